From an optimization exercise on the open Yosys and OpenROAD flow, aimed at small area and a short achievable clock period; shortcuts taken in it are not production practice. RTL that was checked went through simulation tests only; none was proved equivalent to the original. Runs are listed by start time; runs that overlapped did not see each other's results, and the first one shown may already differ from the original design. The series may have gaps, and a smaller design here may also do less where the tests do not look. No functional check of the RTL was part of runs 5 and 6. No activity file was given, so power comes from the tool's default toggle rates.

$ cat flow/constraint.sdc
create_clock -name core_clock -period 6.0 [get_ports {i_clk_axi}]
set_input_delay 1.2000 -clock core_clock [delete_from_list [all_inputs] [get_ports {i_clk_axi}]]
set_output_delay 1.2000 -clock core_clock [all_outputs]
set_load 0.01 [all_outputs]
$ cat flow/design.v
package udp_pkg;
  typedef struct packed {
    logic [15:0] src_port;
    logic [15:0] dst_port;
    logic [15:0] length;
  } udp_hdr_t;
  typedef struct packed {
    logic [8-1:0] data;
    logic                   last;
  } rx_beat_t;
  typedef enum logic [3-1:0] {
    CTRL       = 3'd0,
    SEND_PORTS = 3'd1,
    SEND_LEN   = 3'd2,
    RECV_PORTS = 3'd3,
    RECV_LEN   = 3'd4,
    STATUS     = 3'd5
  } csr_addr_e;
endpackage
`timescale 1ns/1ns
module eth_csr
(
  input  logic                   i_clk_axi,
  input  logic                   i_rst_axi,
  input  logic                   i_csr_wr,
  input  logic                   i_csr_rd,
  input  logic [3-1:0] i_csr_addr,
  input  logic [32-1:0] i_csr_wdata,
  output logic [32-1:0] o_csr_rdata,
  output logic                   o_send_valid,
  output logic [47:0]            o_send_hdr,
  input  logic                   i_send_ready,
  input  logic                   i_recv_valid,
  input  logic [47:0]            i_recv_hdr,
  input  logic                   i_tx_done,
  input  logic [($clog2(16 + 1))-1:0]  i_in_count,
  input  logic [($clog2(16 + 1))-1:0]  i_out_count,
  output logic                   o_pkt_sent,
  output logic                   o_pkt_recv
);
  udp_pkg::csr_addr_e     addr;
  logic [15:0]            send_src;
  logic [15:0]            send_dst;
  logic [15:0]            send_len;
  udp_pkg::udp_hdr_t      recv_q;
  logic                   send_pending;
  logic                   irq_sent;
  logic                   irq_recv;
  logic                   send_req;
  logic                   clear_irq;
  logic [32-1:0] rd_mux;
  assign addr      = udp_pkg::csr_addr_e'(i_csr_addr);
  assign send_req  = i_csr_wr && (addr == udp_pkg::CTRL) && i_csr_wdata[0];
  assign clear_irq = i_csr_wr && (addr == udp_pkg::CTRL) && i_csr_wdata[1];
  assign o_send_valid = send_pending;
  assign o_send_hdr   = {send_src, send_dst, send_len};
  assign o_pkt_sent = irq_sent;
  assign o_pkt_recv = irq_recv;
  always_ff @(posedge i_clk_axi) begin
    if (i_rst_axi) begin
      send_src <= '0;
      send_dst <= '0;
      send_len <= '0;
    end else if (i_csr_wr) begin
      case (addr)
        udp_pkg::SEND_PORTS: begin
          send_src <= i_csr_wdata[15:0];
          send_dst <= i_csr_wdata[31:16];
        end
        udp_pkg::SEND_LEN: send_len <= i_csr_wdata[15:0];
        default: ;
      endcase
    end
  end
  always_ff @(posedge i_clk_axi) begin
    if (i_rst_axi) begin
      send_pending <= 1'b0;
      irq_sent     <= 1'b0;
      irq_recv     <= 1'b0;
      recv_q       <= '0;
    end else begin
      if (i_send_ready) send_pending <= 1'b0;
      if (send_req) send_pending <= 1'b1;
      if (clear_irq) begin
        irq_sent <= 1'b0;
        irq_recv <= 1'b0;
      end
      if (i_tx_done) irq_sent <= 1'b1;
      if (i_recv_valid) begin
        irq_recv <= 1'b1;
        recv_q   <= i_recv_hdr;
      end
    end
  end
  always_comb begin
    case (addr)
      udp_pkg::SEND_PORTS: rd_mux = {send_dst, send_src};
      udp_pkg::SEND_LEN:   rd_mux = {16'h0000, send_len};
      udp_pkg::RECV_PORTS: rd_mux = {recv_q.dst_port, recv_q.src_port};
      udp_pkg::RECV_LEN:   rd_mux = {16'h0000, recv_q.length};
      udp_pkg::STATUS:     rd_mux = {8'h00, 8'(i_out_count), 8'(i_in_count), 6'b0, irq_sent, irq_recv};
      default:    rd_mux = '0;
    endcase
  end
  always_ff @(posedge i_clk_axi) begin
    if (i_rst_axi) begin
      o_csr_rdata <= '0;
    end else if (i_csr_rd) begin
      o_csr_rdata <= rd_mux;
    end
  end
endmodule
`timescale 1ns/1ns
module byte_fifo #(
  parameter int WIDTH = 8,
  parameter int DEPTH = 16,
  parameter int CNT_W = $clog2(DEPTH + 1)
) (
  input  logic             i_clk_axi,
  input  logic             i_rst_axi,
  input  logic             i_push,
  input  logic [WIDTH-1:0] i_wdata,
  output logic             o_full,
  input  logic             i_pop,
  output logic [WIDTH-1:0] o_rdata,
  output logic             o_empty,
  output logic [CNT_W-1:0] o_count
);
  localparam int PTR_W = $clog2(DEPTH);
  localparam logic [PTR_W-1:0] LAST_IDX = PTR_W'(DEPTH - 1);
  logic [WIDTH-1:0] mem [DEPTH];
  logic [PTR_W-1:0] wr_ptr;
  logic [PTR_W-1:0] rd_ptr;
  logic [CNT_W-1:0] count;
  assign o_full  = (count == CNT_W'(DEPTH));
  assign o_empty = (count == '0);
  assign o_count = count;
  assign o_rdata = mem[rd_ptr];
  always_ff @(posedge i_clk_axi) begin
    if (i_push) mem[wr_ptr] <= i_wdata;
  end
  always_ff @(posedge i_clk_axi) begin
    if (i_rst_axi) begin
      wr_ptr <= '0;
      rd_ptr <= '0;
      count  <= '0;
    end else begin
      if (i_push) wr_ptr <= (wr_ptr == LAST_IDX) ? '0 : wr_ptr + 1'b1;
      if (i_pop) rd_ptr <= (rd_ptr == LAST_IDX) ? '0 : rd_ptr + 1'b1;
      case ({i_push, i_pop})
        2'b10:   count <= count + 1'b1;
        2'b01:   count <= count - 1'b1;
        default: count <= count;
      endcase
    end
  end
endmodule
`timescale 1ns/1ns
module udp_tx_framer
(
  input  logic                   i_clk_axi,
  input  logic                   i_rst_axi,
  input  logic                   i_send_valid,
  input  logic [47:0]            i_send_hdr,
  output logic                   o_send_ready,
  output logic                   o_pop,
  input  logic [8-1:0] i_pop_data,
  input  logic                   i_fifo_empty,
  output logic                   o_tx_valid,
  output logic [8-1:0] o_tx_data,
  output logic                   o_tx_last,
  input  logic                   i_tx_credit,
  output logic                   o_done
);
  localparam int CRED_W = $clog2(4 + 1);
  localparam int IDX_W = $clog2(8);
  localparam logic [IDX_W-1:0] HDR_TOP = IDX_W'(8 - 1);
  typedef enum logic [1:0] {ST_IDLE, ST_HDR, ST_PAY} state_e;
  state_e                                         state;
  logic [15:0]                                    byte_cnt;
  logic [CRED_W-1:0]                              credits;
  udp_pkg::udp_hdr_t      hdr_q;
  logic [8-1:0][8-1:0]     hdr_bytes;
  logic [IDX_W-1:0]                               hdr_idx;
  logic                                           has_credit;
  assign o_send_ready = (state == ST_IDLE);
  assign has_credit = (credits != '0);
  assign hdr_idx = byte_cnt[IDX_W-1:0];
  assign hdr_bytes = {hdr_q.src_port, hdr_q.dst_port,
                      hdr_q.length + 16'(8), 16'h0000};
  always_comb begin
    o_tx_valid = 1'b0;
    o_tx_data  = '0;
    o_tx_last  = 1'b0;
    case (state)
      ST_HDR: begin
        o_tx_valid = has_credit;
        o_tx_data  = hdr_bytes[HDR_TOP - hdr_idx];
        o_tx_last  = (hdr_idx == HDR_TOP) && (hdr_q.length == 16'd0);
      end
      ST_PAY: begin
        o_tx_valid = has_credit && !i_fifo_empty;
        o_tx_data  = i_pop_data;
        o_tx_last  = (byte_cnt == hdr_q.length - 16'd1);
      end
      default: ;
    endcase
  end
  assign o_pop  = o_tx_valid && (state == ST_PAY);
  assign o_done = o_tx_valid && o_tx_last;
  always_ff @(posedge i_clk_axi) begin
    if (i_rst_axi) begin
      state    <= ST_IDLE;
      byte_cnt <= '0;
      credits  <= CRED_W'(4);
    end else begin
      credits <= credits - CRED_W'(o_tx_valid) + CRED_W'(i_tx_credit);
      case (state)
        ST_IDLE: begin
          if (i_send_valid) begin
            state    <= ST_HDR;
            byte_cnt <= '0;
          end
        end
        ST_HDR: begin
          if (o_tx_valid) begin
            if (o_tx_last) begin
              state <= ST_IDLE;
            end else if (hdr_idx == HDR_TOP) begin
              state    <= ST_PAY;
              byte_cnt <= '0;
            end else begin
              byte_cnt <= byte_cnt + 16'd1;
            end
          end
        end
        ST_PAY: begin
          if (o_tx_valid) begin
            if (o_tx_last) state <= ST_IDLE;
            byte_cnt <= byte_cnt + 16'd1;
          end
        end
        default: state <= ST_IDLE;
      endcase
    end
  end
  always_ff @(posedge i_clk_axi) begin
    if ((state == ST_IDLE) && i_send_valid) hdr_q <= i_send_hdr;
  end
endmodule
`timescale 1ns/1ns
module udp_rx_parser
(
  input  logic                   i_clk_axi,
  input  logic                   i_rst_axi,
  input  logic                   i_rx_valid,
  input  logic [8-1:0] i_rx_data,
  input  logic                   i_rx_last,
  output logic                   o_push,
  output logic [8:0]             o_push_beat,
  input  logic                   i_fifo_full,
  input  logic                   i_host_pop,
  output logic                   o_rx_credit,
  output logic                   o_recv_valid,
  output logic [47:0]            o_recv_hdr
);
  localparam int HCNT_W = $clog2(8 + 1);
  localparam int HDR_BITS = 8 * 8;
  localparam int OWE_W = $clog2(16 + 1);
  localparam int SUM_W = OWE_W + 1;
  localparam logic [HCNT_W-1:0] HDR_DONE = HCNT_W'(8);
  logic [HCNT_W-1:0]   hdr_cnt;
  logic [HDR_BITS-1:0] hdr_shift;
  logic                in_hdr;
  logic                hdr_take;
  logic [OWE_W-1:0]    owed;
  logic [SUM_W-1:0]    credit_sum;
  assign in_hdr   = (hdr_cnt != HDR_DONE);
  assign hdr_take = i_rx_valid && in_hdr;
  assign o_push           = i_rx_valid && !in_hdr;
  assign o_push_beat      = {i_rx_data, i_rx_last};
  assign o_recv_valid = o_push && i_rx_last;
  assign o_recv_hdr        = hdr_shift[HDR_BITS-1 -: 48];
  always_ff @(posedge i_clk_axi) begin
    if (i_rst_axi) begin
      hdr_cnt <= '0;
    end else if (hdr_take) begin
      hdr_cnt <= hdr_cnt + 1'b1;
    end else if (o_recv_valid) begin
      hdr_cnt <= '0;
    end
  end
  always_ff @(posedge i_clk_axi) begin
    if (hdr_take) hdr_shift <= {hdr_shift[HDR_BITS-8-1:0], i_rx_data};
  end
  assign credit_sum = SUM_W'(owed) + SUM_W'(hdr_take) + SUM_W'(i_host_pop);
  always_ff @(posedge i_clk_axi) begin
    if (i_rst_axi) begin
      o_rx_credit <= 1'b0;
      owed        <= '0;
    end else if (credit_sum != '0) begin
      o_rx_credit <= 1'b1;
      owed        <= OWE_W'(credit_sum - 1'b1);
    end else begin
      o_rx_credit <= 1'b0;
      owed        <= '0;
    end
  end
endmodule
`timescale 1ns/1ns
module udp_bridge_top
(
  input  logic                   i_clk_axi,
  input  logic                   i_rst_axi,
  input  logic                   i_csr_wr,
  input  logic                   i_csr_rd,
  input  logic [3-1:0] i_csr_addr,
  input  logic [32-1:0] i_csr_wdata,
  output logic [32-1:0] o_csr_rdata,
  input  logic                   i_out_wr,
  input  logic [8-1:0] i_out_data,
  output logic                   o_out_full,
  input  logic                   i_in_rd,
  output logic [8-1:0] o_in_data,
  output logic                   o_in_last,
  output logic                   o_in_empty,
  output logic                   o_tx_valid,
  output logic [8-1:0] o_tx_data,
  output logic                   o_tx_last,
  input  logic                   i_tx_credit,
  input  logic                   i_rx_valid,
  input  logic [8-1:0] i_rx_data,
  input  logic                   i_rx_last,
  output logic                   o_rx_credit,
  output logic                   o_pkt_sent,
  output logic                   o_pkt_recv
);
  logic                   send_valid;
  logic                   send_ready;
  udp_pkg::udp_hdr_t      send_hdr;
  logic                   recv_valid;
  udp_pkg::udp_hdr_t      recv_hdr;
  logic                   out_pop;
  logic [8-1:0] out_rdata;
  logic                   out_empty;
  logic [($clog2(16 + 1))-1:0]  out_count;
  logic                   in_push;
  udp_pkg::rx_beat_t      in_wbeat;
  udp_pkg::rx_beat_t      in_rbeat;
  logic                   in_full;
  logic [($clog2(16 + 1))-1:0]  in_count;
  logic                   tx_done;
  assign o_in_data = in_rbeat.data;
  assign o_in_last = in_rbeat.last;
  eth_csr u_eth_csr (
    .i_clk_axi   (i_clk_axi),
    .i_rst_axi   (i_rst_axi),
    .i_csr_wr    (i_csr_wr),
    .i_csr_rd    (i_csr_rd),
    .i_csr_addr  (i_csr_addr),
    .i_csr_wdata (i_csr_wdata),
    .o_csr_rdata (o_csr_rdata),
    .o_send_valid(send_valid),
    .o_send_hdr  (send_hdr),
    .i_send_ready(send_ready),
    .i_recv_valid(recv_valid),
    .i_recv_hdr  (recv_hdr),
    .i_tx_done   (tx_done),
    .i_in_count  (in_count),
    .i_out_count (out_count),
    .o_pkt_sent  (o_pkt_sent),
    .o_pkt_recv  (o_pkt_recv)
  );
  byte_fifo #(
    .WIDTH   (8),
    .DEPTH   (16)
  ) u_outfifo (
    .i_clk_axi (i_clk_axi),
    .i_rst_axi (i_rst_axi),
    .i_push    (i_out_wr),
    .i_wdata   (i_out_data),
    .o_full    (o_out_full),
    .i_pop     (out_pop),
    .o_rdata   (out_rdata),
    .o_empty   (out_empty),
    .o_count   (out_count)
  );
  byte_fifo #(
    .WIDTH   (8 + 1),
    .DEPTH   (16)
  ) u_infifo (
    .i_clk_axi (i_clk_axi),
    .i_rst_axi (i_rst_axi),
    .i_push    (in_push),
    .i_wdata   (in_wbeat),
    .o_full    (in_full),
    .i_pop     (i_in_rd),
    .o_rdata   (in_rbeat),
    .o_empty   (o_in_empty),
    .o_count   (in_count)
  );
  udp_tx_framer u_udp_tx_framer (
    .i_clk_axi    (i_clk_axi),
    .i_rst_axi    (i_rst_axi),
    .i_send_valid (send_valid),
    .i_send_hdr   (send_hdr),
    .o_send_ready (send_ready),
    .o_pop        (out_pop),
    .i_pop_data   (out_rdata),
    .i_fifo_empty (out_empty),
    .o_tx_valid   (o_tx_valid),
    .o_tx_data    (o_tx_data),
    .o_tx_last    (o_tx_last),
    .i_tx_credit  (i_tx_credit),
    .o_done       (tx_done)
  );
  udp_rx_parser u_udp_rx_parser (
    .i_clk_axi   (i_clk_axi),
    .i_rst_axi   (i_rst_axi),
    .i_rx_valid  (i_rx_valid),
    .i_rx_data   (i_rx_data),
    .i_rx_last   (i_rx_last),
    .o_push      (in_push),
    .o_push_beat (in_wbeat),
    .i_fifo_full (in_full),
    .i_host_pop  (i_in_rd),
    .o_rx_credit (o_rx_credit),
    .o_recv_valid(recv_valid),
    .o_recv_hdr  (recv_hdr)
  );
endmodule
$ cat flow/run.sh
#!/bin/bash
# synth_recipe.tcl (not shown) runs the flow's synth.tcl, then flattens the netlist and writes it again
# the make line also repeats each setting of config.mk as NAME=value (left out here)
make -C /OpenROAD-flow-scripts/flow DESIGN_CONFIG=/design/flow/config.mk WORK_HOME=/design/flow/orfs CLKGATE_MAP_FILE= SYNTH_SCRIPT=/design/flow/synth_recipe.tcl finish
$ cat flow/config.mk
export PLATFORM = sky130hd
export DESIGN_NAME = udp_bridge_top
export DESIGN_NICKNAME = udp_bridge_top
export VERILOG_FILES = /design/flow/design.v
export SDC_FILE = /design/flow/constraint.sdc
export NUM_CORES = 4
export LEC_CHECK = 0
export CAP_MARGIN = 20
export CORE_MARGIN = 2
export CORE_UTILIZATION = 40
export SLEW_MARGIN = 20
==> metrics.yaml, run 1 <==
clock_network:
  tritoncts: "done"
  clock_latency_ps: 620
  cts_setup_buffers: 0
  cts.clk_slew.worst_paths_ps: 60
  ctsHoldBuffers: 0
  clock-sinks: 580
  clockBufferDepth: 3
  htree_levels: 2
  cts_buffers: 60
  cts-root-buf: "clkbuf_16"
  cts_resized: 0
power:
  intPower_w: 0.00663
  p_sw_share_pct: 22.1
  power_density_mw_per_mm2: 311
  p_sw_w: 0.00188
  p_clk_share_pct: 42.1
  ir_drop_mv: 0.256
  p_seq_share_pct: 51.6
  p_comb_share_pct: 6.2
  leakage_nw: 8.94
detailed_routing:
  drc: 0
  ant_nets: 0
  avgRoutedWirePerCell_um: 20.8
  first_pass_iters: 5
  drt_wl_total_mm: 55.5
  drt-initial-drc-count: 926
  dr_total_vias: 14297
  drt-vias-per-instance: 5.36
timing:
  max_slew_margin_pct: 26.6
  rsz0062_at_grt: "false"
  worst_pin_slew_ps: 1100
  setup_viol: 0
  finalCritPeriodShare_pct: 91.2
  period_minus_slack_ps: 5470
  hold_viol_final: 0
  fin_ws_ps: 529
  setup_tns_ps: 0
  clock_skew_ps: 29.8
  drv_slew: 0
  clock.fmax_mhz: 183
logic_synthesis:
  ys_ff_latch: 580
  ys_warn_count: 5
  synth_nets: 1858
  synth-edff-count: 384
  synthesis.instances: 1760
  synth_ff_type: "edfxtp_1"
  synthDistinctLibCells: 61
  synthArstFlopShare_pct: 0
  synth_seq_area_share_pct: 65.5
  avgSynthCellArea_um2: 13.4
  syn_area_mm2: 0.0236
final_layout:
  flow.area_growth_from_synthesis_pct: 15.9
  finalNonFillerCells: 2665
  layout_common_cells: "edfxtp_1, nand2_1, dfxtp_1, a21oi_1, nor2_1"
  multi_input_area_mm2: 0.00756
  drive_gt1_share_pct: 12.2
  antenna_cells: 0
  n_fill_cell: 5122
  final_util_pct: 46.6
  register_area_mm2: 0.0155
  final_common_cell: "edfxtp_1"
  fin_nets: 1940
floorplanning:
  io_pins: 116
  initial_core_util_pct: 40.2
  die_y_um: 247
  rows: 89
  dieArea_mm2: 0.0610
  core-area_mm2: 0.0587
  die_x_um: 247
global_routing:
  grt.total_usage_pct: 18.2
  grt_busiest_layer: "met2"
  grt_pass1_vias: 14114
  grt_overflow: 0
  antenna_found_initial: 0
  grtUsageMet3_pct: 2.62
  grt_use_met1_pct: 24.8
  use_met2_pct: 30.4
  grt_start_max_net_pins: 91
  grt_pass1_wl_mm: 84.6
critical_path:
  worstSetupPathType: "flop to output port"
  worstPathMaxFanout: 6
  slowest_delay_ps: 560
  cp_slowest_cell: "or4b_1"
  cp.buffers_inverters: 3
  arrival_ps: 4270
  required_ps: 4800
  start_kind: "flop"
  cp_common_cell: "inv_1"
  crit_path_end_kind: "output port"
  path_cells: "inv_1 > ha_1 > or4b_1 > o21a_1 > o31a_1 > a2111oi_0 > nor4bb_1 > o21ai_0 > inv_1 > clkdlybuf4s50_1"
  cp_top_family: "compound AO/OA/AOI/OAI gates"
placement:
  placed_cells: 2551
  place_congestion: 0.835
  post-place-ws_ps: 1170
  portBuffers: 115
  hpwl_mm: 37.1
run:
  drv_cap: 0
outcome:
  status: "complete, no violations"
worst_hold_path:
  hold_path_class: "flop to flop"
-- area by class of cell --
| type | count | share of cell area (%) |
|---|---|---|
| timing repair buffer | 136 | 4.78 |
| tap | 773 | 3.54 |
| clock inverter | 31 | 1.03 |
| clock buffer | 81 | 5.85 |
| inverter | 47 | 0.645 |
| sequential | 580 | 56.5 |
| multi-input combinational | 1017 | 27.6 |
-- per-layer routing --
metal / share of wire (%) / up-vias
met4: 2.3 / 0
met5: 0 / -
li1: - / 6672
met2: 49 / 361
met1: 43 / 7181
met3: 5.7 / 83
-- stage by stage --
| stage | hold WS, ps | total power [W] | instance area, um^2 |
|---|---|---|---|
| floorplan | 400 | 0.00480 | 23600 |
| global placement | 404 | 0.00500 | 25400 |
| detailed placement | 406 | 0.00501 | 25400 |
| CTS | 419 | 0.00860 | 27300 |
| global route | 430 | 0.00880 | 27400 |
| finish | 417 | 0.00851 | 27400 |
-- cells in the mapped netlist, drive strengths merged, types with 3 or more instances --
cell type | instances | area (um^2)
o21ai | 31 | 155
a311oi | 3 | 26.3
o21a | 3 | 22.5
or4b | 4 | 40.0
o22ai | 16 | 100
o211ai | 3 | 22.5
edfxtp | 384 | 11500
or3 | 5 | 31.3
o31ai | 9 | 67.6
buf | 23 | 97.6
a22oi | 38 | 285
xnor2 | 23 | 201
inv | 47 | 176
mux2 | 16 | 180
o311ai | 10 | 87.6
xor2 | 29 | 254
fa | 4 | 80.1
clkbuf | 93 | 349
a21o | 6 | 45.0
a32oi | 5 | 43.8
and2 | 23 | 144
dfxtp | 196 | 3920
mux2i | 33 | 330
a31oi | 7 | 43.8
nand2b | 8 | 50.1
or4 | 6 | 45.0
mux4 | 93 | 2090
o41ai | 4 | 35.0
nand3 | 20 | 100
a21oi | 141 | 706
nor3 | 21 | 105
nor2 | 120 | 450
nand4 | 3 | 18.8
or2 | 3 | 18.8
a211oi | 4 | 30.0
and3 | 9 | 56.3
nor2b | 10 | 62.6
nand2 | 246 | 923
ha | 34 | 425
-- state kept, by name, indices dropped and copies added (netlist names), 32 cells and up, named ones only --
| name | flops |
|---|---|
| u_eth_csr.o_csr_rdata | 32 |
| u_eth_csr.recv_q | 48 |
| u_infifo.mem | 144 |
| u_outfifo.mem | 128 |
| u_udp_rx_parser.hdr_shift | 64 |
| u_udp_tx_framer.hdr_q | 48 |
-- kinds of logic (layout without fill, tap and decap cells) --
logic type | after synthesis | in the layout | synth area share (%)
fa+ha+maj | 38 | 38 | 2.14
flops | 580 | 580 | 65.5
simple gates | 493 | 493 | 9.21
mux | 142 | 142 | 11.0
compound gates | 292 | 292 | 7.56
buf+inv | 163 | 295 | 2.64
xor+xnor | 52 | 52 | 1.93
-- power groups by stage --
| stage | registers (W) | logic [W] | clock network [W] |
|---|---|---|---|
| finish | 0.00440 | 0.000532 | 0.00358 |
| global route | 0.00440 | 0.000588 | 0.00381 |
| CTS | 0.00440 | 0.000537 | 0.00367 |
| detailed placement | 0.00448 | 0.000534 | 0 |
| global placement | 0.00448 | 0.000521 | 0 |
| floorplan | 0.00445 | 0.000349 | 0 |
-- path summary, 6_finish.rpt --
kind                           startpoint                             to  slack, ps  cells after the start
min          u_udp_rx_parser.hdr_shift[2]  u_udp_rx_parser.hdr_shift[10]        420                      0
max              u_udp_tx_framer.hdr_q[0]                      o_tx_last        530                     10
max reg2reg      u_udp_tx_framer.state[1]             u_outfifo.count[4]       1970                     14
min reg2reg  u_udp_rx_parser.hdr_shift[2]  u_udp_rx_parser.hdr_shift[10]        420                      0
==> run 2, diff against run 1 <==
==> flow/design.v (replaced) <==
package udp_pkg;
  typedef struct packed {
    logic [15:0] src_port;
    logic [15:0] dst_port;
    logic [15:0] length;
  } udp_hdr_t;
  typedef struct packed {
    logic [8-1:0] data;
    logic                   last;
  } rx_beat_t;
  typedef enum logic [3-1:0] {
    CTRL       = 3'd0,
    SEND_PORTS = 3'd1,
    SEND_LEN   = 3'd2,
    RECV_PORTS = 3'd3,
    RECV_LEN   = 3'd4,
    STATUS     = 3'd5
  } csr_addr_e;
endpackage
`timescale 1ns/1ns
module udp_bridge_top
(
  input  logic                   i_clk_axi,
  input  logic                   i_rst_axi,
  input  logic                   i_csr_wr,
  input  logic                   i_csr_rd,
  input  logic [3-1:0] i_csr_addr,
  input  logic [32-1:0] i_csr_wdata,
  output logic [32-1:0] o_csr_rdata,
  input  logic                   i_out_wr,
  input  logic [8-1:0] i_out_data,
  output logic                   o_out_full,
  input  logic                   i_in_rd,
  output logic [8-1:0] o_in_data,
  output logic                   o_in_last,
  output logic                   o_in_empty,
  output logic                   o_tx_valid,
  output logic [8-1:0] o_tx_data,
  output logic                   o_tx_last,
  input  logic                   i_tx_credit,
  input  logic                   i_rx_valid,
  input  logic [8-1:0] i_rx_data,
  input  logic                   i_rx_last,
  output logic                   o_rx_credit,
  output logic                   o_pkt_sent,
  output logic                   o_pkt_recv
);
  logic [15:0] send_src, send_dst, send_len;
  logic [47:0] recv_q;
  logic        irq_sent, irq_recv;
  logic [31:0] rdata_q;
  logic        wr_ctrl, send_req, clear_irq, tx_done, recv_valid;
  logic [31:0] rd_mux;
  logic [4:0]  ocnt, icnt;
  assign wr_ctrl   = i_csr_wr && (i_csr_addr == 3'd0);
  assign send_req  = wr_ctrl && i_csr_wdata[0];
  assign clear_irq = wr_ctrl && i_csr_wdata[1];
  always_ff @(posedge i_clk_axi) begin
    if (i_rst_axi) begin
      send_src <= '0;
      send_dst <= '0;
      send_len <= '0;
    end else if (i_csr_wr) begin
      if (i_csr_addr == 3'd1) begin
        send_src <= i_csr_wdata[15:0];
        send_dst <= i_csr_wdata[31:16];
      end
      if (i_csr_addr == 3'd2) send_len <= i_csr_wdata[15:0];
    end
  end
  always_ff @(posedge i_clk_axi) begin
    if (i_rst_axi) begin
      irq_sent <= 1'b0;
      irq_recv <= 1'b0;
    end else begin
      if (clear_irq) begin
        irq_sent <= 1'b0;
        irq_recv <= 1'b0;
      end
      if (tx_done) irq_sent <= 1'b1;
      if (recv_valid) irq_recv <= 1'b1;
    end
  end
  always_comb begin
    case (i_csr_addr)
      3'd1:    rd_mux = {send_dst, send_src};
      3'd2:    rd_mux = {16'h0000, send_len};
      3'd3:    rd_mux = {recv_q[31:16], recv_q[47:32]};
      3'd4:    rd_mux = {16'h0000, recv_q[15:0]};
      3'd5:    rd_mux = {11'h000, ocnt, 3'b000, icnt, 6'b0, irq_sent, irq_recv};
      default: rd_mux = '0;
    endcase
  end
  always_ff @(posedge i_clk_axi) begin
    if (i_rst_axi) rdata_q <= '0;
    else if (i_csr_rd) rdata_q <= rd_mux;
  end
  localparam logic [1:0] S_IDLE = 2'd0, S_PEND = 2'd1, S_HDR = 2'd2, S_PAY = 2'd3;
  logic [1:0]  st;
  logic [2:0]  idx;
  logic [7:0]  h_srclo;
  logic [15:0] h_dst, h_len;
  logic [2:0]  cred;
  logic        tx_valid_q, tx_last_q, hd_valid;
  logic [7:0]  tx_data_q;
  logic [7:0]  omem [16];
  logic [3:0]  owr, ord;
  logic        beat, in_hdr, in_pay, pay_pop, ring_ne, need_head, bypass;
  logic        hd_valid_n, cred_nz_n;
  logic [1:0]  st_n;
  logic [15:0] len8;
  logic [7:0]  hbyte;
  assign beat    = tx_valid_q;
  assign in_hdr  = (st == S_HDR);
  assign in_pay  = (st == S_PAY);
  assign pay_pop = beat && in_pay;
  assign tx_done = beat && tx_last_q;
  assign ring_ne = (ocnt != {4'b0, hd_valid});
  assign need_head = (in_pay && (!hd_valid || beat)) || (in_hdr && beat && (idx == 3'd7));
  assign bypass  = need_head && !ring_ne && i_out_wr;
  assign hd_valid_n = need_head ? (ring_ne || i_out_wr) : hd_valid;
  assign cred_nz_n = i_tx_credit || (cred > 3'd1) || ((cred == 3'd1) && !beat);
  assign len8    = h_len + 16'd8;
  always_comb begin
    case (idx)
      3'd0:    hbyte = h_srclo;
      3'd1:    hbyte = h_dst[15:8];
      3'd2:    hbyte = h_dst[7:0];
      3'd3:    hbyte = len8[15:8];
      3'd4:    hbyte = len8[7:0];
      default: hbyte = 8'h00;
    endcase
  end
  always_comb begin
    st_n = st;
    case (st)
      S_IDLE: if (send_req) st_n = S_PEND;
      S_PEND: st_n = S_HDR;
      S_HDR:  if (beat && idx == 3'd7) st_n = tx_last_q ? S_IDLE : S_PAY;
      S_PAY:  if (beat && tx_last_q) st_n = S_IDLE;
      default: st_n = S_IDLE;
    endcase
  end
  always_ff @(posedge i_clk_axi) begin
    if (i_rst_axi) begin
      st         <= S_IDLE;
      idx        <= '0;
      cred       <= 3'(4);
      tx_valid_q <= 1'b0;
      hd_valid   <= 1'b0;
      ocnt       <= '0;
      owr        <= '0;
      ord        <= '0;
    end else begin
      st         <= st_n;
      cred       <= cred - 3'(beat) + 3'(i_tx_credit);
      tx_valid_q <= ((st_n == S_HDR) || ((st_n == S_PAY) && hd_valid_n)) && cred_nz_n;
      hd_valid   <= hd_valid_n;
      ocnt       <= ocnt + 5'(i_out_wr) - 5'(pay_pop);
      if (st == S_PEND) idx <= '0;
      else if (in_hdr && beat) idx <= idx + 3'd1;
      if (i_out_wr && !bypass) owr <= owr + 4'd1;
      if (need_head && ring_ne) ord <= ord + 4'd1;
    end
  end
  always_ff @(posedge i_clk_axi) begin
    if (i_out_wr && !bypass) omem[owr] <= i_out_data;
  end
  always_ff @(posedge i_clk_axi) begin
    if (st == S_PEND) begin
      h_srclo <= send_src[7:0];
      h_dst   <= send_dst;
      h_len   <= send_len;
    end else if (pay_pop) begin
      h_len   <= h_len - 16'd1;
    end
  end
  always_ff @(posedge i_clk_axi) begin
    if (st == S_PEND) begin
      tx_data_q <= send_src[15:8];
      tx_last_q <= 1'b0;
    end else if (in_hdr && beat && idx != 3'd7) begin
      tx_data_q <= hbyte;
      tx_last_q <= (idx == 3'd6) && (h_len == 16'd0);
    end else if (need_head) begin
      tx_data_q <= ring_ne ? omem[ord] : i_out_data;
      tx_last_q <= pay_pop ? (h_len == 16'd2) : (h_len == 16'd1);
    end
  end
  logic [2:0]  hcnt;
  logic        pay_ph;
  logic [47:0] hsh;
  logic [3:0]  owed;
  logic        rxc_q;
  logic [8:0]  imem [15];
  logic [3:0]  iwr, ird;
  logic [8:0]  ihead;
  logic        iempty;
  logic        hdr_take, ipush, ipop, head_w, ring_w, ring_r, icnt1;
  logic [4:0]  csum;
  assign hdr_take   = i_rx_valid && !pay_ph;
  assign ipush      = i_rx_valid && pay_ph;
  assign recv_valid = ipush && i_rx_last;
  assign ipop       = i_in_rd;
  assign icnt1      = (icnt == 5'd1);
  assign head_w     = ipush && (iempty || (ipop && icnt1));
  assign ring_w     = ipush && !head_w;
  assign ring_r     = ipop && !icnt1;
  always_ff @(posedge i_clk_axi) begin
    if (i_rst_axi) begin
      hcnt   <= '0;
      pay_ph <= 1'b0;
      recv_q <= '0;
    end else begin
      if (hdr_take) begin
        hcnt <= hcnt + 3'd1;
        if (hcnt == 3'd7) pay_ph <= 1'b1;
      end else if (recv_valid) begin
        pay_ph <= 1'b0;
      end
      if (recv_valid) recv_q <= hsh;
    end
  end
  always_ff @(posedge i_clk_axi) begin
    if (hdr_take && (hcnt < 3'd6)) hsh <= {hsh[39:0], i_rx_data};
  end
  always_ff @(posedge i_clk_axi) begin
    if (i_rst_axi) begin
      icnt   <= '0;
      iempty <= 1'b1;
      iwr    <= '0;
      ird    <= '0;
    end else begin
      icnt   <= icnt + 5'(ipush) - 5'(ipop);
      iempty <= (iempty && !ipush) || (icnt1 && ipop && !ipush);
      if (ring_w) iwr <= (iwr == 4'd14) ? 4'd0 : iwr + 4'd1;
      if (ring_r) ird <= (ird == 4'd14) ? 4'd0 : ird + 4'd1;
    end
  end
  always_ff @(posedge i_clk_axi) begin
    if (ring_w) imem[iwr] <= {i_rx_data, i_rx_last};
  end
  always_ff @(posedge i_clk_axi) begin
    if (ring_r) ihead <= imem[ird];
    else if (head_w) ihead <= {i_rx_data, i_rx_last};
  end
  assign csum = 5'(owed) + 5'(hdr_take) + 5'(ipop);
  always_ff @(posedge i_clk_axi) begin
    if (i_rst_axi) begin
      rxc_q <= 1'b0;
      owed  <= '0;
    end else begin
      rxc_q <= (csum != 5'd0);
      owed  <= (csum != 5'd0) ? 4'(csum - 5'd1) : 4'd0;
    end
  end
  assign o_csr_rdata = rdata_q;
  assign o_out_full  = ocnt[4];
  assign o_in_data   = ihead[8:1];
  assign o_in_last   = ihead[0];
  assign o_in_empty  = iempty;
  assign o_tx_valid  = tx_valid_q;
  assign o_tx_data   = tx_data_q;
  assign o_tx_last   = tx_last_q;
  assign o_rx_credit = rxc_q;
  assign o_pkt_sent  = irq_sent;
  assign o_pkt_recv  = irq_recv;
endmodule
==> run 2 against run 1 <==
Compared with the run above: core utilization up 0.27 points; first-iteration DRC count up 31%; register-to-register slack better by 810 ps; synthesized cell count down 0.40%; via count down 0.55%; clock skew up 11 ps; worst setup slack better by 2100 ps; power down 1.3%; fmax up 61%; flip-flop and latch count down 27; sequential share of layout area down 0.37 points; critical path depth down 4; critical endpoint is now imem[3][0].
==> metrics.yaml, run 2 <==
detailed_routing:
  drt-vias-per-instance: 5.39
  dr_total_vias: 14218
  avgRoutedWirePerCell_um: 21.5
  drt-initial-drc-count: 1214
  drc: 0
  drt_wl_total_mm: 56.8
  ant_nets: 0
  first_pass_iters: 6
timing:
  clock_skew_ps: 40.6
  finalCritPeriodShare_pct: 56.6
  clock.fmax_mhz: 295
  worst_pin_slew_ps: 1120
  setup_tns_ps: 0
  drv_slew: 0
  rsz0062_at_grt: "false"
  setup_viol: 0
  period_minus_slack_ps: 3390
  hold_viol_final: 0
  max_slew_margin_pct: 25.6
critical_path:
  crit-reg2reg-launch: "idx[0]"
  slowest_delay_ps: 830
  worstSetupPathType: "input port to flop"
  cp_slowest_cell: "nor2_1"
  start_kind: "input port"
  crit_path_end_kind: "flop"
  required_ps: 6210
  path_cells: "clkdlybuf4s50_1 > and2_1 > inv_1 > a211o_1 > or3_1 > nor2_1"
  worstPathMaxFanout: 9
  reg2regPathDepth: 7
  arrival_ps: 3600
  cp-startpoint: "i_rx_valid"
clock_network:
  htree_levels: 2
  cts_setup_buffers: 0
  cts.clk_slew.worst_paths_ps: 60
  clock-sinks: 553
  cts_buffers: 56
  cts_resized: 0
  clock_latency_ps: 620
  clockBufferDepth: 3
  tritoncts: "done"
  ctsHoldBuffers: 0
  cts-root-buf: "clkbuf_16"
logic_synthesis:
  yosysMostFrequentCell: "edfxtp_1"
  synth_ff_type: "edfxtp_1"
  synth_seq_area_share_pct: 65.4
  synthTopCellsByArea: "edfxtp_1, dfxtp_1, mux4_2"
  synth_nets: 1855
  avgSynthCellArea_um2: 12.9
  syn_area_mm2: 0.0226
  yosysTopAreaCellShare_pct: 49.0
  ys_ff_latch: 553
  synthTopCellsByCount: "edfxtp_1, nand2_1, dfxtp_1"
  synthDistinctLibCells: 69
  synth-edff-count: 368
  ys_warn_count: 1
  synthesis.instances: 1753
  yosys.area.top_type: "edfxtp_1"
  synthArstFlopShare_pct: 0
floorplanning:
  initial_core_util_pct: 40.2
  rows: 87
  io_pins: 116
  die_y_um: 241
  dieArea_mm2: 0.0583
  core-area_mm2: 0.0561
  die_x_um: 241
worst_hold_path:
  worstHoldStart: "hsh[2]"
  hold_path_class: "flop to flop"
  whs_path_depth: 0
final_layout:
  antenna_cells: 0
  top_register: "imem"
  final_common_cell: "edfxtp_1"
  n_fill_cell: 4990
  layout_common_cells: "edfxtp_1, nand2_1, dfxtp_1, a21oi_1, nor2_1"
  final_util_pct: 46.9
  drive_gt1_share_pct: 10.2
  flow.area_growth_from_synthesis_pct: 16.5
  fin_nets: 1938
  largestRegisters: "imem: 135 flops, omem: 128 flops"
  finalNonFillerCells: 2640
  largest_register_ffs: 135
outcome:
  status: "complete, no violations"
global_routing:
  grt_overflow: 0
  grt_pass1_vias: 13895
  grt_pass1_wl_mm: 84.7
  antenna_found_initial: 0
  grt_start_max_net_pins: 106
  grt.total_usage_pct: 19.5
power:
  total_power_w: 0.00840
  leakage_nw: 8.69
  ir_drop_mv: 0.245
  power_density_mw_per_mm2: 320
placement:
  portBuffers: 115
  place_congestion: 0.893
  hpwl_mm: 37.7
  placed_cells: 2534
run:
  drv_cap: 0
[run 2: changes by cell type after synthesis, moves of 7 or more]
cell,change
a222oi_1,+13
and2_1,-22
buf_1,-13
buf_2,+15
dfxtp_1,-11
edfxtp_1,-16
mux2i_1,+34
mux4_2,-40
nand2_1,+25
o21ai_0,+17
o311ai_0,-9
o31ai_1,-7
xor2_1,-11
[run 2: critical path: cells and delay by family]
kind | cells | cell delay (ps)
compound gates | 1 | 330
buf+inv | 2 | 650
simple gates | 3 | 1420
[run 2: report_power, final]
group | switching, W | internal (W) | total, W
Combinational | 0.000383 | 0.000287 | 0.000671
Clock | 0.00146 | 0.00203 | 0.00349
Sequential | 0.0000786 | 0.00417 | 0.00425
[run 2: kinds of logic (layout without fill, tap and decap cells)]
| group | count (synthesis) | count (layout) | synth area share, % |
|---|---|---|---|
| AO/OA/AOI/OAI | 322 | 322 | 8.78 |
| XOR/XNOR | 39 | 39 | 1.51 |
| adder cells (fa/ha/maj) | 42 | 42 | 2.46 |
| buffers and inverters | 155 | 286 | 2.71 |
| flip-flops | 553 | 553 | 65.4 |
| multiplexers | 140 | 140 | 9.53 |
| AND/OR/NAND/NOR | 502 | 502 | 9.60 |
[run 2: final timing paths]
check | end | slack [ps]
setup / recovery | imem[3][0] | 2610
hold / removal | hsh[10] | 440
setup reg to reg | tx_data_q[0] | 2780
hold reg to reg | hsh[10] | 440
[run 2: final cells by class]
class                   count  area [um^2]  share of cell area, %
multi-input cells        1045         7250                   27.6
inverters                  43          161                  0.614
repair buffers            137         1310                   4.99
clock inverters            21          283                   1.08
clock buffers              85         1570                   5.97
flip-flops and latches    553        14800                   56.1
well taps                 756          946                   3.60
[run 2: through the flow]
step	worst slack (ps)	instance area, um^2	hold slack (ps)
after floorplan	1740	22600	426
after global placement	1990	24400	430
after detailed placement	1920	24400	432
after CTS	2520	26300	448
after global routing	2490	26300	453
final	2610	26300	442
[run 2: layer usage]
| layer | track usage (%) | up-vias | part of all wire, % |
|---|---|---|---|
| met1 | 26.1 | 7067 | 43 |
| met5 | 0 | - | 0 |
| met4 | 6.02 | 0 | 2.6 |
| li1 | - | 6609 | - |
| met2 | 32.4 | 462 | 49 |
| met3 | 3.34 | 80 | 6.1 |
==> run 3, diff against run 2 <==
--- a/flow/config.mk
+++ b/flow/config.mk
@@ -10,2 +10,3 @@
 export CORE_UTILIZATION = 40
+export SETUP_SLACK_MARGIN = 3.6
 export SLEW_MARGIN = 20
==> run 3 against run 2 <==
Compared with the run above: still clean; clock-buffer cell count fell by 10; register-to-register slack improved by 790 ps; combinational power rose by 9.1%; worst setup slack improved by 960 ps; critical path type unchanged.
==> metrics.yaml, run 3 <==
logic_synthesis:
  synthDistinctLibCells: 69
  yosys.area.top_type: "edfxtp_1"
  synthesis.instances: 1753
  ys_warn_count: 1
  synth_ff_type: "edfxtp_1"
  synth_nets: 1855
  synthTopCellsByCount: "edfxtp_1, nand2_1, dfxtp_1"
  avgSynthCellArea_um2: 12.9
  synth_seq_area_share_pct: 65.4
  synth-edff-count: 368
  synthTopCellsByArea: "edfxtp_1, dfxtp_1, mux4_2"
  yosysTopAreaCellShare_pct: 49.0
  yosysMostFrequentCell: "edfxtp_1"
  ys_ff_latch: 553
  syn_area_mm2: 0.0226
  synthArstFlopShare_pct: 0
placement:
  placed_cells: 2529
  place_congestion: 0.852
  post-place-ws_ps: 1790
  portBuffers: 115
  hpwl_mm: 37.1
detailed_routing:
  ant_nets: 0
  drt-initial-drc-count: 1224
  dr_total_vias: 14461
  drt-vias-per-instance: 5.36
  first_pass_iters: 7
  drc: 0
  drt_wl_total_mm: 57.7
  avgRoutedWirePerCell_um: 21.4
timing:
  hold_viol_final: 0
  max_slew_margin_pct: 33.6
  setup_tns_ps: 0
  fin_ws_ps: 3560
  setup_viol: 0
  drv_slew: 0
  fin_hold_ws_ps: 425
  period_minus_slack_ps: 2440
  clock_skew_ps: 30.8
  rsz0062_at_grt: "true"
  worst_pin_slew_ps: 996
  clock.fmax_mhz: 410
  finalCritPeriodShare_pct: 40.6
clock_network:
  cts.clk_slew.worst_paths_ps: 60
  clockBufferDepth: 3
  tritoncts: "done"
  clock-sinks: 553
  htree_levels: 2
  cts-root-buf: "clkbuf_16"
  clock_latency_ps: 640
  ctsHoldBuffers: 0
  cts_buffers: 59
floorplanning:
  die_x_um: 241
  initial_core_util_pct: 40.2
  core-area_mm2: 0.0561
  io_pins: 116
  die_y_um: 241
  dieArea_mm2: 0.0583
  rows: 87
global_routing:
  grt_pass1_wl_mm: 87.2
  grt_start_max_net_pins: 118
  antenna_found_initial: 0
  grt.total_usage_pct: 19.9
  grt_pass1_vias: 14287
  grt_overflow: 0
power:
  power_density_mw_per_mm2: 314
  p_clk_share_pct: 41.9
  leakage_nw: 9.22
  p_comb_share_pct: 8.5
  p_seq_share_pct: 49.5
  p_sw_share_pct: 23.6
  ir_drop_mv: 0.233
  p_sw_w: 0.00202
  intPower_w: 0.00654
worst_hold_path:
  hold_path_class: "flop to flop"
  whs_path_depth: 0
critical_path:
  worstPathMaxFanout: 3
  crit_path_end_kind: "flop"
  reg2regPathDepth: 7
  required_ps: 6540
  worstSetupPathType: "input port to flop"
  start_kind: "input port"
  path_cells: "buf_12 > and2_4 > inv_4 > ha_4 > inv_4 > ha_4 > fa_2 > a21oi_2 > nor2_2 > or3_1 > a21oi_2"
  arrival_ps: 2980
  cp_slowest_cell: "fa_2"
  slowest_delay_ps: 370
final_layout:
  largestRegisters: "imem: 135 flops, omem: 128 flops"
  register_area_mm2: 0.0148
  multi_input_area_mm2: 0.00782
  final_common_cell: "edfxtp_1"
  top_register: "imem"
  largest_register_ffs: 135
  flow.area_growth_from_synthesis_pct: 21.1
  final_util_pct: 48.7
  antenna_cells: 0
  drive_gt1_share_pct: 22.3
  finalNonFillerCells: 2699
  n_fill_cell: 4897
  layout_common_cells: "edfxtp_1, nand2_1, dfxtp_1, a21oi_1, nor2_1"
  fin_nets: 1994
outcome:
  status: "complete, no violations"
run:
  drv_cap: 0
## run 3: cell counts after synthesis
Identical to the previous run, type by type.
## run 3: per-layer routing
layer  vias to the layer above  routed length (um)  part of all wire, %  global-route usage, %
met5                         -                   0                    0                      0
met4                         0                1390                  2.4                   5.67
met3                        87                3490                  6.1                   3.56
met2                       421               28300                   49                   33.5
met1                      7222               24500                   42                   26.6
li1                       6731                   -                    -                      -
## run 3: path summary, 6_finish.rpt
kind,startpoint,endpoint,slack [ps]
min,hsh[13],hsh[21],420
min reg2reg,hsh[13],hsh[21],420
max,i_rx_valid,icnt[4],3560
max reg2reg,idx[1],tx_data_q[0],3570
## run 3: power by group through the flow
stage,clock network (W),logic [W],registers [W]
floorplan,0,0.000435,0.00430
global placement,0,0.000658,0.00432
detailed placement,0,0.000676,0.00432
CTS,0.00366,0.000721,0.00424
global route,0.00382,0.000807,0.00425
finish,0.00359,0.000732,0.00424
## run 3: repair_timing
action | in CTS | in global routing
endpoints found under the setup margin | 562 | 290
cloned | 1 | 1
resized for setup | 345 | 39
setup buffers | 40 | 16
pin swaps | 30 | 18
## run 3: area by class of cell
type | instances | share of cell area, %
clock buffer | 75 | 5.96
sequential | 553 | 54.3
inverter | 43 | 0.641
timing repair buffer | 188 | 5.92
multi-input combinational | 1047 | 28.6
tap | 756 | 3.46
clock inverter | 37 | 1.10
## run 3: kinds of logic (layout without fill, tap and decap cells)
logic type               after synthesis  count (layout)  synth area share, %
XOR/XNOR                              39              39                 1.51
flip-flops                           553             553                 65.4
adder cells (fa/ha/maj)               42              42                 2.46
AND/OR/NAND/NOR                      502             504                 9.60
buffers and inverters                155             343                 2.71
multiplexers                         140             140                 9.53
AO/OA/AOI/OAI                        322             322                 8.78
## run 3: critical path: cells and delay by family
family / cells / cell delay, ps
adders and majority gates: 3 / 790
and+or+nand+nor: 3 / 570
AOI/OAI and AO/OA: 2 / 250
buffers and inverters: 3 / 160
## run 3: metrics by stage
stage,total power [W],instance area (um^2)
6_report,0.00857,27300
2_1_floorplan,0.00473,22900
3_5_place_dp,0.00500,24700
3_3_place_gp,0.00498,24600
4_1_cts,0.00862,27100
5_1_grt,0.00888,27300
==> run 4, diff against run 3 <==
--- a/flow/config.mk
+++ b/flow/config.mk
@@ -10,3 +10,3 @@
 export CORE_UTILIZATION = 40
-export SETUP_SLACK_MARGIN = 3.6
+export SETUP_SLACK_MARGIN = 3.9
 export SLEW_MARGIN = 20
==> run 4 against run 3 <==
Compared with the run above: first-iteration DRC count fell by 0.82%; critical path depth stayed put; worst setup slack better by 48 ps; final cell count up 3.0%; core utilization grew 3.3 points; sequential power hardly changed; final area increased by 6.8%; area after synthesis is the same; non-clock buffer count up 86; global-route usage rose by 1.1 points.
==> metrics.yaml, run 4 <==
clock_network:
  ctsHoldBuffers: 0
  clock_latency_ps: 630
  cts_buffers: 58
  cts.clk_slew.worst_paths_ps: 60
  htree_levels: 2
  tritoncts: "done"
  cts-root-buf: "clkbuf_16"
  clock-sinks: 553
  clockBufferDepth: 3
logic_synthesis:
  synthTopCellsByArea: "edfxtp_1, dfxtp_1, mux4_2"
  synth_nets: 1855
  synth-edff-count: 368
  synth_ff_type: "edfxtp_1"
  synthTopCellsByCount: "edfxtp_1, nand2_1, dfxtp_1"
  synthesis.instances: 1753
  avgSynthCellArea_um2: 12.9
  synthDistinctLibCells: 69
  yosysMostFrequentCell: "edfxtp_1"
  ys_warn_count: 1
  synthArstFlopShare_pct: 0
  yosysTopAreaCellShare_pct: 49.0
  syn_area_mm2: 0.0226
  yosys.area.top_type: "edfxtp_1"
  synth_seq_area_share_pct: 65.4
  ys_ff_latch: 553
detailed_routing:
  first_pass_iters: 6
  dr_total_vias: 15097
  drt-vias-per-instance: 5.43
  avgRoutedWirePerCell_um: 22.1
  drt_wl_total_mm: 61.6
  ant_nets: 0
  drc: 0
  drt-initial-drc-count: 1214
critical_path:
  worstPathMaxFanout: 2
  cp_top_family: "adder cells"
  cp_slowest_cell: "fa_2"
  worstSetupPathType: "input port to flop"
  arrival_ps: 2940
  required_ps: 6560
  start_kind: "input port"
  cp_common_cell: "ha_4"
  cp.buffers_inverters: 3
  slowest_delay_ps: 370
  crit_path_end_kind: "flop"
  path_cells: "buf_12 > and2_4 > inv_4 > ha_4 > inv_2 > ha_4 > fa_2 > a21oi_2 > nor2_1 > or3_1 > a21oi_1"
final_layout:
  largestRegisters: "imem: 135 flops, omem: 128 flops"
  multi_input_area_mm2: 0.00818
  register_area_mm2: 0.0149
  finalNonFillerCells: 2781
  antenna_cells: 0
  top_register: "imem"
  n_fill_cell: 4669
  flow.area_growth_from_synthesis_pct: 29.4
  largest_register_ffs: 135
  drive_gt1_share_pct: 28.8
  fin_nets: 2079
  final_common_cell: "edfxtp_1"
  layout_common_cells: "edfxtp_1, nand2_1, a21oi_1, dfxtp_1, nor2_1"
timing:
  clock_skew_ps: 31.1
  period_minus_slack_ps: 2390
  fin_hold_ws_ps: 442
  setup_viol: 0
  worst_pin_slew_ps: 872
  rsz0062_at_grt: "true"
  clock.fmax_mhz: 419
  finalCritPeriodShare_pct: 39.8
  setup_tns_ps: 0
  hold_viol_final: 0
  drv_slew: 0
  max_slew_margin_pct: 41.8
floorplanning:
  rows: 87
  core-area_mm2: 0.0561
  io_pins: 116
  die_y_um: 241
  dieArea_mm2: 0.0583
  die_x_um: 241
  initial_core_util_pct: 40.2
outcome:
  status: "complete, no violations"
run:
  drv_cap: 0
global_routing:
  grt_pass1_wl_mm: 91.8
  grt_overflow: 0
  grt_pass1_vias: 14879
  grt.total_usage_pct: 21.0
  grt_start_max_net_pins: 95
  antenna_found_initial: 0
placement:
  placed_cells: 2530
  place_congestion: 0.862
  hpwl_mm: 38.7
  portBuffers: 115
power:
  total_power_w: 0.00890
  power_density_mw_per_mm2: 305
  ir_drop_mv: 0.242
  leakage_nw: 9.97
worst_hold_path:
  hold_path_class: "flop to flop"
run 4: cell count changes in the layout (fill, tap and decap cells not counted), moves of 15 or more:
cell / before / now
buf_4: 54 / 82
dfxtp_1: 145 / 130
buf_6: 8 / 80
buf_2: 55 / 18
buf_12: 13 / 29
run 4: per-layer routing:
metal / GRT usage, % / vias up / wire [um]
li1: - / 6921 / -
met3: 3.53 / 102 / 3990
met1: 28.3 / 7519 / 25900
met5: 0 / - / 0
met2: 34.8 / 555 / 29800
met4: 6.81 / 0 / 1890
run 4: final timing paths:
kind / from / to / slack [ps] / cells after the start
setup reg to reg: pay_ph / icnt[4] / 3680 / 10
setup / recovery: i_rx_valid / icnt[4] / 3610 / 11
hold reg to reg: hsh[1] / hsh[9] / 440 / 0
hold / removal: hsh[1] / hsh[9] / 440 / 0
run 4: area by class of cell:
type,instances,share of cell area (%)
clock inverters,35,1.59
multi-input cells,1047,28.0
well taps,756,3.24
flip-flops and latches,553,50.9
repair buffers,274,10.3
clock buffers,73,5.27
inverters,43,0.647
run 4: kinds of logic (layout without fill, tap and decap cells):
group | count (synthesis) | count (layout) | share of synthesized area [%]
DFF | 553 | 553 | 65.4
xor gates and xnor gates | 39 | 39 | 1.51
and+or+nand+nor | 502 | 503 | 9.60
buffers and inverters | 155 | 425 | 2.71
muxes | 140 | 140 | 9.53
adders and majority gates | 42 | 42 | 2.46
AOI/OAI and AO/OA | 322 | 323 | 8.78
run 4: what timing repair did:
action	4_1_cts	5_1_grt
gates cloned	8	0
setup buffers	102	33
endpoints found under the setup margin	591	399
resized for setup	477	65
pin swaps	69	66
run 4: power breakdown:
group          internal (W)  total (W)  switching, W
sequential          0.00417    0.00424     0.0000787
combinational      0.000410   0.000880      0.000470
clock               0.00225    0.00378       0.00153
total               0.00683    0.00890       0.00208
run 4: stage by stage:
stage                     cell area, um^2  util (%)  worst slack [ps]
after floorplan                     23300         -              3140
after global placement              24900      44.3              2280
after detailed placement            24900      44.4              2210
after CTS                           28600      51.0              3600
after global routing                29200      52.1              3580
final                               29200      52.1              3610
==> run 5, diff against run 4 <==
--- a/flow/design.v
+++ b/flow/design.v
@@ -50,2 +50,3 @@
   logic        irq_sent, irq_recv;
+  logic        recv_seen;
   logic [31:0] rdata_q;
@@ -83,15 +84,15 @@
   end
-  always_comb begin
-    case (i_csr_addr)
-      3'd1:    rd_mux = {send_dst, send_src};
-      3'd2:    rd_mux = {16'h0000, send_len};
-      3'd3:    rd_mux = {recv_q[31:16], recv_q[47:32]};
-      3'd4:    rd_mux = {16'h0000, recv_q[15:0]};
-      3'd5:    rd_mux = {11'h000, ocnt, 3'b000, icnt, 6'b0, irq_sent, irq_recv};
-      default: rd_mux = '0;
-    endcase
-  end
-  always_ff @(posedge i_clk_axi) begin
-    if (i_rst_axi) rdata_q <= '0;
-    else if (i_csr_rd) rdata_q <= rd_mux;
+  logic sel1, sel2, sel3, sel4, sel5;
+  assign sel1 = !i_rst_axi && (i_csr_addr == 3'd1);
+  assign sel2 = !i_rst_axi && (i_csr_addr == 3'd2);
+  assign sel3 = !i_rst_axi && (i_csr_addr == 3'd3) && recv_seen;
+  assign sel4 = !i_rst_axi && (i_csr_addr == 3'd4) && recv_seen;
+  assign sel5 = !i_rst_axi && (i_csr_addr == 3'd5);
+  assign rd_mux = ({32{sel1}} & {send_dst, send_src})
+                | ({32{sel2}} & {16'h0000, send_len})
+                | ({32{sel3}} & {recv_q[31:16], recv_q[47:32]})
+                | ({32{sel4}} & {16'h0000, recv_q[15:0]})
+                | ({32{sel5}} & {11'h000, ocnt, 3'b000, icnt, 6'b0, irq_sent, irq_recv});
+  always_ff @(posedge i_clk_axi) begin
+    if (i_csr_rd || i_rst_axi) rdata_q <= rd_mux;
   end
@@ -210,5 +211,5 @@
     if (i_rst_axi) begin
-      hcnt   <= '0;
-      pay_ph <= 1'b0;
-      recv_q <= '0;
+      hcnt      <= '0;
+      pay_ph    <= 1'b0;
+      recv_seen <= 1'b0;
     end else begin
@@ -220,4 +221,7 @@
       end
-      if (recv_valid) recv_q <= hsh;
-    end
+      if (recv_valid) recv_seen <= 1'b1;
+    end
+  end
+  always_ff @(posedge i_clk_axi) begin
+    if (recv_valid) recv_q <= hsh;
   end
--- a/flow/config.mk
+++ b/flow/config.mk
@@ -9,4 +9,6 @@
 export CORE_MARGIN = 2
-export CORE_UTILIZATION = 40
-export SETUP_SLACK_MARGIN = 3.9
+export CORE_UTILIZATION = 60
+export CTS_CLUSTER_DIAMETER = 60
+export CTS_CLUSTER_SIZE = 24
+export SETUP_SLACK_MARGIN = 3.6
 export SLEW_MARGIN = 20
==> run 5 against run 4 <==
Compared with the run above: via count fell by 14%; flip-flop and latch count rose by 1; final area fell by 11%.
==> metrics.yaml, run 5 <==
critical_path:
  arrival_ps: 2950
  cp_slowest_cell: "clkdlybuf4s50_1"
  cp-startpoint: "i_csr_addr[1]"
  crit_path_end_kind: "flop"
  path_cells: "clkdlybuf4s50_1 > nand2b_1 > nor3_1 > nand2_1 > a21oi_1 > nor2_1"
  cp.buffers_inverters: 1
  slowest_delay_ps: 550
  worstPathMaxFanout: 7
  required_ps: 6430
  worstSetupPathType: "input port to flop"
  cp_top_family: "simple AND/OR/NAND/NOR gates"
  start_kind: "input port"
final_layout:
  register_area_mm2: 0.0156
  largest_register_ffs: 135
  final_common_cell: "edfxtp_1"
  fin_nets: 1738
  antenna_cells: 0
  largestRegisters: "imem: 135 flops, omem: 128 flops"
  layout_common_cells: "edfxtp_1, nand2_1, dfxtp_1, a21oi_1, nor2_1"
  flow.area_growth_from_synthesis_pct: 17.4
  n_fill_cell: 2432
  top_register: "imem"
  multi_input_area_mm2: 0.00674
  drive_gt1_share_pct: 21.5
global_routing:
  antenna_found_initial: 0
  grt_overflow: 0
  grt_pass1_wl_mm: 77.0
  grt.total_usage_pct: 27.0
  grt_pass1_vias: 12701
  grt_start_max_net_pins: 61
logic_synthesis:
  synthArstFlopShare_pct: 0
  synthTopCellsByCount: "edfxtp_1, nand2_1, dfxtp_1"
  syn_area_mm2: 0.0222
  yosysTopAreaCellShare_pct: 60.6
  synth_ff_type: "edfxtp_1"
  avgSynthCellArea_um2: 14.7
  ys_ff_latch: 554
  yosysMostFrequentCell: "edfxtp_1"
  ys_warn_count: 1
  synth_seq_area_share_pct: 70.2
  synthTopCellsByArea: "edfxtp_1, dfxtp_1, mux4_2"
  synth_nets: 1608
  synth-edff-count: 448
  yosys.area.top_type: "edfxtp_1"
  synthesis.instances: 1507
  synthDistinctLibCells: 65
floorplanning:
  rows: 70
  die_x_um: 196
  io_pins: 116
  initial_core_util_pct: 60.7
  core-area_mm2: 0.0365
  die_y_um: 196
  dieArea_mm2: 0.0385
clock_network:
  clock_latency_ps: 570
  tritoncts: "done"
  clockBufferDepth: 3
  ctsHoldBuffers: 0
  cts.clk_slew.worst_paths_ps: 80
  htree_levels: 2
  clock-sinks: 554
  cts-root-buf: "clkbuf_16"
  cts_buffers: 38
timing:
  setup_viol: 0
  clock.fmax_mhz: 397
  drv_slew: 0
  finalCritPeriodShare_pct: 42.0
  period_minus_slack_ps: 2520
  worst_pin_slew_ps: 787
  hold_viol_final: 0
  clock_skew_ps: 26.8
  max_slew_margin_pct: 47.3
  setup_tns_ps: 0
  rsz0062_at_grt: "true"
detailed_routing:
  first_pass_iters: 7
  dr_total_vias: 13043
  drt_wl_total_mm: 51.0
  ant_nets: 0
  drc: 0
  avgRoutedWirePerCell_um: 23.9
  drt-vias-per-instance: 6.11
  drt-initial-drc-count: 1319
power:
  p_sw_w: 0.00189
  power_density_mw_per_mm2: 300
  p_clk_share_pct: 35.1
  intPower_w: 0.00593
  leakage_nw: 8.74
  p_sw_share_pct: 24.2
  p_comb_share_pct: 9.4
  total_power_w: 0.00782
  p_seq_share_pct: 55.5
  ir_drop_mv: 0.346
placement:
  portBuffers: 115
  hpwl_mm: 34.5
  place_congestion: 0.911
outcome:
  status: "complete, no violations"
worst_hold_path:
  hold_path_class: "flop to flop"
  worstHoldStart: "hsh[45]"
run:
  drv_cap: 0
## run 5: changes by cell type after synthesis, sizes merged, moves of 22 or more
| cell | previous run | this run |
|---|---|---|
| a22oi | 37 | 15 |
| dfxtp | 185 | 106 |
| nor2 | 119 | 80 |
| a21oi | 145 | 85 |
| edfxtp | 368 | 448 |
| clkbuf | 87 | 64 |
| mux2i | 67 | 36 |
| nand2 | 271 | 204 |
## run 5: final timing paths
check | endpoint | slack, ps | cells after the start
worst max-delay path | irq_recv | 3480 | 6
worst min-delay path | recv_q[45] | 420 | 0
worst max register to register | tx_data_q[3] | 3630 | 7
worst min register to register | recv_q[45] | 420 | 0
## run 5: layout make-up
class	instances	area share, %
Sequential cell	554	59.9
Timing Repair Buffer	174	6.28
Inverter	44	0.644
Clock inverter	31	1.35
Tap cell	468	2.25
Clock buffer	38	3.65
Multi-Input combinational cell	825	25.9
## run 5: worst reg2reg max path, cell delays in order, from the launching register on
cell,delay (ps)
dfxtp_4,390
buf_12,130
buf_4,110
mux4_1,590
mux2_2,300
nand3_1,90
a21boi_0,110
a2111o_1,370
## run 5: power groups by stage
stage / registers (W) / logic [W] / clock network, W
2_1_floorplan: 0.00440 / 0.000443 / 0
3_3_place_gp: 0.00443 / 0.000688 / 0
3_5_place_dp: 0.00443 / 0.000699 / 0
4_1_cts: 0.00434 / 0.000710 / 0.00279
5_1_grt: 0.00435 / 0.000805 / 0.00292
6_report: 0.00434 / 0.000732 / 0.00275
## run 5: repair_timing
action | CTS | global route
setup buffers | 41 | 2
resized for setup | 246 | 57
cloned | 1 | 1
setup endpoints to repair | 542 | 364
pin swaps | 25 | 8
## run 5: cell families after synthesis
kind of cell,count (synthesis),share of synthesized area [%]
flops,554,70.2
xor+xnor,35,1.38
simple gates,398,8.03
fa+ha+maj,41,2.45
buf+inv,128,2.31
mux,106,8.33
compound gates,245,7.29
## run 5: routing by layer
layer  track usage [%]  part of all wire (%)  vias up
li1                  -                     -     5973
met1              38.3                    42     6519
met2              43.5                    48      475
met3              3.92                   6.8       76
met4              9.23                   3.2        0
met5                 0                     0        -
## run 5: through the flow
step / hold WS, ps / cells / setup WS, ps / cell area, um^2 / util (%)
2_1_floorplan: 400 / 1507 / 3320 / 22600 / -
5_1_grt: 433 / 2134 / 3440 / 26000 / 71.3
6_report: 425 / 2134 / 3480 / 26000 / 71.3
3_3_place_gp: 402 / 2020 / 2500 / 24000 / 65.8
4_1_cts: 424 / 2131 / 3550 / 26000 / 71.1
3_5_place_dp: 405 / 2020 / 2410 / 24000 / 65.8
==> run 6, diff against run 5 <==
--- a/flow/config.mk
+++ b/flow/config.mk
@@ -9,5 +9,3 @@
 export CORE_MARGIN = 2
-export CORE_UTILIZATION = 60
-export CTS_CLUSTER_DIAMETER = 60
-export CTS_CLUSTER_SIZE = 24
+export CORE_UTILIZATION = 70
 export SETUP_SLACK_MARGIN = 3.6
==> run 6 against run 5 <==
Compared with the run above: clock-buffer cell count up 38; first-iteration DRC count is 37% higher; synthesized cell count unchanged; combinational power is 4.9% higher; clock skew down 0.82 ps; hold slack got worse by 5.5 ps; non-clock buffer count decreased by 7; area after synthesis unchanged; global-route usage rose by 6.3 points; die area fell by 14%.
==> metrics.yaml, run 6 <==
clock_network:
  clock_latency_ps: 580
  ctsHoldBuffers: 0
  clockBufferDepth: 3
  tritoncts: "done"
  cts-root-buf: "clkbuf_16"
  clock-sinks: 554
  cts.clk_slew.worst_paths_ps: 60
  htree_levels: 2
  cts_buffers: 52
logic_synthesis:
  synth-edff-count: 448
  yosysTopAreaCellShare_pct: 60.6
  yosysMostFrequentCell: "edfxtp_1"
  synth_seq_area_share_pct: 70.2
  synth_nets: 1608
  syn_area_mm2: 0.0222
  ys_ff_latch: 554
  avgSynthCellArea_um2: 14.7
  synthDistinctLibCells: 65
  synthTopCellsByArea: "edfxtp_1, dfxtp_1, mux4_2"
  ys_warn_count: 1
  synthesis.instances: 1507
  yosys.area.top_type: "edfxtp_1"
  synth_ff_type: "edfxtp_1"
  synthArstFlopShare_pct: 0
  synthTopCellsByCount: "edfxtp_1, nand2_1, dfxtp_1"
critical_path:
  reg2reg_to: "tx_data_q[7]"
  required_ps: 6280
  arrival_ps: 2840
  reg2regPathDepth: 6
  worstPathMaxFanout: 17
  worstSetupPathType: "input port to flop"
  start_kind: "input port"
  crit_path_end_kind: "flop"
  r2r_slack_ps: 3510
final_layout:
  largestRegisters: "imem: 135 flops, omem: 128 flops"
  layout_common_cells: "edfxtp_1, nand2_1, dfxtp_1, a21oi_1, clkbuf_16"
  final_common_cell: "edfxtp_1"
  n_fill_cell: 1507
  top_register: "imem"
  fin_nets: 1745
  largest_register_ffs: 135
  flow.area_growth_from_synthesis_pct: 18.4
  finalNonFillerCells: 2089
  design_area_mm2: 0.0263
  drive_gt1_share_pct: 21.2
worst_hold_path:
  worstHoldStart: "hsh[45]"
  whs_endpoint: "recv_q[45]"
  hold_path_class: "flop to flop"
  whs_path_depth: 0
detailed_routing:
  drt_wl_total_mm: 55.3
  ant_nets: 0
  drt-vias-per-instance: 6.63
  first_pass_iters: 6
  avgRoutedWirePerCell_um: 26.4
  drt-initial-drc-count: 1807
  dr_total_vias: 13859
  drc: 0
floorplanning:
  io_pins: 116
  initial_core_util_pct: 70.7
  die_x_um: 182
  core-area_mm2: 0.0314
  die_y_um: 182
  rows: 65
  dieArea_mm2: 0.0331
timing:
  finalCritPeriodShare_pct: 42.5
  setup_tns_ps: 0
  fin_hold_ws_ps: 419
  setup_viol: 0
  clock_skew_ps: 26.0
  drv_slew: 0
  max_slew_margin_pct: 44.0
  worst_pin_slew_ps: 838
  rsz0062_at_grt: "true"
  hold_viol_final: 0
  period_minus_slack_ps: 2550
  clock.fmax_mhz: 392
power:
  p_comb_share_pct: 9.1
  p_sw_w: 0.00189
  p_seq_share_pct: 51.7
  ir_drop_mv: 0.301
  p_sw_share_pct: 22.4
  intPower_w: 0.00654
  power_density_mw_per_mm2: 321
  p_clk_share_pct: 39.2
  leakage_nw: 8.92
placement:
  hpwl_mm: 34.8
  place_congestion: 0.910
  placed_area_mm2: 0.0240
  portBuffers: 115
  placed_cells: 1953
global_routing:
  grt_start_max_net_pins: 73
  grt_pass1_vias: 13487
  grt_overflow: 0
  grt.total_usage_pct: 33.3
  antenna_found_initial: 0
  grt_pass1_wl_mm: 81.6
run:
  drv_cap: 0
outcome:
  status: "complete, no violations"
-- run 6: area by class of cell --
class	instances	area (um^2)	area share, %
flip-flops and latches	554	15600	59.4
multi-input cells	825	6730	25.6
clock buffers	76	1560	5.93
repair buffers	167	1510	5.76
well taps	402	503	1.92
clock inverters	20	184	0.700
inverters	44	173	0.657
diodes	1	2.50	0.00953
-- run 6: worst max path at each step --
stage | start | endpoint | slack (ps) | cells after the start
after floorplan | i_rx_valid | owed[3] | 3320 | 8
after global placement | i_rx_valid | imem[8][4] | 2510 | 5
after detailed placement | i_rx_valid | imem[0][0] | 2450 | 5
after CTS | flop | tx_data_q[7] | 3500 | 6
after global routing | i_out_data[7] | tx_data_q[7] | 3430 | 3
final | i_out_data[7] | tx_data_q[7] | 3450 | 3
-- run 6: power groups by stage --
stage | combinational (W) | sequential (W) | clock (W)
5_1_grt | 0.000830 | 0.00436 | 0.00347
4_1_cts | 0.000725 | 0.00435 | 0.00330
3_3_place_gp | 0.000679 | 0.00442 | 0
2_1_floorplan | 0.000443 | 0.00440 | 0
3_5_place_dp | 0.000705 | 0.00443 | 0
6_report | 0.000768 | 0.00435 | 0.00331
-- run 6: critical path: stages --
cell             delay (ps)
clkdlybuf4s50_1         790
a32o_1                  420
or4_1                   420
-- run 6: logic make-up after synthesis --
logic type	after synthesis	synth area share, %
AOI/OAI and AO/OA	245	7.29
xor gates and xnor gates	35	1.38
adders and majority gates	41	2.45
buffers and inverters	128	2.31
DFF	554	70.2
muxes	106	8.33
and+or+nand+nor	398	8.03
-- run 6: what timing repair did --
action                     CTS  global route
setup buffers               25            13
gates resized for setup    243            60
pin swaps                   23            11
setup endpoints to repair  515           377
gates cloned                 0             1
-- run 6: layer usage --
| layer | GRT usage [%] | up-vias | part of all wire, % |
|---|---|---|---|
| met1 | 46.1 | 6903 | 37 |
| met4 | 12.8 | 0 | 4.8 |
| met3 | 5.56 | 168 | 9.2 |
| met5 | 0 | - | 0 |
| li1 | - | 5987 | - |
| met2 | 54.1 | 801 | 49 |
-- run 6: through the flow --
step | utilization, % | worst slack [ps] | total power (W)
final | 83.7 | 3450 | 0.00843
after global routing | 83.7 | 3430 | 0.00866
after CTS | 83.3 | 3500 | 0.00838
after detailed placement | 76.3 | 2450 | 0.00513
after global placement | 76.3 | 2510 | 0.00510
after floorplan | - | 3320 | 0.00485
==> run 7, diff against run 6 <==
--- a/flow/design.v
+++ b/flow/design.v
@@ -96,3 +96,4 @@
   always_ff @(posedge i_clk_axi) begin
-    if (i_csr_rd || i_rst_axi) rdata_q <= rd_mux;
+    if (i_rst_axi) rdata_q <= '0;
+    else if (i_csr_rd) rdata_q <= rd_mux;
   end
@@ -108,3 +109,3 @@
   logic [3:0]  owr, ord;
-  logic        beat, in_hdr, in_pay, pay_pop, ring_ne, need_head, bypass;
+  logic        beat, in_hdr, in_pay, pay_pop, ring_ne, need_head;
   logic        hd_valid_n, cred_nz_n;
@@ -120,3 +121,2 @@
   assign need_head = (in_pay && (!hd_valid || beat)) || (in_hdr && beat && (idx == 3'd7));
-  assign bypass  = need_head && !ring_ne && i_out_wr;
   assign hd_valid_n = need_head ? (ring_ne || i_out_wr) : hd_valid;
@@ -124,2 +124,7 @@
   assign len8    = h_len + 16'd8;
+  logic [4:0]  ocnt_wr, ocnt_nowr;
+  logic        oring_wsel;
+  assign ocnt_nowr  = pay_pop ? ocnt - 5'd1 : ocnt;
+  assign ocnt_wr    = pay_pop ? ocnt : ocnt + 5'd1;
+  assign oring_wsel = !(need_head && !ring_ne);
   always_comb begin
@@ -159,6 +164,6 @@
       hd_valid   <= hd_valid_n;
-      ocnt       <= ocnt + 5'(i_out_wr) - 5'(pay_pop);
+      ocnt       <= i_out_wr ? ocnt_wr : ocnt_nowr;
       if (st == S_PEND) idx <= '0;
       else if (in_hdr && beat) idx <= idx + 3'd1;
-      if (i_out_wr && !bypass) owr <= owr + 4'd1;
+      if (i_out_wr && oring_wsel) owr <= owr + 4'd1;
       if (need_head && ring_ne) ord <= ord + 4'd1;
@@ -166,4 +171,8 @@
   end
-  always_ff @(posedge i_clk_axi) begin
-    if (i_out_wr && !bypass) omem[owr] <= i_out_data;
+  for (genvar k = 0; k < 16; k++) begin : g_omem
+    logic osel;
+    assign osel = oring_wsel && (owr == 4'(k));
+    always_ff @(posedge i_clk_axi) begin
+      if (i_out_wr && osel) omem[k] <= i_out_data;
+    end
   end
@@ -179,3 +188,6 @@
   always_ff @(posedge i_clk_axi) begin
-    if (st == S_PEND) begin
+    if (i_rst_axi) begin
+      tx_data_q <= '0;
+      tx_last_q <= 1'b0;
+    end else if (st == S_PEND) begin
       tx_data_q <= send_src[15:8];
@@ -200,3 +212,2 @@
   logic        hdr_take, ipush, ipop, head_w, ring_w, ring_r, icnt1;
-  logic [4:0]  csum;
   assign hdr_take   = i_rx_valid && !pay_ph;
@@ -207,4 +218,12 @@
   assign head_w     = ipush && (iempty || (ipop && icnt1));
-  assign ring_w     = ipush && !head_w;
+  assign ring_w     = i_rx_valid && iring_wsel && !(ipop && icnt1);
   assign ring_r     = ipop && !icnt1;
+  logic        iring_wsel;
+  logic [4:0]  icnt_inc, icnt_dec;
+  logic [3:0]  owed_dec, owed_inc;
+  assign iring_wsel = pay_ph && !iempty;
+  assign icnt_inc   = icnt + 5'd1;
+  assign icnt_dec   = icnt - 5'd1;
+  assign owed_dec   = (owed == 4'd0) ? 4'd0 : owed - 4'd1;
+  assign owed_inc   = owed + 4'd1;
   always_ff @(posedge i_clk_axi) begin
@@ -237,4 +256,4 @@
     end else begin
-      icnt   <= icnt + 5'(ipush) - 5'(ipop);
-      iempty <= (iempty && !ipush) || (icnt1 && ipop && !ipush);
+      icnt   <= (ipush && !ipop) ? icnt_inc : (ipop && !ipush) ? icnt_dec : icnt;
+      iempty <= !ipush && (iempty || (icnt1 && ipop));
       if (ring_w) iwr <= (iwr == 4'd14) ? 4'd0 : iwr + 4'd1;
@@ -243,10 +262,14 @@
   end
-  always_ff @(posedge i_clk_axi) begin
-    if (ring_w) imem[iwr] <= {i_rx_data, i_rx_last};
-  end
-  always_ff @(posedge i_clk_axi) begin
-    if (ring_r) ihead <= imem[ird];
+  for (genvar k = 0; k < 15; k++) begin : g_imem
+    logic isel;
+    assign isel = iring_wsel && (iwr == 4'(k));
+    always_ff @(posedge i_clk_axi) begin
+      if (i_rx_valid && isel && !(ipop && icnt1)) imem[k] <= {i_rx_data, i_rx_last};
+    end
+  end
+  always_ff @(posedge i_clk_axi) begin
+    if (i_rst_axi) ihead <= '0;
+    else if (ring_r) ihead <= imem[ird];
     else if (head_w) ihead <= {i_rx_data, i_rx_last};
   end
-  assign csum = 5'(owed) + 5'(hdr_take) + 5'(ipop);
   always_ff @(posedge i_clk_axi) begin
@@ -256,4 +279,4 @@
     end else begin
-      rxc_q <= (csum != 5'd0);
-      owed  <= (csum != 5'd0) ? 4'(csum - 5'd1) : 4'd0;
+      rxc_q <= (owed != 4'd0) || hdr_take || ipop;
+      owed  <= (hdr_take && ipop) ? owed_inc : (hdr_take || ipop) ? owed : owed_dec;
     end
--- a/flow/config.mk
+++ b/flow/config.mk
@@ -9,3 +9,5 @@
 export CORE_MARGIN = 2
-export CORE_UTILIZATION = 70
+export CORE_UTILIZATION = 60
+export CTS_CLUSTER_DIAMETER = 60
+export CTS_CLUSTER_SIZE = 24
 export SETUP_SLACK_MARGIN = 3.6
==> run 7 against run 6 <==
Compared with the run above: final cell count up 13%; sequential share of layout area down 2.2 points; clock skew down 6.4 ps; hold slack better by 4.4 ps; critical path depth up 1; final area down 0.45%; still clean; global-route usage down 3.4 points; register-to-register slack better by 170 ps; combinational power down 37%; highest routed layer unchanged; routed wire length up 3.9%.
==> metrics.yaml, run 7 <==
logic_synthesis:
  synth_seq_area_share_pct: 67.2
  synthesis.instances: 1759
  synthDistinctLibCells: 75
  yosysMostFrequentCell: "edfxtp_1"
  yosys.area.top_type: "edfxtp_1"
  synthTopCellsByCount: "edfxtp_1, nand2_1, dfxtp_1"
  avgSynthCellArea_um2: 12.6
  ys_warn_count: 3
  yosysTopAreaCellShare_pct: 53.9
  syn_area_mm2: 0.0222
  synth_ff_type: "edfxtp_1"
  synthArstFlopShare_pct: 0
  synth-edff-count: 399
  synth_nets: 1857
  ys_ff_latch: 546
  synthTopCellsByArea: "edfxtp_1, dfxtp_1, nand2_1"
detailed_routing:
  wl_met3_mm: 4.50
  met2_length_mm: 26.9
  highest_layer: "met4"
  drt-initial-drc-count: 1615
  drt-vias-per-instance: 6.41
  dr_total_vias: 15153
  ant_nets: 0
  drc: 0
  drt_wl_total_mm: 57.4
  first_pass_iters: 6
  avgRoutedWirePerCell_um: 24.3
  wirelength_met1_mm: 24.2
critical_path:
  arrival_ps: 2820
  crit_path_end_kind: "flop"
  worstPathMaxFanout: 42
  reg2regPathDepth: 7
  reg2reg_to: "ihead[0]"
  crit-reg2reg-launch: "ird[0]"
  worstSetupPathType: "input port to flop"
  required_ps: 6280
  start_kind: "input port"
  r2r_slack_ps: 3680
clock_network:
  tritoncts: "done"
  cts-root-buf: "clkbuf_16"
  clock_latency_ps: 590
  htree_levels: 2
  clock-sinks: 546
  cts.clk_slew.worst_paths_ps: 80
  clockBufferDepth: 3
  cts_buffers: 39
final_layout:
  final_util_pct: 71.6
  drive_gt1_share_pct: 16.3
  design_area_mm2: 0.0261
  largest_register_ffs: 135
  flow.area_growth_from_synthesis_pct: 17.7
  n_fill_cell: 2551
  layout_common_cells: "edfxtp_1, nand2_1, dfxtp_1, nor2_1, a21oi_1"
  largestRegisters: "imem: 135 flops, omem: 128 flops"
  fin_nets: 1963
  top_register: "imem"
  final_common_cell: "edfxtp_1"
  antenna_cells: 0
timing:
  max_slew_margin_pct: 40.5
  fin_hold_ws_ps: 424
  worst_pin_slew_ps: 890
  drv_slew: 0
  clock.fmax_mhz: 394
  hold_viol_final: 0
  period_minus_slack_ps: 2540
  setup_tns_ps: 0
  clock_skew_ps: 19.6
  finalCritPeriodShare_pct: 42.3
  setup_viol: 0
  rsz0062_at_grt: "true"
worst_hold_path:
  whs_path_depth: 0
  hold_path_class: "flop to flop"
  whs_endpoint: "recv_q[43]"
  worstHoldStart: "hsh[43]"
global_routing:
  grt_pass1_wl_mm: 86.4
  grt_start_max_net_pins: 82
  grt_pass1_vias: 14294
  antenna_found_initial: 0
  grt_overflow: 0
  grt.total_usage_pct: 29.9
floorplanning:
  rows: 70
  die_y_um: 196
  die_x_um: 196
  io_pins: 116
  core-area_mm2: 0.0365
  initial_core_util_pct: 60.8
  dieArea_mm2: 0.0386
run:
  drv_cap: 0
placement:
  placed_area_mm2: 0.0239
  hpwl_mm: 36.3
  portBuffers: 115
  place_congestion: 0.859
power:
  power_density_mw_per_mm2: 290
  leakage_nw: 8.56
  ir_drop_mv: 0.238
  total_power_w: 0.00758
outcome:
  status: "complete, no violations"
run 7: cell types whose count changed in the layout (fill, tap and decap cells not counted), moves of 17 or more:
cell       before  now
a21oi_1        82  106
clkbuf_16      58   41
nand3_1        11   46
a22oi_1        15   76
edfxtp_1      448  399
mux4_2         50    5
nor2_1         53  117
a311oi_1        1   19
dfxtp_1        93  120
run 7: power by group:
part           switching (W)  internal, W  total (W)
clock                0.00148      0.00142    0.00290
combinational       0.000291     0.000192   0.000482
sequential         0.0000709      0.00412    0.00419
total                0.00184      0.00573    0.00758
run 7: area by class of cell:
type | count | area, um^2 | share of cell area (%)
well taps | 468 | 586 | 2.24
clock buffers | 46 | 1060 | 4.07
clock inverters | 25 | 337 | 1.29
inverters | 29 | 111 | 0.426
repair buffers | 179 | 1800 | 6.89
multi-input cells | 1070 | 7280 | 27.8
flip-flops and latches | 546 | 15000 | 57.2
run 7: repair_timing:
action                                  4_1_cts  5_1_grt
hold buffers                                  0        0
gates cloned                                  2        0
setup buffers                                34        5
endpoints found under the setup margin      518      314
pin swaps                                    25        8
resized for setup                           255       69
run 7: logic make-up after synthesis:
| logic type | count (synthesis) | share of synthesized area, % |
|---|---|---|
| and+or+nand+nor | 516 | 10.6 |
| xor gates and xnor gates | 39 | 1.54 |
| muxes | 52 | 2.66 |
| buffers and inverters | 144 | 2.61 |
| AOI/OAI and AO/OA | 424 | 13.2 |
| DFF | 546 | 67.2 |
| adders and majority gates | 38 | 2.21 |
run 7: stage by stage:
stage / setup WS, ps / std cells
3_5_place_dp: 2310 / 2251
4_1_cts: 3470 / 2358
2_1_floorplan: 3240 / 1759
3_3_place_gp: 2370 / 2251
6_report: 3460 / 2363
5_1_grt: 3370 / 2363
run 7: worst max path at each step:
stage	start	to	slack, ps
5_1_grt	i_rx_last	recv_q[28]	3370
3_5_place_dp	i_csr_addr[0]	rdata_q[10]	2310
3_3_place_gp	i_csr_addr[0]	rdata_q[10]	2370
2_1_floorplan	i_rx_valid	hsh[0]	3240
4_1_cts	i_rx_last	recv_q[31]	3470
6_report	i_rx_last	recv_q[46]	3460
run 7: routing by layer:
metal / up-vias / GRT usage (%)
met4: 0 / 11.4
met5: - / 0
met2: 676 / 47.0
li1: 6876 / -
met1: 7489 / 42.6
met3: 112 / 4.41
run 7: critical path: stages:
cell             delay [ps]
clkdlybuf4s50_1         450
buf_4                   220
and3_4                  610
buf_4                   300
==> run 8, diff against run 7 <==
==> flow/flow/run.sh (new file) <==
#!/bin/bash
# Own flow: the standard layout (standard.sh) with two changes: the port buffers start
# as buf_2 instead of the resizer's default pick, and clock tree synthesis adds no dummy
# loads. The whole make output goes to standard.log; ORFS keeps each step's log under orfs/logs.
set -uo pipefail
bash standard.sh \
  "BUFFER_PORTS_ARGS=-buffer_cell sky130_fd_sc_hd__buf_2" \
  "CTS_ARGS=-sink_clustering_enable -repair_clock_nets -sink_clustering_size 24 -sink_clustering_max_diameter 60 -dont_use_dummy_load" \
  finish > standard.log 2>&1
==> flow/standard.sh (new file) <==
#!/bin/bash
# synth_recipe.tcl (not shown) runs the flow's synth.tcl, then flattens the netlist and writes it again
# the make line also repeats each setting of config.mk as NAME=value (left out here)
make -C /OpenROAD-flow-scripts/flow DESIGN_CONFIG=/design/flow/config.mk WORK_HOME=/design/flow/orfs CLKGATE_MAP_FILE= SYNTH_SCRIPT=/design/flow/synth_recipe.tcl "${@:-finish}"
--- a/flow/config.mk
+++ b/flow/config.mk
@@ -10,4 +10,2 @@
 export CORE_UTILIZATION = 60
-export CTS_CLUSTER_DIAMETER = 60
-export CTS_CLUSTER_SIZE = 24
 export SETUP_SLACK_MARGIN = 3.6
removed: flow/run.sh
==> run 8 against run 7 <==
Compared with the run above: still clean; die area did not move; clock skew increased by 16 ps; clock-buffer cell count fell by 8; combinational power down 7.7%; register-to-register slack about the same; flip-flop and latch count stayed put; critical path type is now flop to output port; largest power group unchanged.
==> metrics.yaml, run 8 <==
timing:
  hold_viol_final: 0
  period_minus_slack_ps: 2330
  rsz0062_at_grt: "true"
  fin_ws_ps: 3670
  setup_tns_ps: 0
  clock.fmax_mhz: 429
  finalCritPeriodShare_pct: 38.9
  setup_viol: 0
  max_slew_margin_pct: 28.3
  drv_slew: 0
  clock_skew_ps: 35.8
  worst_pin_slew_ps: 1080
placement:
  portBuffers: 115
  post-place-ws_ps: 2900
  hpwl_mm: 36.6
  place_congestion: 0.942
global_routing:
  antenna_found_initial: 0
  grt.total_usage_pct: 28.9
  grt_overflow: 0
  grt_pass1_wl_mm: 84.4
  grt_pass1_vias: 13929
  grt_start_max_net_pins: 65
floorplanning:
  die_x_um: 196
  core-area_mm2: 0.0365
  die_y_um: 196
  initial_core_util_pct: 60.8
  io_pins: 116
  dieArea_mm2: 0.0386
  rows: 70
critical_path:
  cp_slowest_cell: "dfxtp_1"
  path_cells: "buf_2"
  arrival_ps: 1130
  reg2regPathDepth: 9
  cp.buffers_inverters: 1
  start_kind: "flop"
  worstSetupPathType: "flop to output port"
  required_ps: 4800
  worstPathMaxFanout: 2
  reg2reg_to: "omem[2][5]"
  slowest_delay_ps: 410
  r2r_slack_ps: 3670
  cp-startpoint: "ihead[3]"
  crit-reg2reg-launch: "idx[0]"
  cp_top_family: "flip-flops"
  crit_path_end_kind: "output port"
logic_synthesis:
  synthesis.instances: 1759
  synthArstFlopShare_pct: 0
  synthDistinctLibCells: 75
  synth_seq_area_share_pct: 67.2
  ys_ff_latch: 546
  ys_warn_count: 3
  yosysTopAreaCellShare_pct: 53.9
  synth_ff_type: "edfxtp_1"
  synth-edff-count: 399
  yosysMostFrequentCell: "edfxtp_1"
  synthTopCellsByCount: "edfxtp_1, nand2_1, dfxtp_1"
  synth_nets: 1857
  yosys.area.top_type: "edfxtp_1"
  synthTopCellsByArea: "edfxtp_1, dfxtp_1, nand2_1"
  avgSynthCellArea_um2: 12.6
  syn_area_mm2: 0.0222
worst_hold_path:
  worstHoldStart: "hsh[40]"
  whs_endpoint: "recv_q[40]"
  whs_path_depth: 0
  hold_path_class: "flop to flop"
final_layout:
  flow.area_growth_from_synthesis_pct: 13.1
  top_register: "imem"
  final_common_cell: "edfxtp_1"
  largest_register_ffs: 135
  largestRegisters: "imem: 135 flops, omem: 128 flops"
  fin_nets: 1956
  drive_gt1_share_pct: 17.0
  layout_common_cells: "edfxtp_1, nand2_1, dfxtp_1, nor2_1, buf_2"
outcome:
  status: "complete, no violations"
power:
  ir_drop_mv: 0.277
  leakage_nw: 8.28
  power_density_mw_per_mm2: 275
detailed_routing:
  ant_nets: 0
  dr_total_vias: 15033
  drt-vias-per-instance: 6.47
  first_pass_iters: 6
  drt-initial-drc-count: 1633
  drt_wl_total_mm: 56.5
  avgRoutedWirePerCell_um: 24.3
  drc: 0
clock_network:
  htree_levels: 2
  cts.clk_slew.worst_paths_ps: 80
  clock-sinks: 546
  clockBufferDepth: 3
  tritoncts: "done"
  cts_buffers: 38
  cts-root-buf: "clkbuf_16"
  clock_latency_ps: 550
  ctsHoldBuffers: 0
run:
  drv_cap: 0
run 8: repair_timing:
action	in CTS	in global routing
pin swaps	21	13
setup buffers	27	13
endpoints found under the setup margin	316	280
resized for setup	45	36
run 8: worst max path at each step:
stage | slack, ps | end | depth (start not counted)
2_1_floorplan | 3240 | hsh[0] | 3
3_3_place_gp | 2950 | ihead[8] | 6
3_5_place_dp | 2900 | ihead[8] | 6
4_1_cts | 3440 | ihead[0] | 6
5_1_grt | 3580 | imem[8][5] | 9
6_report | 3670 | o_in_data[2] | 1
run 8: per-layer routing:
metal | up-vias | part of all wire [%] | track usage (%) | wire length [um]
met3 | 102 | 8.4 | 3.85 | 4730
li1 | 6829 | - | - | -
met1 | 7408 | 42 | 42.3 | 23800
met2 | 694 | 47 | 45.9 | 26500
met5 | - | 0 | 0 | 0
met4 | 0 | 2.7 | 8.42 | 1530
run 8: layout make-up:
cell class | instances | area (um^2)
Fill cell | 2626 | 11400
Antenna cell | 1 | 2.50
Timing Repair Buffer | 174 | 1320
Multi-Input combinational cell | 1069 | 7200
Tap cell | 468 | 586
Inverter | 29 | 123
Clock buffer | 38 | 951
Sequential cell | 546 | 14900
run 8: stage by stage:
step / std cells / cell area (um^2) / hold slack, ps / utilization [%] / total power, W
final: 2325 / 25100 / 420 / 68.8 / 0.00692
after global routing: 2324 / 25100 / 429 / 68.8 / 0.00712
after CTS: 2311 / 24800 / 423 / 68.0 / 0.00694
after detailed placement: 2246 / 23300 / 406 / 63.8 / 0.00468
after global placement: 2246 / 23300 / 401 / 63.8 / 0.00467
after floorplan: 1759 / 22500 / 400 / - / 0.00450
run 8: kinds of logic after synthesis:
| group | count (synthesis) | share of synthesized area [%] |
|---|---|---|
| flops | 546 | 67.2 |
| simple gates | 516 | 10.6 |
| compound gates | 424 | 13.2 |
| buf+inv | 144 | 2.61 |
| mux | 52 | 2.66 |
| xor+xnor | 39 | 1.54 |
| fa+ha+maj | 38 | 2.21 |
run 8: report_power, final:
part,internal [W],switching [W],total (W)
sequential,0.00412,0.0000692,0.00419
combinational,0.000164,0.000281,0.000445
clock,0.00112,0.00116,0.00229
total,0.00541,0.00151,0.00692
==> run 9, diff against run 8 <==
==> flow/run.sh (new file) <==
#!/bin/bash
# synth_recipe.tcl (not shown) runs the flow's synth.tcl, then flattens the netlist and writes it again
# the make line also repeats each setting of config.mk as NAME=value (left out here)
make -C /OpenROAD-flow-scripts/flow DESIGN_CONFIG=/design/flow/config.mk WORK_HOME=/design/flow/orfs CLKGATE_MAP_FILE= SYNTH_SCRIPT=/design/flow/synth_recipe.tcl finish
--- a/flow/config.mk
+++ b/flow/config.mk
@@ -10,3 +10,6 @@
 export CORE_UTILIZATION = 60
-export SETUP_SLACK_MARGIN = 3.6
+export CTS_CLUSTER_DIAMETER = 60
+export CTS_CLUSTER_SIZE = 24
+export SETUP_SLACK_MARGIN = 3.9
 export SLEW_MARGIN = 20
+export TNS_END_PERCENT = 50
removed: flow/flow/run.sh
removed: flow/standard.sh
==> run 9 against run 8 <==
Compared with the run above: global-route usage grew 3.1 points; worst setup slack better by 72 ps; hold slack better by 0.95 ps; register-to-register slack better by 70 ps; area after synthesis unchanged; first-iteration DRC count rose by 9.2%; critical path depth rose by 7; sequential power about the same; sequential share of layout area is 6.2 points lower; critical endpoint is now tx_data_q[0]; highest routed layer unchanged.
==> metrics.yaml, run 9 <==
clock_network:
  clockBufferDepth: 3
  clock-sinks: 546
  htree_levels: 2
  clock_latency_ps: 570
  cts-root-buf: "clkbuf_16"
  cts_buffers: 37
  tritoncts: "done"
  cts.clk_slew.worst_paths_ps: 90
timing:
  setup_viol: 0
  drv_slew: 0
  worst_pin_slew_ps: 846
  rsz0062_at_grt: "true"
  period_minus_slack_ps: 2260
  max_slew_margin_pct: 43.4
  clock.fmax_mhz: 443
  finalCritPeriodShare_pct: 37.7
  hold_viol_final: 0
  setup_tns_ps: 0
  clock_skew_ps: 21.0
final_layout:
  n_fill_cell: 2189
  top_register: "imem"
  layout_common_cells: "edfxtp_1, nand2_1, buf_4, nor2_1, a21oi_1"
  register_area_mm2: 0.0150
  largest_register_ffs: 135
  drive_gt1_share_pct: 27.5
  finalNonFillerCells: 2482
  largestRegisters: "imem: 135 flops, omem: 128 flops"
  flow.area_growth_from_synthesis_pct: 27.0
  final_util_pct: 77.2
  final_common_cell: "edfxtp_1"
  multi_input_area_mm2: 0.00780
  fin_nets: 2085
detailed_routing:
  drt_wl_total_mm: 63.1
  dr_total_vias: 16002
  ant_nets: 0
  avgRoutedWirePerCell_um: 25.4
  drt-initial-drc-count: 1784
  drt-vias-per-instance: 6.45
  first_pass_iters: 7
  drc: 0
critical_path:
  required_ps: 6440
  start_kind: "flop"
  worstPathMaxFanout: 8
  arrival_ps: 2700
  reg2regPathDepth: 8
  worstSetupPathType: "flop to flop"
  crit_path_end_kind: "flop"
global_routing:
  grt_pass1_wl_mm: 92.0
  grt_overflow: 0
  antenna_found_initial: 2
  grt_start_max_net_pins: 65
  grt_pass1_vias: 14964
  grt.total_usage_pct: 32.0
floorplanning:
  io_pins: 116
  die_x_um: 196
  die_y_um: 196
  rows: 70
  core-area_mm2: 0.0365
  dieArea_mm2: 0.0386
  initial_core_util_pct: 60.8
power:
  ir_drop_mv: 0.350
  leakage_nw: 9.52
  power_density_mw_per_mm2: 266
worst_hold_path:
  whs_path_depth: 0
  hold_path_class: "flop to flop"
logic_synthesis:
  yosysTopAreaCellShare_pct: 53.9
  synth_seq_area_share_pct: 67.2
  synth_nets: 1857
  synthTopCellsByArea: "edfxtp_1, dfxtp_1, nand2_1"
  synthArstFlopShare_pct: 0
  ys_warn_count: 3
  synth-edff-count: 399
  avgSynthCellArea_um2: 12.6
  yosys.area.top_type: "edfxtp_1"
  yosysMostFrequentCell: "edfxtp_1"
  synthTopCellsByCount: "edfxtp_1, nand2_1, dfxtp_1"
  syn_area_mm2: 0.0222
  synthesis.instances: 1759
  synth_ff_type: "edfxtp_1"
  synthDistinctLibCells: 75
  ys_ff_latch: 546
placement:
  place_congestion: 0.907
  portBuffers: 115
  hpwl_mm: 37.3
  placed_cells: 2254
outcome:
  status: "complete, no violations"
run:
  drv_cap: 0
## run 9: cell counts after synthesis
No cell type changed its count.
## run 9: per-layer routing
metal	share of wire (%)	wire length, um	vias up	global-route usage (%)
met3	10	6330	130	6.42
met4	3.4	2120	0	10.1
li1	-	-	7134	-
met5	0	0	-	0
met2	47	29600	852	50.7
met1	40	25000	7886	45.0
## run 9: cells by family (layout without fill, tap and decap cells)
kind of cell               after synthesis  in the layout  synth area share [%]
muxes                                   52             52                  2.66
DFF                                    546            546                  67.2
and+or+nand+nor                        516            517                  10.6
xor gates and xnor gates                39             39                  1.54
other                                    0              1                     0
buffers and inverters                  144            396                  2.61
adders and majority gates               38             38                  2.21
AOI/OAI and AO/OA                      424            425                  13.2
## run 9: final timing paths
| path | startpoint | slack (ps) | to |
|---|---|---|---|
| worst max-delay path | ord[1] | 3740 | tx_data_q[0] |
| worst min-delay path | hsh[44] | 420 | recv_q[44] |
| worst max register to register | ord[1] | 3740 | tx_data_q[0] |
| worst min register to register | hsh[44] | 420 | recv_q[44] |
## run 9: worst max-delay path, stage by stage (launching register included)
cell and delay, ps:
dfxtp_4 380, inv_4 50, ha_4 170, buf_12 150, a222oi_1 550, mux4_2 350, and3_4 190, nor3_2 40
a221o_1 260
## run 9: cell type report
type / count / area share [%]
multi-input combinational: 1071 / 27.6
sequential: 546 / 53.3
antenna: 1 / 0.00887
tap: 468 / 2.08
clock buffer: 43 / 3.36
timing repair buffer: 302 / 12.1
inverter: 29 / 0.466
clock inverter: 22 / 1.04
## run 9: per-stage QoR
step	power (W)	worst slack (ps)	hold slack [ps]	instance area, um^2
floorplan	0.00451	3240	400	22700
global placement	0.00472	2360	401	24000
detailed placement	0.00473	2260	405	24000
CTS	0.00744	3730	420	27100
global route	0.00771	3720	428	28200
finish	0.00750	3740	421	28200
## run 9: report_power, final
| group | total, W | switching [W] | internal [W] |
|---|---|---|---|
| combinational | 0.000612 | 0.000336 | 0.000276 |
| sequential | 0.00419 | 0.0000745 | 0.00412 |
| clock | 0.00269 | 0.00136 | 0.00133 |
| total | 0.00750 | 0.00177 | 0.00573 |
## run 9: repair_timing
item / 4_1_cts / 5_1_grt
setup buffers: 89 / 59
hold buffers: 0 / 0
cloned: 13 / 1
resized for setup: 531 / 140
pin swaps: 57 / 62
setup endpoints to repair: 580 / 445
==> run 10, diff against run 9 <==
--- a/flow/config.mk
+++ b/flow/config.mk
@@ -12,3 +12,3 @@
 export CTS_CLUSTER_SIZE = 24
-export SETUP_SLACK_MARGIN = 3.9
+export SETUP_SLACK_MARGIN = 3.75
 export SLEW_MARGIN = 20
==> run 10 against run 9 <==
Compared with the run above: synthesized cell count unchanged; via count decreased by 4.6%; final area decreased by 5.7%; die area unchanged; final cell count decreased by 3.1%; fmax decreased by 0.12%; critical endpoint unchanged; core utilization decreased by 4.4 points; flip-flop and latch count unchanged.
==> metrics.yaml, run 10 <==
logic_synthesis:
  synthTopCellsByArea: "edfxtp_1, dfxtp_1, nand2_1"
  synth_comb_area_leader: "compound AO/OA/AOI/OAI gates"
  synthMuxAreaShare_pct: 2.66
  synth-compound-area-share_pct: 13.2
  synthAdderAreaFrac_pct: 2.21
  yosys.area.top_type: "edfxtp_1"
  synthArstFlopShare_pct: 0
  synthesis.instances: 1759
  syn_area_mm2: 0.0222
  ys_warn_count: 3
  synth_nets: 1857
  yosysTopAreaCellShare_pct: 53.9
  ys_ff_latch: 546
  avgSynthCellArea_um2: 12.6
  synthDistinctLibCells: 75
  synth_seq_area_share_pct: 67.2
  synth-edff-count: 399
  synth_xor_xnor_area_share_pct: 1.54
  synthTopCellsByCount: "edfxtp_1, nand2_1, dfxtp_1"
  synth_ff_type: "edfxtp_1"
  synth_simple_gate_area_share_pct: 10.6
  yosysMostFrequentCell: "edfxtp_1"
run:
  drv_cap: 0
clock_network:
  clockBufferDepth: 3
  htree_levels: 2
  cts_buffers: 38
  ctsHoldBuffers: 0
  clock-sinks: 546
  cts-root-buf: "clkbuf_16"
  cts.clk_slew.worst_paths_ps: 90
  clock_latency_ps: 550
  tritoncts: "done"
final_layout:
  drive_gt1_share_pct: 21.5
  flow.area_growth_from_synthesis_pct: 19.7
  n_fill_cell: 2443
  fin_nets: 2004
  layout_common_cells: "edfxtp_1, nand2_1, nor2_1, a21oi_1, dfxtp_1"
  final_util_pct: 72.8
  top_register: "imem"
  largestRegisters: "imem: 135 flops, omem: 128 flops"
  largest_register_ffs: 135
  multi_input_area_mm2: 0.00743
  finalNonFillerCells: 2405
  final_common_cell: "edfxtp_1"
  register_area_mm2: 0.0150
critical_path:
  worstPathMaxFanout: 5
  start_kind: "flop"
  crit_path_end_kind: "flop"
  required_ps: 6420
  r2r_slack_ps: 3740
  worstSetupPathType: "flop to flop"
  arrival_ps: 2680
floorplanning:
  core-area_mm2: 0.0365
  die_x_um: 196
  die_y_um: 196
  io_pins: 116
  initial_core_util_pct: 60.8
  rows: 70
  dieArea_mm2: 0.0386
detailed_routing:
  drc: 0
  dr_total_vias: 15267
  drt_wl_total_mm: 58.2
  avgRoutedWirePerCell_um: 24.2
  drt-initial-drc-count: 1794
  first_pass_iters: 7
  ant_nets: 0
  drt-vias-per-instance: 6.35
timing:
  clock.fmax_mhz: 442
  clock_skew_ps: 14.8
  setup_tns_ps: 0
  rsz0062_at_grt: "true"
  period_minus_slack_ps: 2260
  hold_viol_final: 0
  drv_slew: 0
  setup_viol: 0
  max_slew_margin_pct: 31.6
  worst_pin_slew_ps: 1030
  fin_hold_ws_ps: 413
  finalCritPeriodShare_pct: 37.7
worst_hold_path:
  hold_path_class: "flop to flop"
global_routing:
  grt_pass1_wl_mm: 87.1
  grt.total_usage_pct: 29.8
  grt_start_max_net_pins: 78
  grt_pass1_vias: 14324
  grt_overflow: 0
  antenna_found_initial: 1
placement:
  portBuffers: 115
  place_congestion: 0.878
  hpwl_mm: 36.0
  placed_cells: 2250
outcome:
  status: "complete, no violations"
power:
  leakage_nw: 8.86
  power_density_mw_per_mm2: 280
  ir_drop_mv: 0.263
==> run 10: changes by cell type in the layout (fill, tap and decap cells not counted), sizes merged, moves of 3 or more <==
cell | before | now
clkinv | 5 | 11
buf | 240 | 132
dlymetal6s2s | 1 | 5
bufinv | 3 | 0
bufbuf | 7 | 1
clkbuf | 47 | 79
inv | 41 | 44
==> run 10: layer usage <==
layer / GRT usage, % / up-vias / wire (um)
met5: 0 / - / 0
met4: 9.09 / 0 / 1700
met3: 4.67 / 107 / 4960
met2: 46.5 / 726 / 27100
met1: 43.6 / 7466 / 24400
li1: - / 6968 / -
==> run 10: final cells by class <==
class | count | share of cell area (%)
repair buffers | 220 | 7.92
multi-input cells | 1071 | 28.0
inverters | 29 | 0.456
diodes | 1 | 0.00941
flip-flops and latches | 546 | 56.4
clock inverters | 27 | 1.09
well taps | 468 | 2.20
clock buffers | 43 | 3.92
==> run 10: timing repair <==
action | in CTS | in global routing
setup endpoints to repair | 579 | 305
pin swaps | 32 | 17
resized for setup | 284 | 176
cloned | 3 | 3
setup buffers | 54 | 24
==> run 10: stage by stage <==
step                      total power (W)  worst slack, ps  area, um^2
after floorplan                   0.00450             3240       22500
after global placement            0.00471             2370       23900
after detailed placement          0.00472             2260       23900
after CTS                         0.00744             3580       26200
after global routing              0.00765             3680       26600
final                             0.00744             3740       26600
==> run 10: power by group <==
group / switching [W] / total, W / leakage (nW) / internal (W)
Combinational: 0.000301 / 0.000505 / 3.31 / 0.000204
Clock: 0.00141 / 0.00275 / 0.654 / 0.00134
Sequential: 0.0000679 / 0.00419 / 4.90 / 0.00412
==> run 10: path summary, 6_finish.rpt <==
kind / to / depth (start not counted) / from
max: tx_data_q[0] / 8 / ord[0]
min: recv_q[43] / 0 / hsh[43]
max reg2reg: tx_data_q[0] / 8 / ord[0]
min reg2reg: recv_q[43] / 0 / hsh[43]
==> run 10: cells by family after synthesis <==
| logic type | after synthesis |
|---|---|
| flip-flops | 546 |
| XOR/XNOR | 39 |
| multiplexers | 52 |
| AO/OA/AOI/OAI | 424 |
| buffers and inverters | 144 |
| adder cells (fa/ha/maj) | 38 |
| AND/OR/NAND/NOR | 516 |
==> run 10: worst max-delay path, stage by stage (launching register included) <==
cell      delay (ps)
dfxtp_4          400
inv_4             60
ha_4             180
buf_12           150
a222oi_1         510
mux4_2           360
and3_4           190
nor3_2            40
a221o_1          250
==> run 11, diff against run 10 <==
==> flow/flow/run.sh (new file) <==
#!/bin/bash
# Own flow: the standard layout (standard.sh) with two changes: the port buffers start
# as buf_2 instead of the resizer's default pick, and clock tree synthesis adds no dummy
# loads. The whole make output goes to standard.log; ORFS keeps each step's log under orfs/logs.
set -uo pipefail
bash standard.sh \
  "BUFFER_PORTS_ARGS=-buffer_cell sky130_fd_sc_hd__buf_2" \
  "CTS_ARGS=-sink_clustering_enable -repair_clock_nets -sink_clustering_size 24 -sink_clustering_max_diameter 60 -dont_use_dummy_load" \
  finish > standard.log 2>&1
==> flow/standard.sh (new file) <==
#!/bin/bash
# synth_recipe.tcl (not shown) runs the flow's synth.tcl, then flattens the netlist and writes it again
# the make line also repeats each setting of config.mk as NAME=value (left out here)
make -C /OpenROAD-flow-scripts/flow DESIGN_CONFIG=/design/flow/config.mk WORK_HOME=/design/flow/orfs CLKGATE_MAP_FILE= SYNTH_SCRIPT=/design/flow/synth_recipe.tcl "${@:-finish}"
--- a/flow/config.mk
+++ b/flow/config.mk
@@ -10,4 +10,2 @@
 export CORE_UTILIZATION = 60
-export CTS_CLUSTER_DIAMETER = 60
-export CTS_CLUSTER_SIZE = 24
 export SETUP_SLACK_MARGIN = 3.75
removed: flow/run.sh
==> run 11 against run 10 <==
Compared with the run above: still clean; sequential share of layout area rose by 1.8 points; non-clock buffer count down 16; register-to-register slack got worse by 50 ps; worst setup slack worse by 51 ps; global-route usage fell by 0.59 points; first-iteration DRC count decreased by 16%; combinational power decreased by 5.0%; power fell by 7.6%; via count down 0.86%; clock power is about 20% lower; hold slack better by 6.4 ps; area after synthesis unchanged; largest cell class unchanged; highest routed layer unchanged.
==> metrics.yaml, run 11 <==
final_layout:
  final_common_cell: "edfxtp_1"
  largest_register_ffs: 135
  flow.area_growth_from_synthesis_pct: 15.8
  n_fill_cell: 2585
  design_area_mm2: 0.0257
  drive_gt1_share_pct: 20.4
  top_register: "imem"
  fin_nets: 1986
  largestRegisters: "imem: 135 flops, omem: 128 flops"
  layout_common_cells: "edfxtp_1, nand2_1, dfxtp_1, nor2_1, a21oi_1"
floorplanning:
  io_pins: 116
  dieArea_mm2: 0.0386
  initial_core_util_pct: 60.8
  core-area_mm2: 0.0365
  die_y_um: 196
  die_x_um: 196
  rows: 70
logic_synthesis:
  yosysMostFrequentCell: "edfxtp_1"
  synthTopCellsByCount: "edfxtp_1, nand2_1, dfxtp_1"
  synth_nets: 1857
  avgSynthCellArea_um2: 12.6
  synthTopCellsByArea: "edfxtp_1, dfxtp_1, nand2_1"
  syn_area_mm2: 0.0222
  synth_ff_type: "edfxtp_1"
  synth_seq_area_share_pct: 67.2
  yosysTopAreaCellShare_pct: 53.9
  yosys.area.top_type: "edfxtp_1"
  ys_ff_latch: 546
  synthDistinctLibCells: 75
  synthesis.instances: 1759
  ys_warn_count: 3
  synthArstFlopShare_pct: 0
  synth-edff-count: 399
power:
  power_density_mw_per_mm2: 267
  leakage_nw: 8.50
  ir_drop_mv: 0.244
  total_power_w: 0.00688
critical_path:
  crit_path_end_kind: "flop"
  start_kind: "input port"
  cp-startpoint: "i_in_rd"
  arrival_ps: 2580
  path_cells: "buf_4 > a21oi_4 > nand2_4 > or3_4 > buf_4 > nor2_4 > buf_12"
  r2r_slack_ps: 3690
  required_ps: 6260
  cp_slowest_cell: "or3_4"
  worstSetupPathType: "input port to flop"
  slowest_delay_ps: 410
  cp_common_cell: "buf_4"
  worstPathMaxFanout: 9
  crit-reg2reg-launch: "icnt[1]"
timing:
  max_slew_margin_pct: 30.4
  finalCritPeriodShare_pct: 38.5
  drv_slew: 0
  clock.fmax_mhz: 432
  worst_pin_slew_ps: 1040
  period_minus_slack_ps: 2310
  setup_viol: 0
  hold_viol_final: 0
  rsz0062_at_grt: "true"
  setup_tns_ps: 0
  clock_skew_ps: 51.8
clock_network:
  cts_buffers: 36
  ctsHoldBuffers: 0
  cts-root-buf: "clkbuf_16"
  clock-sinks: 546
  htree_levels: 2
  tritoncts: "done"
  clockBufferDepth: 3
  cts.clk_slew.worst_paths_ps: 70
  clock_latency_ps: 570
global_routing:
  grt_start_max_net_pins: 89
  antenna_found_initial: 0
  grt.total_usage_pct: 29.2
  grt_pass1_vias: 13979
  grt_overflow: 0
  grt_pass1_wl_mm: 84.5
detailed_routing:
  drc: 0
  avgRoutedWirePerCell_um: 24.5
  first_pass_iters: 7
  dr_total_vias: 15135
  ant_nets: 0
  drt-vias-per-instance: 6.43
  drt_wl_total_mm: 57.8
  drt-initial-drc-count: 1514
placement:
  place_congestion: 0.942
  hpwl_mm: 36.6
  placed_area_mm2: 0.0233
  portBuffers: 115
worst_hold_path:
  hold_path_class: "flop to flop"
  worstHoldStart: "hsh[40]"
outcome:
  status: "complete, no violations"
run:
  drv_cap: 0
[run 11: cell count changes in the layout (fill, tap and decap cells not counted), sizes merged]
cell           delta
buf              +69
and3              -1
dlymetal6s2s      -5
clkbuf           -41
inv              -15
clkinvlp          -1
nand2b            +1
clkdlybuf4s50    -40
dlygate4sd2       -6
a21boi            -1
clkinv           -11
and4b             +1
[run 11: kinds of logic (layout without fill, tap and decap cells)]
family / count (synthesis) / count (layout) / synth area share (%)
adder cells (fa/ha/maj): 38 / 38 / 2.21
AND/OR/NAND/NOR: 516 / 518 / 10.6
buffers and inverters: 144 / 269 / 2.61
multiplexers: 52 / 52 / 2.66
AO/OA/AOI/OAI: 424 / 424 / 13.2
other: 0 / 1 / 0
flip-flops: 546 / 546 / 67.2
XOR/XNOR: 39 / 39 / 1.54
[run 11: area by class of cell]
cell class	count	area, um^2	area share (%)
diodes	1	2.50	0.00973
clock buffers	36	901	3.50
inverters	29	114	0.443
multi-input cells	1071	7380	28.7
flip-flops and latches	546	15000	58.3
well taps	468	586	2.28
repair buffers	204	1740	6.76
[run 11: power by group]
group | switching (W) | total (W) | internal [W]
registers | 0.0000712 | 0.00419 | 0.00412
clock network | 0.00114 | 0.00221 | 0.00107
logic | 0.000294 | 0.000480 | 0.000186
total | 0.00151 | 0.00688 | 0.00537
[run 11: final timing paths]
path                                    to  depth (start not counted)
worst min-delay path            recv_q[40]                          0
worst min register to register  recv_q[40]                          0
worst max-delay path            imem[3][8]                          7
worst max register to register  imem[3][8]                         10
[run 11: worst max-delay path, delay by kind of cell]
family,cells,cell delay (ps)
buffers and inverters,3,490
AND/OR/NAND/NOR,3,630
AO/OA/AOI/OAI,1,240
[run 11: layer usage]
metal / global-route usage, % / wire [um]
met5: 0 / 0
met2: 45.5 / 27300
met1: 43.0 / 24300
met3: 4.07 / 4670
met4: 9.09 / 1550
[run 11: timing repair]
item	4_1_cts	5_1_grt
setup buffers	23	45
cloned	1	4
pin swaps	19	23
gates resized for setup	104	81
setup endpoints to repair	450	279
[run 11: through the flow]
stage,worst slack (ps),hold slack (ps),utilization (%),instances
3_5_place_dp,2570,405,63.8,2245
6_report,3690,420,70.4,2355
2_1_floorplan,3240,400,-,1759
5_1_grt,3620,433,70.4,2354
3_3_place_gp,2530,403,63.7,2244
4_1_cts,3560,421,68.2,2305
==> run 12, diff against run 11 <==
--- a/flow/flow/run.sh
+++ b/flow/flow/run.sh
@@ -7,3 +7,3 @@
   "BUFFER_PORTS_ARGS=-buffer_cell sky130_fd_sc_hd__buf_2" \
-  "CTS_ARGS=-sink_clustering_enable -repair_clock_nets -sink_clustering_size 24 -sink_clustering_max_diameter 60 -dont_use_dummy_load" \
+  "CTS_ARGS=-sink_clustering_enable -repair_clock_nets -sink_clustering_size 24 -sink_clustering_max_diameter 60 -dont_use_dummy_load -buf_list {sky130_fd_sc_hd__clkbuf_8 sky130_fd_sc_hd__clkbuf_16}" \
   finish > standard.log 2>&1
==> run 12 against run 11 <==
Compared with the run above: final cell count is the same; die area unchanged; final area stayed put; largest cell class unchanged; non-clock buffer count did not move; sequential power about the same; still clean on timing, DRC and antenna; routed wire length stayed put; register-to-register slack is essentially flat; combinational power barely moved; clock skew stayed put; core utilization did not move; critical path depth unchanged.
==> metrics.yaml, run 12 <==
detailed_routing:
  dr_total_vias: 15135
  drt_wl_total_mm: 57.8
  first_pass_iters: 7
  drt-vias-per-instance: 6.43
  ant_nets: 0
  drc: 0
  avgRoutedWirePerCell_um: 24.5
  drt-initial-drc-count: 1514
final_layout:
  drive_gt1_share_pct: 20.4
  largest_register_ffs: 135
  final_common_cell: "edfxtp_1"
  fin_nets: 1986
  top_register: "imem"
  largestRegisters: "imem: 135 flops, omem: 128 flops"
  layout_common_cells: "edfxtp_1, nand2_1, dfxtp_1, nor2_1, a21oi_1"
  flow.area_growth_from_synthesis_pct: 15.8
  final_util_pct: 70.4
timing:
  hold_viol_final: 0
  setup_tns_ps: 0
  worst_pin_slew_ps: 1040
  period_minus_slack_ps: 2310
  clock_skew_ps: 51.8
  rsz0062_at_grt: "true"
  max_slew_margin_pct: 30.4
  drv_slew: 0
  clock.fmax_mhz: 432
  setup_viol: 0
  finalCritPeriodShare_pct: 38.5
placement:
  hpwl_mm: 36.6
  place_congestion: 0.942
  portBuffers: 115
critical_path:
  crit-reg2reg-launch: "icnt[1]"
  reg2reg_to: "imem[3][8]"
  worstSetupPathType: "input port to flop"
  cp_common_cell: "buf_4"
  reg2regPathDepth: 10
  crit_path_end_kind: "flop"
  cp_slowest_cell: "or3_4"
  required_ps: 6260
  slowest_delay_ps: 410
  worstPathMaxFanout: 9
  r2r_slack_ps: 3690
  start_kind: "input port"
  cp-startpoint: "i_in_rd"
  path_cells: "buf_4 > a21oi_4 > nand2_4 > or3_4 > buf_4 > nor2_4 > buf_12"
  arrival_ps: 2580
  endpoint: "imem[3][8]"
clock_network:
  cts_buffers: 36
  clockBufferDepth: 3
  ctsHoldBuffers: 0
  cts-root-buf: "clkbuf_16"
  tritoncts: "done"
  clock-sinks: 546
  cts.clk_slew.worst_paths_ps: 70
  clock_latency_ps: 570
  htree_levels: 2
logic_synthesis:
  synthTopCellsByArea: "edfxtp_1, dfxtp_1, nand2_1"
  syn_area_mm2: 0.0222
  synth_nets: 1857
  ys_warn_count: 3
  yosys.area.top_type: "edfxtp_1"
  yosysMostFrequentCell: "edfxtp_1"
  synthesis.instances: 1759
  avgSynthCellArea_um2: 12.6
  synth_seq_area_share_pct: 67.2
  synthTopCellsByCount: "edfxtp_1, nand2_1, dfxtp_1"
  ys_ff_latch: 546
  synth-edff-count: 399
  synthDistinctLibCells: 75
  synth_ff_type: "edfxtp_1"
  synthArstFlopShare_pct: 0
  yosysTopAreaCellShare_pct: 53.9
global_routing:
  grt_start_max_net_pins: 89
  antenna_found_initial: 0
  grt_pass1_vias: 13979
  grt_overflow: 0
  grtUsageMet3_pct: 4.07
  grt.total_usage_pct: 29.2
  grt_busiest_layer: "met2"
  use_met2_pct: 45.5
  grt_use_met1_pct: 43.0
  grt_pass1_wl_mm: 84.5
run:
  drv_cap: 0
floorplanning:
  core-area_mm2: 0.0365
  die_y_um: 196
  dieArea_mm2: 0.0386
  die_x_um: 196
  initial_core_util_pct: 60.8
  io_pins: 116
  rows: 70
outcome:
  status: "complete, no violations"
power:
  leakage_nw: 8.50
  ir_drop_mv: 0.244
  power_density_mw_per_mm2: 267
worst_hold_path:
  hold_path_class: "flop to flop"
==> run 12: logic make-up (layout without fill, tap and decap cells) <==
| logic type | Yosys count | count (layout) | synth area share, % |
|---|---|---|---|
| mux | 52 | 52 | 2.66 |
| flops | 546 | 546 | 67.2 |
| xor+xnor | 39 | 39 | 1.54 |
| buf+inv | 144 | 269 | 2.61 |
| compound gates | 424 | 424 | 13.2 |
| simple gates | 516 | 518 | 10.6 |
| other cells | 0 | 1 | 0 |
| fa+ha+maj | 38 | 38 | 2.21 |
==> run 12: layout make-up <==
cell class / count / area [um^2]
fill: 2585 / 10800
antenna: 1 / 2.50
sequential: 546 / 15000
multi-input combinational: 1071 / 7380
clock buffer: 36 / 901
inverter: 29 / 114
timing repair buffer: 204 / 1740
tap: 468 / 586
==> run 12: metal layers <==
metal	routed length [um]	part of all wire [%]
met1	24300	42
met2	27300	47
met4	1550	2.7
met3	4670	8.1
met5	0	0
==> run 12: where the power goes <==
group	leakage, nW	switching, W	internal, W	total [W]
Combinational	3.17	0.000294	0.000186	0.000480
Sequential	4.89	0.0000712	0.00412	0.00419
Clock	0.444	0.00114	0.00107	0.00221
==> run 12: worst min path at each step <==
stage	startpoint	to	slack (ps)	cells past startpoint
after floorplan	hsh[40]	recv_q[40]	400	0
after global placement	hsh[46]	recv_q[46]	400	0
after detailed placement	hsh[40]	recv_q[40]	400	0
after CTS	hsh[40]	recv_q[40]	420	0
after global routing	hsh[45]	recv_q[45]	430	0
final	hsh[40]	recv_q[40]	420	0
==> run 12: worst max-delay path: cells and delay by family <==
| family | cells | cell delay [ps] |
|---|---|---|
| AND/OR/NAND/NOR | 3 | 630 |
| buffers and inverters | 3 | 490 |
| AO/OA/AOI/OAI | 1 | 240 |
==> run 12: what timing repair did <==
item | in CTS | in global routing
setup buffers | 23 | 45
gates cloned | 1 | 4
resized for setup | 104 | 81
pin swaps | 19 | 23
endpoints found under the setup margin | 450 | 279
==> run 12: through the flow <==
stage | setup slack [ps] | cells | total power, W | instance area (um^2) | hold slack, ps
floorplan | 3240 | 1759 | 0.00450 | 22500 | 400
global placement | 2530 | 2244 | 0.00467 | 23300 | 403
detailed placement | 2570 | 2245 | 0.00468 | 23300 | 405
CTS | 3560 | 2305 | 0.00688 | 24900 | 421
global route | 3620 | 2354 | 0.00709 | 25700 | 433
finish | 3690 | 2355 | 0.00688 | 25700 | 420
==> run 13, diff against run 12 <==
--- a/flow/flow/run.sh
+++ b/flow/flow/run.sh
@@ -7,3 +7,3 @@
   "BUFFER_PORTS_ARGS=-buffer_cell sky130_fd_sc_hd__buf_2" \
-  "CTS_ARGS=-sink_clustering_enable -repair_clock_nets -sink_clustering_size 24 -sink_clustering_max_diameter 60 -dont_use_dummy_load -buf_list {sky130_fd_sc_hd__clkbuf_8 sky130_fd_sc_hd__clkbuf_16}" \
+  "CTS_ARGS=-sink_clustering_enable -repair_clock_nets -sink_clustering_size 30 -sink_clustering_max_diameter 45 -dont_use_dummy_load" \
   finish > standard.log 2>&1
==> run 13 against run 12 <==
Compared with the run above: first-iteration DRC count up 16%; clock-buffer cell count up 13; hold slack better by 0.65 ps; critical path depth down 6; clock skew grew 5.5 ps; core utilization up 1.1 points; critical path type is now flop to output port; power grew 6.6%; area after synthesis unchanged; final area grew 1.5%; sequential power about the same; non-clock buffer count fell by 1; critical endpoint is now o_csr_rdata[9]; fmax grew 0.26%; still clean.
==> metrics.yaml, run 13 <==
final_layout:
  largestRegisters: "imem: 135 flops, omem: 128 flops"
  antenna_cells: 0
  drive_gt1_share_pct: 20.7
  n_fill_cell: 2544
  largest_register_ffs: 135
  top_register: "imem"
  fin_nets: 1998
  layout_common_cells: "edfxtp_1, nand2_1, dfxtp_1, nor2_1, a21oi_1"
  flow.area_growth_from_synthesis_pct: 17.5
  final_util_pct: 71.5
  final_common_cell: "edfxtp_1"
detailed_routing:
  avgRoutedWirePerCell_um: 24.7
  drt_wl_total_mm: 58.4
  dr_total_vias: 15237
  ant_nets: 0
  drt-vias-per-instance: 6.44
  drt-initial-drc-count: 1750
  first_pass_iters: 7
  drc: 0
critical_path:
  endpoint: "o_csr_rdata[9]"
  arrival_ps: 1110
  crit-reg2reg-launch: "ord[0]"
  cp-startpoint: "rdata_q[9]"
  cp_top_family: "flip-flops"
  cp.buffers_inverters: 1
  slowest_delay_ps: 380
  start_kind: "flop"
  crit_path_end_kind: "output port"
  cp_num_cells: 1
  worstPathMaxFanout: 2
  r2r_slack_ps: 3780
  cp_slowest_cell: "dfxtp_1"
  worstSetupPathType: "flop to output port"
  path_cells: "buf_2"
  required_ps: 4800
  reg2reg_to: "tx_data_q[0]"
  reg2regPathDepth: 8
logic_synthesis:
  yosysTopAreaCellShare_pct: 53.9
  synthDistinctLibCells: 75
  ys_ff_latch: 546
  yosys.area.top_type: "edfxtp_1"
  syn_area_mm2: 0.0222
  synth_seq_area_share_pct: 67.2
  synthTopCellsByCount: "edfxtp_1, nand2_1, dfxtp_1"
  synth-edff-count: 399
  synthArstFlopShare_pct: 0
  synthTopCellsByArea: "edfxtp_1, dfxtp_1, nand2_1"
  ys_warn_count: 3
  synth_nets: 1857
  yosysMostFrequentCell: "edfxtp_1"
  avgSynthCellArea_um2: 12.6
  synthesis.instances: 1759
  synth_ff_type: "edfxtp_1"
placement:
  portBuffers: 115
  hpwl_mm: 36.6
  place_congestion: 0.942
timing:
  drv_slew: 0
  fin_hold_ws_ps: 421
  clock.fmax_mhz: 433
  period_minus_slack_ps: 2310
  worst_pin_slew_ps: 1060
  rsz0062_at_grt: "true"
  finalCritPeriodShare_pct: 38.4
  max_slew_margin_pct: 29.0
  setup_viol: 0
  clock_skew_ps: 57.3
  hold_viol_final: 0
  setup_tns_ps: 0
power:
  leakage_nw: 8.69
  ir_drop_mv: 0.284
  power_density_mw_per_mm2: 281
floorplanning:
  initial_core_util_pct: 60.8
  die_x_um: 196
  rows: 70
  die_y_um: 196
  io_pins: 116
  dieArea_mm2: 0.0386
  core-area_mm2: 0.0365
clock_network:
  clockBufferDepth: 3
  cts-root-buf: "clkbuf_16"
  cts_buffers: 49
  clock-sinks: 546
  tritoncts: "done"
  clock_latency_ps: 610
  htree_levels: 2
  cts.clk_slew.worst_paths_ps: 60
worst_hold_path:
  hold_path_class: "flop to flop"
  worstHoldStart: "hsh[44]"
global_routing:
  grt_start_max_net_pins: 89
  grt_pass1_vias: 14090
  grt.total_usage_pct: 29.3
  grt_pass1_wl_mm: 85.2
  grt_overflow: 0
  antenna_found_initial: 1
outcome:
  status: "complete, no violations"
run:
  drv_cap: 0
## run 13: logic make-up after synthesis
kind of cell             after synthesis  synth area share, %
adder cells (fa/ha/maj)               38                 2.21
XOR/XNOR                              39                 1.54
buffers and inverters                144                 2.61
multiplexers                          52                 2.66
AO/OA/AOI/OAI                        424                 13.2
flip-flops                           546                 67.2
AND/OR/NAND/NOR                      516                 10.6
## run 13: how the worst min path moves through the flow
stage | depth (start not counted) | slack [ps] | endpoint
final | 0 | 420 | recv_q[44]
after global routing | 0 | 430 | recv_q[45]
after CTS | 0 | 420 | recv_q[44]
after detailed placement | 0 | 400 | recv_q[40]
after global placement | 0 | 400 | recv_q[46]
after floorplan | 0 | 400 | recv_q[40]
## run 13: final cells by class
class | instances | area (um^2) | share of cell area [%]
clock buffer | 49 | 1230 | 4.70
inverter | 29 | 109 | 0.417
multi-input combinational | 1071 | 7410 | 28.4
sequential | 546 | 15000 | 57.4
tap | 468 | 586 | 2.24
timing repair buffer | 203 | 1790 | 6.87
## run 13: what timing repair did
item,4_1_cts,5_1_grt
pin swaps,26,24
gates cloned,0,5
setup buffers,36,31
setup endpoints to repair,461,336
gates resized for setup,105,80
hold buffers,0,0
## run 13: power by group
part / internal [W] / switching [W]
sequential: 0.00412 / 0.0000704
combinational: 0.000183 / 0.000294
clock: 0.00143 / 0.00124
## run 13: metrics by stage
stage	setup WS, ps	area [um^2]	total power, W	std cells
final	3690	26100	0.00733	2366
after global routing	3670	26100	0.00755	2366
after CTS	3590	25400	0.00735	2330
after detailed placement	2570	23300	0.00468	2245
after global placement	2530	23300	0.00467	2244
after floorplan	3240	22500	0.00450	1759
## run 13: per-layer routing
layer	vias to the layer above	wire, um	track usage (%)	share of wire (%)
li1	6917	-	-	-
met1	7509	24200	43.5	41
met2	699	27800	45.7	48
met3	110	4970	4.48	8.5
met4	2	1410	7.94	2.4
met5	-	12	0	0.021
==> run 14, diff against run 13 <==
--- a/flow/design.v
+++ b/flow/design.v
@@ -85,7 +85,7 @@
   logic sel1, sel2, sel3, sel4, sel5;
-  assign sel1 = !i_rst_axi && (i_csr_addr == 3'd1);
-  assign sel2 = !i_rst_axi && (i_csr_addr == 3'd2);
-  assign sel3 = !i_rst_axi && (i_csr_addr == 3'd3) && recv_seen;
-  assign sel4 = !i_rst_axi && (i_csr_addr == 3'd4) && recv_seen;
-  assign sel5 = !i_rst_axi && (i_csr_addr == 3'd5);
+  assign sel1 = (i_csr_addr == 3'd1);
+  assign sel2 = (i_csr_addr == 3'd2);
+  assign sel3 = (i_csr_addr == 3'd3) && recv_seen;
+  assign sel4 = (i_csr_addr == 3'd4) && recv_seen;
+  assign sel5 = (i_csr_addr == 3'd5);
   assign rd_mux = ({32{sel1}} & {send_dst, send_src})
--- a/flow/flow/run.sh
+++ b/flow/flow/run.sh
@@ -7,3 +7,3 @@
   "BUFFER_PORTS_ARGS=-buffer_cell sky130_fd_sc_hd__buf_2" \
-  "CTS_ARGS=-sink_clustering_enable -repair_clock_nets -sink_clustering_size 30 -sink_clustering_max_diameter 45 -dont_use_dummy_load" \
+  "CTS_ARGS=-sink_clustering_enable -repair_clock_nets -sink_clustering_size 24 -sink_clustering_max_diameter 60 -dont_use_dummy_load" \
   finish > standard.log 2>&1
--- a/flow/config.mk
+++ b/flow/config.mk
@@ -10,4 +10,3 @@
 export CORE_UTILIZATION = 60
-export SETUP_SLACK_MARGIN = 3.75
+export SETUP_SLACK_MARGIN = 3.6
 export SLEW_MARGIN = 20
-export TNS_END_PERCENT = 50
==> run 14 against run 13 <==
Compared with the run above: global-route usage increased by 0.34 points; sequential share of layout area increased by 1.7 points; critical endpoint is now omem[2][7]; largest power group unchanged; routed wire length decreased by 1.1%; sequential power about the same; first-iteration DRC count increased by 3.1%; largest cell class unchanged; fmax decreased by 2.7%; final cell count decreased by 0.46%.
==> metrics.yaml, run 14 <==
final_layout:
  drive_gt1_share_pct: 18.4
  top_register: "imem"
  register_area_mm2: 0.0149
  antenna_cells: 0
  largestRegisters: "imem: 135 flops, omem: 128 flops"
  layout_common_cells: "edfxtp_1, nand2_1, dfxtp_1, a21oi_1, nor2_1"
  largest_register_ffs: 135
  multi_input_area_mm2: 0.00730
  design_area_mm2: 0.0253
  n_fill_cell: 2660
  flow.area_growth_from_synthesis_pct: 13.8
  fin_nets: 1987
  final_common_cell: "edfxtp_1"
logic_synthesis:
  synthDistinctLibCells: 76
  synth_simple_gate_area_share_pct: 9.94
  ys_warn_count: 3
  yosys.area.top_type: "edfxtp_1"
  synthTopCellsByCount: "edfxtp_1, nand2_1, dfxtp_1"
  yosysMostFrequentCell: "edfxtp_1"
  synth_ff_type: "edfxtp_1"
  ys_ff_latch: 546
  synth_seq_area_share_pct: 67.1
  synthMuxAreaShare_pct: 1.96
  synthTopCellsByArea: "edfxtp_1, dfxtp_1, nand2_1"
  syn_area_mm2: 0.0222
  synthesis.instances: 1789
  synth-compound-area-share_pct: 14.3
  synth-edff-count: 399
  synthArstFlopShare_pct: 0
  synth_nets: 1887
  synth_xor_xnor_area_share_pct: 1.58
  avgSynthCellArea_um2: 12.4
  synth_comb_area_leader: "compound AO/OA/AOI/OAI gates"
  synthAdderAreaFrac_pct: 2.21
  yosysTopAreaCellShare_pct: 53.9
timing:
  setup_tns_ps: 0
  max_slew_margin_pct: 27.6
  hold_viol_final: 0
  clock.fmax_mhz: 422
  finalCritPeriodShare_pct: 39.5
  rsz0062_at_grt: "false"
  drv_slew: 0
  setup_viol: 0
  worst_pin_slew_ps: 1090
  clock_skew_ps: 44.7
  period_minus_slack_ps: 2370
  fin_ws_ps: 3630
global_routing:
  grt_start_max_net_pins: 77
  grt.total_usage_pct: 29.7
  antenna_found_initial: 1
  grt_pass1_wl_mm: 85.9
  grt_overflow: 0
  grt_pass1_vias: 14264
critical_path:
  arrival_ps: 2640
  required_ps: 6260
  worstSetupPathType: "flop to flop"
  slowest_delay_ps: 350
  start_kind: "flop"
  cp.buffers_inverters: 2
  cp_top_family: "compound AO/OA/AOI/OAI gates"
  cp_slowest_cell: "dfxtp_1"
  worstPathMaxFanout: 6
  crit_path_end_kind: "flop"
  path_cells: "ha_1 > ha_2 > a22o_2 > a31oi_4 > buf_6 > nand2_4 > nor3_4 > buf_4"
detailed_routing:
  ant_nets: 0
  drc: 0
  avgRoutedWirePerCell_um: 24.5
  first_pass_iters: 6
  drt_wl_total_mm: 57.7
  dr_total_vias: 15174
  drt-initial-drc-count: 1805
  drt-vias-per-instance: 6.44
placement:
  hpwl_mm: 37.4
  place_congestion: 0.874
  post-place-ws_ps: 2640
  portBuffers: 115
  placed_area_mm2: 0.0234
run:
  drv_cap: 0
floorplanning:
  core-area_mm2: 0.0365
  dieArea_mm2: 0.0386
  initial_core_util_pct: 60.9
  io_pins: 116
  die_x_um: 196
  rows: 70
  die_y_um: 196
power:
  total_power_w: 0.00691
  ir_drop_mv: 0.225
  power_density_mw_per_mm2: 273
  leakage_nw: 8.42
clock_network:
  cts.clk_slew.worst_paths_ps: 60
  cts-root-buf: "clkbuf_16"
  clock-sinks: 546
  clock_latency_ps: 570
  clockBufferDepth: 3
  tritoncts: "done"
  htree_levels: 2
  cts_buffers: 37
worst_hold_path:
  hold_path_class: "flop to flop"
outcome:
  status: "complete, no violations"
[run 14: path summary, 6_finish.rpt]
| kind | cells after the start | startpoint | slack [ps] | endpoint |
|---|---|---|---|---|
| worst max-delay path | 8 | idx[0] | 3630 | omem[2][7] |
| worst min register to register | 0 | hsh[46] | 420 | recv_q[46] |
| worst min-delay path | 0 | hsh[46] | 420 | recv_q[46] |
| worst max register to register | 8 | idx[0] | 3630 | omem[2][7] |
[run 14: stage by stage]
step           instances  hold slack (ps)  util, %
2_1_floorplan       1789              400        -
3_3_place_gp        2274              402     64.1
3_5_place_dp        2274              405     64.1
4_1_cts             2345              423     68.2
5_1_grt             2355              427     69.3
6_report            2355              421     69.3
[run 14: kinds of logic after synthesis]
logic type,Yosys count
AOI/OAI and AO/OA,473
xor gates and xnor gates,40
adders and majority gates,38
buffers and inverters,159
DFF,546
muxes,41
and+or+nand+nor,492
[run 14: per-layer routing]
| metal | part of all wire, % | global-route usage [%] |
|---|---|---|
| met1 | 43 | 43.0 |
| met2 | 47 | 46.5 |
| met3 | 7.4 | 3.95 |
| met4 | 3.2 | 11.0 |
| met5 | 0.014 | 0 |
[run 14: report_power, final]
| part | leakage, nW | internal [W] | switching, W |
|---|---|---|---|
| combinational | 3.09 | 0.000163 | 0.000289 |
| clock | 0.456 | 0.00110 | 0.00117 |
| sequential | 4.88 | 0.00412 | 0.0000728 |
| total | 8.42 | 0.00538 | 0.00154 |
[run 14: timing repair]
action / CTS / global route
gates resized for setup: 34 / 63
hold buffers: 0 / 0
pin swaps: 20 / 12
gates cloned: 1 / 0
endpoints found under the setup margin: 349 / 278
setup buffers: 33 / 10
[run 14: worst register-to-register path: stages, from the launching register on]
cell and delay [ps]:
dfxtp_1 350, ha_1 250, ha_2 210, a22o_2 280, a31oi_4 350, buf_6 180
nand2_4 100, nor3_4 220, buf_4 160
[run 14: layout make-up]
class	instances	area share, %
tap	468	2.31
timing repair buffer	180	5.54
clock buffer	37	3.66
multi-input combinational	1085	28.8
inverter	39	0.598
sequential	546	59.0
==> run 15, diff against run 14 <==
--- a/flow/config.mk
+++ b/flow/config.mk
@@ -9,3 +9,3 @@
 export CORE_MARGIN = 2
-export CORE_UTILIZATION = 60
+export CORE_UTILIZATION = 70
 export SETUP_SLACK_MARGIN = 3.6
==> run 15 against run 14 <==
Compared with the run above: core utilization grew 11 points; final area grew 0.16%; first-iteration DRC count grew 32%; combinational power grew 2%; still clean on timing, DRC and antenna; register-to-register slack lost 30 ps; clock skew grew 16 ps; critical path depth shrank 1; fmax shrank 1.3%; hold slack lost 9.6 ps; non-clock buffer count grew 13; area after synthesis is the same; final cell count shrank 2.3%.
==> metrics.yaml, run 15 <==
outcome:
  status: "complete, no violations"
logic_synthesis:
  synth_ff_type: "edfxtp_1"
  avgSynthCellArea_um2: 12.4
  ys_warn_count: 3
  synthDistinctLibCells: 76
  synth_nets: 1887
  syn_area_mm2: 0.0222
  synth_xor_xnor_area_share_pct: 1.58
  synthTopCellsByCount: "edfxtp_1, nand2_1, dfxtp_1"
  synthAdderAreaFrac_pct: 2.21
  synthArstFlopShare_pct: 0
  yosysTopAreaCellShare_pct: 53.9
  ys_ff_latch: 546
  yosys.area.top_type: "edfxtp_1"
  synth-edff-count: 399
  synthMuxAreaShare_pct: 1.96
  synth_comb_area_leader: "compound AO/OA/AOI/OAI gates"
  synth_simple_gate_area_share_pct: 9.94
  synthesis.instances: 1789
  synth_seq_area_share_pct: 67.1
  synth-compound-area-share_pct: 14.3
  synthTopCellsByArea: "edfxtp_1, dfxtp_1, nand2_1"
  yosysMostFrequentCell: "edfxtp_1"
critical_path:
  cp_common_cell: "buf_4"
  path_cells: "buf_4 > clkinvlp_4 > a31oi_4 > nand2_4 > buf_4 > nor2_4 > buf_4"
  arrival_ps: 2660
  worstPathMaxFanout: 7
  crit_path_end_kind: "flop"
  cp.buffers_inverters: 4
  start_kind: "input port"
  cp_slowest_cell: "a31oi_4"
  required_ps: 6260
  worstSetupPathType: "input port to flop"
  cp_top_family: "buffers and inverters"
  slowest_delay_ps: 470
power:
  p_sw_w: 0.00152
  p_seq_share_pct: 61.0
  intPower_w: 0.00535
  total_power_w: 0.00687
  p_clk_share_pct: 32.3
  p_comb_share_pct: 6.7
  ir_drop_mv: 0.339
  leakage_nw: 8.48
  power_density_mw_per_mm2: 271
  p_sw_share_pct: 22.1
clock_network:
  cts-root-buf: "clkbuf_16"
  clock-sinks: 546
  cts_buffers: 36
  clockBufferDepth: 3
  ctsHoldBuffers: 0
  htree_levels: 2
  clock_latency_ps: 550
  cts.clk_slew.worst_paths_ps: 90
  tritoncts: "done"
final_layout:
  layout_common_cells: "edfxtp_1, nand2_1, dfxtp_1, a21oi_1, nor2_1"
  final_common_cell: "edfxtp_1"
  antenna_cells: 0
  finalNonFillerCells: 2300
  largest_register_ffs: 135
  register_area_mm2: 0.0149
  final_util_pct: 80.7
  drive_gt1_share_pct: 18.7
  flow.area_growth_from_synthesis_pct: 14.0
  multi_input_area_mm2: 0.00728
  top_register: "imem"
  largestRegisters: "imem: 135 flops, omem: 128 flops"
  n_fill_cell: 1764
  fin_nets: 1998
detailed_routing:
  dr_total_vias: 15792
  drt-initial-drc-count: 2382
  drt_wl_total_mm: 58.8
  wirelength_met1_mm: 22.4
  drt-vias-per-instance: 6.87
  avgRoutedWirePerCell_um: 25.5
  wl_met3_mm: 5.98
  met2_length_mm: 28.4
  highest_layer: "met4"
  ant_nets: 0
  first_pass_iters: 6
  drc: 0
global_routing:
  grt_start_max_net_pins: 90
  grt.total_usage_pct: 34.4
  grt_pass1_wl_mm: 86.8
  grt_pass1_vias: 14790
  antenna_found_initial: 0
  grt_overflow: 0
placement:
  hpwl_mm: 36.8
  portBuffers: 115
  placed_cells: 2206
  place_congestion: 0.923
floorplanning:
  die_x_um: 182
  rows: 65
  io_pins: 116
  die_y_um: 182
  core-area_mm2: 0.0314
  initial_core_util_pct: 70.8
  dieArea_mm2: 0.0332
timing:
  fin_hold_ws_ps: 412
  finalCritPeriodShare_pct: 40.0
  clock.fmax_mhz: 416
  setup_tns_ps: 0
  max_slew_margin_pct: 30.4
  clock_skew_ps: 60.4
  hold_viol_final: 0
  rsz0062_at_grt: "true"
  setup_viol: 0
  worst_pin_slew_ps: 1040
  period_minus_slack_ps: 2400
  drv_slew: 0
run:
  drv_cap: 0
worst_hold_path:
  hold_path_class: "flop to flop"
-- run 15: cell families (layout without fill, tap and decap cells) --
group,after synthesis,count (layout)
compound gates,473,473
xor+xnor,40,40
fa+ha+maj,38,38
buf+inv,159,268
flops,546,546
mux,41,41
simple gates,492,492
-- run 15: final timing paths --
path                     end  depth (start not counted)      from  slack (ps)
setup / recovery  omem[6][6]                          7  i_out_wr        3600
hold / removal    recv_q[40]                          0   hsh[40]         410
setup reg to reg  omem[6][6]                          8    idx[0]        3600
hold reg to reg   recv_q[40]                          0   hsh[40]         410
-- run 15: cell type report --
cell class / instances / share of cell area (%)
Inverter: 39 / 0.622
Clock buffer: 36 / 3.55
Timing Repair Buffer: 193 / 6.16
Multi-Input combinational cell: 1084 / 28.7
Tap cell: 402 / 1.98
Sequential cell: 546 / 59.0
-- run 15: timing repair --
action / CTS / global route
hold endpoints to repair: 0 / 0
setup endpoints to repair: 364 / 326
resized for setup: 38 / 61
gates cloned: 0 / 0
setup buffers: 29 / 29
pin swaps: 22 / 28
-- run 15: power by group through the flow --
stage               Sequential [W]  Clock, W  Combinational, W
floorplan                  0.00425         0          0.000253
global placement           0.00427         0          0.000398
detailed placement         0.00427         0          0.000411
CTS                        0.00419   0.00221          0.000431
global route               0.00420   0.00236          0.000498
finish                     0.00419   0.00222          0.000461
-- run 15: metal layers --
| layer | vias up | global-route usage (%) |
|---|---|---|
| met5 | - | 0 |
| met4 | 0 | 11.5 |
| met3 | 141 | 5.67 |
| met2 | 988 | 55.5 |
| met1 | 7719 | 48.5 |
| li1 | 6944 | - |
-- run 15: through the flow --
step	setup slack (ps)	cell area (um^2)
CTS	3410	24700
floorplan	3240	22600
global route	3540	25300
detailed placement	2610	23300
finish	3600	25300
global placement	2690	23300
==> run 16, diff against run 15 <==
--- a/flow/design.v
+++ b/flow/design.v
@@ -85,7 +85,7 @@
   logic sel1, sel2, sel3, sel4, sel5;
-  assign sel1 = (i_csr_addr == 3'd1);
-  assign sel2 = (i_csr_addr == 3'd2);
-  assign sel3 = (i_csr_addr == 3'd3) && recv_seen;
-  assign sel4 = (i_csr_addr == 3'd4) && recv_seen;
-  assign sel5 = (i_csr_addr == 3'd5);
+  assign sel1 = !i_rst_axi && (i_csr_addr == 3'd1);
+  assign sel2 = !i_rst_axi && (i_csr_addr == 3'd2);
+  assign sel3 = !i_rst_axi && (i_csr_addr == 3'd3) && recv_seen;
+  assign sel4 = !i_rst_axi && (i_csr_addr == 3'd4) && recv_seen;
+  assign sel5 = !i_rst_axi && (i_csr_addr == 3'd5);
   assign rd_mux = ({32{sel1}} & {send_dst, send_src})
--- a/flow/config.mk
+++ b/flow/config.mk
@@ -7,6 +7,6 @@
 export LEC_CHECK = 0
-export CAP_MARGIN = 20
+export CAP_MARGIN = 10
 export CORE_MARGIN = 2
-export CORE_UTILIZATION = 70
+export CORE_UTILIZATION = 60
 export SETUP_SLACK_MARGIN = 3.6
-export SLEW_MARGIN = 20
+export SLEW_MARGIN = 10
==> run 16 against run 15 <==
Compared with the run above: first-iteration DRC count shrank 31%; still clean on timing, DRC and antenna; highest routed layer unchanged; critical path depth shrank 6; largest cell class unchanged; final area shrank 0.85%; final cell count grew 1.1%; core utilization shrank 12 points; sequential power is essentially flat; flip-flop and latch count is the same; clock-buffer cell count grew 2; largest power group unchanged; synthesized cell count shrank 1.7%.
==> metrics.yaml, run 16 <==
logic_synthesis:
  synthDistinctLibCells: 75
  synthesis.instances: 1759
  synth_seq_area_share_pct: 67.2
  ys_warn_count: 3
  synthTopCellsByCount: "edfxtp_1, nand2_1, dfxtp_1"
  synth_comb_area_leader: "compound AO/OA/AOI/OAI gates"
  avgSynthCellArea_um2: 12.6
  synth_ff_type: "edfxtp_1"
  synth-edff-count: 399
  yosys.area.top_type: "edfxtp_1"
  synthAdderAreaFrac_pct: 2.21
  ys_ff_latch: 546
  syn_area_mm2: 0.0222
  yosysTopAreaCellShare_pct: 53.9
  synth_xor_xnor_area_share_pct: 1.54
  synth_nets: 1857
  synthMuxAreaShare_pct: 2.66
  synth-compound-area-share_pct: 13.2
  yosysMostFrequentCell: "edfxtp_1"
  synth_simple_gate_area_share_pct: 10.6
  synthTopCellsByArea: "edfxtp_1, dfxtp_1, nand2_1"
  synthArstFlopShare_pct: 0
floorplanning:
  rows: 70
  die_y_um: 196
  io_pins: 116
  die_x_um: 196
  core-area_mm2: 0.0365
  initial_core_util_pct: 60.8
  dieArea_mm2: 0.0386
power:
  ir_drop_mv: 0.277
  total_power_w: 0.00692
  leakage_nw: 8.28
  power_density_mw_per_mm2: 275
critical_path:
  start_kind: "flop"
  cp_num_cells: 1
  path_cells: "buf_2"
  cp_slowest_cell: "dfxtp_1"
  reg2reg_to: "omem[2][5]"
  required_ps: 4800
  crit-reg2reg-launch: "idx[0]"
  worstSetupPathType: "flop to output port"
  reg2regPathDepth: 9
  worstPathMaxFanout: 2
  slowest_delay_ps: 410
  crit_path_end_kind: "output port"
  r2r_slack_ps: 3670
  cp-startpoint: "ihead[3]"
  arrival_ps: 1130
  endpoint: "o_in_data[2]"
  cp_top_family: "flip-flops"
  cp.buffers_inverters: 1
final_layout:
  drive_gt1_share_pct: 17.0
  fin_nets: 1956
  register_area_mm2: 0.0149
  flow.area_growth_from_synthesis_pct: 13.1
  largestRegisters: "imem: 135 flops, omem: 128 flops"
  multi_input_area_mm2: 0.00720
  n_fill_cell: 2626
  layout_common_cells: "edfxtp_1, nand2_1, dfxtp_1, nor2_1, buf_2"
  top_register: "imem"
  final_common_cell: "edfxtp_1"
  largest_register_ffs: 135
global_routing:
  grt_overflow: 0
  grt_pass1_wl_mm: 84.4
  grt_pass1_vias: 13929
  grt.total_usage_pct: 28.9
  grt_start_max_net_pins: 65
  antenna_found_initial: 0
detailed_routing:
  avgRoutedWirePerCell_um: 24.3
  drc: 0
  drt_wl_total_mm: 56.5
  ant_nets: 0
  dr_total_vias: 15033
  drt-initial-drc-count: 1633
  first_pass_iters: 6
  drt-vias-per-instance: 6.47
timing:
  max_slew_margin_pct: 28.3
  clock.fmax_mhz: 429
  finalCritPeriodShare_pct: 38.9
  fin_hold_ws_ps: 420
  hold_viol_final: 0
  clock_skew_ps: 35.8
  rsz0062_at_grt: "true"
  period_minus_slack_ps: 2330
  worst_pin_slew_ps: 1080
  drv_slew: 0
  setup_tns_ps: 0
  setup_viol: 0
clock_network:
  clock_latency_ps: 550
  htree_levels: 2
  tritoncts: "done"
  cts-root-buf: "clkbuf_16"
  clock-sinks: 546
  clockBufferDepth: 3
  cts.clk_slew.worst_paths_ps: 80
  cts_buffers: 38
placement:
  place_congestion: 0.942
  hpwl_mm: 36.6
  portBuffers: 115
outcome:
  status: "complete, no violations"
run:
  drv_cap: 0
worst_hold_path:
  hold_path_class: "flop to flop"
-- run 16: changes by cell type after synthesis, moves of 12 or more --
| cell | delta |
|---|---|
| clkbuf_1 | -17 |
| inv_1 | -12 |
| a21oi_1 | -29 |
| o21ai_0 | -26 |
| buf_2 | +16 |
| mux2i_1 | +12 |
| nor2b_1 | +14 |
-- run 16: how the worst min path moves through the flow --
stage                     startpoint  cells after the start         end  slack (ps)
after floorplan              hsh[40]                      0  recv_q[40]         400
after global placement       hsh[47]                      0  recv_q[47]         400
after detailed placement     hsh[47]                      0  recv_q[47]         410
after CTS                    hsh[47]                      0  recv_q[47]         420
after global routing         hsh[46]                      0  recv_q[46]         430
final                        hsh[40]                      0  recv_q[40]         420
-- run 16: metrics by stage --
stage	setup slack [ps]	cell area, um^2	utilization [%]	std cells
global placement	2950	23300	63.8	2246
detailed placement	2900	23300	63.8	2246
global route	3580	25100	68.8	2324
floorplan	3240	22500	-	1759
finish	3670	25100	68.8	2325
CTS	3440	24800	68.0	2311
-- run 16: layout make-up --
| class | instances | share of cell area, % |
|---|---|---|
| Antenna cell | 1 | 0.00996 |
| Timing Repair Buffer | 174 | 5.25 |
| Inverter | 29 | 0.488 |
| Tap cell | 468 | 2.33 |
| Sequential cell | 546 | 59.5 |
| Multi-Input combinational cell | 1069 | 28.6 |
| Clock buffer | 38 | 3.78 |
-- run 16: timing repair --
action | in CTS | in global routing
setup endpoints to repair | 316 | 280
pin swaps | 21 | 13
endpoints found under the hold margin | 0 | 0
gates resized for setup | 45 | 36
setup buffers | 27 | 13
hold buffers | 0 | 0
-- run 16: kinds of logic after synthesis --
| group | Yosys count |
|---|---|
| flops | 546 |
| mux | 52 |
| buf+inv | 144 |
| fa+ha+maj | 38 |
| xor+xnor | 39 |
| simple gates | 516 |
| compound gates | 424 |
-- run 16: where the power goes --
group          internal, W  switching (W)
Sequential         0.00412      0.0000692
Combinational     0.000164       0.000281
Clock              0.00112        0.00116
Total              0.00541        0.00151
-- run 16: metal layers --
| metal | up-vias | GRT usage [%] | part of all wire, % |
|---|---|---|---|
| met3 | 102 | 3.85 | 8.4 |
| met5 | - | 0 | 0 |
| met1 | 7408 | 42.3 | 42 |
| met2 | 694 | 45.9 | 47 |
| li1 | 6829 | - | - |
| met4 | 0 | 8.42 | 2.7 |
==> run 17, diff against run 16 <==
==> flow/flow/run.sh (replaced) <==
#!/bin/bash
# Own flow: the standard layout (standard.sh) with two changes: the port buffers start
# as buf_1 instead of the resizer's default pick, and clock tree synthesis adds no dummy
# loads. The whole make output goes to standard.log; ORFS keeps each step's log under orfs/logs.
set -uo pipefail
bash standard.sh \
  "BUFFER_PORTS_ARGS=-buffer_cell sky130_fd_sc_hd__buf_1" \
  "CTS_ARGS=-sink_clustering_enable -repair_clock_nets -sink_clustering_size 24 -sink_clustering_max_diameter 60 -dont_use_dummy_load" \
  finish > standard.log 2>&1
--- a/flow/config.mk
+++ b/flow/config.mk
@@ -7,3 +7,3 @@
 export LEC_CHECK = 0
-export CAP_MARGIN = 10
+export CAP_MARGIN = 20
 export CORE_MARGIN = 2
@@ -11,2 +11,2 @@
 export SETUP_SLACK_MARGIN = 3.6
-export SLEW_MARGIN = 10
+export SLEW_MARGIN = 20
==> run 17 against run 16 <==
Compared with the run above: largest power group unchanged; flip-flop and latch count unchanged; core utilization fell by 0.13 points; clock power is 2% lower; sequential power about the same; power decreased by 0.59%; final cell count grew 0.56%.
==> metrics.yaml, run 17 <==
critical_path:
  arrival_ps: 1160
  worstSetupPathType: "flop to output port"
  reg2reg_to: "omem[1][7]"
  r2r_slack_ps: 3680
  start_kind: "flop"
  worstPathMaxFanout: 3
  cp_top_family: "flip-flops"
  crit-reg2reg-launch: "idx[0]"
  cp_slowest_cell: "dfxtp_1"
  slowest_delay_ps: 380
  path_cells: "buf_1"
  crit_path_end_kind: "output port"
  cp.buffers_inverters: 1
  required_ps: 4800
  reg2regPathDepth: 8
final_layout:
  flow.area_growth_from_synthesis_pct: 12.9
  drive_gt1_share_pct: 11.7
  fin_nets: 1970
  layout_common_cells: "edfxtp_1, nand2_1, dfxtp_1, nor2_1, buf_1"
  antenna_cells: 0
  design_area_mm2: 0.0251
  final_common_cell: "edfxtp_1"
  finalNonFillerCells: 2338
  register_area_mm2: 0.0149
  top_register: "imem"
  n_fill_cell: 2577
  largest_register_ffs: 135
  largestRegisters: "imem: 135 flops, omem: 128 flops"
  multi_input_area_mm2: 0.00721
placement:
  placed_cells: 2254
  hpwl_mm: 35.9
  post-place-ws_ps: 2510
  place_congestion: 0.951
  placed_area_mm2: 0.0232
  portBuffers: 115
clock_network:
  tritoncts: "done"
  clock-sinks: 546
  cts-root-buf: "clkbuf_16"
  clockBufferDepth: 3
  clock_latency_ps: 560
  ctsHoldBuffers: 0
  cts_buffers: 37
  htree_levels: 2
  cts.clk_slew.worst_paths_ps: 90
floorplanning:
  die_x_um: 196
  initial_core_util_pct: 60.8
  dieArea_mm2: 0.0386
  io_pins: 116
  rows: 70
  die_y_um: 196
  core-area_mm2: 0.0365
detailed_routing:
  drt-vias-per-instance: 6.43
  dr_total_vias: 15024
  drt-initial-drc-count: 1690
  drt_wl_total_mm: 56.3
  avgRoutedWirePerCell_um: 24.1
  ant_nets: 0
  first_pass_iters: 7
  drc: 0
logic_synthesis:
  synth_seq_area_share_pct: 67.2
  synth-edff-count: 399
  synthTopCellsByArea: "edfxtp_1, dfxtp_1, nand2_1"
  synth_ff_type: "edfxtp_1"
  synthDistinctLibCells: 75
  syn_area_mm2: 0.0222
  yosysMostFrequentCell: "edfxtp_1"
  synth_nets: 1857
  synthesis.instances: 1759
  synthArstFlopShare_pct: 0
  yosys.area.top_type: "edfxtp_1"
  ys_warn_count: 3
  yosysTopAreaCellShare_pct: 53.9
  ys_ff_latch: 546
  synthTopCellsByCount: "edfxtp_1, nand2_1, dfxtp_1"
  avgSynthCellArea_um2: 12.6
timing:
  finalCritPeriodShare_pct: 39.3
  clock.fmax_mhz: 424
  drv_slew: 0
  period_minus_slack_ps: 2360
  setup_tns_ps: 0
  rsz0062_at_grt: "true"
  worst_pin_slew_ps: 927
  hold_viol_final: 0
  clock_skew_ps: 49.6
  max_slew_margin_pct: 38.2
  setup_viol: 0
  fin_ws_ps: 3640
global_routing:
  grt_overflow: 0
  antenna_found_initial: 0
  grt.total_usage_pct: 28.7
  grt_pass1_vias: 13780
  grt_start_max_net_pins: 87
  grt_pass1_wl_mm: 83.5
worst_hold_path:
  worstHoldStart: "hsh[45]"
  whs_path_depth: 0
  whs_endpoint: "recv_q[45]"
  hold_path_class: "flop to flop"
run:
  drv_cap: 0
outcome:
  status: "complete, no violations"
power:
  power_density_mw_per_mm2: 274
  ir_drop_mv: 0.268
  leakage_nw: 7.99
## run 17: cell counts after synthesis
Identical to the previous run, type by type.
## run 17: metal layers
| metal | global-route usage, % | wire, um | up-vias |
|---|---|---|---|
| met2 | 44.6 | 26200 | 677 |
| li1 | - | - | 6858 |
| met5 | 0 | 0 | - |
| met1 | 42.5 | 23800 | 7396 |
| met3 | 4.18 | 4750 | 93 |
| met4 | 8.47 | 1630 | 0 |
## run 17: metrics by stage
stage | utilization (%) | hold WS (ps) | power, W
6_report | 68.7 | 419 | 0.00688
5_1_grt | 68.7 | 426 | 0.00710
4_1_cts | 67.6 | 422 | 0.00691
3_5_place_dp | 63.6 | 405 | 0.00468
3_3_place_gp | 63.6 | 401 | 0.00466
2_1_floorplan | - | 400 | 0.00450
## run 17: timing repair
action | 4_1_cts | 5_1_grt
hold endpoints to repair | 0 | 0
cloned | 0 | 1
pin swaps | 23 | 15
setup buffers | 29 | 17
resized for setup | 50 | 37
setup endpoints to repair | 438 | 311
## run 17: how the worst max path moves through the flow
stage / from / endpoint / slack, ps / cells past startpoint
floorplan: i_rx_valid / hsh[0] / 3240 / 3
finish: irq_sent / o_pkt_sent / 3640 / 1
detailed placement: i_rst_axi / tx_data_q[0] / 2510 / 4
global placement: i_rst_axi / rdata_q[0] / 2400 / 4
CTS: icnt[1] / imem[11][0] / 3480 / 8
global route: idx[0] / omem[1][7] / 3560 / 8
## run 17: where the power goes
group	internal, W	total, W	leakage (nW)	switching (W)
logic	0.000157	0.000432	2.65	0.000275
clock network	0.00109	0.00225	0.456	0.00115
registers	0.00412	0.00420	4.88	0.0000780
## run 17: logic make-up (layout without fill, tap and decap cells)
kind of cell / count (synthesis) / count (layout) / share of synthesized area [%]
AOI/OAI and AO/OA: 424 / 424 / 13.2
adders and majority gates: 38 / 38 / 2.21
xor gates and xnor gates: 39 / 39 / 1.54
DFF: 546 / 546 / 67.2
and+or+nand+nor: 516 / 517 / 10.6
buffers and inverters: 144 / 254 / 2.61
muxes: 52 / 52 / 2.66
## run 17: worst reg2reg max path: stages, from the launching register on
cell     delay, ps
dfxtp_1        350
ha_1           240
ha_2           220
a22oi_2        240
o31a_1         280
buf_4          170
nand2_2        150
nor3_4         230
buf_12         160
## run 17: area by class of cell
type                            count  share of cell area (%)
Clock buffer                       37                    3.69
Tap cell                          468                    2.34
Multi-Input combinational cell   1070                    28.7
Inverter                           29                   0.489
Timing Repair Buffer              188                    5.14
Sequential cell                   546                    59.6
==> run 18, diff against run 17 <==
--- a/flow/design.v
+++ b/flow/design.v
@@ -85,7 +85,7 @@
   logic sel1, sel2, sel3, sel4, sel5;
-  assign sel1 = !i_rst_axi && (i_csr_addr == 3'd1);
-  assign sel2 = !i_rst_axi && (i_csr_addr == 3'd2);
-  assign sel3 = !i_rst_axi && (i_csr_addr == 3'd3) && recv_seen;
-  assign sel4 = !i_rst_axi && (i_csr_addr == 3'd4) && recv_seen;
-  assign sel5 = !i_rst_axi && (i_csr_addr == 3'd5);
+  assign sel1 = (i_csr_addr == 3'd1);
+  assign sel2 = (i_csr_addr == 3'd2);
+  assign sel3 = (i_csr_addr == 3'd3) && recv_seen;
+  assign sel4 = (i_csr_addr == 3'd4) && recv_seen;
+  assign sel5 = (i_csr_addr == 3'd5);
   assign rd_mux = ({32{sel1}} & {send_dst, send_src})
@@ -125,6 +125,4 @@
   logic [4:0]  ocnt_wr, ocnt_nowr;
-  logic        oring_wsel;
   assign ocnt_nowr  = pay_pop ? ocnt - 5'd1 : ocnt;
   assign ocnt_wr    = pay_pop ? ocnt : ocnt + 5'd1;
-  assign oring_wsel = !(need_head && !ring_ne);
   always_comb begin
@@ -167,4 +165,4 @@
       else if (in_hdr && beat) idx <= idx + 3'd1;
-      if (i_out_wr && oring_wsel) owr <= owr + 4'd1;
-      if (need_head && ring_ne) ord <= ord + 4'd1;
+      if (i_out_wr) owr <= owr + 4'd1;
+      if (need_head && (ring_ne || i_out_wr)) ord <= ord + 4'd1;
     end
@@ -173,3 +171,3 @@
     logic osel;
-    assign osel = oring_wsel && (owr == 4'(k));
+    assign osel = (owr == 4'(k));
     always_ff @(posedge i_clk_axi) begin
@@ -218,3 +216,3 @@
   assign head_w     = ipush && (iempty || (ipop && icnt1));
-  assign ring_w     = i_rx_valid && iring_wsel && !(ipop && icnt1);
+  assign ring_w     = ipush;
   assign ring_r     = ipop && !icnt1;
@@ -223,3 +221,3 @@
   logic [3:0]  owed_dec, owed_inc;
-  assign iring_wsel = pay_ph && !iempty;
+  assign iring_wsel = pay_ph;
   assign icnt_inc   = icnt + 5'd1;
@@ -259,3 +257,3 @@
       if (ring_w) iwr <= (iwr == 4'd14) ? 4'd0 : iwr + 4'd1;
-      if (ring_r) ird <= (ird == 4'd14) ? 4'd0 : ird + 4'd1;
+      if (ring_r || head_w) ird <= (ird == 4'd14) ? 4'd0 : ird + 4'd1;
     end
@@ -266,3 +264,3 @@
     always_ff @(posedge i_clk_axi) begin
-      if (i_rx_valid && isel && !(ipop && icnt1)) imem[k] <= {i_rx_data, i_rx_last};
+      if (i_rx_valid && isel) imem[k] <= {i_rx_data, i_rx_last};
     end
==> flow/flow/run.sh (replaced) <==
#!/bin/bash
# Own flow: the standard layout (standard.sh) with two changes: the port buffers start
# as buf_2 instead of the resizer's default pick, and clock tree synthesis adds no dummy
# loads. The whole make output goes to standard.log; ORFS keeps each step's log under orfs/logs.
set -uo pipefail
bash standard.sh \
  "BUFFER_PORTS_ARGS=-buffer_cell sky130_fd_sc_hd__buf_2" \
  "CTS_ARGS=-sink_clustering_enable -repair_clock_nets -sink_clustering_size 24 -sink_clustering_max_diameter 60 -dont_use_dummy_load" \
  finish > standard.log 2>&1
--- a/flow/config.mk
+++ b/flow/config.mk
@@ -10,3 +10,3 @@
 export CORE_UTILIZATION = 60
-export SETUP_SLACK_MARGIN = 3.6
+export SETUP_SLACK_MARGIN = 3.7
 export SLEW_MARGIN = 20
==> run 18 against run 17 <==
Compared with the run above: still clean; final area about the same; via count up 1.8%; register-to-register slack better by 20 ps; clock skew down 4.6 ps; first-iteration DRC count up 5.3%; critical path depth up 2; sequential power about the same; fmax up 2.5%; synthesized cell count up 0.74%; core utilization down 0.28 points; critical endpoint is now rxc_q; largest cell class unchanged; largest power group unchanged; highest routed layer unchanged.
==> metrics.yaml, run 18 <==
outcome:
  status: "complete, no violations"
timing:
  drv_slew: 0
  setup_tns_ps: 0
  finalCritPeriodShare_pct: 38.3
  rsz0062_at_grt: "true"
  clock.fmax_mhz: 435
  period_minus_slack_ps: 2300
  clock_skew_ps: 44.9
  max_slew_margin_pct: 29.2
  hold_viol_final: 0
  worst_pin_slew_ps: 1060
  setup_viol: 0
critical_path:
  crit_path_end_kind: "flop"
  reg2regPathDepth: 9
  reg2reg_to: "tx_data_q[4]"
  worstSetupPathType: "input port to flop"
  arrival_ps: 2700
  required_ps: 6400
  r2r_slack_ps: 3700
  start_kind: "input port"
  crit-reg2reg-launch: "ord[0]"
  worstPathMaxFanout: 83
global_routing:
  grt.total_usage_pct: 29.6
  use_met2_pct: 46.7
  grt_pass1_wl_mm: 85.6
  grt_busiest_layer: "met2"
  antenna_found_initial: 0
  grt_overflow: 0
  grt_pass1_vias: 14273
  grtUsageMet3_pct: 4.66
  grt_use_met1_pct: 41.9
  grt_start_max_net_pins: 84
floorplanning:
  rows: 70
  core-area_mm2: 0.0367
  io_pins: 116
  die_x_um: 197
  die_y_um: 197
  initial_core_util_pct: 61.1
  dieArea_mm2: 0.0389
logic_synthesis:
  synthTopCellsByArea: "edfxtp_1, dfxtp_1, nand2_1"
  synthTopCellsByCount: "edfxtp_1, nand2_1, dfxtp_1"
  synth_seq_area_share_pct: 66.6
  synthesis.instances: 1772
  avgSynthCellArea_um2: 12.7
  yosysTopAreaCellShare_pct: 53.4
  synthDistinctLibCells: 82
  ys_warn_count: 3
  syn_area_mm2: 0.0224
  synth_ff_type: "edfxtp_1"
  synth-edff-count: 399
  yosys.area.top_type: "edfxtp_1"
  ys_ff_latch: 546
  synthArstFlopShare_pct: 0
  synth_nets: 1870
  yosysMostFrequentCell: "edfxtp_1"
final_layout:
  layout_common_cells: "edfxtp_1, nand2_1, nor2_1, dfxtp_1, buf_2"
  fin_nets: 1975
  antenna_cells: 0
  final_common_cell: "edfxtp_1"
  largestRegisters: "imem: 135 flops, omem: 128 flops"
  final_util_pct: 68.4
  flow.area_growth_from_synthesis_pct: 11.9
  top_register: "imem"
  drive_gt1_share_pct: 18.3
  multi_input_area_mm2: 0.00722
  n_fill_cell: 2662
  largest_register_ffs: 135
  register_area_mm2: 0.0150
worst_hold_path:
  hold_path_class: "flop to flop"
  worstHoldStart: "hsh[45]"
  whs_path_depth: 0
  whs_endpoint: "recv_q[45]"
power:
  p_clk_share_pct: 32.9
  p_sw_w: 0.00152
  power_density_mw_per_mm2: 275
  p_seq_share_pct: 60.8
  p_sw_share_pct: 22.1
  p_comb_share_pct: 6.3
  leakage_nw: 8.42
  ir_drop_mv: 0.224
  intPower_w: 0.00537
clock_network:
  cts-root-buf: "clkbuf_16"
  tritoncts: "done"
  cts_buffers: 37
  cts.clk_slew.worst_paths_ps: 80
  clock-sinks: 546
  htree_levels: 2
  clock_latency_ps: 570
  clockBufferDepth: 3
detailed_routing:
  dr_total_vias: 15287
  drt_wl_total_mm: 59.0
  first_pass_iters: 8
  ant_nets: 0
  avgRoutedWirePerCell_um: 25.2
  drt-vias-per-instance: 6.52
  drt-initial-drc-count: 1780
  drc: 0
placement:
  place_congestion: 0.890
  portBuffers: 115
  hpwl_mm: 37.8
run:
  drv_cap: 0
## run 18: cell count changes after synthesis, sizes merged, moves of 10 or more
cell and delta:
and2 +17, mux2i -10, clkbuf -27, nand3 -17
buf +23
## run 18: kinds of logic (layout without fill, tap and decap cells)
kind of cell,Yosys count,count (layout),share of synthesized area [%]
multiplexers,43,43,2.04
AO/OA/AOI/OAI,442,442,13.7
buffers and inverters,146,249,2.86
AND/OR/NAND/NOR,515,515,11.0
flip-flops,546,546,66.6
XOR/XNOR,42,42,1.64
adder cells (fa/ha/maj),38,38,2.19
## run 18: power groups by stage
stage | clock [W] | combinational (W) | sequential [W]
global placement | 0 | 0.000401 | 0.00427
detailed placement | 0 | 0.000413 | 0.00427
CTS | 0.00230 | 0.000425 | 0.00419
global route | 0.00241 | 0.000473 | 0.00420
floorplan | 0 | 0.000251 | 0.00425
finish | 0.00226 | 0.000437 | 0.00419
## run 18: how the worst max path moves through the flow
stage / slack (ps) / to / from / cells after the start
final: 3700 / rxc_q / i_rst_axi / 3
after global routing: 3550 / tx_data_q[4] / ord[1] / 9
after CTS: 3650 / tx_data_q[4] / ord[1] / 9
after detailed placement: 2730 / send_src[13] / i_csr_addr[0] / 5
after global placement: 2840 / send_dst[11] / i_csr_addr[0] / 5
after floorplan: 3240 / hsh[0] / i_rx_valid / 3
## run 18: through the flow
stage / cells / total power [W] / area [um^2] / hold slack [ps] / setup slack, ps
after detailed placement: 2261 / 0.00469 / 23300 / 405 / 2730
final: 2343 / 0.00689 / 25100 / 409 / 3700
after global routing: 2343 / 0.00708 / 25100 / 421 / 3550
after global placement: 2261 / 0.00467 / 23300 / 402 / 2840
after CTS: 2316 / 0.00691 / 24600 / 417 / 3650
after floorplan: 1772 / 0.00451 / 22600 / 400 / 3240
## run 18: metal layers
layer  vias to the layer above  routed length, um
met4                         0               1980
met5                         -                  0
met2                       678              27800
met1                      7594              24600
li1                       6895                  -
met3                       120               4690
## run 18: final cells by class
cell class                      count  area share (%)
Clock buffer                       37            3.69
Timing Repair Buffer              177            4.91
Multi-Input combinational cell   1080            28.8
Sequential cell                   546            59.7
Inverter                           35           0.618
Tap cell                          468            2.33
## run 18: repair_timing
item | 4_1_cts | 5_1_grt
endpoints found under the setup margin | 245 | 61
endpoints found under the hold margin | 0 | 0
gates resized for setup | 63 | 63
setup buffers | 18 | 23
hold buffers | 0 | 0
pin swaps | 2 | 16
cloned | 0 | 4
## run 18: critical path, cell delays in order
cell and delay, ps:
buf_4 590, clkbuf_8 610, a21oi_1 150
==> run 19, diff against run 18 <==
--- a/flow/config.mk
+++ b/flow/config.mk
@@ -10,3 +10,3 @@
 export CORE_UTILIZATION = 60
-export SETUP_SLACK_MARGIN = 3.7
+export SETUP_SLACK_MARGIN = 3.6
 export SLEW_MARGIN = 20
==> run 19 against run 18 <==
Compared with the run above: sequential share of layout area is 0.63 points higher; area after synthesis stayed put; global-route usage is 0.087 points lower; register-to-register slack worse by 50 ps.
==> metrics.yaml, run 19 <==
critical_path:
  required_ps: 6150
  slowest_delay_ps: 850
  arrival_ps: 2570
  start_kind: "input port"
  cp.buffers_inverters: 1
  worstPathMaxFanout: 9
  cp_slowest_cell: "nor2_1"
  worstSetupPathType: "input port to flop"
  path_cells: "buf_2 > and3_1 > nand2b_1 > nor2_1"
  crit_path_end_kind: "flop"
  cp_top_family: "simple AND/OR/NAND/NOR gates"
detailed_routing:
  drt-initial-drc-count: 1874
  wl_met3_mm: 4.09
  met2_length_mm: 27.7
  drt-vias-per-instance: 6.47
  drt_wl_total_mm: 58.2
  avgRoutedWirePerCell_um: 25.0
  drc: 0
  dr_total_vias: 15040
  first_pass_iters: 8
  wirelength_met1_mm: 25.2
  ant_nets: 0
  highest_layer: "met5"
final_layout:
  layout_common_cells: "edfxtp_1, nand2_1, dfxtp_1, nor2_1, buf_2"
  largest_register_ffs: 135
  final_common_cell: "edfxtp_1"
  finalNonFillerCells: 2326
  top_register: "imem"
  antenna_cells: 0
  final_util_pct: 67.5
  drive_gt1_share_pct: 15.2
  fin_nets: 1958
  flow.area_growth_from_synthesis_pct: 10.5
  largestRegisters: "imem: 135 flops, omem: 128 flops"
placement:
  portBuffers: 115
  hpwl_mm: 38.2
  place_congestion: 0.886
  placed_cells: 2263
floorplanning:
  die_y_um: 197
  core-area_mm2: 0.0367
  die_x_um: 197
  dieArea_mm2: 0.0389
  io_pins: 116
  rows: 70
  initial_core_util_pct: 61.1
logic_synthesis:
  synth_seq_area_share_pct: 66.6
  synth-edff-count: 399
  synthArstFlopShare_pct: 0
  synthTopCellsByArea: "edfxtp_1, dfxtp_1, nand2_1"
  synth_ff_type: "edfxtp_1"
  synth_nets: 1870
  synth-compound-area-share_pct: 13.7
  synth_xor_xnor_area_share_pct: 1.64
  synth_comb_area_leader: "compound AO/OA/AOI/OAI gates"
  yosysTopAreaCellShare_pct: 53.4
  ys_ff_latch: 546
  avgSynthCellArea_um2: 12.7
  synthTopCellsByCount: "edfxtp_1, nand2_1, dfxtp_1"
  synthDistinctLibCells: 82
  ys_warn_count: 3
  syn_area_mm2: 0.0224
  yosysMostFrequentCell: "edfxtp_1"
  synth_simple_gate_area_share_pct: 11.0
  synthMuxAreaShare_pct: 2.04
  yosys.area.top_type: "edfxtp_1"
  synthesis.instances: 1772
  synthAdderAreaFrac_pct: 2.19
clock_network:
  cts_buffers: 37
  cts.clk_slew.worst_paths_ps: 60
  cts-root-buf: "clkbuf_16"
  tritoncts: "done"
  clock_latency_ps: 550
  htree_levels: 2
  clock-sinks: 546
  clockBufferDepth: 3
timing:
  rsz0062_at_grt: "true"
  setup_viol: 0
  fin_hold_ws_ps: 425
  max_slew_margin_pct: 27.1
  period_minus_slack_ps: 2420
  worst_pin_slew_ps: 1090
  drv_slew: 0
  clock.fmax_mhz: 414
  clock_skew_ps: 41.5
  finalCritPeriodShare_pct: 40.3
  hold_viol_final: 0
  setup_tns_ps: 0
global_routing:
  grt_pass1_vias: 13950
  grt_start_max_net_pins: 65
  grt_overflow: 0
  antenna_found_initial: 1
  grt_pass1_wl_mm: 85.9
  grt.total_usage_pct: 29.5
power:
  ir_drop_mv: 0.278
  leakage_nw: 8.31
  power_density_mw_per_mm2: 277
  total_power_w: 0.00687
outcome:
  status: "complete, no violations"
worst_hold_path:
  hold_path_class: "flop to flop"
run:
  drv_cap: 0
==> run 19: cell type report <==
| cell class | instances | area, um^2 |
|---|---|---|
| sequential | 546 | 14900 |
| fill | 2694 | 11900 |
| multi-input combinational | 1080 | 7130 |
| timing repair buffer | 160 | 1040 |
| clock buffer | 37 | 926 |
| tap | 468 | 586 |
| inverter | 35 | 150 |
==> run 19: final timing paths <==
check,startpoint,to,slack [ps],cells after the start
min reg2reg,hsh[46],recv_q[46],430,0
max,i_rx_valid,imem[6][3],3580,4
min,hsh[46],recv_q[46],430,0
max reg2reg,ord[0],tx_data_q[2],3650,10
==> run 19: cells by family (layout without fill, tap and decap cells) <==
family	Yosys count	count (layout)
buf+inv	146	232
simple gates	515	515
compound gates	442	442
flops	546	546
xor+xnor	42	42
fa+ha+maj	38	38
mux	43	43
==> run 19: what timing repair did <==
| action | CTS | global route |
|---|---|---|
| hold buffers | 0 | 0 |
| pin swaps | 4 | 9 |
| endpoints found under the setup margin | 147 | 100 |
| resized for setup | 33 | 42 |
| setup buffers | 2 | 22 |
| cloned | 0 | 2 |
==> run 19: per-layer routing <==
layer,vias up,global-route usage (%)
met4,2,6.71
met1,7498,43.9
li1,6844,-
met2,609,46.7
met3,87,3.84
met5,-,0
==> run 19: metrics by stage <==
stage	worst slack [ps]	area, um^2
final	3580	24800
after floorplan	3240	22500
after global placement	2850	23300
after detailed placement	2830	23300
after CTS	3580	24400
after global routing	3510	24800
==> run 19: report_power, final <==
group	internal, W	switching [W]
sequential	0.00412	0.0000667
clock	0.00110	0.00116
combinational	0.000149	0.000281
==> run 20, diff against run 19 <==
--- a/flow/config.mk
+++ b/flow/config.mk
@@ -10,3 +10,4 @@
 export CORE_UTILIZATION = 60
-export SETUP_SLACK_MARGIN = 3.6
+export SETUP_SLACK_MARGIN = 3.75
 export SLEW_MARGIN = 20
+export TNS_END_PERCENT = 50
==> run 20 against run 19 <==
Compared with the run above: still clean on timing, DRC and antenna; sequential share of layout area fell by 1.1 points; power rose by 0.11%; critical path depth rose by 4; final area rose by 2.0%; routed wire length rose by 0.71%; area after synthesis did not move; core utilization rose by 1.3 points; flip-flop and latch count did not move; synthesized cell count did not move; register-to-register slack improved by 130 ps; largest cell class unchanged; largest power group unchanged.
==> metrics.yaml, run 20 <==
logic_synthesis:
  synthesis.instances: 1772
  syn_area_mm2: 0.0224
  ys_warn_count: 3
  synthDistinctLibCells: 82
  synthTopCellsByCount: "edfxtp_1, nand2_1, dfxtp_1"
  synth-edff-count: 399
  synth_seq_area_share_pct: 66.6
  ys_ff_latch: 546
  synth_ff_type: "edfxtp_1"
  avgSynthCellArea_um2: 12.7
  synthArstFlopShare_pct: 0
  yosysTopAreaCellShare_pct: 53.4
  synth_nets: 1870
  yosys.area.top_type: "edfxtp_1"
  synthTopCellsByArea: "edfxtp_1, dfxtp_1, nand2_1"
  yosysMostFrequentCell: "edfxtp_1"
detailed_routing:
  drt-vias-per-instance: 6.46
  avgRoutedWirePerCell_um: 25.0
  drc: 0
  dr_total_vias: 15124
  first_pass_iters: 6
  drt_wl_total_mm: 58.6
  drt-initial-drc-count: 1579
  ant_nets: 0
final_layout:
  flow.area_growth_from_synthesis_pct: 12.7
  largest_register_ffs: 135
  final_common_cell: "edfxtp_1"
  largestRegisters: "imem: 135 flops, omem: 128 flops"
  finalNonFillerCells: 2342
  design_area_mm2: 0.0253
  drive_gt1_share_pct: 17.8
  top_register: "imem"
  layout_common_cells: "edfxtp_1, nand2_1, nor2_1, dfxtp_1, a21oi_1"
  fin_nets: 1973
global_routing:
  antenna_found_initial: 0
  grt_pass1_wl_mm: 87.0
  grt_start_max_net_pins: 111
  grt.total_usage_pct: 30.0
  grt_pass1_vias: 14023
  grt_overflow: 0
floorplanning:
  io_pins: 116
  die_x_um: 197
  initial_core_util_pct: 61.1
  core-area_mm2: 0.0367
  dieArea_mm2: 0.0389
  die_y_um: 197
  rows: 70
timing:
  rsz0062_at_grt: "true"
  setup_tns_ps: 0
  finalCritPeriodShare_pct: 39.8
  clock_skew_ps: 39.8
  period_minus_slack_ps: 2390
  worst_pin_slew_ps: 1080
  clock.fmax_mhz: 419
  max_slew_margin_pct: 27.9
  setup_viol: 0
  hold_viol_final: 0
  drv_slew: 0
worst_hold_path:
  whs_endpoint: "recv_q[43]"
  hold_path_class: "flop to flop"
  worstHoldStart: "hsh[43]"
  whs_path_depth: 0
outcome:
  status: "complete, no violations"
critical_path:
  crit-reg2reg-launch: "ord[1]"
  path_cells: "buf_2 > nand2_4 > inv_1 > ha_1 > or4b_2 > a21oi_1 > xnor2_1 > nor2_1"
  r2r_slack_ps: 3780
  worstSetupPathType: "input port to flop"
  cp.buffers_inverters: 2
  required_ps: 6420
  cp_top_family: "simple AND/OR/NAND/NOR gates"
  reg2reg_to: "tx_data_q[4]"
  worstPathMaxFanout: 9
  cp_slowest_cell: "or4b_2"
  slowest_delay_ps: 620
  crit_path_end_kind: "flop"
  arrival_ps: 2800
  reg2regPathDepth: 9
  start_kind: "input port"
clock_network:
  cts.clk_slew.worst_paths_ps: 80
  cts_buffers: 37
  clock_latency_ps: 550
  clockBufferDepth: 3
  cts-root-buf: "clkbuf_16"
  htree_levels: 2
  ctsHoldBuffers: 0
  clock-sinks: 546
  tritoncts: "done"
power:
  power_density_mw_per_mm2: 272
  leakage_nw: 8.48
  ir_drop_mv: 0.241
run:
  drv_cap: 0
placement:
  hpwl_mm: 37.9
  placed_area_mm2: 0.0234
  place_congestion: 0.886
  placed_cells: 2265
  portBuffers: 115
run 20: worst max-delay path by stage:
| stage | startpoint | endpoint | slack [ps] | cells past startpoint |
|---|---|---|---|---|
| 3_3_place_gp | i_csr_addr[1] | send_len[10] | 2660 | 5 |
| 5_1_grt | i_rx_valid | icnt[4] | 3530 | 8 |
| 6_report | i_rx_valid | icnt[4] | 3610 | 8 |
| 4_1_cts | i_rx_valid | icnt[4] | 3560 | 8 |
| 2_1_floorplan | i_rx_valid | hsh[0] | 3240 | 3 |
| 3_5_place_dp | i_csr_addr[1] | send_len[7] | 2600 | 5 |
run 20: kinds of logic after synthesis:
group | count (synthesis) | synth area share [%]
AOI/OAI and AO/OA | 442 | 13.7
xor gates and xnor gates | 42 | 1.64
adders and majority gates | 38 | 2.19
buffers and inverters | 146 | 2.86
DFF | 546 | 66.6
muxes | 43 | 2.04
and+or+nand+nor | 515 | 11.0
run 20: metal layers:
metal  vias to the layer above  part of all wire, %  track usage, %
met1                      7468                   42            43.2
met5                         -                    0               0
met3                        76                  9.0            5.16
met4                         0                  2.2            7.63
li1                       6889                    -               -
met2                       691                   47            47.8
run 20: what timing repair did:
action | 4_1_cts | 5_1_grt
pin swaps | 10 | 10
setup buffers | 17 | 17
gates cloned | 5 | 0
gates resized for setup | 77 | 61
setup endpoints to repair | 253 | 195
run 20: stage by stage:
stage	util, %	setup slack (ps)	total power, W	hold WS, ps
detailed placement	63.7	2600	0.00469	407
finish	68.8	3610	0.00688	417
global placement	63.6	2660	0.00467	400
floorplan	-	3240	0.00451	400
CTS	67.9	3560	0.00689	425
global route	68.8	3530	0.00709	428
run 20: cell type report:
type	instances	area, um^2
antenna	1	2.50
multi-input combinational	1080	7260
fill	2663	11400
timing repair buffer	175	1370
clock buffer	37	926
sequential	546	15000
tap	468	586
inverter	35	159
run 20: power breakdown:
group / internal, W / switching [W] / total [W]
combinational: 0.000162 / 0.000283 / 0.000445
sequential: 0.00412 / 0.0000702 / 0.00419
clock: 0.00109 / 0.00115 / 0.00225
run 20: worst reg2reg max path, stage by stage (launching register included):
cell	delay [ps]
dfxtp_4	370
buf_6	120
ha_4	190
buf_12	150
a222oi_1	240
nand2_1	110
a31o_4	270
a2111oi_4	320
o221a_2	270
nor4_2	40
==> run 21, diff against run 20 <==
--- a/flow/config.mk
+++ b/flow/config.mk
@@ -10,4 +10,3 @@
 export CORE_UTILIZATION = 60
-export SETUP_SLACK_MARGIN = 3.75
+export SETUP_SLACK_MARGIN = 3.8
 export SLEW_MARGIN = 20
-export TNS_END_PERCENT = 50
==> run 21 against run 20 <==
Compared with the run above: final cell count increased by 0.85%; first-iteration DRC count increased by 4.4%; clock-buffer cell count increased by 1; clock skew increased by 5.6 ps; routed wire length increased by 0.77%; sequential power about the same; global-route usage about the same; hold slack improved by 4.6 ps; non-clock buffer count increased by 19; worst setup slack improved by 140 ps; clock power increased by 3%; critical endpoint is now o_tx_data[0].
==> metrics.yaml, run 21 <==
critical_path:
  path_cells: "buf_2"
  worstSetupPathType: "flop to output port"
  cp_slowest_cell: "dfxtp_1"
  worstPathMaxFanout: 2
  required_ps: 4800
  cp_top_family: "flip-flops"
  crit_path_end_kind: "output port"
  arrival_ps: 1050
  reg2regPathDepth: 9
  slowest_delay_ps: 370
  cp_num_cells: 1
  cp.buffers_inverters: 1
  start_kind: "flop"
timing:
  worst_pin_slew_ps: 1110
  clock_skew_ps: 45.4
  drv_slew: 0
  clock.fmax_mhz: 445
  hold_viol_final: 0
  setup_viol: 0
  period_minus_slack_ps: 2250
  setup_tns_ps: 0
  rsz0062_at_grt: "true"
  max_slew_margin_pct: 25.8
  finalCritPeriodShare_pct: 37.4
detailed_routing:
  drt-vias-per-instance: 6.52
  avgRoutedWirePerCell_um: 25.0
  drt_wl_total_mm: 59.1
  dr_total_vias: 15409
  first_pass_iters: 8
  drt-initial-drc-count: 1649
  ant_nets: 0
  drc: 0
floorplanning:
  rows: 70
  io_pins: 116
  dieArea_mm2: 0.0389
  core-area_mm2: 0.0367
  die_x_um: 197
  die_y_um: 197
  initial_core_util_pct: 61.1
logic_synthesis:
  synthArstFlopShare_pct: 0
  ys_warn_count: 3
  avgSynthCellArea_um2: 12.7
  syn_area_mm2: 0.0224
  synthTopCellsByArea: "edfxtp_1, dfxtp_1, nand2_1"
  synth_ff_type: "edfxtp_1"
  synth_nets: 1870
  synthesis.instances: 1772
  yosysMostFrequentCell: "edfxtp_1"
  synthDistinctLibCells: 82
  yosysTopAreaCellShare_pct: 53.4
  synth_seq_area_share_pct: 66.6
  ys_ff_latch: 546
  synth-edff-count: 399
  yosys.area.top_type: "edfxtp_1"
  synthTopCellsByCount: "edfxtp_1, nand2_1, dfxtp_1"
final_layout:
  design_area_mm2: 0.0259
  top_register: "imem"
  antenna_cells: 0
  fin_nets: 1994
  drive_gt1_share_pct: 22.1
  layout_common_cells: "edfxtp_1, nand2_1, nor2_1, a21oi_1, dfxtp_1"
  largest_register_ffs: 135
  largestRegisters: "imem: 135 flops, omem: 128 flops"
  flow.area_growth_from_synthesis_pct: 15.3
  final_common_cell: "edfxtp_1"
clock_network:
  htree_levels: 2
  clockBufferDepth: 3
  cts_buffers: 38
  tritoncts: "done"
  cts.clk_slew.worst_paths_ps: 60
  clock-sinks: 546
  clock_latency_ps: 560
  cts-root-buf: "clkbuf_16"
global_routing:
  grt_overflow: 0
  grt_busiest_layer: "met2"
  grtUsageMet3_pct: 4.73
  grt_start_max_net_pins: 79
  grt_pass1_vias: 14393
  grt_use_met1_pct: 43.7
  grt.total_usage_pct: 29.9
  use_met2_pct: 46.7
  antenna_found_initial: 0
  grt_pass1_wl_mm: 87.5
power:
  power_density_mw_per_mm2: 270
  ir_drop_mv: 0.260
  leakage_nw: 8.64
worst_hold_path:
  hold_path_class: "flop to flop"
  whs_path_depth: 0
run:
  drv_cap: 0
placement:
  place_congestion: 0.881
  hpwl_mm: 37.7
  placed_area_mm2: 0.0234
  portBuffers: 115
outcome:
  status: "complete, no violations"
## run 21: worst paths after layout
path / from / end / slack, ps
max reg2reg: ord[1] / tx_data_q[4] / 3760
min: hsh[43] / recv_q[43] / 420
max: tx_data_q[0] / o_tx_data[0] / 3750
min reg2reg: hsh[43] / recv_q[43] / 420
## run 21: per-stage QoR
step / std cells / utilization (%) / hold WS, ps / setup slack [ps] / power, W
after CTS: 2333 / 69.2 / 422 / 3730 / 0.00697
after global placement: 2259 / 63.8 / 402 / 2890 / 0.00468
final: 2362 / 70.5 / 421 / 3750 / 0.00699
after detailed placement: 2259 / 63.8 / 405 / 2790 / 0.00469
after floorplan: 1772 / - / 400 / 3240 / 0.00451
after global routing: 2362 / 70.5 / 433 / 3660 / 0.00719
## run 21: cell families (layout without fill, tap and decap cells)
family / count (synthesis) / after routing / share of synthesized area, %
flops: 546 / 546 / 66.6
fa+ha+maj: 38 / 38 / 2.19
compound gates: 442 / 442 / 13.7
xor+xnor: 42 / 42 / 1.64
mux: 43 / 43 / 2.04
simple gates: 515 / 516 / 11.0
buf+inv: 146 / 267 / 2.86
## run 21: area by class of cell
| type | instances | area, um^2 |
|---|---|---|
| Clock buffer | 38 | 951 |
| Fill cell | 2557 | 10800 |
| Inverter | 35 | 155 |
| Multi-Input combinational cell | 1081 | 7400 |
| Sequential cell | 546 | 15000 |
| Tap cell | 468 | 586 |
| Timing Repair Buffer | 194 | 1730 |
## run 21: layer usage
metal / vias to the layer above / wire length [um]
li1: 6947 / -
met1: 7605 / 24300
met2: 737 / 27700
met3: 120 / 5460
met4: 0 / 1710
met5: - / 0
## run 21: report_power, final
part           internal, W  switching (W)
sequential         0.00412      0.0000738
combinational     0.000196       0.000290
clock              0.00112        0.00118
total              0.00544        0.00155
## run 21: repair_timing
action / 4_1_cts / 5_1_grt
gates resized for setup: 191 / 56
setup endpoints to repair: 317 / 232
cloned: 2 / 1
pin swaps: 12 / 26
hold buffers: 0 / 0
setup buffers: 34 / 28
## run 21: worst reg2reg max path, cell delays in order, from the launching register on
cell	delay (ps)
dfxtp_4	400
inv_4	60
ha_4	180
buf_12	140
a222oi_1	300
nand2_1	120
a31o_4	270
a2111oi_4	320
o221a_2	260
nor4_2	40
==> run 22, diff against run 21 <==
--- a/flow/config.mk
+++ b/flow/config.mk
@@ -10,3 +10,3 @@
 export CORE_UTILIZATION = 60
-export SETUP_SLACK_MARGIN = 3.8
+export SETUP_SLACK_MARGIN = 3.85
 export SLEW_MARGIN = 20
==> run 22 against run 21 <==
Compared with the run above: register-to-register slack lost 110 ps; worst setup slack lost 110 ps; fmax down 4.5%; clock power about the same; final cell count up 2.2%; global-route usage rose by 0.29 points; synthesized cell count is the same; clock-buffer cell count did not move; combinational power increased by 5.6%; largest power group unchanged; non-clock buffer count grew 52; die area is the same.
==> metrics.yaml, run 22 <==
outcome:
  status: "complete, no violations"
clock_network:
  clockBufferDepth: 3
  cts.clk_slew.worst_paths_ps: 90
  tritoncts: "done"
  clock-sinks: 546
  cts_buffers: 38
  clock_latency_ps: 560
  ctsHoldBuffers: 0
  cts-root-buf: "clkbuf_16"
  htree_levels: 2
logic_synthesis:
  syn_area_mm2: 0.0224
  synthDistinctLibCells: 82
  synthesis.instances: 1772
  yosysMostFrequentCell: "edfxtp_1"
  synth_nets: 1870
  synthTopCellsByCount: "edfxtp_1, nand2_1, dfxtp_1"
  synthTopCellsByArea: "edfxtp_1, dfxtp_1, nand2_1"
  synth-edff-count: 399
  yosys.area.top_type: "edfxtp_1"
  synthArstFlopShare_pct: 0
  synth_ff_type: "edfxtp_1"
  ys_ff_latch: 546
  synth_seq_area_share_pct: 66.6
  yosysTopAreaCellShare_pct: 53.4
  avgSynthCellArea_um2: 12.7
  ys_warn_count: 3
timing:
  finalCritPeriodShare_pct: 39.2
  hold_viol_final: 0
  rsz0062_at_grt: "true"
  period_minus_slack_ps: 2350
  worst_pin_slew_ps: 688
  clock.fmax_mhz: 425
  max_slew_margin_pct: 53.6
  setup_viol: 0
  drv_slew: 0
  setup_tns_ps: 0
  clock_skew_ps: 49.0
worst_hold_path:
  hold_path_class: "flop to flop"
  worstHoldStart: "hsh[7]"
critical_path:
  reg2regPathDepth: 9
  cp_slowest_cell: "a2111oi_4"
  path_cells: "inv_4 > ha_4 > buf_2 > a222oi_1 > nand2_1 > a31o_4 > a2111oi_4 > o221a_2 > nor4_2"
  worstSetupPathType: "flop to flop"
  worstPathMaxFanout: 4
  endpoint: "tx_data_q[4]"
  required_ps: 6370
  r2r_slack_ps: 3650
  slowest_delay_ps: 400
  arrival_ps: 2720
  start_kind: "flop"
  crit_path_end_kind: "flop"
  cp-startpoint: "ord[0]"
  reg2reg_to: "tx_data_q[4]"
  crit-reg2reg-launch: "ord[0]"
floorplanning:
  die_y_um: 197
  dieArea_mm2: 0.0389
  rows: 70
  core-area_mm2: 0.0367
  die_x_um: 197
  initial_core_util_pct: 61.1
  io_pins: 116
final_layout:
  layout_common_cells: "edfxtp_1, nand2_1, nor2_1, a21oi_1, buf_4"
  top_register: "imem"
  fin_nets: 2045
  final_common_cell: "edfxtp_1"
  largestRegisters: "imem: 135 flops, omem: 128 flops"
  drive_gt1_share_pct: 25.1
  flow.area_growth_from_synthesis_pct: 18.0
  antenna_cells: 0
  design_area_mm2: 0.0265
  n_fill_cell: 2433
  largest_register_ffs: 135
run:
  drv_cap: 0
global_routing:
  grt_start_max_net_pins: 77
  grt.total_usage_pct: 30.2
  antenna_found_initial: 0
  grt_pass1_vias: 14576
  grt_pass1_wl_mm: 88.1
  grt_overflow: 0
detailed_routing:
  ant_nets: 0
  drt-initial-drc-count: 1685
  drt-vias-per-instance: 6.48
  first_pass_iters: 6
  dr_total_vias: 15631
  avgRoutedWirePerCell_um: 24.8
  drc: 0
  drt_wl_total_mm: 59.9
power:
  p_seq_share_pct: 60.0
  p_comb_share_pct: 7.3
  p_clk_share_pct: 32.7
  ir_drop_mv: 0.249
  leakage_nw: 8.94
  power_density_mw_per_mm2: 264
  p_sw_share_pct: 22.0
  intPower_w: 0.00546
  p_sw_w: 0.00154
placement:
  hpwl_mm: 37.8
  place_congestion: 0.886
  portBuffers: 115
  placed_area_mm2: 0.0235
## run 22: per-stage QoR
stage	utilization, %	setup WS, ps	power [W]	hold WS, ps	cells
2_1_floorplan	-	3240	0.00451	400	1772
3_3_place_gp	63.9	2830	0.00468	402	2261
3_5_place_dp	63.9	2730	0.00469	405	2261
4_1_cts	69.9	3630	0.00698	421	2345
5_1_grt	72.1	3550	0.00718	427	2413
6_report	72.1	3650	0.00700	419	2413
## run 22: power groups by stage
stage / clock, W / sequential (W) / combinational (W)
2_1_floorplan: 0 / 0.00425 / 0.000258
3_3_place_gp: 0 / 0.00427 / 0.000408
3_5_place_dp: 0 / 0.00428 / 0.000419
4_1_cts: 0.00231 / 0.00420 / 0.000473
5_1_grt: 0.00243 / 0.00420 / 0.000553
6_report: 0.00229 / 0.00420 / 0.000513
## run 22: layer usage
metal | share of wire [%] | vias up | track usage, %
met2 | 48 | 703 | 48.3
met5 | 0 | - | 0
met4 | 2.3 | 0 | 8.94
li1 | - | 7037 | -
met3 | 8.6 | 102 | 5.69
met1 | 41 | 7789 | 42.5
## run 22: layout make-up
| type | count | area, um^2 | share of cell area (%) |
|---|---|---|---|
| Clock buffer | 38 | 951 | 3.59 |
| Inverter | 35 | 159 | 0.601 |
| Multi-Input combinational cell | 1080 | 7520 | 28.4 |
| Sequential cell | 546 | 15000 | 56.8 |
| Tap cell | 468 | 586 | 2.21 |
| Timing Repair Buffer | 246 | 2200 | 8.31 |
## run 22: critical path, delay by kind of cell, from the launching register on
family / cells / cell delay [ps]
AOI/OAI and AO/OA: 4 / 1250
and+or+nand+nor: 2 / 150
adders and majority gates: 1 / 160
DFF: 1 / 390
buffers and inverters: 2 / 220
## run 22: kinds of logic after synthesis
family | after synthesis | synth area share [%]
AOI/OAI and AO/OA | 442 | 13.7
xor gates and xnor gates | 42 | 1.64
muxes | 43 | 2.04
adders and majority gates | 38 | 2.19
and+or+nand+nor | 515 | 11.0
DFF | 546 | 66.6
buffers and inverters | 146 | 2.86
## run 22: worst min-delay path by stage
stage | to | slack (ps) | depth (start not counted)
after floorplan | recv_q[40] | 400 | 0
after global placement | recv_q[43] | 400 | 0
after detailed placement | recv_q[40] | 400 | 0
after CTS | recv_q[46] | 420 | 0
after global routing | recv_q[46] | 430 | 0
final | hsh[15] | 420 | 0
## run 22: timing repair
action | in CTS | in global routing
endpoints found under the hold margin | 0 | 0
gates cloned | 1 | 1
pin swaps | 22 | 37
endpoints found under the setup margin | 302 | 207
setup buffers | 45 | 66
resized for setup | 229 | 49
==> run 23, diff against run 22 <==
--- a/flow/config.mk
+++ b/flow/config.mk
@@ -10,3 +10,3 @@
 export CORE_UTILIZATION = 60
-export SETUP_SLACK_MARGIN = 3.85
+export SETUP_SLACK_MARGIN = 3.9
 export SLEW_MARGIN = 20
==> run 23 against run 22 <==
Compared with the run above: core utilization is 0.58 points higher; critical path depth unchanged; area after synthesis is the same; die area unchanged; clock-buffer cell count decreased by 2; clock skew is 11 ps lower; fmax is 3.7% higher; via count shrank 1.2%; synthesized cell count is the same; clock power fell by 3%; power down 0.75%; combinational power about the same; critical endpoint unchanged.
==> metrics.yaml, run 23 <==
clock_network:
  cts_buffers: 36
  cts.clk_slew.worst_paths_ps: 80
  htree_levels: 2
  tritoncts: "done"
  clockBufferDepth: 3
  clock_latency_ps: 570
  ctsHoldBuffers: 0
  cts-root-buf: "clkbuf_16"
  clock-sinks: 546
logic_synthesis:
  synthArstFlopShare_pct: 0
  yosysTopAreaCellShare_pct: 53.4
  syn_area_mm2: 0.0224
  synthTopCellsByArea: "edfxtp_1, dfxtp_1, nand2_1"
  avgSynthCellArea_um2: 12.7
  synth-edff-count: 399
  ys_warn_count: 3
  synthesis.instances: 1772
  synthDistinctLibCells: 82
  synthTopCellsByCount: "edfxtp_1, nand2_1, dfxtp_1"
  synth_nets: 1870
  synth_ff_type: "edfxtp_1"
  synth_seq_area_share_pct: 66.6
  ys_ff_latch: 546
  yosysMostFrequentCell: "edfxtp_1"
  yosys.area.top_type: "edfxtp_1"
global_routing:
  grt.total_usage_pct: 30.5
  grt_overflow: 0
  grt_start_max_net_pins: 83
  grt_pass1_vias: 14721
  grt_pass1_wl_mm: 88.8
  antenna_found_initial: 0
floorplanning:
  die_x_um: 197
  rows: 70
  core-area_mm2: 0.0367
  die_y_um: 197
  dieArea_mm2: 0.0389
  initial_core_util_pct: 61.1
  io_pins: 116
detailed_routing:
  first_pass_iters: 6
  drc: 0
  dr_total_vias: 15436
  drt_wl_total_mm: 59.9
  avgRoutedWirePerCell_um: 25.0
  drt-initial-drc-count: 1795
  drt-vias-per-instance: 6.43
  ant_nets: 0
power:
  ir_drop_mv: 0.259
  power_density_mw_per_mm2: 260
  leakage_nw: 8.97
final_layout:
  largest_register_ffs: 135
  flow.area_growth_from_synthesis_pct: 18.9
  largestRegisters: "imem: 135 flops, omem: 128 flops"
  top_register: "imem"
  final_util_pct: 72.7
  drive_gt1_share_pct: 26.5
  fin_nets: 2032
  antenna_cells: 0
  final_common_cell: "edfxtp_1"
  layout_common_cells: "edfxtp_1, nand2_1, nor2_1, a21oi_1, buf_4"
critical_path:
  crit_path_end_kind: "flop"
  crit-reg2reg-launch: "ord[1]"
  r2r_slack_ps: 3730
  reg2regPathDepth: 9
  arrival_ps: 2660
  worstSetupPathType: "flop to flop"
  start_kind: "flop"
  reg2reg_to: "tx_data_q[4]"
  required_ps: 6390
  worstPathMaxFanout: 5
timing:
  hold_viol_final: 0
  max_slew_margin_pct: 48.0
  clock_skew_ps: 38.4
  finalCritPeriodShare_pct: 37.8
  clock.fmax_mhz: 441
  setup_tns_ps: 0
  setup_viol: 0
  period_minus_slack_ps: 2270
  rsz0062_at_grt: "true"
  worst_pin_slew_ps: 771
  drv_slew: 0
run:
  drv_cap: 0
worst_hold_path:
  whs_path_depth: 0
  worstHoldStart: "hsh[43]"
  hold_path_class: "flop to flop"
  whs_endpoint: "recv_q[43]"
outcome:
  status: "complete, no violations"
placement:
  portBuffers: 115
  hpwl_mm: 37.2
  place_congestion: 0.881
[run 23: cell count changes in the layout (fill, tap and decap cells not counted), moves of 5 or more]
cell     before  now
dfxtp_4      13    8
nor2b_4       3    8
dfxtp_2      52   59
and2_4        3    9
and2_1       12    4
buf_4       100   83
a22oi_1      69   61
a22oi_2       0    8
[run 23: cells by family (layout without fill, tap and decap cells)]
family          after synthesis  after routing  share of synthesized area [%]
simple gates                515            515                           11.0
mux                          43             43                           2.04
fa+ha+maj                    38             38                           2.19
xor+xnor                     42             42                           1.64
flops                       546            546                           66.6
buf+inv                     146            306                           2.86
compound gates              442            442                           13.7
[run 23: what timing repair did]
action / in CTS / in global routing
setup buffers: 54 / 41
gates resized for setup: 250 / 69
endpoints found under the setup margin: 345 / 195
pin swaps: 40 / 42
gates cloned: 5 / 3
[run 23: report_power, final]
part	internal (W)	switching, W	total [W]
combinational	0.000213	0.000300	0.000513
sequential	0.00412	0.0000758	0.00420
clock	0.00107	0.00117	0.00223
[run 23: critical path, stage by stage (launching register included)]
cell and delay (ps):
dfxtp_4 400, inv_4 60, ha_4 160, buf_12 130, a222oi_1 340, nand2_1 140, a31o_4 270, a2111oi_4 310
o221a_2 260, nor4_2 40
[run 23: how the worst max path moves through the flow]
| stage | startpoint | end | slack [ps] | cells after the start |
|---|---|---|---|---|
| after CTS | ord[1] | tx_data_q[4] | 3690 | 9 |
| after global routing | ord[1] | tx_data_q[4] | 3640 | 9 |
| final | ord[1] | tx_data_q[4] | 3730 | 9 |
| after detailed placement | i_rx_valid | hsh[45] | 2710 | 4 |
| after global placement | i_rx_valid | hsh[45] | 2780 | 4 |
| after floorplan | i_rx_valid | hsh[0] | 3240 | 3 |
[run 23: area by class of cell]
type | instances | area, um^2
multi-input cells | 1080 | 7700
flip-flops and latches | 546 | 15000
clock buffers | 36 | 901
fillers | 2480 | 10000
inverters | 35 | 164
repair buffers | 235 | 2290
well taps | 468 | 586
[run 23: metrics by stage]
step / cell area, um^2 / power (W) / hold WS [ps] / std cells / setup slack, ps
3_3_place_gp: 23500 / 0.00468 / 402 / 2260 / 2780
5_1_grt: 26700 / 0.00714 / 426 / 2400 / 3640
4_1_cts: 26000 / 0.00693 / 417 / 2355 / 3690
2_1_floorplan: 22900 / 0.00452 / 400 / 1772 / 3240
6_report: 26700 / 0.00694 / 414 / 2400 / 3730
3_5_place_dp: 23500 / 0.00469 / 405 / 2260 / 2710
[run 23: routing by layer]
layer	share of wire, %	global-route usage (%)	up-vias
li1	-	-	7006
met1	41	44.0	7643
met2	47	48.3	691
met3	8.7	4.80	96
met4	2.5	9.13	0
met5	0	0	-

-- what the ideal ports hide --
Ports are ideal in the flow. The routed layouts listed here were re-timed in OpenROAD.
Step 1, drivers: a clkbuf_16 drives i_clk_axi and a buf_2 each remaining input, both assumed.
Step 2 also shifts input and output timing later by t, the mid clock arrival at the registers, as if the neighbouring blocks saw the same clock.
Slacks: no drivers / after step 1 / after step 2; pairs: no drivers / after step 1.
| run | shift t [ns] | setup WS [ns] | hold slack, ns | worst setup path after step 2 |
|---|---|---|---|---|
| run 1 | 0.666 | 0.529 / 0.472 / 1.138 | 0.417 / 0.417 / 0.417 | register to output |
| run 2 | 0.661 | 2.606 / 2.633 / 1.973 | 0.442 / 0.442 / 0.442 | input to register |
| run 3 | 0.681 | 3.564 / 3.554 / 2.873 | 0.425 / 0.425 / 0.425 | input to register |
| run 4 | 0.671 | 3.612 / 3.579 / 2.923 | 0.442 / 0.442 / 0.442 | input to register |
| run 5 | 0.610 | 3.478 / 3.511 / 2.901 | 0.425 / 0.425 / 0.425 | input to register |
| run 6 | 0.620 | 3.449 / 3.472 / 2.852 | 0.419 / 0.419 / 0.419 | input to register |
| run 7 | 0.626 | 3.463 / 3.490 / 2.864 | 0.424 / 0.424 / 0.424 | input to register |
| run 8 | 0.591 | 3.668 / 3.615 / 3.108 | 0.420 / 0.420 / 0.420 | input to register |
| run 9 | 0.609 | 3.741 / 3.695 / 3.196 | 0.421 / 0.421 / 0.421 | input to register |
| run 10 | 0.591 | 3.738 / 3.705 / 3.249 | 0.413 / 0.413 / 0.413 | input to register |
| run 11 | 0.603 | 3.687 / 3.630 / 3.120 | 0.420 / 0.420 / 0.420 | input to register |
| run 12 | 0.603 | 3.687 / 3.630 / 3.120 | 0.420 / 0.420 / 0.420 | input to register |
| run 13 | 0.631 | 3.693 / 3.641 / 3.137 | 0.421 / 0.421 / 0.421 | input to register |
| run 14 | 0.604 | 3.628 / 3.586 / 3.085 | 0.421 / 0.421 / 0.421 | input to register |
| run 15 | 0.573 | 3.597 / 3.575 / 3.048 | 0.412 / 0.412 / 0.412 | input to register |
| run 16 | 0.591 | 3.668 / 3.615 / 3.108 | 0.420 / 0.420 / 0.420 | input to register |
| run 17 | 0.587 | 3.643 / 3.590 / 3.080 | 0.419 / 0.419 / 0.419 | input to register |
| run 18 | 0.605 | 3.700 / 3.665 / 3.127 | 0.409 / 0.409 / 0.409 | input to register |
| run 19 | 0.588 | 3.582 / 3.609 / 3.027 | 0.425 / 0.425 / 0.425 | input to register |
| run 20 | 0.587 | 3.614 / 3.651 / 3.063 | 0.417 / 0.417 / 0.417 | input to register |
| run 21 | 0.595 | 3.753 / 3.695 / 3.222 | 0.421 / 0.421 / 0.421 | input to register |
| run 22 | 0.586 | 3.647 / 3.647 / 3.249 | 0.419 / 0.419 / 0.419 | input to register |
| run 23 | 0.596 | 3.731 / 3.692 / 3.274 | 0.414 / 0.414 / 0.414 | input to register |
After both steps every run listed still meets setup and hold. For run 3, which loses most, drivers alone change the setup slack by -0.010 ns; drivers and shift together by -0.691 ns.
